This is an optimization exercise on Yosys and OpenROAD, whose aim is small area, not a production implementation.
Where RTL was checked, it was by simulation tests only, not by an equivalence proof against the original.
Order is by start time. A run may have started before the one above it ended, and the first run may already hold edits.
The series may have gaps, and a smaller design here may also do less where the tests do not look.
Only the layout flow was run in runs 4, 5, 8 and 17; the RTL was not checked for function there.
The flow treats the clock pin as an ideal source, which a real chip does not have.
No activity file was given, so power comes from the tool's default toggle rates.

File: flow/config.mk
export PLATFORM = sky130hd
export DESIGN_NAME = timer_heap_scheduler_core
export DESIGN_NICKNAME = timer_heap_scheduler_core
export VERILOG_FILES = /design/flow/design.v
export SDC_FILE = /design/flow/constraint.sdc
export NUM_CORES = 4
export LEC_CHECK = 0
export CAP_MARGIN = 20
export CORE_MARGIN = 2
export CORE_UTILIZATION = 40
export SLEW_MARGIN = 20
File: flow/constraint.sdc
create_clock -name core_clock -period 9.0 [get_ports {clk}]
set_input_delay 1.8000 -clock core_clock [delete_from_list [all_inputs] [get_ports {clk}]]
set_output_delay 1.8000 -clock core_clock [all_outputs]
set_load 0.01 [all_outputs]
File: flow/design.v
package ths_pkg;
  localparam int DEPTH_DEF = 16;
  localparam int EW        = 24;   
  typedef enum logic [1:0] {
    KIND_ACCEPT = 2'd0,
    KIND_REJECT = 2'd1,
    KIND_FIRE   = 2'd2
  } kind_t;
endpackage
module ths_cmp
(
  input  logic [7:0] a,
  input  logic [7:0] b,
  output logic       lt
);
  assign lt = a < b;
endmodule
module ths_heap_ram
#(
  parameter int DEPTH = ths_pkg::DEPTH_DEF,
  parameter int W     = ths_pkg::EW
) (
  input  logic         clk,
  input  logic [W-1:0] wdata,
  output logic [W-1:0] head
);
  logic [DEPTH*W-1:0] ring_r;
  always_ff @(posedge clk) begin
    ring_r <= {wdata, ring_r[DEPTH*W-1:W]};
  end
  assign head = ring_r[W-1:0];
endmodule
module timer_heap_scheduler_core
#(
  parameter int DEPTH = ths_pkg::DEPTH_DEF
) (
  input  logic        clk,
  input  logic        rst_n,
  input  logic        start,
  output logic        busy,
  input  logic        in_operation,
  input  logic [15:0] in_delay,
  input  logic [7:0]  in_timer_id,
  output logic        out_valid,
  output logic [1:0]  out_kind,
  output logic [7:0]  out_fired_id,
  output logic [31:0] out_at_time,
  output logic        out_last
);
  localparam int PW = (DEPTH > 1) ? $clog2(DEPTH) : 1;
  logic          busy_r;      
  logic          op_r;        
  logic          dpass_r;     
  logic          f2_r;        
  logic          found_r;     
  logic          more_r;      
  logic          clr_r;       
  logic [PW-1:0] pcnt_r;      
  logic [7:0]    idr_r;       
  logic [15:0]   dreg_r;      
  logic [31:0]   t_r;         
  logic          ov_r;
  logic [1:0] kind_r;
  logic          last_r;
  logic [23:0]   head, wdata;
  logic [15:0]   hrel;
  logic [7:0]    hid;
  logic          hfree, hdue, id_lt;
  logic          take_req, ins, take, dec, pass_end;
  logic          found_nxt, more_nxt;
  logic [15:0]   wrel;
  logic [7:0]    wid;
  ths_heap_ram #(.DEPTH(DEPTH)) u_ram (
    .clk   (clk),
    .wdata (wdata),
    .head  (head)
  );
  ths_cmp u_cmp (
    .a  (hid),
    .b  (idr_r),
    .lt (id_lt)
  );
  assign hrel  = head[23:8];
  assign hid   = head[7:0];
  assign hfree = clr_r || (hrel == 16'd0);
  assign hdue  = !clr_r && (hrel == 16'd1);
  assign take_req = rst_n && start && !busy_r;
  assign ins      = busy_r && !op_r && !found_r && hfree;
  assign take     = busy_r && op_r && !dpass_r && hdue && (!found_r || id_lt);
  assign dec      = busy_r && op_r && dpass_r;
  assign pass_end = busy_r && !f2_r && (pcnt_r == PW'(DEPTH - 1));
  assign found_nxt = found_r || ins || take;
  assign more_nxt  = more_r || (busy_r && op_r && !dpass_r && hdue && found_r);
  always_comb begin
    wrel = hrel;
    wid  = hid;
    if (clr_r) begin
      wrel = 16'd0;
    end
    if (dec && hrel != 16'd0) begin
      wrel = hrel - 16'd1;
    end
    if (ins) begin
      wrel = dreg_r;
      wid  = idr_r;
    end
    if (take) begin
      wrel = {15'd0, found_r};
      wid  = idr_r;
    end
  end
  assign wdata = {wrel, wid};
  always_ff @(posedge clk) begin
    if (!rst_n) begin
      busy_r <= 1'b0;
      clr_r  <= 1'b1;
      t_r    <= 32'd0;
      ov_r   <= 1'b0;
      f2_r   <= 1'b0;
    end else begin
      ov_r <= 1'b0;
      if (take_req) begin
        busy_r <= 1'b1;
        if (in_operation) begin
          t_r <= t_r + 32'd1;
        end
      end
      if (pass_end) begin
        clr_r <= 1'b0;
        if (!op_r) begin
          ov_r <= 1'b1;
          f2_r <= found_nxt && dreg_r == 16'd0;
          if (!(found_nxt && dreg_r == 16'd0)) begin
            busy_r <= 1'b0;
          end
        end else if (!dpass_r) begin
          ov_r <= found_nxt;
        end else begin
          busy_r <= 1'b0;
        end
      end
      if (f2_r) begin
        ov_r   <= 1'b1;
        busy_r <= 1'b0;
        f2_r   <= 1'b0;
      end
    end
  end
  always_ff @(posedge clk) begin
    pcnt_r  <= pcnt_r + 1'b1;
    found_r <= found_nxt;
    more_r  <= more_nxt;
    if (take) begin
      idr_r <= hid;
    end
    if (pass_end) begin
      if (!op_r) begin
        kind_r <= found_nxt ? 2'(ths_pkg::KIND_ACCEPT) : 2'(ths_pkg::KIND_REJECT);
        last_r <= !(found_nxt && dreg_r == 16'd0);
      end else begin
        kind_r <= 2'(ths_pkg::KIND_FIRE);
        last_r <= !more_nxt;
        found_r <= 1'b0;
        more_r  <= 1'b0;
        if (!more_nxt) begin
          dpass_r <= 1'b1;
        end
      end
    end
    if (f2_r) begin
      kind_r <= 2'(ths_pkg::KIND_FIRE);
      last_r <= 1'b1;
    end
    if (take_req) begin
      op_r    <= in_operation;
      pcnt_r  <= '0;
      found_r <= 1'b0;
      more_r  <= 1'b0;
      dpass_r <= 1'b0;
      if (!in_operation) begin
        idr_r  <= in_timer_id;
        dreg_r <= in_delay;
      end
    end
  end
  assign busy         = busy_r;
  assign out_valid    = ov_r;
  assign out_kind     = kind_r;
  assign out_fired_id = idr_r;
  assign out_at_time  = t_r;
  assign out_last     = last_r;
endmodule
File: flow/run.sh
#!/bin/bash
# synth_recipe.tcl (not shown) runs the flow's synth.tcl, then flattens the netlist and writes it again
# the make line also repeats each setting of config.mk as NAME=value (left out here)
make -C /OpenROAD-flow-scripts/flow DESIGN_CONFIG=/design/flow/config.mk WORK_HOME=/design/flow/orfs CLKGATE_MAP_FILE= SYNTH_SCRIPT=/design/flow/synth_recipe.tcl finish
==> flow_metrics.env, run 1 <==
export IMPL_synthAdderAreaFrac_pct=1.307
export IMPL_r2r_start="idr_r[6]$_DFF_P_"
export IMPL_arrival_ns=4.49
export IMPL_hold_buffers=0
export IMPL_min_period_ns=4.093
export IMPL_max_freq_mhz=244.3
export IMPL_fillers=2433
export IMPL_fin_hold_ws_ns=0.3177
export IMPL_multiInputGateArea_um2=2116
export IMPL_synth_edf_count=17
export IMPL_routed_wl_mm=17.64
export IMPL_dominantRegCellSynth="dfxtp_1"
export IMPL_clk_latency_ns=0.52
export IMPL_grt_pass1_vias=5825
export IMPL_start_kind="input port"
export IMPL_tns_ns=0
export IMPL_grt_use_total_pct=11.95
export IMPL_cts_buffers=42
export IMPL_synth_distinct_cells=59
export IMPL_htree_levels=2
export IMPL_critPathRequiredTime_ns=9.40
export IMPL_path_max_fanout=37
export IMPL_core_um2=28470
export IMPL_synthXorXnorAreaFrac_pct=1.906
export IMPL_vias=5752
export IMPL_yosysSeqAreaShare_pct=80.78
export IMPL_drc=0
export IMPL_yosys_area_share_simple_pct=8.649
export IMPL_ir_drop_mv=0.1939
export IMPL_finalCoreUtilization_pct=49.36
export IMPL_critical_path_slowest_cell="nor3_1"
export IMPL_antenna_found_initial=0
export IMPL_slew_headroom_pct=45.22
export IMPL_wire_per_inst_um=13.49
export IMPL_cp_end_kind="register"
export IMPL_post_cts_resized_instances=0
export IMPL_synth_comb_area_leader="simple AND/OR/NAND/NOR gates"
export IMPL_ys_seq_elements=455
export IMPL_powerDensity_nw_per_um2=297.5
export IMPL_hold_viol=0
export IMPL_path_cells="clkdlybuf4s50_1, buf_4, and3b_1, nand3_1, nor3_1, nand2_1, and2_1, o21a_1"
export IMPL_seqCellArea_um2=9279
export IMPL_status="finished clean"
export IMPL_synthesis_instances=788
export IMPL_dieArea_um2=30090
export IMPL_rows=62
export IMPL_area_growth_pct=22.34
export IMPL_yosys_warnings=2
export IMPL_synth_mux_area_share_pct=1.667
export IMPL_async_flop_share_pct=0
export IMPL_yosysMostFrequentCell="dfxtp_1"
export IMPL_cp_startpoint="rst_n"
export IMPL_syn_area_um2=11490
export IMPL_antenna_cells=0
export IMPL_rsz0062_at_grt="false"
export IMPL_cts_root_buf="clkbuf_16"
export IMPL_tightestPinTransition_ns=0.8090
export IMPL_critical_path_class="input port to register"
export IMPL_cts_buffer_depth=3
export IMPL_hpwlAfterDp_mm=11.13
export IMPL_initial_core_util_pct=40.34
export IMPL_yosys_area_top_type="dfxtp_1"
export IMPL_fin_nets=934
export IMPL_drive_above_1_share_pct=9.848
export IMPL_yosys_top_cells_count="dfxtp_1 (438), nand2_1 (36), nor2_1 (29)"
export IMPL_setup_viol=0
export IMPL_clk_pin_slew_ns=0.06
export IMPL_cts_setup_buffers=0
export IMPL_synthTopCellsByArea="dfxtp_1 (76%), edfxtp_1 (4.4%), xnor2_1 (1.5%)"
export IMPL_dieHeight_um=173.5
export IMPL_drt_iter0_markers=255
export IMPL_grt_max_degree=38
export IMPL_grt_pass1_wl_mm=29.33
export IMPL_hp_start="u_ram.ring_r[83]$_DFF_P_"
export IMPL_cap_violations=0
export IMPL_synth_compound_area_share_pct=4.891
export IMPL_drt_pre_antenna_iters=4
export IMPL_fin_crit_sh_pct=45.47
export IMPL_min_delay_path_class="register to register"
export IMPL_die_x_um=173.5
export IMPL_finClkSkew_ns=0.01273
export IMPL_syn_num_nets=828
export IMPL_cts_tree="done"
export IMPL_clock_sinks=455
export IMPL_vias_per_cell=4.398
export IMPL_io_pins=73
export IMPL_overflow=0
export IMPL_p_leak_nw=5.520
export IMPL_ant_nets=0
export IMPL_synth_top_area_share_pct=76.34
export IMPL_synth_area_per_cell_um2=14.58
export IMPL_drv_slew=0
export IMPL_portBuffers=72
export IMPL_place_congestion=0.7806
export IMPL_max_stage_delay_ns=0.71
## per-layer routing
metal  global-route usage [%]  part of all wire (%)
met5                        0                     0
met4                    5.155                   2.9
met3                    2.654                   4.1
met2                    19.08                    46
met1                    15.69                    47
## cells by family after synthesis
kind of cell / count (synthesis)
mux: 18
fa+ha+maj: 12
xor+xnor: 25
flops: 455
compound gates: 76
buf+inv: 24
simple gates: 178
## state kept, by name, summed over array words and instances (netlist names), 2 cells and up
register,cells
u_ram.ring_r,384
t_r,32
dreg_r,16
idr_r,8
pcnt_r,4
kind_r,2
## layout by cell type (no fill, tap or decap), drive strengths merged, types with 5 or more instances in the layout
master / instances
dfxtp: 438
clkdlybuf4s50: 72
clkbuf: 57
nand2: 37
nor2: 32
and2: 25
xnor2: 20
edfxtp: 17
nand3: 17
a21oi: 15
inv: 15
nand4: 14
ha: 12
o211ai: 11
mux2: 9
mux2i: 9
o21ai: 9
clkinv: 9
or3: 8
nor3: 7
o311ai: 7
and4: 6
nor4: 6
a31oi: 6
nand2b: 5
nor2b: 5
xor2: 5
## metrics by stage
stage	instance area (µm²)	total power, mW	worst slack [ns]	cells
floorplan	11490	2.385	5.327	788
global placement	12650	2.469	4.432	1234
detailed placement	12650	2.475	4.341	1234
CTS	14050	4.239	4.881	1308
global route	14050	4.353	4.573	1308
finish	14050	4.180	4.907	1308
## worst max-delay path, delay by kind of cell
kind	cells	cell delay [ns]
compound gates	1	0.17
buf+inv	2	0.74
simple gates	5	1.77
## layout make-up
cell class / count / area share [%]
Sequential cell: 455 / 66.03
Multi-Input combinational cell: 309 / 15.06
Clock buffer: 57 / 8.530
Timing Repair Buffer: 73 / 5.182
Tap cell: 384 / 3.419
Clock inverter: 17 / 1.434
Inverter: 13 / 0.3473
## power by group
part           total [mW]  leakage [nW]  switching (mW)  internal (mW)
registers            2.28          3.74          0.0677           2.21
clock network        1.75         0.690           0.699           1.05
logic               0.152          1.09          0.0733         0.0786
## worst paths after layout
path | to | slack [ns] | cells after the start
setup / recovery | t_r[18]$_SDFFE_PN0P_ | 4.91 | 8
hold reg to reg | u_ram.ring_r[59]$_DFF_P_ | 0.32 | 0
hold / removal | u_ram.ring_r[59]$_DFF_P_ | 0.32 | 0
setup reg to reg | u_ram.ring_r[360]$_DFF_P_ | 6.40 | 7
==> run 2, diff against run 1 <==
--- a/flow/config.mk
+++ b/flow/config.mk
@@ -5,7 +5,9 @@
 export SDC_FILE = /design/flow/constraint.sdc
 export NUM_CORES = 4
 export LEC_CHECK = 0
+export ABC_AREA = 1
 export CAP_MARGIN = 20
 export CORE_MARGIN = 2
-export CORE_UTILIZATION = 40
+export CORE_UTILIZATION = 60
+export CTS_BUF_LIST = sky130_fd_sc_hd__clkbuf_8
 export SLEW_MARGIN = 20
==> run 2 against run 1 <==
  * Still clean
  * Clock skew rose by 0.023 ns
  * Non-clock buffer count fell by 1
  * Via count rose by 17%
  * Area after synthesis rose by 5.4%
  * Critical path depth fell by 1
  * Critical path type unchanged
  * Largest cell class unchanged
==> flow_metrics.env, run 2 <==
export IMPL_yosysMostFrequentCell="dfxtp_1"
export IMPL_core_um2=19650
export IMPL_synthesis_instances=1017
export IMPL_rr_endpoint="u_ram.ring_r[365]$_DFF_P_"
export IMPL_ys_seq_elements=455
export IMPL_multiInputGateArea_um2=2492
export IMPL_layout_common_cells="dfxtp_1 (438), nand2_1 (172), nor2_1 (81)"
export IMPL_drt_pre_antenna_iters=6
export IMPL_antenna_cells=0
export IMPL_tightestPinTransition_ns=0.8466
export IMPL_regMostFlops="u_ram.ring_r"
export IMPL_place_congestion=0.8452
export IMPL_area_growth_pct=18.41
export IMPL_ant_nets=0
export IMPL_hp_start="u_ram.ring_r[77]$_DFF_P_"
export IMPL_wire_per_inst_um=14.00
export IMPL_start_kind="input port"
export IMPL_status="finished clean"
export IMPL_synth_edf_count=17
export IMPL_seqCellArea_um2=9279
export IMPL_slew_headroom_pct=43.39
export IMPL_drv_slew=0
export IMPL_fin_area_um2=14340
export IMPL_clk_latency_ns=0.59
export IMPL_antenna_found_initial=0
export IMPL_htree_levels=3
export IMPL_r2r_start="idr_r[5]$_DFF_P_"
export IMPL_drive_above_1_share_pct=12.05
export IMPL_routed_wl_mm=20.33
export IMPL_cts_tree="done"
export IMPL_hold_depth=0
export IMPL_synth_distinct_cells=42
export IMPL_clk_pin_slew_ns=0.06
export IMPL_crit_family="buffers and inverters"
export IMPL_post_cts_resized_instances=0
export IMPL_hold_buffers=0
export IMPL_finClkSkew_ns=0.03558
export IMPL_place_area_um2=13080
export IMPL_finalCoreUtilization_pct=72.96
export IMPL_drc=0
export IMPL_tns_ns=0
export IMPL_path_cells="clkdlybuf4s50_1, nand3_4, nor2_4, inv_1, or2_2, nand2_1, inv_1"
export IMPL_syn_num_nets=1057
export IMPL_path_buf_inv=3
export IMPL_yosys_top_cells_count="dfxtp_1 (438), nand2_1 (172), nor2_1 (81)"
export IMPL_critPathRequiredTime_ns=9.47
export IMPL_dieHeight_um=146.1
export IMPL_die_x_um=146.1
export IMPL_cts_buffers=66
export IMPL_cp_end_kind="register"
export IMPL_critical_path_slowest_cell="clkdlybuf4s50_1"
export IMPL_power_mw=3.989
export IMPL_grt_pass1_wl_mm=33.64
export IMPL_rows=51
export IMPL_grt_use_total_pct=19.80
export IMPL_min_delay_path_class="register to register"
export IMPL_synth_top_area_share_pct=72.40
export IMPL_clock_sinks=455
export IMPL_setup_viol=0
export IMPL_cts_buffer_depth=3
export IMPL_cts_setup_buffers=0
export IMPL_r2r_setup_slack_ns=6.68
export IMPL_ir_drop_mv=0.1937
export IMPL_io_pins=73
export IMPL_dominantRegCellSynth="dfxtp_1"
export IMPL_largest_reg_flops=384
export IMPL_arrival_ns=4.35
export IMPL_fillers=1410
export IMPL_powerDensity_nw_per_um2=278.2
export IMPL_min_period_ns=3.880
export IMPL_drt_iter0_markers=381
export IMPL_vias_per_cell=4.638
export IMPL_max_freq_mhz=257.8
export IMPL_critical_path_class="input port to register"
export IMPL_initial_core_util_pct=61.62
export IMPL_synth_area_per_cell_um2=11.91
export IMPL_cts_root_buf="clkbuf_8"
export IMPL_p_leak_nw=5.997
export IMPL_yosys_warnings=2
export IMPL_grt_pass1_vias=6891
export IMPL_yosys_area_top_type="dfxtp_1"
export IMPL_fin_nets=1183
export IMPL_overflow=0
export IMPL_hold_path_end="u_ram.ring_r[53]$_DFF_P_"
export IMPL_final_common_cell="dfxtp_1"
export IMPL_fin_crit_sh_pct=43.11
export IMPL_portBuffers=72
export IMPL_grt_max_degree=22
export IMPL_cap_violations=0
export IMPL_crit_top_cell="inv_1"
export IMPL_syn_area_um2=12110
export IMPL_hold_viol=0
export IMPL_path_max_fanout=21
export IMPL_dieArea_um2=21340
export IMPL_largest_registers="u_ram.ring_r (384), t_r (32), dreg_r (16)"
export IMPL_async_flop_share_pct=0
export IMPL_synthTopCellsByArea="dfxtp_1 (72%), nand2_1 (5.3%), edfxtp_1 (4.2%)"
export IMPL_yosysSeqAreaShare_pct=76.62
export IMPL_r2r_cells=11
export IMPL_vias=6734
export IMPL_max_stage_delay_ns=1.02
export IMPL_rsz0062_at_grt="false"
export IMPL_hpwlAfterDp_mm=12.89
[run 2: through the flow]
| step | setup WS [ns] | hold slack [ns] | instances |
|---|---|---|---|
| floorplan | 5.999 | 0.3096 | 1017 |
| global placement | 4.552 | 0.3096 | 1340 |
| detailed placement | 4.478 | 0.3121 | 1340 |
| CTS | 5.084 | 0.3109 | 1452 |
| global route | 4.932 | 0.3082 | 1452 |
| finish | 5.120 | 0.3113 | 1452 |
[run 2: layer usage]
layer	global-route usage, %	wire, µm
met2	31.27	9220
met5	0	0
met4	8.252	497
met1	26.56	9766
met3	4.563	845
[run 2: final cells by class]
| type | instances | area share (%) |
|---|---|---|
| clock inverters | 36 | 1.527 |
| well taps | 265 | 2.312 |
| inverters | 67 | 1.754 |
| flip-flops and latches | 455 | 64.71 |
| multi-input cells | 481 | 17.38 |
| repair buffers | 72 | 5.026 |
| clock buffers | 76 | 7.294 |
[run 2: power breakdown]
group | internal, mW | total (mW) | switching, mW | leakage [nW]
sequential | 2.21 | 2.28 | 0.0677 | 3.74
clock | 0.808 | 1.53 | 0.725 | 0.718
combinational | 0.0831 | 0.181 | 0.0976 | 1.53
[run 2: cell families (layout without fill, tap and decap cells)]
logic type | Yosys count | count (layout) | share of synthesized area (%)
AOI/OAI and AO/OA | 54 | 54 | 2.407
xor gates and xnor gates | 20 | 20 | 1.446
adders and majority gates | 12 | 12 | 1.240
buffers and inverters | 81 | 251 | 2.800
DFF | 455 | 455 | 76.62
and+or+nand+nor | 395 | 395 | 15.49
[run 2: worst max-delay path by stage]
stage / start / endpoint / slack (ns) / depth (start not counted)
3_5_place_dp: rst_n / idr_r[7]$_DFF_P_ / 4.48 / 7
3_3_place_gp: rst_n / idr_r[7]$_DFF_P_ / 4.55 / 7
2_1_floorplan: rst_n / idr_r[3]$_DFF_P_ / 6.00 / 7
4_1_cts: rst_n / idr_r[6]$_DFF_P_ / 5.08 / 7
6_report: rst_n / idr_r[6]$_DFF_P_ / 5.12 / 7
5_1_grt: rst_n / idr_r[6]$_DFF_P_ / 4.93 / 7
==> run 3, diff against run 2 <==
--- a/flow/config.mk
+++ b/flow/config.mk
@@ -8,6 +8,6 @@
 export ABC_AREA = 1
 export CAP_MARGIN = 20
 export CORE_MARGIN = 2
-export CORE_UTILIZATION = 60
-export CTS_BUF_LIST = sky130_fd_sc_hd__clkbuf_8
+export CORE_UTILIZATION = 70
+export CTS_BUF_LIST = sky130_fd_sc_hd__clkbuf_4
 export SLEW_MARGIN = 20
==> run 3 against run 2 <==
  * Still clean
  * Clock power shrank 3%
  * Final cell count grew 1.5%
  * Final area shrank 0.81%
  * Synthesized cell count is the same
  * Utilization grew 10 points
  * Global-route usage grew 9.1 points
  * Sequential share of layout area grew 0.53 points
  * Critical path depth is the same
  * Power shrank 0.56%
  * First-iteration DRC count grew 39%
  * Wire length grew 25%
  * Critical endpoint is now idr_r[0]$_DFF_P_
==> flow_metrics.env, run 3 <==
export IMPL_status="finished clean"
export IMPL_multiInputGateArea_um2=2492
export IMPL_yosys_area_top_type="dfxtp_1"
export IMPL_cts_root_buf="clkbuf_4"
export IMPL_slew_headroom_pct=47.18
export IMPL_post_cts_resized_instances=0
export IMPL_largest_registers="u_ram.ring_r (384), t_r (32), dreg_r (16)"
export IMPL_cts_tree="done"
export IMPL_core_um2=17120
export IMPL_hold_buffers=0
export IMPL_critPathRequiredTime_ns=9.60
export IMPL_max_freq_mhz=268.5
export IMPL_wire_per_inst_um=17.31
export IMPL_place_ws_ns=4.567
export IMPL_synthesis_instances=1017
export IMPL_rr_endpoint="u_ram.ring_r[376]$_SDFF_PP0_"
export IMPL_clock_sinks=455
export IMPL_regMostFlops="u_ram.ring_r"
export IMPL_hpwlAfterDp_mm=14.60
export IMPL_drc=0
export IMPL_cp_startpoint="rst_n"
export IMPL_htree_levels=3
export IMPL_cp_end_kind="register"
export IMPL_seqCellArea_um2=9279
export IMPL_final_common_cell="dfxtp_1"
export IMPL_yosys_top_cells_count="dfxtp_1 (438), nand2_1 (172), nor2_1 (81)"
export IMPL_vias=7578
export IMPL_finClkSkew_ns=0.06704
export IMPL_fillers=838
export IMPL_p_leak_nw=5.992
export IMPL_clk_pin_slew_ns=0.08
export IMPL_rows=48
export IMPL_hold_viol=0
export IMPL_dieHeight_um=135.5
export IMPL_synth_area_per_cell_um2=11.91
export IMPL_tns_ns=0
export IMPL_setup_ws_ns=5.276
export IMPL_vias_per_cell=5.141
export IMPL_tightestPinTransition_ns=0.7898
export IMPL_yosysSeqAreaShare_pct=76.62
export IMPL_cts_buffers=99
export IMPL_r2r_start="u_ram.ring_r[8]$_DFF_P_"
export IMPL_r2r_cells=7
export IMPL_ant_nets=0
export IMPL_synthTopCellsByArea="dfxtp_1 (72%), nand2_1 (5.3%), edfxtp_1 (4.2%)"
export IMPL_hp_start="u_ram.ring_r[89]$_DFF_P_"
export IMPL_syn_num_nets=1057
export IMPL_r2r_setup_slack_ns=6.40
export IMPL_drv_slew=0
export IMPL_portBuffers=72
export IMPL_fin_nets=1216
export IMPL_arrival_ns=4.32
export IMPL_drt_pre_antenna_iters=6
export IMPL_min_delay_path_class="register to register"
export IMPL_drt_iter0_markers=530
export IMPL_crit_end="idr_r[0]$_DFF_P_"
export IMPL_cts_buffer_depth=3
export IMPL_rsz0062_at_grt="false"
export IMPL_layout_common_cells="dfxtp_1 (438), nand2_1 (172), clkbuf_4 (138)"
export IMPL_io_pins=73
export IMPL_synth_distinct_cells=42
export IMPL_dominantRegCellSynth="dfxtp_1"
export IMPL_place_congestion=0.8587
export IMPL_yosys_warnings=2
export IMPL_grt_max_degree=22
export IMPL_antenna_found_initial=1
export IMPL_place_area_um2=13030
export IMPL_cts_setup_buffers=0
export IMPL_area_growth_pct=17.45
export IMPL_start_kind="input port"
export IMPL_grt_pass1_vias=7910
export IMPL_cap_violations=0
export IMPL_syn_area_um2=12110
export IMPL_fin_crit_sh_pct=41.38
export IMPL_largest_reg_flops=384
export IMPL_ys_seq_elements=455
export IMPL_initial_core_util_pct=70.75
export IMPL_powerDensity_nw_per_um2=278.9
export IMPL_grt_use_total_pct=28.94
export IMPL_grt_pass1_wl_mm=40.22
export IMPL_setup_viol=0
export IMPL_path_max_fanout=21
export IMPL_die_x_um=135.5
export IMPL_drive_above_1_share_pct=16.11
export IMPL_async_flop_share_pct=0
export IMPL_critical_path_class="input port to register"
export IMPL_overflow=0
export IMPL_min_period_ns=3.724
export IMPL_ir_drop_mv=0.1931
export IMPL_routed_wl_mm=25.51
export IMPL_dieArea_um2=18370
export IMPL_synth_edf_count=17
export IMPL_synth_top_area_share_pct=72.40
export IMPL_yosysMostFrequentCell="dfxtp_1"
export IMPL_fin_area_um2=14220
export IMPL_clk_latency_ns=0.74
run 3: cell counts after synthesis:
No cell type changed its count.
run 3: worst min path at each step:
stage / endpoint / slack (ns) / cells past startpoint
after floorplan: u_ram.ring_r[0]$_DFF_P_ / 0.31 / 0
after global placement: u_ram.ring_r[251]$_DFF_P_ / 0.31 / 0
after detailed placement: u_ram.ring_r[16]$_DFF_P_ / 0.31 / 0
after CTS: u_ram.ring_r[104]$_DFF_P_ / 0.28 / 0
after global routing: u_ram.ring_r[104]$_DFF_P_ / 0.29 / 0
final: u_ram.ring_r[65]$_DFF_P_ / 0.27 / 0
run 3: final cells by class:
cell class                      instances  area share [%]
Sequential cell                       455           65.24
Inverter                               67           1.768
Antenna cell                            1         0.01759
Clock buffer                          138           7.284
Timing Repair Buffer                   72           5.067
Clock inverter                         35           1.126
Tap cell                              225           1.979
Multi-Input combinational cell        481           17.52
run 3: report_power, final:
group / internal, mW / switching, mW
clock: 0.715 / 0.771
combinational: 0.0832 / 0.113
sequential: 2.21 / 0.0784
total: 3.00 / 0.962
run 3: routing by layer:
layer | vias up | share of wire, % | global-route usage (%)
met5 | - | 0 | 0
met4 | 0 | 4.6 | 15.39
met3 | 90 | 6.9 | 7.744
met2 | 350 | 49 | 47.66
met1 | 3529 | 40 | 35.03
li1 | 3609 | - | -
run 3: worst max-delay path, stage by stage:
cell and delay, ns:
clkdlybuf4s50_1 0.98, nand3_4 0.21, nor2_4 0.51, inv_1 0.34, or2_2 0.35, nand2_1 0.07
inv_1 0.04
run 3: stage by stage:
| step | cells | hold slack (ns) | util, % | power (mW) |
|---|---|---|---|---|
| after floorplan | 1017 | 0.3096 | - | 2.408 |
| after global placement | 1300 | 0.3098 | 76.10 | 2.486 |
| after detailed placement | 1300 | 0.3121 | 76.10 | 2.506 |
| after CTS | 1473 | 0.2765 | 83.08 | 3.999 |
| after global routing | 1474 | 0.2942 | 83.10 | 4.132 |
| final | 1474 | 0.2742 | 83.10 | 3.967 |
run 3: cells by family (layout without fill, tap and decap cells):
kind of cell | Yosys count | after routing | synth area share, %
flops | 455 | 455 | 76.62
simple gates | 395 | 395 | 15.49
buf+inv | 81 | 312 | 2.800
compound gates | 54 | 54 | 2.407
xor+xnor | 20 | 20 | 1.446
fa+ha+maj | 12 | 12 | 1.240
other cells | 0 | 1 | 0
==> run 4, diff against run 3 <==
--- a/flow/design.v
+++ b/flow/design.v
@@ -93,8 +93,7 @@
   assign more_nxt  = more_r || (busy_r && op_r && !dpass_r && hdue && found_r);
   always_comb begin
     wrel = hrel;
-    wid  = hid;
-    if (clr_r) begin
+    if (clr_r || (take && !found_r)) begin
       wrel = 16'd0;
     end
     if (dec && hrel != 16'd0) begin
@@ -102,13 +101,9 @@
     end
     if (ins) begin
       wrel = dreg_r;
-      wid  = idr_r;
-    end
-    if (take) begin
-      wrel = {15'd0, found_r};
-      wid  = idr_r;
     end
   end
+  assign wid = (ins || take) ? idr_r : hid;
   assign wdata = {wrel, wid};
   always_ff @(posedge clk) begin
     if (!rst_n) begin
--- a/flow/config.mk
+++ b/flow/config.mk
@@ -5,9 +5,10 @@
 export SDC_FILE = /design/flow/constraint.sdc
 export NUM_CORES = 4
 export LEC_CHECK = 0
-export ABC_AREA = 1
 export CAP_MARGIN = 20
 export CORE_MARGIN = 2
-export CORE_UTILIZATION = 70
-export CTS_BUF_LIST = sky130_fd_sc_hd__clkbuf_4
+export CORE_UTILIZATION = 60
+export CTS_BUF_LIST = sky130_fd_sc_hd__clkbuf_8 sky130_fd_sc_hd__clkbuf_16
+export CTS_CLUSTER_DIAMETER = 120
+export CTS_CLUSTER_SIZE = 30
 export SLEW_MARGIN = 20
==> run 4 against run 3 <==
  * Still clean
  * Synthesized cell count down 18%
  * Die area is 11% higher
  * Global-route usage down 10 points
==> flow_metrics.env, run 4 <==
export IMPL_rsz0062_at_grt="false"
export IMPL_clk_latency_ns=0.52
export IMPL_dieArea_um2=20440
export IMPL_tightestPinTransition_ns=0.9757
export IMPL_syn_num_nets=878
export IMPL_hp_start="u_ram.ring_r[72]$_DFF_P_"
export IMPL_hold_buffers=0
export IMPL_synth_distinct_cells=57
export IMPL_async_flop_share_pct=0
export IMPL_r2r_setup_slack_ns=6.32
export IMPL_max_freq_mhz=261.1
export IMPL_cap_violations=0
export IMPL_pwr_share_clk_pct=27.9
export IMPL_grt_pass1_vias=6250
export IMPL_yosys_area_top_type="dfxtp_1"
export IMPL_hold_depth=0
export IMPL_yosys_top_cells_count="dfxtp_1 (438), nor2_1 (49), a21oi_1 (35)"
export IMPL_power_internal_mw=2.691
export IMPL_place_area_um2=12560
export IMPL_min_period_ns=3.831
export IMPL_core_um2=18830
export IMPL_setup_viol=0
export IMPL_r2r_start="u_ram.ring_r[8]$_DFF_P_"
export IMPL_drt_pre_antenna_iters=6
export IMPL_cts_setup_buffers=0
export IMPL_fin_crit_sh_pct=42.56
export IMPL_vias_per_cell=5.200
export IMPL_layout_common_cells="dfxtp_1 (438), clkdlybuf4s50_1 (72), nor2_1 (49)"
export IMPL_ir_drop_mv=0.2120
export IMPL_drc=0
export IMPL_largest_registers="u_ram.ring_r (384), t_r (32), dreg_r (16)"
export IMPL_min_delay_path_class="register to register"
export IMPL_drv_slew=0
export IMPL_regMostFlops="u_ram.ring_r"
export IMPL_start_kind="input port"
export IMPL_seq_power_share_pct=67.5
export IMPL_ant_nets=0
export IMPL_die_x_um=143.0
export IMPL_htree_levels=1
export IMPL_grt_use_total_pct=18.54
export IMPL_place_ws_ns=4.632
export IMPL_tns_ns=0
export IMPL_largest_reg_flops=384
export IMPL_drt_iter0_markers=359
export IMPL_power_share_combinational_pct=4.7
export IMPL_synthesis_instances=838
export IMPL_antenna_found_initial=0
export IMPL_critPathRequiredTime_ns=9.44
export IMPL_ys_seq_elements=455
export IMPL_io_pins=73
export IMPL_cts_buffers=19
export IMPL_yosysSeqAreaShare_pct=80.08
export IMPL_area_growth_pct=12.98
export IMPL_hpwlAfterDp_mm=12.23
export IMPL_placedCellCount=1154
export IMPL_hold_viol=0
export IMPL_drive_above_1_share_pct=3.595
export IMPL_rr_endpoint="u_ram.ring_r[371]$_DFF_P_"
export IMPL_initial_core_util_pct=61.53
export IMPL_synth_top_area_share_pct=75.67
export IMPL_dieHeight_um=143.0
export IMPL_synth_edf_count=17
export IMPL_path_max_fanout=12
export IMPL_portBuffers=72
export IMPL_post_cts_resized_instances=0
export IMPL_hold_path_end="u_ram.ring_r[48]$_DFF_P_"
export IMPL_power_mw=3.409
export IMPL_r2r_cells=7
export IMPL_rows=50
export IMPL_fin_nets=955
export IMPL_cts_buffer_depth=3
export IMPL_switchingPower_mw=0.7178
export IMPL_vias=6126
export IMPL_antenna_cells=0
export IMPL_cts_root_buf="clkbuf_16"
export IMPL_finalCoreUtilization_pct=69.52
export IMPL_synthTopCellsByArea="dfxtp_1 (76%), edfxtp_1 (4.4%), nor2_1 (1.6%)"
export IMPL_stdcell_count=1178
export IMPL_routed_wl_mm=18.62
export IMPL_slew_headroom_pct=34.88
export IMPL_clk_pin_slew_ns=0.10
export IMPL_overflow=0
export IMPL_clock_sinks=455
export IMPL_final_common_cell="dfxtp_1"
export IMPL_yosysMostFrequentCell="dfxtp_1"
export IMPL_dominantRegCellSynth="dfxtp_1"
export IMPL_wire_per_inst_um=15.81
export IMPL_status="finished clean"
export IMPL_grt_max_degree=33
export IMPL_grt_pass1_wl_mm=30.25
export IMPL_setup_ws_ns=5.169
export IMPL_powerDensity_nw_per_um2=260.4
export IMPL_cts_tree="done"
export IMPL_fin_hold_ws_ns=0.3088
export IMPL_switching_share_pct=21.05
export IMPL_critical_path_class="input port to register"
export IMPL_arrival_ns=4.27
export IMPL_finClkSkew_ns=0.02623
export IMPL_synth_area_per_cell_um2=13.83
export IMPL_place_congestion=0.8833
export IMPL_yosys_warnings=2
export IMPL_fin_area_um2=13090
export IMPL_p_leak_nw=5.023
export IMPL_syn_area_um2=11590
export IMPL_cp_end_kind="register"
==> run 4: cell types whose count changed after synthesis, moves of 8 or more <==
cell      previous run  this run
nand2_1            172        33
inv_1               59        16
nand3_1             61        24
nor2_1              81        49
or3_1                0        20
a31oi_1              0        13
a21oi_1             24        35
clkbuf_1             5        14
mux2_1               0         9
nand2_2              9         0
nor2_2               9         0
inv_2                8         0
xor2_1              12         4
==> run 4: layer usage <==
metal | GRT usage, % | routed length, µm | vias up
met1 | 25.43 | 8733 | 2920
li1 | - | - | 2998
met5 | 0 | 0 | -
met2 | 29.49 | 8423 | 160
met4 | 7.400 | 671 | 0
met3 | 3.219 | 795 | 48
==> run 4: layout make-up <==
cell class | count | area [µm²]
inverters | 17 | 63.81
clock inverters | 5 | 45.04
flip-flops and latches | 455 | 9279
fillers | 1303 | 5739
repair buffers | 74 | 735.7
multi-input cells | 348 | 2167
well taps | 260 | 325.3
clock buffers | 19 | 475.5
==> run 4: cell families after synthesis <==
group	count (synthesis)	share of synthesized area (%)
flip-flops	455	80.08
AND/OR/NAND/NOR	195	9.016
AO/OA/AOI/OAI	114	6.079
buffers and inverters	35	1.285
XOR/XNOR	17	1.285
adder cells (fa/ha/maj)	12	1.296
multiplexers	10	0.9610
==> run 4: how the worst max path moves through the flow <==
stage                      start  cells after the start              endpoint
floorplan           in_operation                      7  t_r[28]$_SDFFE_PN0P_
global placement           rst_n                      6  t_r[26]$_SDFFE_PN0P_
detailed placement         rst_n                      6  t_r[26]$_SDFFE_PN0P_
CTS                        rst_n                      6  t_r[26]$_SDFFE_PN0P_
global route               rst_n                      6  t_r[26]$_SDFFE_PN0P_
finish                     rst_n                      6  t_r[26]$_SDFFE_PN0P_
==> run 4: worst max-delay path: stages <==
cell             delay (ns)
clkdlybuf4s50_1        0.65
and4b_1                0.44
nand4_4                0.22
or4_4                  0.64
or3_1                  0.37
a21oi_1                0.14
==> run 4: power by group through the flow <==
stage	clock network, mW	logic (mW)	registers, mW
6_report	0.950	0.159	2.30
3_3_place_gp	0	0.152	2.34
2_1_floorplan	0	0.0867	2.32
5_1_grt	1.05	0.175	2.32
3_5_place_dp	0	0.155	2.34
4_1_cts	0.976	0.157	2.30
==> run 5, diff against run 4 <==
--- a/flow/config.mk
+++ b/flow/config.mk
@@ -5,10 +5,10 @@
 export SDC_FILE = /design/flow/constraint.sdc
 export NUM_CORES = 4
 export LEC_CHECK = 0
+export ABC_CLOCK_PERIOD_IN_PS = 50000
 export CAP_MARGIN = 20
 export CORE_MARGIN = 2
 export CORE_UTILIZATION = 60
-export CTS_BUF_LIST = sky130_fd_sc_hd__clkbuf_8 sky130_fd_sc_hd__clkbuf_16
 export CTS_CLUSTER_DIAMETER = 120
 export CTS_CLUSTER_SIZE = 30
 export SLEW_MARGIN = 20
==> run 5 against run 4 <==
  * Combinational power hardly changed
  * Via count about the same
  * Highest routed layer unchanged
  * Power grew 0.10%
  * Still clean
  * Hold slack unchanged
  * Critical path type unchanged
==> flow_metrics.env, run 5 <==
export IMPL_rsz0062_at_grt="false"
export IMPL_cap_violations=0
export IMPL_synth_edf_count=17
export IMPL_stdcell_count=1178
export IMPL_tightestPinTransition_ns=0.9764
export IMPL_yosysSeqAreaShare_pct=80.08
export IMPL_rows=50
export IMPL_synthesis_instances=838
export IMPL_fin_crit_sh_pct=42.58
export IMPL_min_delay_path_class="register to register"
export IMPL_cts_buffers=19
export IMPL_power_mw=3.413
export IMPL_arrival_ns=4.27
export IMPL_place_ws_ns=4.632
export IMPL_yosys_area_top_type="dfxtp_1"
export IMPL_htree_levels=1
export IMPL_syn_num_nets=878
export IMPL_synth_top_area_share_pct=75.67
export IMPL_setup_viol=0
export IMPL_final_common_cell="dfxtp_1"
export IMPL_portBuffers=72
export IMPL_routed_wl_mm=18.62
export IMPL_vias_per_cell=5.195
export IMPL_yosys_top_cells_count="dfxtp_1 (438), nor2_1 (49), a21oi_1 (35)"
export IMPL_critical_path_slowest_cell="clkdlybuf4s50_1"
export IMPL_grt_pass1_vias=6250
export IMPL_largest_reg_flops=384
export IMPL_clk_pin_slew_ns=0.10
export IMPL_core_um2=18830
export IMPL_powerDensity_nw_per_um2=260.7
export IMPL_fillers=1303
export IMPL_post_cts_resized_instances=0
export IMPL_place_congestion=0.8833
export IMPL_cts_setup_buffers=0
export IMPL_async_flop_share_pct=0
export IMPL_min_period_ns=3.832
export IMPL_yosysMostFrequentCell="dfxtp_1"
export IMPL_cts_root_buf="clkbuf_16"
export IMPL_crit_family="simple AND/OR/NAND/NOR gates"
export IMPL_cts_tree="done"
export IMPL_wire_per_inst_um=15.81
export IMPL_grt_use_total_pct=18.54
export IMPL_max_freq_mhz=260.9
export IMPL_setup_ws_ns=5.168
export IMPL_path_buf_inv=1
export IMPL_regMostFlops="u_ram.ring_r"
export IMPL_clk_latency_ns=0.52
export IMPL_drt_iter0_markers=359
export IMPL_critical_path_class="input port to register"
export IMPL_finalCoreUtilization_pct=69.52
export IMPL_fin_nets=955
export IMPL_path_cells="clkdlybuf4s50_1, and4b_1, nand4_4, or4_4, or3_1, a21oi_1"
export IMPL_grt_pass1_wl_mm=30.25
export IMPL_switching_share_pct=21.00
export IMPL_p_leak_nw=5.006
export IMPL_pwr_share_clk_pct=27.9
export IMPL_grt_max_degree=33
export IMPL_synth_area_per_cell_um2=13.83
export IMPL_drive_above_1_share_pct=3.595
export IMPL_io_pins=73
export IMPL_switchingPower_mw=0.7168
export IMPL_hold_buffers=0
export IMPL_vias=6120
export IMPL_power_internal_mw=2.696
export IMPL_dominantRegCellSynth="dfxtp_1"
export IMPL_hold_viol=0
export IMPL_layout_common_cells="dfxtp_1 (438), clkdlybuf4s50_1 (72), nor2_1 (49)"
export IMPL_fin_hold_ws_ns=0.3088
export IMPL_clock_sinks=455
export IMPL_drv_slew=0
export IMPL_power_share_combinational_pct=4.6
export IMPL_antenna_found_initial=0
export IMPL_largest_registers="u_ram.ring_r (384), t_r (32), dreg_r (16)"
export IMPL_tns_ns=0
export IMPL_place_area_um2=12560
export IMPL_overflow=0
export IMPL_antenna_cells=0
export IMPL_ir_drop_mv=0.2120
export IMPL_slew_headroom_pct=34.84
export IMPL_dieHeight_um=143.0
export IMPL_cts_buffer_depth=3
export IMPL_drt_pre_antenna_iters=5
export IMPL_synthTopCellsByArea="dfxtp_1 (76%), edfxtp_1 (4.4%), nor2_1 (1.6%)"
export IMPL_critPathRequiredTime_ns=9.44
export IMPL_path_max_fanout=12
export IMPL_yosys_warnings=2
export IMPL_seq_power_share_pct=67.4
export IMPL_fin_area_um2=13090
export IMPL_placedCellCount=1154
export IMPL_hpwlAfterDp_mm=12.23
export IMPL_cp_end_kind="register"
export IMPL_drc=0
export IMPL_syn_area_um2=11590
export IMPL_finClkSkew_ns=0.02623
export IMPL_start_kind="input port"
export IMPL_area_growth_pct=12.98
export IMPL_ant_nets=0
export IMPL_dieArea_um2=20440
export IMPL_ys_seq_elements=455
export IMPL_status="finished clean"
export IMPL_max_stage_delay_ns=0.65
export IMPL_synth_distinct_cells=57
export IMPL_die_x_um=143.0
export IMPL_initial_core_util_pct=61.53
-- run 5: power by group through the flow --
stage	Clock [mW]	Combinational, mW	Sequential (mW)
2_1_floorplan	0	0.0867	2.32
3_3_place_gp	0	0.152	2.34
3_5_place_dp	0	0.155	2.34
4_1_cts	0.980	0.157	2.30
5_1_grt	1.06	0.175	2.32
6_report	0.953	0.159	2.30
-- run 5: path summary, 6_finish.rpt --
path                       startpoint  depth (start not counted)  slack [ns]                        end
min reg2reg  u_ram.ring_r[72]$_DFF_P_                          0        0.31   u_ram.ring_r[48]$_DFF_P_
max                             rst_n                          6        5.17       t_r[26]$_SDFFE_PN0P_
min          u_ram.ring_r[72]$_DFF_P_                          0        0.31   u_ram.ring_r[48]$_DFF_P_
max reg2reg   u_ram.ring_r[8]$_DFF_P_                          7        6.30  u_ram.ring_r[371]$_DFF_P_
-- run 5: worst reg2reg max path, delay by kind of cell (launching register included) --
family          cells  cell delay (ns)
fa+ha+maj           1             0.25
compound gates      1             0.29
simple gates        3             1.15
mux                 1             0.38
buf+inv             1             0.09
flops               1             0.44
-- run 5: cells by family after synthesis --
logic type / synth area share (%)
flip-flops: 80.08
AND/OR/NAND/NOR: 9.016
AO/OA/AOI/OAI: 6.079
buffers and inverters: 1.285
XOR/XNOR: 1.285
adder cells (fa/ha/maj): 1.296
multiplexers: 0.9610
-- run 5: final cells by class --
cell class / count / area (µm²) / area share, %
Timing Repair Buffer: 74 / 735.7 / 5.620
Clock buffer: 23 / 490.5 / 3.747
Multi-Input combinational cell: 348 / 2167 / 16.55
Tap cell: 260 / 325.3 / 2.485
Inverter: 17 / 63.81 / 0.4874
Clock inverter: 1 / 30.03 / 0.2294
Sequential cell: 455 / 9279 / 70.88
-- run 5: per-layer routing --
metal | up-vias | wire (µm) | global-route usage (%)
li1 | 2998 | - | -
met1 | 2912 | 8716 | 25.43
met2 | 162 | 8407 | 29.49
met3 | 48 | 828 | 3.219
met4 | 0 | 671 | 7.400
met5 | - | 0 | 0
==> run 6, diff against run 5 <==
--- a/flow/design.v
+++ b/flow/design.v
@@ -60,8 +60,7 @@
   logic [15:0]   dreg_r;      
   logic [31:0]   t_r;         
   logic          ov_r;
-  logic [1:0] kind_r;
-  logic          last_r;
+  logic          dz;          
   logic [23:0]   head, wdata;
   logic [15:0]   hrel;
   logic [7:0]    hid;
@@ -124,8 +123,8 @@
         clr_r <= 1'b0;
         if (!op_r) begin
           ov_r <= 1'b1;
-          f2_r <= found_nxt && dreg_r == 16'd0;
-          if (!(found_nxt && dreg_r == 16'd0)) begin
+          f2_r <= found_nxt && dz;
+          if (!(found_nxt && dz)) begin
             busy_r <= 1'b0;
           end
         end else if (!dpass_r) begin
@@ -148,23 +147,12 @@
     if (take) begin
       idr_r <= hid;
     end
-    if (pass_end) begin
-      if (!op_r) begin
-        kind_r <= found_nxt ? 2'(ths_pkg::KIND_ACCEPT) : 2'(ths_pkg::KIND_REJECT);
-        last_r <= !(found_nxt && dreg_r == 16'd0);
-      end else begin
-        kind_r <= 2'(ths_pkg::KIND_FIRE);
-        last_r <= !more_nxt;
-        found_r <= 1'b0;
-        more_r  <= 1'b0;
-        if (!more_nxt) begin
-          dpass_r <= 1'b1;
-        end
+    if (pass_end && op_r) begin
+      found_r <= 1'b0;
+      more_r  <= 1'b0;
+      if (!more_nxt) begin
+        dpass_r <= 1'b1;
       end
-    end
-    if (f2_r) begin
-      kind_r <= 2'(ths_pkg::KIND_FIRE);
-      last_r <= 1'b1;
     end
     if (take_req) begin
       op_r    <= in_operation;
@@ -180,8 +168,10 @@
   end
   assign busy         = busy_r;
   assign out_valid    = ov_r;
-  assign out_kind     = kind_r;
+  assign dz = (dreg_r == 16'd0);
+  assign out_kind     = (op_r || (found_r && dz && !f2_r)) ? 2'(ths_pkg::KIND_FIRE) :
+                        found_r ? 2'(ths_pkg::KIND_ACCEPT) : 2'(ths_pkg::KIND_REJECT);
   assign out_fired_id = idr_r;
   assign out_at_time  = t_r;
-  assign out_last     = last_r;
+  assign out_last     = op_r ? dpass_r : !f2_r;
 endmodule
--- a/flow/config.mk
+++ b/flow/config.mk
@@ -5,7 +5,6 @@
 export SDC_FILE = /design/flow/constraint.sdc
 export NUM_CORES = 4
 export LEC_CHECK = 0
-export ABC_CLOCK_PERIOD_IN_PS = 50000
 export CAP_MARGIN = 20
 export CORE_MARGIN = 2
 export CORE_UTILIZATION = 60
==> run 6 against run 5 <==
  * Clock skew increased by 0.017 ns
  * Largest cell class unchanged
  * Setup slack got worse by 0.28 ns
  * Synthesized cell count decreased by 4.2%
  * Die area decreased by 0.48%
==> flow_metrics.env, run 6 <==
export IMPL_slew_headroom_pct=33.82
export IMPL_initial_core_util_pct=61.43
export IMPL_vias_per_cell=5.283
export IMPL_stdcell_count=1123
export IMPL_antenna_found_initial=0
export IMPL_layout_common_cells="dfxtp_1 (435), clkdlybuf4s50_1 (72), nor2_1 (53)"
export IMPL_start_kind="register"
export IMPL_grt_max_degree=33
export IMPL_rows=50
export IMPL_drc=0
export IMPL_path_cells="nor4_1, nand4_1, o21ai_0, clkdlybuf4s50_1"
export IMPL_seqCellArea_um2=9219
export IMPL_cap_violations=0
export IMPL_hold_viol=0
export IMPL_p_leak_nw=5.068
export IMPL_setup_viol=0
export IMPL_wl_met3_um=749
export IMPL_crit_family="buffers and inverters"
export IMPL_max_freq_mhz=243.0
export IMPL_hpwlAfterDp_mm=11.84
export IMPL_r2r_start="busy_r$_SDFF_PP0_"
export IMPL_grt_use_total_pct=18.16
export IMPL_dominantRegCellSynth="dfxtp_1"
export IMPL_io_pins=73
export IMPL_htree_levels=1
export IMPL_syn_num_nets=843
export IMPL_grt_pass1_wl_mm=29.38
export IMPL_place_area_um2=12470
export IMPL_path_max_fanout=2
export IMPL_place_congestion=0.9492
export IMPL_rsz0062_at_grt="false"
export IMPL_post_cts_resized_instances=0
export IMPL_drt_met1_wl_mm=8.253
export IMPL_yosysSeqAreaShare_pct=79.96
export IMPL_regMostFlops="u_ram.ring_r"
export IMPL_tns_ns=0
export IMPL_min_period_ns=4.116
export IMPL_finalCoreUtilization_pct=69.27
export IMPL_drt_iter0_markers=325
export IMPL_async_flop_share_pct=0
export IMPL_cts_buffers=19
export IMPL_path_buf_inv=1
export IMPL_synth_edf_count=17
export IMPL_cts_setup_buffers=0
export IMPL_core_um2=18770
export IMPL_dieArea_um2=20340
export IMPL_critical_path_class="register to output port"
export IMPL_dieHeight_um=142.6
export IMPL_ys_seq_elements=452
export IMPL_clk_pin_slew_ns=0.12
export IMPL_grt_pass1_vias=5882
export IMPL_drive_above_1_share_pct=5.512
export IMPL_yosysMostFrequentCell="dfxtp_1"
export IMPL_yosys_area_top_type="dfxtp_1"
export IMPL_vias=5933
export IMPL_hp_start="u_ram.ring_r[124]$_DFF_P_"
export IMPL_synth_area_per_cell_um2=14.36
export IMPL_max_stage_delay_ns=0.60
export IMPL_fin_crit_sh_pct=45.73
export IMPL_clk_latency_ns=0.52
export IMPL_finClkSkew_ns=0.04288
export IMPL_antenna_cells=0
export IMPL_routed_wl_mm=18.31
export IMPL_largest_reg_flops=384
export IMPL_r2r_setup_slack_ns=6.32
export IMPL_final_common_cell="dfxtp_1"
export IMPL_powerDensity_nw_per_um2=258.4
export IMPL_yosys_warnings=2
export IMPL_rr_endpoint="idr_r[7]$_DFF_P_"
export IMPL_die_x_um=142.6
export IMPL_drt_pre_antenna_iters=5
export IMPL_clock_sinks=452
export IMPL_syn_area_um2=11530
export IMPL_r2r_cells=6
export IMPL_ir_drop_mv=0.1947
export IMPL_fillers=1267
export IMPL_ant_nets=0
export IMPL_area_growth_pct=12.75
export IMPL_cts_root_buf="clkbuf_16"
export IMPL_critPathRequiredTime_ns=7.20
export IMPL_route_top_layer_used="met4"
export IMPL_hold_buffers=0
export IMPL_multiInputGateArea_um2=2137
export IMPL_synth_distinct_cells=67
export IMPL_cts_tree="done"
export IMPL_drv_slew=0
export IMPL_cp_end_kind="output port"
export IMPL_hold_path_end="u_ram.ring_r[100]$_DFF_P_"
export IMPL_min_delay_path_class="register to register"
export IMPL_largest_registers="u_ram.ring_r (384), t_r (32), dreg_r (16)"
export IMPL_synth_top_area_share_pct=75.53
export IMPL_critical_path_slowest_cell="clkdlybuf4s50_1"
export IMPL_cts_buffer_depth=3
export IMPL_power_mw=3.359
export IMPL_hold_depth=0
export IMPL_wl_met2_mm=8.915
export IMPL_overflow=0
export IMPL_synthTopCellsByArea="dfxtp_1 (76%), edfxtp_1 (4.4%), nor2_1 (1.7%)"
export IMPL_wire_per_inst_um=16.31
export IMPL_arrival_ns=2.32
export IMPL_status="finished clean"
export IMPL_portBuffers=72
export IMPL_placedCellCount=1098
export IMPL_synthesis_instances=803
export IMPL_tightestPinTransition_ns=0.9917
export IMPL_fin_nets=925
export IMPL_yosys_top_cells_count="dfxtp_1 (435), nor2_1 (53), o21ai_0 (26)"
export IMPL_fin_area_um2=13000
-- run 6: cell types whose count changed in the layout (fill, tap and decap cells not counted), moves of 6 or more --
cell and delta:
nand2_1 -14, a21oi_1 -12, or3_1 -12, xor2_1 +12, mux2_1 -9, inv_1 +8
mux2_2 +8, o211ai_1 -8, nand3_1 -7, o21ai_1 -6
-- run 6: kinds of logic (layout without fill, tap and decap cells) --
group                    Yosys count  after routing  share of synthesized area [%]
buffers and inverters             37            123                          1.508
AO/OA/AOI/OAI                     96             96                          5.893
flip-flops                       452            452                          79.96
XOR/XNOR                          27             27                          2.051
AND/OR/NAND/NOR                  168            168                          8.247
adder cells (fa/ha/maj)           12             12                          1.302
multiplexers                      11             11                          1.042
-- run 6: worst max path at each step --
| stage | from | endpoint | slack [ns] | cells after the start |
|---|---|---|---|---|
| 3_5_place_dp | rst_n | idr_r[0]$_DFF_P_ | 4.52 | 7 |
| 4_1_cts | dreg_r[3]$_DFFE_PP_ | out_kind[1] | 4.79 | 4 |
| 2_1_floorplan | start | idr_r[0]$_DFF_P_ | 5.78 | 6 |
| 5_1_grt | dreg_r[3]$_DFFE_PP_ | out_kind[1] | 4.74 | 4 |
| 3_3_place_gp | rst_n | idr_r[7]$_DFF_P_ | 4.75 | 7 |
| 6_report | dreg_r[2]$_DFFE_PP_ | out_kind[1] | 4.88 | 4 |
-- run 6: final cells by class --
cell class / count / area share, %
multi-input combinational: 314 / 16.44
timing repair buffer: 73 / 5.602
clock inverter: 2 / 0.2984
clock buffer: 23 / 3.773
inverter: 25 / 0.7218
tap: 234 / 2.252
sequential: 452 / 70.91
-- run 6: power by group --
part           switching [mW]  internal [mW]  leakage (nW)
registers              0.0677           2.19          3.72
logic                  0.0732         0.0688          1.10
clock network           0.561          0.398         0.255
-- run 6: stage by stage --
step | hold WS, ns | worst slack, ns
after global routing | 0.3330 | 4.738
final | 0.3315 | 4.884
after CTS | 0.3297 | 4.792
after global placement | 0.3102 | 4.753
after detailed placement | 0.3121 | 4.523
after floorplan | 0.3096 | 5.781
-- run 6: routing by layer --
layer / up-vias / GRT usage [%]
met5: - / 0
met4: 0 / 4.638
met3: 35 / 3.119
met2: 147 / 31.43
met1: 2882 / 23.87
li1: 2869 / -
==> run 7, diff against run 6 <==
==> flow/flow/run.sh (new file) <==
#!/bin/bash
# Layout flow: the standard ORFS flow, with the port buffers made from the smallest
# buffer cell (sky130_fd_sc_hd__buf_1) instead of the cell buffer_ports picks by default.
# Every input and output port still gets its own buffer. Full output in flow_standard.log.
set -euo pipefail
bash standard.sh "BUFFER_PORTS_ARGS=-buffer_cell sky130_fd_sc_hd__buf_1" finish > flow_standard.log 2>&1
==> flow/standard.sh (new file) <==
#!/bin/bash
# synth_recipe.tcl (not shown) runs the flow's synth.tcl, then flattens the netlist and writes it again
# the make line also repeats each setting of config.mk as NAME=value (left out here)
make -C /OpenROAD-flow-scripts/flow DESIGN_CONFIG=/design/flow/config.mk WORK_HOME=/design/flow/orfs CLKGATE_MAP_FILE= SYNTH_SCRIPT=/design/flow/synth_recipe.tcl "${@:-finish}"
removed: flow/run.sh
==> run 7 against run 6 <==
  * Still clean on timing, DRC and antenna
  * Sequential power about the same
  * Critical path depth did not move
  * Combinational power is 14% lower
  * Die area unchanged
  * Setup slack better by 0.34 ns
  * Sequential cell count unchanged
  * Non-clock buffer count is the same
  * Synthesized cell count unchanged
==> flow_metrics.env, run 7 <==
export IMPL_yosysSeqAreaShare_pct=79.96
export IMPL_regMostFlops="u_ram.ring_r"
export IMPL_wire_per_inst_um=15.38
export IMPL_dieHeight_um=142.6
export IMPL_area_growth_pct=8.844
export IMPL_synth_area_per_cell_um2=14.36
export IMPL_cap_violations=0
export IMPL_syn_num_nets=843
export IMPL_largest_reg_flops=384
export IMPL_rr_endpoint="u_ram.ring_r[360]$_DFF_P_"
export IMPL_pwr_share_clk_pct=28.6
export IMPL_hpwlAfterDp_mm=11.35
export IMPL_critical_path_class="register to output port"
export IMPL_path_max_fanout=2
export IMPL_io_pins=73
export IMPL_switching_share_pct=20.81
export IMPL_dieArea_um2=20340
export IMPL_antenna_cells=0
export IMPL_finClkSkew_ns=0.03812
export IMPL_syn_area_um2=11530
export IMPL_setup_viol=0
export IMPL_hold_buffers=0
export IMPL_start_kind="register"
export IMPL_drt_iter0_markers=319
export IMPL_grt_pass1_wl_mm=27.55
export IMPL_hp_start="u_ram.ring_r[355]$_DFF_P_"
export IMPL_place_area_um2=12020
export IMPL_max_stage_delay_ns=0.42
export IMPL_drv_slew=0
export IMPL_r2r_start="u_ram.ring_r[8]$_DFF_P_"
export IMPL_synthesis_instances=803
export IMPL_fin_crit_sh_pct=41.96
export IMPL_clock_sinks=452
export IMPL_core_um2=18770
export IMPL_rsz0062_at_grt="false"
export IMPL_p_leak_nw=4.888
export IMPL_vias=5848
export IMPL_min_delay_path_class="register to register"
export IMPL_fin_area_um2=12550
export IMPL_overflow=0
export IMPL_cp_num_cells=4
export IMPL_yosysMostFrequentCell="dfxtp_1"
export IMPL_hold_viol=0
export IMPL_vias_per_cell=5.207
export IMPL_path_cells="nor4_1, nand4_1, o21ai_0, buf_1"
export IMPL_clk_pin_slew_ns=0.11
export IMPL_status="finished clean"
export IMPL_finalCoreUtilization_pct=66.87
export IMPL_cts_buffers=19
export IMPL_seq_power_share_pct=67.8
export IMPL_ys_seq_elements=452
export IMPL_slew_headroom_pct=33.15
export IMPL_arrival_ns=1.98
export IMPL_crit_family="simple AND/OR/NAND/NOR gates"
export IMPL_power_share_combinational_pct=3.6
export IMPL_post_cts_resized_instances=0
export IMPL_powerDensity_nw_per_um2=265.4
export IMPL_ant_nets=0
export IMPL_portBuffers=72
export IMPL_critPathRequiredTime_ns=7.20
export IMPL_r2r_setup_slack_ns=6.35
export IMPL_cts_tree="done"
export IMPL_power_internal_mw=2.637
export IMPL_tightestPinTransition_ns=1.002
export IMPL_antenna_found_initial=0
export IMPL_path_buf_inv=1
export IMPL_synth_distinct_cells=67
export IMPL_yosys_area_top_type="dfxtp_1"
export IMPL_final_common_cell="dfxtp_1"
export IMPL_cts_buffer_depth=3
export IMPL_dominantRegCellSynth="dfxtp_1"
export IMPL_r2r_cells=7
export IMPL_layout_common_cells="dfxtp_1 (435), buf_1 (72), nor2_1 (53)"
export IMPL_fillers=1367
export IMPL_grt_pass1_vias=5654
export IMPL_async_flop_share_pct=0
export IMPL_routed_wl_mm=17.28
export IMPL_drt_pre_antenna_iters=5
export IMPL_critical_path_slowest_cell="edfxtp_1"
export IMPL_drc=0
export IMPL_cts_setup_buffers=0
export IMPL_synthTopCellsByArea="dfxtp_1 (76%), edfxtp_1 (4.4%), nor2_1 (1.7%)"
export IMPL_largest_registers="u_ram.ring_r (384), t_r (32), dreg_r (16)"
export IMPL_drive_above_1_share_pct=5.512
export IMPL_cts_root_buf="clkbuf_16"
export IMPL_place_ws_ns=4.974
export IMPL_initial_core_util_pct=61.43
export IMPL_die_x_um=142.6
export IMPL_fin_nets=925
export IMPL_htree_levels=1
export IMPL_cp_end_kind="output port"
export IMPL_crit_end="out_kind[1]"
export IMPL_tns_ns=0
export IMPL_cp_startpoint="dreg_r[3]$_DFFE_PP_"
export IMPL_yosys_top_cells_count="dfxtp_1 (435), nor2_1 (53), o21ai_0 (26)"
export IMPL_grt_max_degree=33
export IMPL_switchingPower_mw=0.6932
export IMPL_max_freq_mhz=264.8
export IMPL_synth_top_area_share_pct=75.53
export IMPL_setup_ws_ns=5.224
export IMPL_min_period_ns=3.776
export IMPL_synth_edf_count=17
export IMPL_rows=50
export IMPL_place_congestion=0.8140
export IMPL_clk_latency_ns=0.53
export IMPL_ir_drop_mv=0.2074
export IMPL_yosys_warnings=2
export IMPL_grt_use_total_pct=16.90
-- run 7: cell count changes in the layout (fill, tap and decap cells not counted), sizes merged --
cell,delta
buf,+72
clkdlybuf4s50,-72
-- run 7: how the worst min path moves through the flow --
stage	to	slack, ns	depth (start not counted)
after CTS	u_ram.ring_r[331]$_DFF_P_	0.32	0
final	u_ram.ring_r[331]$_DFF_P_	0.32	0
after global routing	u_ram.ring_r[331]$_DFF_P_	0.33	0
after detailed placement	u_ram.ring_r[270]$_DFF_P_	0.31	0
after global placement	u_ram.ring_r[359]$_DFF_P_	0.31	0
after floorplan	u_ram.ring_r[0]$_DFF_P_	0.31	0
-- run 7: kinds of logic (layout without fill, tap and decap cells) --
group / after synthesis / after routing / synth area share, %
AOI/OAI and AO/OA: 96 / 96 / 5.893
xor gates and xnor gates: 27 / 27 / 2.051
adders and majority gates: 12 / 12 / 1.302
buffers and inverters: 37 / 123 / 1.508
DFF: 452 / 452 / 79.96
muxes: 11 / 11 / 1.042
and+or+nand+nor: 168 / 168 / 8.247
-- run 7: metrics by stage --
stage	std cells	power, mW	hold slack (ns)
after floorplan	803	2.365	0.3096
after global placement	1098	2.414	0.3097
after detailed placement	1098	2.423	0.3121
after CTS	1123	3.368	0.3225
after global routing	1123	3.467	0.3308
final	1123	3.331	0.3214
-- run 7: power by group through the flow --
stage / combinational [mW] / clock [mW] / sequential [mW]
2_1_floorplan: 0.0890 / 0 / 2.28
3_3_place_gp: 0.117 / 0 / 2.30
3_5_place_dp: 0.121 / 0 / 2.30
4_1_cts: 0.122 / 0.986 / 2.26
5_1_grt: 0.136 / 1.05 / 2.28
6_report: 0.122 / 0.952 / 2.26
-- run 7: area by class of cell --
type	instances	area (µm²)	share of cell area, %
repair buffers	73	277.8	2.213
clock buffers	23	490.5	3.908
clock inverters	2	38.79	0.3091
flip-flops and latches	452	9219	73.46
multi-input cells	314	2137	17.03
well taps	234	292.8	2.333
inverters	25	93.84	0.7478
-- run 7: metal layers --
metal | wire, µm | global-route usage [%]
met1 | 8151 | 22.99
met2 | 8015 | 27.81
met3 | 681 | 2.918
met4 | 427 | 5.472
met5 | 0 | 0
-- run 7: worst register-to-register path, stage by stage (launching register included) --
cell     delay, ns
dfxtp_1       0.45
inv_1         0.12
ha_1          0.26
nor4b_1       0.17
and4_2        0.28
o211a_1       0.47
a21oi_4       0.39
mux2_2        0.39
==> run 8, diff against run 7 <==
--- a/flow/design.v
+++ b/flow/design.v
@@ -69,6 +69,27 @@
   logic          found_nxt, more_nxt;
   logic [15:0]   wrel;
   logic [7:0]    wid;
+  logic [31:0]   t_inc;
+  logic [15:0]   hrel_dec;
+  logic [PW-1:0] pcnt_inc;
+  always_comb begin
+    logic c;
+    c = take_req && in_operation;
+    for (int i = 0; i < 32; i++) begin
+      t_inc[i] = t_r[i] ^ c;
+      c        = c & t_r[i];
+    end
+    c = 1'b1;
+    for (int i = 0; i < 16; i++) begin
+      hrel_dec[i] = hrel[i] ^ c;
+      c           = c & ~hrel[i];
+    end
+    c = 1'b1;
+    for (int i = 0; i < PW; i++) begin
+      pcnt_inc[i] = pcnt_r[i] ^ c;
+      c           = c & pcnt_r[i];
+    end
+  end
   ths_heap_ram #(.DEPTH(DEPTH)) u_ram (
     .clk   (clk),
     .wdata (wdata),
@@ -96,7 +117,7 @@
       wrel = 16'd0;
     end
     if (dec && hrel != 16'd0) begin
-      wrel = hrel - 16'd1;
+      wrel = hrel_dec;
     end
     if (ins) begin
       wrel = dreg_r;
@@ -113,11 +134,9 @@
       f2_r   <= 1'b0;
     end else begin
       ov_r <= 1'b0;
+      t_r  <= t_inc;
       if (take_req) begin
         busy_r <= 1'b1;
-        if (in_operation) begin
-          t_r <= t_r + 32'd1;
-        end
       end
       if (pass_end) begin
         clr_r <= 1'b0;
@@ -141,7 +160,7 @@
     end
   end
   always_ff @(posedge clk) begin
-    pcnt_r  <= pcnt_r + 1'b1;
+    pcnt_r  <= pcnt_inc;
     found_r <= found_nxt;
     more_r  <= more_nxt;
     if (take) begin
==> flow/flow/run.sh (replaced) <==
#!/bin/bash
# Layout flow: the standard ORFS flow with two changes that leave the design and the
# measurement alone:
#  - synthesis is the standard flow's own script (synth_recipe.tcl) with ABC's combinational mapping
#    done by an area-oriented script (flow/area.abc) instead of ORFS's speed script;
#    registers, their names and cell types come out as in the standard synthesis;
#  - the port buffers are the smallest buffer cell (sky130_fd_sc_hd__buf_1); every input
#    and output port still gets its own buffer.
# Full tool output: flow_standard.log (and ORFS's per-step logs under orfs/logs).
set -euo pipefail
W=$PWD
ABC_SCRIPT=$W/flow/area.abc
cat > $W/area_synth.tcl <<EOT
proc synth {args} { yosys synth -nofsm -noshare {*}\$args }
proc abc {args} {
  set i [lsearch -exact \$args -script]
  if { \$i >= 0 } { lset args [expr {\$i + 1}] $ABC_SCRIPT }
  yosys abc {*}\$args
}
source \$::env(SCRIPTS_DIR)/synth.tcl
# left out here: clear keep_hierarchy, flatten, clean up
yosys rename -hide {w:*\$func\$*}
write_verilog -noattr -nohex -nodec \$::env(RESULTS_DIR)/1_2_yosys.v
EOT
bash standard.sh SYNTH_SCRIPT=$W/area_synth.tcl \
  "BUFFER_PORTS_ARGS=-buffer_cell sky130_fd_sc_hd__buf_1" finish > flow_standard.log 2>&1
==> flow/flow/area.abc (new file) <==
strash
&get -n
&fraig -x
&put
scorr
dc2
strash
&get -n
&dch -f
&nf -R 1000
&put
==> run 8 against run 7 <==
  * Power down 1.6%
  * Count of clock-buffer cells in the layout up 2
  * Global-route usage down 1.8 points
  * Non-clock buffer count up 4
  * Synthesized cell count down 12%
  * Final area down 3.1%
  * Critical path type is now input port to register
  * Critical path depth up 33
  * Wire length down 17%
  * Sequential cell count unchanged
  * Clock power up 0.6%
  * Still clean on timing, DRC and antenna
==> flow_metrics.env, run 8 <==
export IMPL_status="finished clean"
export IMPL_synth_distinct_cells=30
export IMPL_critical_path_slowest_cell="and2_0"
export IMPL_finalCoreUtilization_pct=67.67
export IMPL_antenna_found_initial=0
export IMPL_min_delay_path_class="register to register"
export IMPL_clk_pin_slew_ns=0.10
export IMPL_io_pins=73
export IMPL_stdcell_count=1037
export IMPL_ys_seq_elements=452
export IMPL_yosysSeqAreaShare_pct=83.70
export IMPL_fin_crit_sh_pct=85.58
export IMPL_synth_area_per_cell_um2=15.65
export IMPL_overflow=0
export IMPL_cts_setup_buffers=0
export IMPL_cts_buffer_depth=3
export IMPL_antenna_cells=0
export IMPL_path_max_fanout=8
export IMPL_drt_pre_antenna_iters=4
export IMPL_dominantRegCellSynth="dfxtp_1"
export IMPL_arrival_ns=8.11
export IMPL_finClkSkew_ns=0.03192
export IMPL_dieHeight_um=139.5
export IMPL_largest_reg_flops=384
export IMPL_rows=49
export IMPL_drive_above_1_share_pct=3.465
export IMPL_tightestPinTransition_ns=1.023
export IMPL_max_freq_mhz=129.8
export IMPL_async_flop_share_pct=0
export IMPL_critical_path_class="input port to register"
export IMPL_r2r_start="busy_r$_SDFF_PP0_"
export IMPL_vias_per_cell=4.745
export IMPL_clk_latency_ns=0.52
export IMPL_yosys_warnings=2
export IMPL_die_x_um=139.5
export IMPL_cap_violations=0
export IMPL_post_cts_resized_instances=0
export IMPL_p_leak_nw=5.003
export IMPL_cts_root_buf="clkbuf_16"
export IMPL_setup_viol=0
export IMPL_hpwlAfterDp_mm=9.354
export IMPL_ir_drop_mv=0.3362
export IMPL_grt_max_degree=37
export IMPL_yosys_top_cells_count="dfxtp_1 (435), ha_1 (55), o21ai_0 (33)"
export IMPL_dieArea_um2=19460
export IMPL_yosysMostFrequentCell="dfxtp_1"
export IMPL_ant_nets=0
export IMPL_syn_num_nets=787
export IMPL_tns_ns=0
export IMPL_cts_buffers=19
export IMPL_drc=0
export IMPL_layout_common_cells="dfxtp_1 (435), buf_1 (72), ha_1 (55)"
export IMPL_min_period_ns=7.702
export IMPL_wire_per_inst_um=13.90
export IMPL_synthTopCellsByArea="dfxtp_1 (79%), ha_1 (6.2%), edfxtp_1 (4.6%)"
export IMPL_cts_tree="done"
export IMPL_hold_viol=0
export IMPL_start_kind="input port"
export IMPL_initial_core_util_pct=61.32
export IMPL_max_stage_delay_ns=0.20
export IMPL_powerDensity_nw_per_um2=269.6
export IMPL_place_ws_ns=0.7210
export IMPL_area_growth_pct=10.36
export IMPL_fin_nets=885
export IMPL_syn_area_um2=11010
export IMPL_drt_iter0_markers=176
export IMPL_crit_top_cell="ha_1"
export IMPL_placedCellCount=1010
export IMPL_final_common_cell="dfxtp_1"
export IMPL_synth_top_area_share_pct=79.06
export IMPL_fin_area_um2=12160
export IMPL_clock_sinks=452
export IMPL_rsz0062_at_grt="false"
export IMPL_regMostFlops="u_ram.ring_r"
export IMPL_r2r_setup_slack_ns=2.20
export IMPL_synth_edf_count=17
export IMPL_routed_wl_mm=14.41
export IMPL_critPathRequiredTime_ns=9.40
export IMPL_place_area_um2=11620
export IMPL_place_congestion=0.7617
export IMPL_htree_levels=1
export IMPL_largest_registers="u_ram.ring_r (384), t_r (32), dreg_r (16)"
export IMPL_yosys_area_top_type="dfxtp_1"
export IMPL_slew_headroom_pct=31.45
export IMPL_hold_buffers=0
export IMPL_cp_startpoint="rst_n"
export IMPL_synthesis_instances=704
export IMPL_hp_start="u_ram.ring_r[289]$_DFF_P_"
export IMPL_cp_end_kind="register"
export IMPL_core_um2=17960
export IMPL_drv_slew=0
export IMPL_grt_pass1_vias=5008
export IMPL_portBuffers=72
export IMPL_grt_pass1_wl_mm=24.11
export IMPL_vias=4921
export IMPL_grt_use_total_pct=15.13
export IMPL_setup_ws_ns=1.298
==> run 8: cell types whose count changed after synthesis, sizes merged, moves of 14 or more <==
cell / delta
nor2: -37
clkinv: +25
xor2: -16
ha: +43
and2: +30
a21oi: -17
inv: -24
nand3: -14
==> run 8: per-stage QoR <==
stage	hold WS (ns)	power [mW]
after CTS	0.3158	3.317
after floorplan	0.3096	2.308
after detailed placement	0.3121	2.367
final	0.3132	3.277
after global routing	0.3056	3.413
after global placement	0.3105	2.359
==> run 8: cells by family (layout without fill, tap and decap cells) <==
family / Yosys count / count (layout) / share of synthesized area, %
flip-flops: 452 / 452 / 83.70
AND/OR/NAND/NOR: 96 / 96 / 4.567
AO/OA/AOI/OAI: 63 / 63 / 3.499
adder cells (fa/ha/maj): 55 / 55 / 6.248
buffers and inverters: 26 / 130 / 0.8860
multiplexers: 10 / 10 / 0.9429
XOR/XNOR: 2 / 2 / 0.1591
==> run 8: layout make-up <==
cell class | count | area [µm²]
flip-flops and latches | 452 | 9219
fillers | 1309 | 5808
multi-input cells | 226 | 1708
clock buffers | 25 | 498.0
repair buffers | 77 | 307.8
well taps | 229 | 286.5
inverters | 26 | 97.59
clock inverters | 2 | 38.79
==> run 8: power breakdown <==
part / switching [mW] / internal, mW
registers: 0.0494 / 2.16
logic: 0.0606 / 0.0465
clock network: 0.557 / 0.401
==> run 8: per-layer routing <==
layer	vias up	GRT usage, %	part of all wire, %
met2	80	25.70	47
li1	2504	-	-
met3	29	2.856	3.8
met1	2308	20.17	47
met4	0	3.987	2.2
met5	-	0	0
==> run 8: final timing paths <==
check / end / depth (start not counted)
setup / recovery: t_r[31]$_SDFF_PN0_ / 37
hold / removal: u_ram.ring_r[265]$_DFF_P_ / 0
setup reg to reg: t_r[31]$_SDFF_PN0_ / 35
hold reg to reg: u_ram.ring_r[265]$_DFF_P_ / 0
==> run 8: worst max-delay path, delay by kind of cell <==
| kind | cells | cell delay [ns] |
|---|---|---|
| fa+ha+maj | 31 | 5.58 |
| compound gates | 2 | 0.22 |
| simple gates | 3 | 0.42 |
| buf+inv | 1 | 0.09 |
==> run 9, diff against run 8 <==
--- a/flow/design.v
+++ b/flow/design.v
@@ -79,7 +79,7 @@
       t_inc[i] = t_r[i] ^ c;
       c        = c & t_r[i];
     end
-    c = 1'b1;
+    c = dec && (hrel != 16'd0);
     for (int i = 0; i < 16; i++) begin
       hrel_dec[i] = hrel[i] ^ c;
       c           = c & ~hrel[i];
@@ -112,12 +112,9 @@
   assign found_nxt = found_r || ins || take;
   assign more_nxt  = more_r || (busy_r && op_r && !dpass_r && hdue && found_r);
   always_comb begin
-    wrel = hrel;
+    wrel = hrel_dec;
     if (clr_r || (take && !found_r)) begin
       wrel = 16'd0;
-    end
-    if (dec && hrel != 16'd0) begin
-      wrel = hrel_dec;
     end
     if (ins) begin
       wrel = dreg_r;
==> run 9 against run 8 <==
  * Critical endpoint is now t_r[30]$_SDFF_PN0_
  * Clock power is 1% lower
  * Non-clock buffer count increased by 1
  * Power shrank 1.1%
  * Synthesized cell count shrank 0.43%
  * Maximum frequency increased by 1.3%
  * Sequential power barely moved
  * Via count decreased by 2.8%
  * Sequential cell count unchanged
  * Die area shrank 0.38%
  * Count of clock-buffer cells in the layout down 2
  * Clock skew is 0.0080 ns lower
  * Sequential share of layout area rose by 0.30 points
==> flow_metrics.env, run 9 <==
export IMPL_hold_buffers=0
export IMPL_cp_end_kind="register"
export IMPL_start_kind="input port"
export IMPL_regMostFlops="u_ram.ring_r"
export IMPL_vias_per_cell=4.630
export IMPL_cts_tree="done"
export IMPL_ir_drop_mv=0.2406
export IMPL_arrival_ns=8.01
export IMPL_max_stage_delay_ns=0.26
export IMPL_cts_setup_buffers=0
export IMPL_hpwlAfterDp_mm=9.145
export IMPL_cts_root_buf="clkbuf_16"
export IMPL_die_x_um=139.2
export IMPL_async_flop_share_pct=0
export IMPL_grt_max_degree=37
export IMPL_yosys_warnings=2
export IMPL_switching_share_pct=20.01
export IMPL_dieHeight_um=139.2
export IMPL_tns_ns=0
export IMPL_switchingPower_mw=0.6482
export IMPL_min_delay_path_class="register to register"
export IMPL_place_congestion=0.7798
export IMPL_status="finished clean"
export IMPL_htree_levels=1
export IMPL_syn_num_nets=784
export IMPL_synthesis_instances=701
export IMPL_pwr_share_clk_pct=29.2
export IMPL_min_period_ns=7.607
export IMPL_tightestPinTransition_ns=1.003
export IMPL_synth_distinct_cells=29
export IMPL_yosys_area_top_type="dfxtp_1"
export IMPL_powerDensity_nw_per_um2=267.6
export IMPL_rsz0062_at_grt="false"
export IMPL_crit_top_cell="ha_1"
export IMPL_wire_per_inst_um=13.34
export IMPL_drc=0
export IMPL_rows=49
export IMPL_syn_area_um2=10970
export IMPL_drt_pre_antenna_iters=4
export IMPL_synth_edf_count=17
export IMPL_fin_hold_ws_ns=0.3001
export IMPL_synthTopCellsByArea="dfxtp_1 (79%), ha_1 (6.3%), edfxtp_1 (4.7%)"
export IMPL_fin_crit_sh_pct=84.52
export IMPL_power_mw=3.240
export IMPL_antenna_found_initial=0
export IMPL_post_cts_resized_instances=0
export IMPL_yosysSeqAreaShare_pct=84.02
export IMPL_overflow=0
export IMPL_synth_top_area_share_pct=79.37
export IMPL_layout_common_cells="dfxtp_1 (435), buf_1 (72), ha_1 (55)"
export IMPL_cap_violations=0
export IMPL_yosysMostFrequentCell="dfxtp_1"
export IMPL_hold_viol=0
export IMPL_clk_latency_ns=0.50
export IMPL_ant_nets=0
export IMPL_power_internal_mw=2.592
export IMPL_setup_viol=0
export IMPL_yosys_top_cells_count="dfxtp_1 (435), ha_1 (55), nand2_1 (34)"
export IMPL_grt_pass1_vias=4802
export IMPL_largest_reg_flops=384
export IMPL_critical_path_slowest_cell="ha_1"
export IMPL_synth_area_per_cell_um2=15.65
export IMPL_drt_iter0_markers=185
export IMPL_path_buf_inv=1
export IMPL_slew_headroom_pct=33.16
export IMPL_grt_pass1_wl_mm=23.20
export IMPL_ys_seq_elements=452
export IMPL_core_um2=17960
export IMPL_antenna_cells=0
export IMPL_clk_pin_slew_ns=0.10
export IMPL_cts_buffers=19
export IMPL_initial_core_util_pct=61.08
export IMPL_crit_family="adder cells"
export IMPL_dieArea_um2=19380
export IMPL_io_pins=73
export IMPL_fin_nets=883
export IMPL_power_share_combinational_pct=2.7
export IMPL_cts_buffer_depth=3
export IMPL_p_leak_nw=4.989
export IMPL_finalCoreUtilization_pct=67.40
export IMPL_critPathRequiredTime_ns=9.40
export IMPL_drive_above_1_share_pct=3.483
export IMPL_drv_slew=0
export IMPL_grt_use_total_pct=14.64
export IMPL_path_max_fanout=2
export IMPL_routed_wl_mm=13.78
export IMPL_critical_path_class="input port to register"
export IMPL_largest_registers="u_ram.ring_r (384), t_r (32), dreg_r (16)"
export IMPL_clock_sinks=452
export IMPL_portBuffers=72
export IMPL_vias=4783
export IMPL_final_common_cell="dfxtp_1"
export IMPL_seq_power_share_pct=68.1
export IMPL_finClkSkew_ns=0.02395
export IMPL_area_growth_pct=10.35
export IMPL_max_freq_mhz=131.5
export IMPL_dominantRegCellSynth="dfxtp_1"
run 9: area by class of cell:
type | instances | area (µm²)
Sequential cell | 452 | 9219
Fill cell | 1306 | 5856
Multi-Input combinational cell | 224 | 1664
Clock buffer | 23 | 490.5
Timing Repair Buffer | 78 | 315.3
Tap cell | 229 | 286.5
Inverter | 25 | 93.84
Clock inverter | 2 | 38.79
run 9: final timing paths:
kind	startpoint	endpoint	slack (ns)	cells after the start
min reg2reg	u_ram.ring_r[170]$_DFF_P_	u_ram.ring_r[146]$_DFF_P_	0.30	0
max reg2reg	busy_r$_SDFF_PP0_	t_r[30]$_SDFF_PN0_	2.31	34
max	rst_n	t_r[30]$_SDFF_PN0_	1.39	36
min	u_ram.ring_r[170]$_DFF_P_	u_ram.ring_r[146]$_DFF_P_	0.30	0
run 9: cell families (layout without fill, tap and decap cells):
group,Yosys count,count (layout),synth area share [%]
XOR/XNOR,2,2,0.1597
adder cells (fa/ha/maj),55,55,6.272
AO/OA/AOI/OAI,52,52,2.919
multiplexers,9,9,0.8325
AND/OR/NAND/NOR,106,106,4.938
buffers and inverters,25,128,0.8553
flip-flops,452,452,84.02
run 9: power groups by stage:
stage | sequential, mW | clock (mW) | combinational (mW)
final | 2.20 | 0.946 | 0.0888
after global routing | 2.22 | 1.05 | 0.102
after CTS | 2.21 | 0.980 | 0.0913
after detailed placement | 2.25 | 0 | 0.0900
after global placement | 2.25 | 0 | 0.0858
after floorplan | 2.24 | 0 | 0.0523
run 9: metrics by stage:
step                setup slack [ns]  std cells  cell area (µm²)
floorplan                      1.219        701            10970
global placement              0.9817       1008            11580
detailed placement            0.7886       1008            11580
CTS                            1.329       1033            12110
global route                  0.9584       1033            12110
finish                         1.393       1033            12110
run 9: layer usage:
layer  GRT usage (%)  part of all wire, %  wire, µm
met3           2.512                  3.0       419
met5               0                    0         0
met2           23.50                   45      6240
met1           21.03                   50      6920
met4           3.668                  1.5       201
==> run 10, diff against run 9 <==
--- a/flow/flow/run.sh
+++ b/flow/flow/run.sh
@@ -4,6 +4,8 @@
 #  - synthesis is the standard flow's own script (synth_recipe.tcl) with ABC's combinational mapping
 #    done by an area-oriented script (flow/area.abc) instead of ORFS's speed script;
 #    registers, their names and cell types come out as in the standard synthesis;
+#    ORFS's half-adder extraction is skipped (ADDER_MAP_FILE empty) so that ABC maps the
+#    counters together with their enable and reset logic;
 #  - the port buffers are the smallest buffer cell (sky130_fd_sc_hd__buf_1); every input
 #    and output port still gets its own buffer.
 # Full tool output: flow_standard.log (and ORFS's per-step logs under orfs/logs).
@@ -22,5 +24,5 @@
 yosys rename -hide {w:*\$func\$*}
 write_verilog -noattr -nohex -nodec \$::env(RESULTS_DIR)/1_2_yosys.v
 EOT
-bash standard.sh SYNTH_SCRIPT=$W/area_synth.tcl \
+bash standard.sh SYNTH_SCRIPT=$W/area_synth.tcl ADDER_MAP_FILE= \
   "BUFFER_PORTS_ARGS=-buffer_cell sky130_fd_sc_hd__buf_1" finish > flow_standard.log 2>&1
==> flow/flow/area.abc (replaced) <==
strash
&get -n
&fraig -x
&put
scorr
dc2
strash
&get -n
&dch -f
&nf -R 1000
&put
strash
&get -n
&dch -f
&nf -R 1000
&put
==> run 10 against run 9 <==
  * Still clean on timing, DRC and antenna
  * Register-to-register slack better by 0.59 ns
  * Wire length is 8.6% higher
  * Count of clock-buffer cells in the layout is 4 higher
  * Largest cell class unchanged
  * Highest routed layer unchanged
==> flow_metrics.env, run 10 <==
export IMPL_die_x_um=137.3
export IMPL_dieHeight_um=137.3
export IMPL_fin_crit_sh_pct=82.36
export IMPL_ys_seq_elements=452
export IMPL_max_freq_mhz=134.9
export IMPL_core_um2=17360
export IMPL_antenna_cells=0
export IMPL_drv_slew=0
export IMPL_clock_sinks=452
export IMPL_grt_max_degree=37
export IMPL_antenna_found_initial=0
export IMPL_final_common_cell="dfxtp_1"
export IMPL_powerDensity_nw_per_um2=278.9
export IMPL_cap_violations=0
export IMPL_cts_tree="done"
export IMPL_cp_end_kind="register"
export IMPL_portBuffers=72
export IMPL_grt_pass1_vias=4898
export IMPL_ant_nets=0
export IMPL_grt_use_total_pct=16.05
export IMPL_hp_start="u_ram.ring_r[243]$_DFF_P_"
export IMPL_hold_buffers=0
export IMPL_tns_ns=0
export IMPL_p_leak_nw=4.560
export IMPL_clk_latency_ns=0.51
export IMPL_grt_pass1_wl_mm=23.68
export IMPL_min_period_ns=7.412
export IMPL_drt_iter0_markers=194
export IMPL_path_max_fanout=36
export IMPL_area_growth_pct=10.46
export IMPL_htree_levels=1
export IMPL_tightestPinTransition_ns=1.061
export IMPL_yosysMostFrequentCell="dfxtp_1"
export IMPL_vias_per_cell=4.843
export IMPL_yosys_warnings=2
export IMPL_largest_registers="u_ram.ring_r (384), t_r (32), dreg_r (16)"
export IMPL_hold_viol=0
export IMPL_syn_area_um2=10660
export IMPL_overflow=0
export IMPL_cts_setup_buffers=0
export IMPL_cts_root_buf="clkbuf_16"
export IMPL_wire_per_inst_um=14.37
export IMPL_regMostFlops="u_ram.ring_r"
export IMPL_async_flop_share_pct=0
export IMPL_slew_headroom_pct=28.86
export IMPL_synth_edf_count=17
export IMPL_initial_core_util_pct=61.39
export IMPL_dieArea_um2=18840
export IMPL_drive_above_1_share_pct=2.938
export IMPL_critPathRequiredTime_ns=9.45
export IMPL_synthTopCellsByArea="dfxtp_1 (82%), edfxtp_1 (4.8%), o21ai_0 (2.8%)"
export IMPL_rsz0062_at_grt="false"
export IMPL_vias=5046
export IMPL_status="finished clean"
export IMPL_drt_pre_antenna_iters=4
export IMPL_cp_startpoint="rst_n"
export IMPL_finalCoreUtilization_pct=67.81
export IMPL_cts_buffers=19
export IMPL_min_delay_path_class="register to register"
export IMPL_routed_wl_mm=14.97
export IMPL_arrival_ns=7.86
export IMPL_synth_top_area_share_pct=81.73
export IMPL_stdcell_count=1042
export IMPL_placedCellCount=1014
export IMPL_finClkSkew_ns=0.03396
export IMPL_syn_num_nets=742
export IMPL_clk_pin_slew_ns=0.10
export IMPL_fin_nets=838
export IMPL_synthesis_instances=714
export IMPL_r2r_start="busy_r$_SDFF_PP0_"
export IMPL_rows=48
export IMPL_synth_area_per_cell_um2=14.92
export IMPL_yosys_area_top_type="dfxtp_1"
export IMPL_setup_viol=0
export IMPL_ir_drop_mv=0.2016
export IMPL_post_cts_resized_instances=0
export IMPL_io_pins=73
export IMPL_layout_common_cells="dfxtp_1 (435), buf_1 (72), o21ai_0 (59)"
export IMPL_dominantRegCellSynth="dfxtp_1"
export IMPL_hpwlAfterDp_mm=9.505
export IMPL_largest_reg_flops=384
export IMPL_drc=0
export IMPL_yosysSeqAreaShare_pct=86.52
export IMPL_critical_path_class="input port to register"
export IMPL_cts_buffer_depth=3
export IMPL_place_congestion=0.8035
export IMPL_synth_distinct_cells=34
export IMPL_fillers=1270
export IMPL_yosys_top_cells_count="dfxtp_1 (435), o21ai_0 (59), nand2_1 (38)"
export IMPL_start_kind="input port"
run 10: changes by cell type in the layout (fill, tap and decap cells not counted), moves of 5 or more:
cell	previous run	this run
clkinv_1	25	10
ha_1	55	0
nor3_1	1	6
a21oi_1	6	30
and3_1	0	13
xor2_1	0	6
nor3b_1	1	11
o31ai_1	16	1
and2_0	32	11
o21ai_0	22	59
nor2_1	13	26
nor2b_1	7	2
run 10: logic make-up (layout without fill, tap and decap cells):
family	count (synthesis)	count (layout)	share of synthesized area (%)
xor+xnor	10	10	0.8219
mux	7	7	0.6693
buf+inv	10	113	0.3523
fa+ha+maj	4	4	0.3758
flops	452	452	86.52
simple gates	125	125	5.860
compound gates	106	106	5.402
run 10: cell type report:
cell class | count | area [µm²] | share of cell area, %
Clock buffer | 27 | 505.5 | 4.295
Clock inverter | 1 | 30.03 | 0.2551
Inverter | 10 | 37.54 | 0.3189
Multi-Input combinational cell | 252 | 1404 | 11.93
Sequential cell | 452 | 9219 | 78.32
Tap cell | 225 | 281.5 | 2.392
Timing Repair Buffer | 75 | 292.8 | 2.488
run 10: per-stage QoR:
stage	power (mW)	hold slack [ns]	worst slack, ns	instance area, µm²
floorplan	2.319	0.3096	2.360	10660
global placement	2.365	0.3105	1.554	11230
detailed placement	2.371	0.3121	1.115	11230
CTS	3.317	0.3159	1.615	11770
global route	3.414	0.3176	0.8471	11770
finish	3.283	0.3134	1.588	11770
run 10: per-layer routing:
metal / up-vias / part of all wire (%) / track usage, %
li1: 2549 / - / -
met1: 2378 / 48 / 22.03
met2: 89 / 44 / 24.99
met3: 30 / 4.3 / 3.569
met4: 0 / 3.6 / 6.357
met5: - / 0 / 0
run 10: power breakdown:
group	leakage, nW	internal (mW)	switching, mW
Sequential	3.72	2.18	0.0583
Combinational	0.586	0.0340	0.0489
Clock	0.255	0.403	0.554
run 10: worst paths after layout:
| kind | endpoint | slack, ns | cells past startpoint |
|---|---|---|---|
| setup / recovery | t_r[31]$_SDFF_PN0_ | 1.59 | 27 |
| hold / removal | u_ram.ring_r[219]$_DFF_P_ | 0.31 | 0 |
| setup reg to reg | t_r[31]$_SDFF_PN0_ | 2.90 | 24 |
| hold reg to reg | u_ram.ring_r[219]$_DFF_P_ | 0.31 | 0 |
run 10: critical path, stage by stage:
cell	delay, ns
buf_1	0.06
buf_4	0.27
nand2_1	0.12
nor2_1	0.45
and3_1	0.27
and2_0	0.23
and3_1	0.22
and2_0	0.24
and3_1	0.21
and2_0	0.24
and3_1	0.22
and2_0	0.23
and3_1	0.22
and2_0	0.24
and3_1	0.22
and2_0	0.24
and3_1	0.22
and2_0	0.24
and3_1	0.23
and2_0	0.24
and3_1	0.22
and2_0	0.25
and3_1	0.23
and2_0	0.25
and3_1	0.25
o21ai_0	0.10
a21oi_1	0.13
==> run 11, diff against run 10 <==
--- a/flow/flow/run.sh
+++ b/flow/flow/run.sh
@@ -8,6 +8,8 @@
 #    counters together with their enable and reset logic;
 #  - the port buffers are the smallest buffer cell (sky130_fd_sc_hd__buf_1); every input
 #    and output port still gets its own buffer.
+#  - clock tree synthesis adds no dummy loads (-dont_use_dummy_load); otherwise the same
+#    clock_tree_synthesis arguments ORFS builds from CTS_CLUSTER_SIZE/DIAMETER.
 # Full tool output: flow_standard.log (and ORFS's per-step logs under orfs/logs).
 set -euo pipefail
 W=$PWD
@@ -25,4 +27,6 @@
 write_verilog -noattr -nohex -nodec \$::env(RESULTS_DIR)/1_2_yosys.v
 EOT
 bash standard.sh SYNTH_SCRIPT=$W/area_synth.tcl ADDER_MAP_FILE= \
-  "BUFFER_PORTS_ARGS=-buffer_cell sky130_fd_sc_hd__buf_1" finish > flow_standard.log 2>&1
+  "BUFFER_PORTS_ARGS=-buffer_cell sky130_fd_sc_hd__buf_1" \
+  "CTS_ARGS=-sink_clustering_enable -repair_clock_nets -sink_clustering_size 30 -sink_clustering_max_diameter 120 -dont_use_dummy_load" \
+  finish > flow_standard.log 2>&1
==> run 11 against run 10 <==
  * Hold slack got worse by 0.047 ns
  * Sequential cell count unchanged
  * Final area decreased by 0.51%
  * Die area unchanged
  * Register-to-register slack about the same
  * Combinational power about the same
  * Count of clock-buffer cells in the layout decreased by 8
  * Critical endpoint unchanged
  * Largest cell class unchanged
  * Largest power group unchanged
==> flow_metrics.env, run 11 <==
export IMPL_regMostFlops="u_ram.ring_r"
export IMPL_drt_iter0_markers=243
export IMPL_synth_mux_area_share_pct=0.6693
export IMPL_post_cts_resized_instances=0
export IMPL_ys_seq_elements=452
export IMPL_max_freq_mhz=135.0
export IMPL_antenna_found_initial=0
export IMPL_path_buf_inv=2
export IMPL_clock_sinks=452
export IMPL_hold_viol=0
export IMPL_yosys_area_share_simple_pct=5.860
export IMPL_power_mw=3.240
export IMPL_dieArea_um2=18840
export IMPL_io_pins=73
export IMPL_clk_pin_slew_ns=0.10
export IMPL_place_congestion=0.8035
export IMPL_max_stage_delay_ns=0.45
export IMPL_wire_per_inst_um=14.52
export IMPL_finClkSkew_ns=0.06625
export IMPL_use_met2_pct=25.10
export IMPL_final_common_cell="dfxtp_1"
export IMPL_rows=48
export IMPL_layout_common_cells="dfxtp_1 (435), buf_1 (72), o21ai_0 (59)"
export IMPL_die_x_um=137.3
export IMPL_r2r_setup_slack_ns=2.91
export IMPL_min_period_ns=7.410
export IMPL_tightestPinTransition_ns=1.039
export IMPL_rr_endpoint="t_r[31]$_SDFF_PN0_"
export IMPL_synthXorXnorAreaFrac_pct=0.8220
export IMPL_synth_area_per_cell_um2=14.92
export IMPL_r2r_start="busy_r$_SDFF_PP0_"
export IMPL_overflow=0
export IMPL_yosysMostFrequentCell="dfxtp_1"
export IMPL_hold_path_end="u_ram.ring_r[219]$_DFF_P_"
export IMPL_cap_violations=0
export IMPL_arrival_ns=7.86
export IMPL_hold_depth=0
export IMPL_drive_above_1_share_pct=2.847
export IMPL_grt_pass1_wl_mm=23.67
export IMPL_largest_registers="u_ram.ring_r (384), t_r (32), dreg_r (16)"
export IMPL_p_leak_nw=4.540
export IMPL_fin_nets=838
export IMPL_yosys_area_top_type="dfxtp_1"
export IMPL_r2r_cells=24
export IMPL_synth_compound_area_share_pct=5.402
export IMPL_path_max_fanout=36
export IMPL_synthAdderAreaFrac_pct=0.3758
export IMPL_cts_setup_buffers=0
export IMPL_yosys_warnings=2
export IMPL_synth_comb_area_leader="simple AND/OR/NAND/NOR gates"
export IMPL_powerDensity_nw_per_um2=276.7
export IMPL_async_flop_share_pct=0
export IMPL_placedCellCount=1014
export IMPL_busiest_layer="met2"
export IMPL_syn_num_nets=742
export IMPL_ant_nets=0
export IMPL_ir_drop_mv=0.2027
export IMPL_drc=0
export IMPL_cts_buffers=19
export IMPL_tns_ns=0
export IMPL_yosysSeqAreaShare_pct=86.52
export IMPL_critPathRequiredTime_ns=9.45
export IMPL_vias_per_cell=4.857
export IMPL_antenna_cells=0
export IMPL_min_delay_path_class="register to register"
export IMPL_hold_buffers=0
export IMPL_grt_pass1_vias=4916
export IMPL_grt_max_degree=37
export IMPL_dieHeight_um=137.3
export IMPL_critical_path_class="input port to register"
export IMPL_critical_path_slowest_cell="nor2_1"
export IMPL_met1_usage_pct=21.92
export IMPL_stdcell_count=1033
export IMPL_cp_end_kind="register"
export IMPL_synthesis_instances=714
export IMPL_synth_distinct_cells=34
export IMPL_syn_area_um2=10660
export IMPL_crit_top_cell="and3_1"
export IMPL_synth_top_area_share_pct=81.73
export IMPL_drt_pre_antenna_iters=4
export IMPL_grt_use_total_pct=16.05
export IMPL_vias=5017
export IMPL_rsz0062_at_grt="false"
export IMPL_synth_edf_count=17
export IMPL_area_growth_pct=9.899
export IMPL_fin_crit_sh_pct=82.33
export IMPL_largest_reg_flops=384
export IMPL_drv_slew=0
export IMPL_clk_latency_ns=0.51
export IMPL_grt_met3_usage_pct=3.642
export IMPL_finalCoreUtilization_pct=67.47
export IMPL_fin_hold_ws_ns=0.2663
export IMPL_initial_core_util_pct=61.39
export IMPL_crit_family="simple AND/OR/NAND/NOR gates"
export IMPL_setup_viol=0
export IMPL_hp_start="u_ram.ring_r[243]$_DFF_P_"
export IMPL_routed_wl_mm=14.99
export IMPL_slew_headroom_pct=30.36
export IMPL_hpwlAfterDp_mm=9.505
export IMPL_yosys_top_cells_count="dfxtp_1 (435), o21ai_0 (59), nand2_1 (38)"
export IMPL_portBuffers=72
export IMPL_core_um2=17360
export IMPL_start_kind="input port"
export IMPL_synthTopCellsByArea="dfxtp_1 (82%), edfxtp_1 (4.8%), o21ai_0 (2.8%)"
export IMPL_cts_tree="done"
export IMPL_dominantRegCellSynth="dfxtp_1"
export IMPL_status="finished clean"
## run 11: cell counts after synthesis
Identical to the previous run, type by type.
## run 11: cell families (layout without fill, tap and decap cells)
logic type / Yosys count / count (layout)
AO/OA/AOI/OAI: 106 / 106
buffers and inverters: 10 / 104
flip-flops: 452 / 452
multiplexers: 7 / 7
AND/OR/NAND/NOR: 125 / 125
adder cells (fa/ha/maj): 4 / 4
XOR/XNOR: 10 / 10
## run 11: how the worst max path moves through the flow
| stage | start | endpoint | slack (ns) | cells after the start |
|---|---|---|---|---|
| 2_1_floorplan | rst_n | t_r[31]$_SDFF_PN0_ | 2.36 | 25 |
| 3_5_place_dp | rst_n | t_r[31]$_SDFF_PN0_ | 1.12 | 27 |
| 6_report | rst_n | t_r[31]$_SDFF_PN0_ | 1.59 | 27 |
| 5_1_grt | rst_n | t_r[31]$_SDFF_PN0_ | 0.87 | 27 |
| 3_3_place_gp | rst_n | t_r[31]$_SDFF_PN0_ | 1.55 | 27 |
| 4_1_cts | rst_n | t_r[31]$_SDFF_PN0_ | 1.63 | 27 |
## run 11: layout make-up
| cell class | count | area (µm²) |
|---|---|---|
| Sequential cell | 452 | 9219 |
| Fill cell | 1284 | 5647 |
| Clock buffer | 19 | 475.5 |
| Multi-Input combinational cell | 252 | 1404 |
| Tap cell | 225 | 281.5 |
| Timing Repair Buffer | 75 | 292.8 |
| Inverter | 10 | 37.54 |
## run 11: where the power goes
part / total [mW] / internal [mW] / leakage [nW] / switching [mW]
Combinational: 0.0828 / 0.0340 / 0.586 / 0.0488
Clock: 0.915 / 0.381 / 0.234 / 0.533
Sequential: 2.24 / 2.18 / 3.72 / 0.0583
## run 11: per-layer routing
metal  part of all wire, %  vias to the layer above
met4                   3.3                        0
li1                      -                     2535
met2                    44                       87
met1                    49                     2370
met3                   4.2                       25
met5                     0                        -
## run 11: per-stage QoR
stage / instance area, µm² / worst slack (ns)
finish: 11710 / 1.590
global route: 11710 / 0.8675
CTS: 11710 / 1.630
detailed placement: 11230 / 1.115
global placement: 11230 / 1.554
floorplan: 10660 / 2.360
==> run 12, diff against run 11 <==
--- a/flow/flow/run.sh
+++ b/flow/flow/run.sh
@@ -8,8 +8,6 @@
 #    counters together with their enable and reset logic;
 #  - the port buffers are the smallest buffer cell (sky130_fd_sc_hd__buf_1); every input
 #    and output port still gets its own buffer.
-#  - clock tree synthesis adds no dummy loads (-dont_use_dummy_load); otherwise the same
-#    clock_tree_synthesis arguments ORFS builds from CTS_CLUSTER_SIZE/DIAMETER.
 # Full tool output: flow_standard.log (and ORFS's per-step logs under orfs/logs).
 set -euo pipefail
 W=$PWD
@@ -27,6 +25,4 @@
 write_verilog -noattr -nohex -nodec \$::env(RESULTS_DIR)/1_2_yosys.v
 EOT
 bash standard.sh SYNTH_SCRIPT=$W/area_synth.tcl ADDER_MAP_FILE= \
-  "BUFFER_PORTS_ARGS=-buffer_cell sky130_fd_sc_hd__buf_1" \
-  "CTS_ARGS=-sink_clustering_enable -repair_clock_nets -sink_clustering_size 30 -sink_clustering_max_diameter 120 -dont_use_dummy_load" \
-  finish > flow_standard.log 2>&1
+  "BUFFER_PORTS_ARGS=-buffer_cell sky130_fd_sc_hd__buf_1" finish > flow_standard.log 2>&1
--- a/flow/config.mk
+++ b/flow/config.mk
@@ -9,5 +9,5 @@
 export CORE_MARGIN = 2
 export CORE_UTILIZATION = 60
 export CTS_CLUSTER_DIAMETER = 120
-export CTS_CLUSTER_SIZE = 30
+export CTS_CLUSTER_SIZE = 32
 export SLEW_MARGIN = 20
==> run 12 against run 11 <==
  * Still clean on timing, DRC and antenna
  * Setup slack got worse by 0.0091 ns
  * Clock skew is 0.026 ns lower
  * Global-route usage is essentially flat
  * Non-clock buffer count is the same
  * Sequential power about the same
  * Die area unchanged
  * Maximum frequency fell by 0.12%
  * Power increased by 1.1%
  * First-iteration DRC count fell by 14%
  * Sequential cell count did not move
  * Sequential share of layout area shrank 0.35 points
  * Largest power group unchanged
==> flow_metrics.env, run 12 <==
export IMPL_status="finished clean"
export IMPL_async_flop_share_pct=0
export IMPL_layout_common_cells="dfxtp_1 (435), buf_1 (72), o21ai_0 (59)"
export IMPL_dieArea_um2=18840
export IMPL_cts_setup_buffers=0
export IMPL_htree_levels=1
export IMPL_max_freq_mhz=134.8
export IMPL_cts_root_buf="clkbuf_16"
export IMPL_clk_latency_ns=0.52
export IMPL_r2r_cells=24
export IMPL_cp_end_kind="register"
export IMPL_cts_buffer_depth=3
export IMPL_fin_nets=837
export IMPL_cp_num_cells=27
export IMPL_post_cts_resized_instances=0
export IMPL_setup_viol=0
export IMPL_clk_pin_slew_ns=0.11
export IMPL_rr_endpoint="t_r[31]$_SDFF_PN0_"
export IMPL_critPathRequiredTime_ns=9.45
export IMPL_yosysMostFrequentCell="dfxtp_1"
export IMPL_arrival_ns=7.87
export IMPL_drv_slew=0
export IMPL_syn_num_nets=742
export IMPL_cts_tree="done"
export IMPL_rsz0062_at_grt="false"
export IMPL_core_um2=17360
export IMPL_yosys_area_top_type="dfxtp_1"
export IMPL_hold_buffers=0
export IMPL_dominantRegCellSynth="dfxtp_1"
export IMPL_r2r_setup_slack_ns=2.90
export IMPL_ir_drop_mv=0.2646
export IMPL_powerDensity_nw_per_um2=278.4
export IMPL_grt_pass1_vias=4937
export IMPL_tns_ns=0
export IMPL_path_buf_inv=2
export IMPL_start_kind="input port"
export IMPL_slew_headroom_pct=28.93
export IMPL_grt_max_degree=37
export IMPL_hold_viol=0
export IMPL_largest_registers="u_ram.ring_r (384), t_r (32), dreg_r (16)"
export IMPL_max_stage_delay_ns=0.45
export IMPL_cap_violations=0
export IMPL_crit_end="t_r[31]$_SDFF_PN0_"
export IMPL_io_pins=73
export IMPL_antenna_cells=0
export IMPL_area_growth_pct=10.39
export IMPL_critical_path_class="input port to register"
export IMPL_path_max_fanout=36
export IMPL_overflow=0
export IMPL_antenna_found_initial=0
export IMPL_min_period_ns=7.419
export IMPL_ant_nets=0
export IMPL_min_delay_path_class="register to register"
export IMPL_largest_reg_flops=384
export IMPL_synth_edf_count=17
export IMPL_crit_top_cell="and3_1"
export IMPL_r2r_start="busy_r$_SDFF_PP0_"
export IMPL_cp_startpoint="rst_n"
export IMPL_stdcell_count=1040
export IMPL_drc=0
export IMPL_vias=5008
export IMPL_drt_pre_antenna_iters=4
export IMPL_dieHeight_um=137.3
export IMPL_synth_top_area_share_pct=81.73
export IMPL_fin_crit_sh_pct=82.44
export IMPL_p_leak_nw=4.558
export IMPL_crit_family="simple AND/OR/NAND/NOR gates"
export IMPL_initial_core_util_pct=61.39
export IMPL_routed_wl_mm=14.92
export IMPL_clock_sinks=452
export IMPL_wire_per_inst_um=14.35
export IMPL_grt_use_total_pct=16.00
export IMPL_placedCellCount=1014
export IMPL_yosys_top_cells_count="dfxtp_1 (435), o21ai_0 (59), nand2_1 (38)"
export IMPL_hpwlAfterDp_mm=9.505
export IMPL_vias_per_cell=4.815
export IMPL_synth_area_per_cell_um2=14.92
export IMPL_tightestPinTransition_ns=1.060
export IMPL_die_x_um=137.3
export IMPL_drive_above_1_share_pct=2.945
export IMPL_finClkSkew_ns=0.04022
export IMPL_cts_buffers=18
export IMPL_place_congestion=0.8035
export IMPL_portBuffers=72
export IMPL_rows=48
export IMPL_syn_area_um2=10660
export IMPL_critical_path_slowest_cell="nor2_1"
export IMPL_synthTopCellsByArea="dfxtp_1 (82%), edfxtp_1 (4.8%), o21ai_0 (2.8%)"
export IMPL_drt_iter0_markers=210
export IMPL_ys_seq_elements=452
export IMPL_synth_distinct_cells=34
export IMPL_regMostFlops="u_ram.ring_r"
export IMPL_yosys_warnings=2
export IMPL_grt_pass1_wl_mm=23.63
export IMPL_yosysSeqAreaShare_pct=86.52
export IMPL_final_common_cell="dfxtp_1"
export IMPL_synthesis_instances=714
[run 12: worst reg2reg max path, delay by kind of cell (launching register included)]
kind / cells / cell delay, ns
AOI/OAI and AO/OA: 2 / 0.23
DFF: 1 / 0.41
and+or+nand+nor: 22 / 5.40
[run 12: per-layer routing]
| layer | vias to the layer above | global-route usage (%) | routed length (µm) |
|---|---|---|---|
| met2 | 78 | 25.32 | 6542 |
| met5 | - | 0 | 0 |
| met4 | 0 | 5.842 | 455 |
| met3 | 27 | 3.606 | 636 |
| met1 | 2364 | 21.78 | 7289 |
| li1 | 2539 | - | - |
[run 12: cells by family (layout without fill, tap and decap cells)]
| logic type | count (synthesis) | after routing | share of synthesized area, % |
|---|---|---|---|
| XOR/XNOR | 10 | 10 | 0.8219 |
| flip-flops | 452 | 452 | 86.52 |
| buffers and inverters | 10 | 111 | 0.3523 |
| adder cells (fa/ha/maj) | 4 | 4 | 0.3758 |
| multiplexers | 7 | 7 | 0.6693 |
| AO/OA/AOI/OAI | 106 | 106 | 5.402 |
| AND/OR/NAND/NOR | 125 | 125 | 5.860 |
[run 12: worst min path at each step]
stage	depth (start not counted)	start	endpoint
after floorplan	0	u_ram.ring_r[24]$_DFF_P_	u_ram.ring_r[0]$_DFF_P_
after global placement	0	u_ram.ring_r[297]$_DFF_P_	u_ram.ring_r[273]$_DFF_P_
after detailed placement	0	u_ram.ring_r[142]$_DFF_P_	u_ram.ring_r[118]$_DFF_P_
after CTS	0	u_ram.ring_r[26]$_DFF_P_	u_ram.ring_r[2]$_DFF_P_
after global routing	0	u_ram.ring_r[26]$_DFF_P_	u_ram.ring_r[2]$_DFF_P_
final	0	u_ram.ring_r[26]$_DFF_P_	u_ram.ring_r[2]$_DFF_P_
[run 12: power breakdown]
part | internal [mW] | switching (mW) | leakage, nW
Clock | 0.399 | 0.550 | 0.253
Combinational | 0.0340 | 0.0498 | 0.586
Sequential | 2.18 | 0.0581 | 3.72
Total | 2.62 | 0.657 | 4.56
[run 12: through the flow]
step | utilization, % | power, mW | hold slack [ns] | cell area (µm²) | setup slack (ns)
after floorplan | - | 2.319 | 0.3096 | 10660 | 2.360
after global placement | 64.73 | 2.365 | 0.3105 | 11230 | 1.554
after detailed placement | 64.73 | 2.371 | 0.3121 | 11230 | 1.115
after CTS | 67.77 | 3.306 | 0.3033 | 11760 | 1.628
after global routing | 67.77 | 3.402 | 0.3060 | 11760 | 0.8600
final | 67.77 | 3.274 | 0.3032 | 11760 | 1.581
[run 12: area by class of cell]
| cell class | instances | area [µm²] |
|---|---|---|
| Fill cell | 1276 | 5594 |
| Clock buffer | 25 | 498.0 |
| Multi-Input combinational cell | 252 | 1404 |
| Timing Repair Buffer | 75 | 292.8 |
| Clock inverter | 1 | 30.03 |
| Sequential cell | 452 | 9219 |
| Inverter | 10 | 37.54 |
| Tap cell | 225 | 281.5 |
==> run 13, diff against run 12 <==
--- a/flow/flow/run.sh
+++ b/flow/flow/run.sh
@@ -8,6 +8,8 @@
 #    counters together with their enable and reset logic;
 #  - the port buffers are the smallest buffer cell (sky130_fd_sc_hd__buf_1); every input
 #    and output port still gets its own buffer.
+#  - clock tree synthesis adds no dummy loads (-dont_use_dummy_load); otherwise the same
+#    clock_tree_synthesis arguments ORFS builds from CTS_CLUSTER_SIZE/DIAMETER.
 # Full tool output: flow_standard.log (and ORFS's per-step logs under orfs/logs).
 set -euo pipefail
 W=$PWD
@@ -25,4 +27,6 @@
 write_verilog -noattr -nohex -nodec \$::env(RESULTS_DIR)/1_2_yosys.v
 EOT
 bash standard.sh SYNTH_SCRIPT=$W/area_synth.tcl ADDER_MAP_FILE= \
-  "BUFFER_PORTS_ARGS=-buffer_cell sky130_fd_sc_hd__buf_1" finish > flow_standard.log 2>&1
+  "BUFFER_PORTS_ARGS=-buffer_cell sky130_fd_sc_hd__buf_1" \
+  "CTS_ARGS=-sink_clustering_enable -repair_clock_nets -sink_clustering_size 36 -sink_clustering_max_diameter 80 -dont_use_dummy_load" \
+  finish > flow_standard.log 2>&1
--- a/flow/config.mk
+++ b/flow/config.mk
@@ -7,7 +7,8 @@
 export LEC_CHECK = 0
 export CAP_MARGIN = 20
 export CORE_MARGIN = 2
-export CORE_UTILIZATION = 60
-export CTS_CLUSTER_DIAMETER = 120
-export CTS_CLUSTER_SIZE = 32
+export CORE_UTILIZATION = 65
+export CTS_CLUSTER_DIAMETER = 80
+export CTS_CLUSTER_SIZE = 36
+export PLACE_DENSITY = 0.8
 export SLEW_MARGIN = 20
==> run 13 against run 12 <==
  * Still clean on timing, DRC and antenna
  * Final cell count shrank 1.8%
  * Combinational power is essentially flat
  * Hold slack lost 0.012 ns
  * Critical path depth is the same
  * Maximum frequency shrank 2.2%
  * Die area shrank 7.5%
  * Sequential power is essentially flat
  * Utilization grew 5.1 points
  * Sequential share of layout area grew 0.94 points
  * Synthesized cell count is the same
  * Largest power group unchanged
==> flow_metrics.env, run 13 <==
export IMPL_synth_compound_area_share_pct=5.402
export IMPL_clk_latency_ns=0.51
export IMPL_area_growth_pct=9.088
export IMPL_post_cts_resized_instances=0
export IMPL_place_congestion=0.8169
export IMPL_rr_endpoint="t_r[31]$_SDFF_PN0_"
export IMPL_critPathRequiredTime_ns=9.44
export IMPL_tns_ns=0
export IMPL_r2r_cells=24
export IMPL_yosys_area_share_simple_pct=5.860
export IMPL_dieArea_um2=17430
export IMPL_synthXorXnorAreaFrac_pct=0.8220
export IMPL_syn_num_nets=742
export IMPL_cp_end_kind="register"
export IMPL_hold_viol=0
export IMPL_largest_registers="u_ram.ring_r (384), t_r (32), dreg_r (16)"
export IMPL_dieHeight_um=132.0
export IMPL_fin_crit_sh_pct=84.31
export IMPL_ir_drop_mv=0.2357
export IMPL_fillers=1015
export IMPL_antenna_found_initial=1
export IMPL_hold_depth=0
export IMPL_synth_distinct_cells=34
export IMPL_place_ws_ns=1.089
export IMPL_wire_per_inst_um=15.28
export IMPL_synth_comb_area_leader="simple AND/OR/NAND/NOR gates"
export IMPL_routed_wl_mm=15.60
export IMPL_hpwlAfterDp_mm=10.04
export IMPL_clk_pin_slew_ns=0.12
export IMPL_hold_path_end="u_ram.ring_r[267]$_DFF_P_"
export IMPL_hold_buffers=0
export IMPL_yosys_top_cells_count="dfxtp_1 (435), o21ai_0 (59), nand2_1 (38)"
export IMPL_hp_start="u_ram.ring_r[291]$_DFF_P_"
export IMPL_setup_viol=0
export IMPL_yosys_warnings=2
export IMPL_cap_violations=0
export IMPL_p_leak_nw=4.503
export IMPL_regMostFlops="u_ram.ring_r"
export IMPL_grt_use_total_pct=18.21
export IMPL_synth_edf_count=17
export IMPL_path_max_fanout=36
export IMPL_drive_above_1_share_pct=2.484
export IMPL_r2r_setup_slack_ns=2.76
export IMPL_die_x_um=132.0
export IMPL_r2r_start="busy_r$_SDFF_PP0_"
export IMPL_yosys_area_top_type="dfxtp_1"
export IMPL_synth_area_per_cell_um2=14.92
export IMPL_critical_path_class="input port to register"
export IMPL_cts_tree="done"
export IMPL_setup_ws_ns=1.412
export IMPL_final_common_cell="dfxtp_1"
export IMPL_synthTopCellsByArea="dfxtp_1 (82%), edfxtp_1 (4.8%), o21ai_0 (2.8%)"
export IMPL_overflow=0
export IMPL_status="finished clean"
export IMPL_antenna_cells=0
export IMPL_portBuffers=72
export IMPL_max_freq_mhz=131.8
export IMPL_core_um2=15940
export IMPL_largest_reg_flops=384
export IMPL_synth_mux_area_share_pct=0.6693
export IMPL_arrival_ns=8.03
export IMPL_clock_sinks=452
export IMPL_powerDensity_nw_per_um2=273.1
export IMPL_start_kind="input port"
export IMPL_yosysMostFrequentCell="dfxtp_1"
export IMPL_slew_headroom_pct=44.58
export IMPL_cts_setup_buffers=0
export IMPL_rows=46
export IMPL_grt_pass1_vias=5165
export IMPL_dominantRegCellSynth="dfxtp_1"
export IMPL_vias_per_cell=5.034
export IMPL_grt_pass1_wl_mm=25.45
export IMPL_tightestPinTransition_ns=0.8312
export IMPL_yosysSeqAreaShare_pct=86.52
export IMPL_fin_nets=835
export IMPL_io_pins=73
export IMPL_min_period_ns=7.588
export IMPL_cts_buffers=16
export IMPL_grt_max_degree=37
export IMPL_synthesis_instances=714
export IMPL_layout_common_cells="dfxtp_1 (435), buf_1 (72), o21ai_0 (59)"
export IMPL_drt_pre_antenna_iters=5
export IMPL_power_mw=3.175
export IMPL_finClkSkew_ns=0.05371
export IMPL_vias=5140
export IMPL_async_flop_share_pct=0
export IMPL_syn_area_um2=10660
export IMPL_drv_slew=0
export IMPL_synth_top_area_share_pct=81.73
export IMPL_synthAdderAreaFrac_pct=0.3758
export IMPL_ant_nets=0
export IMPL_drc=0
export IMPL_ys_seq_elements=452
export IMPL_drt_iter0_markers=277
export IMPL_rsz0062_at_grt="false"
export IMPL_initial_core_util_pct=66.83
export IMPL_min_delay_path_class="register to register"
run 13: changes by cell type in the layout (fill, tap and decap cells not counted), sizes merged:
| cell | change |
|---|---|
| clkbuf | -9 |
| clkinv | -1 |
run 13: through the flow:
| step | hold slack [ns] | util (%) | std cells | cell area (µm²) |
|---|---|---|---|---|
| floorplan | 0.3096 | - | 714 | 10660 |
| global placement | 0.3097 | 70.40 | 1005 | 11220 |
| detailed placement | 0.3121 | 70.40 | 1005 | 11220 |
| CTS | 0.2913 | 72.91 | 1021 | 11620 |
| global route | 0.2959 | 72.91 | 1021 | 11620 |
| finish | 0.2911 | 72.91 | 1021 | 11620 |
run 13: per-layer routing:
metal	wire (µm)	global-route usage [%]	up-vias
met3	826	3.960	34
met5	0	0	-
met1	7056	24.25	2438
li1	-	-	2536
met2	7278	30.06	132
met4	435	5.857	0
run 13: cell families after synthesis:
logic type / Yosys count
and+or+nand+nor: 125
adders and majority gates: 4
muxes: 7
DFF: 452
buffers and inverters: 10
AOI/OAI and AO/OA: 106
xor gates and xnor gates: 10
run 13: area by class of cell:
class,count,area (µm²),share of cell area [%]
clock buffers,16,400.4,3.445
multi-input cells,252,1404,12.08
repair buffers,75,292.8,2.519
well taps,216,270.3,2.325
flip-flops and latches,452,9219,79.31
inverters,10,37.54,0.3229
run 13: how the worst max path moves through the flow:
stage | start | to | slack, ns | cells past startpoint
2_1_floorplan | rst_n | t_r[31]$_SDFF_PN0_ | 2.36 | 25
4_1_cts | rst_n | t_r[31]$_SDFF_PN0_ | 1.59 | 27
3_3_place_gp | rst_n | t_r[31]$_SDFF_PN0_ | 1.65 | 27
6_report | rst_n | t_r[31]$_SDFF_PN0_ | 1.41 | 27
3_5_place_dp | rst_n | t_r[31]$_SDFF_PN0_ | 1.09 | 27
5_1_grt | rst_n | t_r[31]$_SDFF_PN0_ | 0.78 | 27
run 13: worst max-delay path, stage by stage:
cell and delay (ns):
buf_1 0.07, buf_4 0.29, nand2_1 0.13, nor2_1 0.48, and3_1 0.27, and2_0 0.24, and3_1 0.22, and2_0 0.26
and3_1 0.23, and2_0 0.25, and3_1 0.23, and2_0 0.23, and3_1 0.22, and2_0 0.24, and3_1 0.22, and2_0 0.25
and3_1 0.23, and2_0 0.26, and3_1 0.24, and2_0 0.24, and3_1 0.22, and2_0 0.25, and3_1 0.23, and2_0 0.26
and3_1 0.23, o21ai_0 0.08, a21oi_1 0.12
run 13: power breakdown:
group	switching [mW]	internal, mW
registers	0.0632	2.18
clock network	0.518	0.325
logic	0.0499	0.0340
total	0.631	2.54
==> run 14, diff against run 13 <==
--- a/flow/flow/run.sh
+++ b/flow/flow/run.sh
@@ -28,5 +28,5 @@
 EOT
 bash standard.sh SYNTH_SCRIPT=$W/area_synth.tcl ADDER_MAP_FILE= \
   "BUFFER_PORTS_ARGS=-buffer_cell sky130_fd_sc_hd__buf_1" \
-  "CTS_ARGS=-sink_clustering_enable -repair_clock_nets -sink_clustering_size 36 -sink_clustering_max_diameter 80 -dont_use_dummy_load" \
+  "CTS_ARGS=-sink_clustering_enable -repair_clock_nets -sink_clustering_size 32 -sink_clustering_max_diameter 120 -dont_use_dummy_load" \
   finish > flow_standard.log 2>&1
--- a/flow/config.mk
+++ b/flow/config.mk
@@ -7,8 +7,7 @@
 export LEC_CHECK = 0
 export CAP_MARGIN = 20
 export CORE_MARGIN = 2
-export CORE_UTILIZATION = 65
-export CTS_CLUSTER_DIAMETER = 80
-export CTS_CLUSTER_SIZE = 36
-export PLACE_DENSITY = 0.8
+export CORE_UTILIZATION = 60
+export CTS_CLUSTER_DIAMETER = 120
+export CTS_CLUSTER_SIZE = 32
 export SLEW_MARGIN = 20
==> run 14 against run 13 <==
  * Power rose by 1.3%
  * Highest routed layer unchanged
  * Clock skew rose by 0.024 ns
  * Still clean
  * Final cell count rose by 1.1%
  * Sequential share of layout area fell by 0.42 points
  * Critical path depth did not move
  * Largest cell class unchanged
  * Largest power group unchanged
  * Utilization fell by 5.6 points
  * Register-to-register slack improved by 0.14 ns
  * Via count fell by 3.0%
  * Synthesized cell count did not move
  * Global-route usage fell by 2.2 points
  * Combinational power fell by 0.6%
==> flow_metrics.env, run 14 <==
export IMPL_status="finished clean"
export IMPL_synthesis_instances=714
export IMPL_final_common_cell="dfxtp_1"
export IMPL_path_max_fanout=36
export IMPL_drive_above_1_share_pct=2.726
export IMPL_cap_violations=0
export IMPL_antenna_cells=0
export IMPL_antenna_found_initial=0
export IMPL_drt_iter0_markers=198
export IMPL_ys_seq_elements=452
export IMPL_rows=48
export IMPL_rsz0062_at_grt="false"
export IMPL_clk_pin_slew_ns=0.11
export IMPL_cp_end_kind="register"
export IMPL_dieArea_um2=18840
export IMPL_yosys_top_cells_count="dfxtp_1 (435), o21ai_0 (59), nand2_1 (38)"
export IMPL_setup_viol=0
export IMPL_tightestPinTransition_ns=1.068
export IMPL_critPathRequiredTime_ns=9.44
export IMPL_largest_registers="u_ram.ring_r (384), t_r (32), dreg_r (16)"
export IMPL_yosysMostFrequentCell="dfxtp_1"
export IMPL_synth_top_area_share_pct=81.73
export IMPL_yosysSeqAreaShare_pct=86.52
export IMPL_min_delay_path_class="register to register"
export IMPL_r2r_start="busy_r$_SDFF_PP0_"
export IMPL_cts_tree="done"
export IMPL_start_kind="input port"
export IMPL_place_congestion=0.8035
export IMPL_critical_path_class="input port to register"
export IMPL_initial_core_util_pct=61.39
export IMPL_overflow=0
export IMPL_arrival_ns=7.87
export IMPL_hold_viol=0
export IMPL_syn_num_nets=742
export IMPL_synthTopCellsByArea="dfxtp_1 (82%), edfxtp_1 (4.8%), o21ai_0 (2.8%)"
export IMPL_die_x_um=137.3
export IMPL_synth_area_per_cell_um2=14.92
export IMPL_cts_buffers=18
export IMPL_routed_wl_mm=14.90
export IMPL_regMostFlops="u_ram.ring_r"
export IMPL_ant_nets=0
export IMPL_fin_crit_sh_pct=82.49
export IMPL_area_growth_pct=9.665
export IMPL_hold_buffers=0
export IMPL_grt_max_degree=37
export IMPL_drc=0
export IMPL_powerDensity_nw_per_um2=275.2
export IMPL_cp_startpoint="rst_n"
export IMPL_power_mw=3.216
export IMPL_cts_setup_buffers=0
export IMPL_syn_area_um2=10660
export IMPL_fin_hold_ws_ns=0.2554
export IMPL_yosys_area_top_type="dfxtp_1"
export IMPL_async_flop_share_pct=0
export IMPL_io_pins=73
export IMPL_portBuffers=72
export IMPL_yosys_warnings=2
export IMPL_ir_drop_mv=0.2646
export IMPL_tns_ns=0
export IMPL_drt_pre_antenna_iters=4
export IMPL_grt_pass1_wl_mm=23.56
export IMPL_synth_distinct_cells=34
export IMPL_min_period_ns=7.424
export IMPL_vias_per_cell=4.833
export IMPL_crit_end="t_r[31]$_SDFF_PN0_"
export IMPL_core_um2=17360
export IMPL_fin_nets=837
export IMPL_grt_pass1_vias=4921
export IMPL_wire_per_inst_um=14.43
export IMPL_vias=4988
export IMPL_dieHeight_um=137.3
export IMPL_clk_latency_ns=0.52
export IMPL_clock_sinks=452
export IMPL_slew_headroom_pct=28.40
export IMPL_rr_endpoint="t_r[31]$_SDFF_PN0_"
export IMPL_drv_slew=0
export IMPL_r2r_setup_slack_ns=2.90
export IMPL_r2r_cells=24
export IMPL_place_ws_ns=1.115
export IMPL_hpwlAfterDp_mm=9.505
export IMPL_synth_edf_count=17
export IMPL_setup_ws_ns=1.576
export IMPL_finClkSkew_ns=0.07768
export IMPL_layout_common_cells="dfxtp_1 (435), buf_1 (72), o21ai_0 (59)"
export IMPL_dominantRegCellSynth="dfxtp_1"
export IMPL_largest_reg_flops=384
export IMPL_max_freq_mhz=134.7
export IMPL_grt_use_total_pct=15.96
export IMPL_p_leak_nw=4.527
export IMPL_post_cts_resized_instances=0
## run 14: cell types whose count changed in the layout (fill, tap and decap cells not counted), sizes merged
| cell | previous run | this run |
|---|---|---|
| clkbuf | 16 | 18 |
## run 14: metrics by stage
step                      cell area [µm²]  std cells  utilization (%)
final                               11690       1032            67.32
after global routing                11690       1032            67.32
after CTS                           11690       1032            67.32
after detailed placement            11230       1014            64.73
after global placement              11230       1014            64.73
after floorplan                     10660        714                -
## run 14: cell type report
| type | count | area [µm²] |
|---|---|---|
| clock buffer | 18 | 450.4 |
| fill | 1287 | 5672 |
| inverter | 10 | 37.54 |
| multi-input combinational | 252 | 1404 |
| sequential | 452 | 9219 |
| tap | 225 | 281.5 |
| timing repair buffer | 75 | 292.8 |
## run 14: worst min path at each step
stage / startpoint / to / cells after the start
final: u_ram.ring_r[26]$_DFF_P_ / u_ram.ring_r[2]$_DFF_P_ / 0
after global routing: u_ram.ring_r[26]$_DFF_P_ / u_ram.ring_r[2]$_DFF_P_ / 0
after CTS: u_ram.ring_r[26]$_DFF_P_ / u_ram.ring_r[2]$_DFF_P_ / 0
after detailed placement: u_ram.ring_r[142]$_DFF_P_ / u_ram.ring_r[118]$_DFF_P_ / 0
after global placement: u_ram.ring_r[297]$_DFF_P_ / u_ram.ring_r[273]$_DFF_P_ / 0
after floorplan: u_ram.ring_r[24]$_DFF_P_ / u_ram.ring_r[0]$_DFF_P_ / 0
## run 14: report_power, final
part	switching [mW]	leakage, nW	total, mW	internal [mW]
combinational	0.0494	0.586	0.0834	0.0340
sequential	0.0580	3.72	2.24	2.18
clock	0.528	0.222	0.890	0.362
total	0.635	4.53	3.22	2.58
## run 14: kinds of logic (layout without fill, tap and decap cells)
kind of cell / after synthesis / count (layout) / share of synthesized area [%]
AO/OA/AOI/OAI: 106 / 106 / 5.402
XOR/XNOR: 10 / 10 / 0.8219
adder cells (fa/ha/maj): 4 / 4 / 0.3758
buffers and inverters: 10 / 103 / 0.3523
flip-flops: 452 / 452 / 86.52
multiplexers: 7 / 7 / 0.6693
AND/OR/NAND/NOR: 125 / 125 / 5.860
## run 14: worst max-delay path: stages
cell and delay (ns):
buf_1 0.06, buf_4 0.27, nand2_1 0.13, nor2_1 0.44, and3_1 0.27, and2_0 0.23
and3_1 0.22, and2_0 0.24, and3_1 0.21, and2_0 0.24, and3_1 0.22, and2_0 0.23
and3_1 0.22, and2_0 0.24, and3_1 0.22, and2_0 0.24, and3_1 0.22, and2_0 0.24
and3_1 0.23, and2_0 0.24, and3_1 0.22, and2_0 0.25, and3_1 0.23, and2_0 0.25
and3_1 0.25, o21ai_0 0.10, a21oi_1 0.13
## run 14: metal layers
layer	share of wire [%]	global-route usage, %	vias to the layer above
met5	0	0	-
li1	-	-	2530
met4	3.3	5.956	0
met1	49	21.80	2355
met3	4.3	3.716	26
met2	43	25.01	77
==> run 15, diff against run 14 <==
--- a/flow/flow/run.sh
+++ b/flow/flow/run.sh
@@ -28,5 +28,5 @@
 EOT
 bash standard.sh SYNTH_SCRIPT=$W/area_synth.tcl ADDER_MAP_FILE= \
   "BUFFER_PORTS_ARGS=-buffer_cell sky130_fd_sc_hd__buf_1" \
-  "CTS_ARGS=-sink_clustering_enable -repair_clock_nets -sink_clustering_size 32 -sink_clustering_max_diameter 120 -dont_use_dummy_load" \
+  "CTS_ARGS=-sink_clustering_enable -repair_clock_nets -sink_clustering_size 36 -sink_clustering_max_diameter 60 -dont_use_dummy_load" \
   finish > flow_standard.log 2>&1
--- a/flow/config.mk
+++ b/flow/config.mk
@@ -7,7 +7,8 @@
 export LEC_CHECK = 0
 export CAP_MARGIN = 20
 export CORE_MARGIN = 2
-export CORE_UTILIZATION = 60
-export CTS_CLUSTER_DIAMETER = 120
-export CTS_CLUSTER_SIZE = 32
+export CORE_UTILIZATION = 70
+export CTS_CLUSTER_DIAMETER = 60
+export CTS_CLUSTER_SIZE = 36
+export PLACE_DENSITY = 0.85
 export SLEW_MARGIN = 20
==> run 15 against run 14 <==
  * Still clean
  * Highest routed layer unchanged
  * Sequential power hardly changed
  * Sequential share of layout area is 0.49 points higher
  * Synthesized cell count stayed put
  * Largest cell class unchanged
  * Largest power group unchanged
  * Global-route usage is 5.7 points higher
  * Combinational power is 5.2% higher
==> flow_metrics.env, run 15 <==
export IMPL_wire_per_inst_um=17.41
export IMPL_critical_path_class="input port to register"
export IMPL_path_max_fanout=22
export IMPL_slew_headroom_pct=29.58
export IMPL_placedCellCount=977
export IMPL_fin_nets=836
export IMPL_ys_seq_elements=452
export IMPL_grt_pass1_vias=5294
export IMPL_portBuffers=72
export IMPL_met1_usage_pct=28.71
export IMPL_cts_buffers=17
export IMPL_vias_per_cell=5.233
export IMPL_switchingPower_mw=0.6510
export IMPL_drt_pre_antenna_iters=4
export IMPL_overflow=0
export IMPL_largest_registers="u_ram.ring_r (384), t_r (32), dreg_r (16)"
export IMPL_syn_area_um2=10660
export IMPL_finalCoreUtilization_pct=77.25
export IMPL_fillers=842
export IMPL_tns_ns=0
export IMPL_busiest_layer="met2"
export IMPL_drt_iter0_markers=363
export IMPL_vias=5202
export IMPL_ir_drop_mv=0.2462
export IMPL_synth_edf_count=17
export IMPL_yosys_top_cells_count="dfxtp_1 (435), o21ai_0 (59), nand2_1 (38)"
export IMPL_dieHeight_um=127.4
export IMPL_drv_slew=0
export IMPL_hold_viol=0
export IMPL_post_cts_resized_instances=0
export IMPL_antenna_cells=0
export IMPL_multiInputGateArea_um2=1404
export IMPL_power_internal_mw=2.563
export IMPL_use_met2_pct=37.18
export IMPL_initial_core_util_pct=70.88
export IMPL_final_common_cell="dfxtp_1"
export IMPL_die_x_um=127.4
export IMPL_seqCellArea_um2=9219
export IMPL_grt_use_total_pct=21.64
export IMPL_core_um2=15030
export IMPL_yosysSeqAreaShare_pct=86.52
export IMPL_synth_area_per_cell_um2=14.92
export IMPL_stdcell_count=994
export IMPL_hpwlAfterDp_mm=10.51
export IMPL_tightestPinTransition_ns=1.051
export IMPL_switching_share_pct=20.25
export IMPL_cts_setup_buffers=0
export IMPL_clk_latency_ns=0.51
export IMPL_min_period_ns=7.816
export IMPL_synthesis_instances=714
export IMPL_p_leak_nw=4.515
export IMPL_io_pins=73
export IMPL_synth_top_area_share_pct=81.73
export IMPL_hold_depth=0
export IMPL_dominantRegCellSynth="dfxtp_1"
export IMPL_largest_reg_flops=384
export IMPL_area_growth_pct=8.994
export IMPL_rows=45
export IMPL_synthTopCellsByArea="dfxtp_1 (82%), edfxtp_1 (4.8%), o21ai_0 (2.8%)"
export IMPL_yosys_warnings=2
export IMPL_start_kind="input port"
export IMPL_arrival_ns=8.26
export IMPL_ant_nets=0
export IMPL_synth_distinct_cells=34
export IMPL_antenna_found_initial=0
export IMPL_powerDensity_nw_per_um2=276.8
export IMPL_cts_tree="done"
export IMPL_critPathRequiredTime_ns=9.44
export IMPL_finClkSkew_ns=0.03396
export IMPL_clock_sinks=452
export IMPL_routed_wl_mm=17.30
export IMPL_status="finished clean"
export IMPL_pwr_share_clk_pct=27.2
export IMPL_cp_end_kind="register"
export IMPL_dieArea_um2=16220
export IMPL_min_delay_path_class="register to register"
export IMPL_max_freq_mhz=127.9
export IMPL_yosysMostFrequentCell="dfxtp_1"
export IMPL_regMostFlops="u_ram.ring_r"
export IMPL_power_share_combinational_pct=2.7
export IMPL_hold_buffers=0
export IMPL_clk_pin_slew_ns=0.11
export IMPL_yosys_area_top_type="dfxtp_1"
export IMPL_syn_num_nets=742
export IMPL_async_flop_share_pct=0
export IMPL_place_congestion=0.8057
export IMPL_r2r_cells=24
export IMPL_grt_met3_usage_pct=3.392
export IMPL_grt_max_degree=37
export IMPL_rsz0062_at_grt="false"
export IMPL_setup_viol=0
export IMPL_grt_pass1_wl_mm=27.30
export IMPL_fin_crit_sh_pct=86.85
export IMPL_cap_violations=0
export IMPL_layout_common_cells="dfxtp_1 (435), buf_1 (72), o21ai_0 (59)"
export IMPL_seq_power_share_pct=70.1
export IMPL_drc=0
export IMPL_drive_above_1_share_pct=2.605
[run 15: worst paths after layout]
kind | startpoint | end | slack [ns]
setup / recovery | rst_n | t_r[31]$_SDFF_PN0_ | 1.18
hold / removal | u_ram.ring_r[91]$_DFF_P_ | u_ram.ring_r[67]$_DFF_P_ | 0.31
setup reg to reg | busy_r$_SDFF_PP0_ | t_r[31]$_SDFF_PN0_ | 2.84
hold reg to reg | u_ram.ring_r[91]$_DFF_P_ | u_ram.ring_r[67]$_DFF_P_ | 0.31
[run 15: through the flow]
step / hold WS [ns] / instance area (µm²) / setup WS (ns) / power [mW]
global route: 0.3140 / 11610 / 0.4382 / 3.319
floorplan: 0.3096 / 10660 / 2.360 / 2.319
finish: 0.3056 / 11610 / 1.184 / 3.214
detailed placement: 0.3121 / 11190 / 0.7538 / 2.378
global placement: 0.3097 / 11190 / 1.431 / 2.360
CTS: 0.3108 / 11610 / 1.233 / 3.232
[run 15: logic make-up (layout without fill, tap and decap cells)]
kind of cell	count (synthesis)	after routing	synth area share, %
simple gates	125	125	5.860
buf+inv	10	102	0.3523
compound gates	106	106	5.402
xor+xnor	10	10	0.8219
mux	7	7	0.6693
flops	452	452	86.52
fa+ha+maj	4	4	0.3758
[run 15: area by class of cell]
class / count / area share (%)
flip-flops and latches: 452 / 79.38
clock buffers: 17 / 3.663
repair buffers: 75 / 2.521
well taps: 188 / 2.025
inverters: 10 / 0.3232
multi-input cells: 252 / 12.09
[run 15: routing by layer]
metal / part of all wire (%) / wire length (µm)
met1: 44 / 7630
met2: 49 / 8470
met3: 3.9 / 669
met4: 3.1 / 532
met5: 0 / 0
[run 15: power by group through the flow]
stage / Clock (mW) / Sequential [mW] / Combinational, mW
global route: 0.953 / 2.27 / 0.0973
global placement: 0 / 2.28 / 0.0783
detailed placement: 0 / 2.29 / 0.0843
floorplan: 0 / 2.27 / 0.0484
finish: 0.874 / 2.25 / 0.0877
CTS: 0.890 / 2.25 / 0.0876
[run 15: worst max-delay path, cell delays in order]
cell	delay, ns
buf_1	0.58
nand2_1	0.21
nor2_1	0.50
and3_1	0.28
and2_0	0.24
and3_1	0.21
and2_0	0.23
and3_1	0.22
and2_0	0.24
and3_1	0.22
and2_0	0.24
and3_1	0.22
and2_0	0.23
and3_1	0.22
and2_0	0.24
and3_1	0.22
and2_0	0.23
and3_1	0.22
and2_0	0.23
and3_1	0.22
and2_0	0.25
and3_1	0.23
and2_0	0.31
and3_1	0.26
o21ai_0	0.09
a21oi_1	0.11
==> run 16, diff against run 15 <==
--- a/flow/flow/run.sh
+++ b/flow/flow/run.sh
@@ -28,5 +28,5 @@
 EOT
 bash standard.sh SYNTH_SCRIPT=$W/area_synth.tcl ADDER_MAP_FILE= \
   "BUFFER_PORTS_ARGS=-buffer_cell sky130_fd_sc_hd__buf_1" \
-  "CTS_ARGS=-sink_clustering_enable -repair_clock_nets -sink_clustering_size 36 -sink_clustering_max_diameter 60 -dont_use_dummy_load" \
+  "CTS_ARGS=-sink_clustering_enable -repair_clock_nets -sink_clustering_size 36 -sink_clustering_max_diameter 80 -dont_use_dummy_load -buf_list {sky130_fd_sc_hd__clkbuf_8 sky130_fd_sc_hd__clkbuf_16} -root_buf sky130_fd_sc_hd__clkbuf_8 -tree_buf sky130_fd_sc_hd__clkbuf_8 -sink_clustering_buffer sky130_fd_sc_hd__clkbuf_16" \
   finish > flow_standard.log 2>&1
--- a/flow/config.mk
+++ b/flow/config.mk
@@ -7,8 +7,8 @@
 export LEC_CHECK = 0
 export CAP_MARGIN = 20
 export CORE_MARGIN = 2
-export CORE_UTILIZATION = 70
-export CTS_CLUSTER_DIAMETER = 60
+export CORE_UTILIZATION = 65
+export CTS_CLUSTER_DIAMETER = 80
 export CTS_CLUSTER_SIZE = 36
-export PLACE_DENSITY = 0.85
+export PLACE_DENSITY = 0.8
 export SLEW_MARGIN = 20
==> run 16 against run 15 <==
  * Still clean
  * Sequential share of layout area rose by 0.16 points
  * Hold slack got worse by 0.014 ns
  * Via count fell by 1.9%
  * Die area rose by 7.5%
  * Global-route usage fell by 3.4 points
  * Final cell count rose by 2.7%
  * Sequential cell count did not move
  * Count of clock-buffer cells in the layout fell by 1
  * Maximum frequency rose by 4.1%
  * Largest power group unchanged
==> flow_metrics.env, run 16 <==
export IMPL_status="finished clean"
export IMPL_initial_core_util_pct=66.83
export IMPL_wire_per_inst_um=15.35
export IMPL_powerDensity_nw_per_um2=271.3
export IMPL_multiInputGateArea_um2=1404
export IMPL_vias_per_cell=4.998
export IMPL_hpwlAfterDp_mm=10.04
export IMPL_finClkSkew_ns=0.05294
export IMPL_tns_ns=0
export IMPL_grt_pass1_vias=5110
export IMPL_fillers=1036
export IMPL_die_x_um=132.0
export IMPL_clk_latency_ns=0.57
export IMPL_largest_registers="u_ram.ring_r (384), t_r (32), dreg_r (16)"
export IMPL_grt_max_degree=37
export IMPL_hp_start="u_ram.ring_r[291]$_DFF_P_"
export IMPL_hold_buffers=0
export IMPL_fin_area_um2=11590
export IMPL_yosysSeqAreaShare_pct=86.52
export IMPL_start_kind="input port"
export IMPL_final_common_cell="dfxtp_1"
export IMPL_fin_nets=835
export IMPL_antenna_cells=0
export IMPL_core_um2=15940
export IMPL_tightestPinTransition_ns=0.8352
export IMPL_crit_top_cell="and3_1"
export IMPL_drc=0
export IMPL_synth_edf_count=17
export IMPL_ys_seq_elements=452
export IMPL_io_pins=73
export IMPL_min_delay_path_class="register to register"
export IMPL_cts_tree="done"
export IMPL_place_congestion=0.8169
export IMPL_yosys_top_cells_count="dfxtp_1 (435), o21ai_0 (59), nand2_1 (38)"
export IMPL_placedCellCount=1005
export IMPL_yosys_area_top_type="dfxtp_1"
export IMPL_synth_distinct_cells=34
export IMPL_ant_nets=0
export IMPL_place_area_um2=11220
export IMPL_synthesis_instances=714
export IMPL_layout_common_cells="dfxtp_1 (435), buf_1 (72), o21ai_0 (59)"
export IMPL_hold_viol=0
export IMPL_slew_headroom_pct=44.32
export IMPL_hold_depth=0
export IMPL_rows=46
export IMPL_regMostFlops="u_ram.ring_r"
export IMPL_grt_pass1_wl_mm=25.39
export IMPL_routed_wl_mm=15.67
export IMPL_async_flop_share_pct=0
export IMPL_dominantRegCellSynth="dfxtp_1"
export IMPL_drt_iter0_markers=260
export IMPL_min_period_ns=7.511
export IMPL_path_buf_inv=2
export IMPL_r2r_start="busy_r$_SDFF_PP0_"
export IMPL_seqCellArea_um2=9219
export IMPL_rr_endpoint="t_r[31]$_SDFF_PN0_"
export IMPL_dieArea_um2=17430
export IMPL_cp_end_kind="register"
export IMPL_syn_area_um2=10660
export IMPL_arrival_ns=8.01
export IMPL_stdcell_count=1021
export IMPL_drt_pre_antenna_iters=5
export IMPL_max_stage_delay_ns=0.47
export IMPL_crit_family="simple AND/OR/NAND/NOR gates"
export IMPL_yosys_warnings=2
export IMPL_synth_area_per_cell_um2=14.92
export IMPL_largest_reg_flops=384
export IMPL_cts_buffers=16
export IMPL_overflow=0
export IMPL_hold_path_end="u_ram.ring_r[267]$_DFF_P_"
export IMPL_critical_path_class="input port to register"
export IMPL_p_leak_nw=4.487
export IMPL_clock_sinks=452
export IMPL_critPathRequiredTime_ns=9.50
export IMPL_synthTopCellsByArea="dfxtp_1 (82%), edfxtp_1 (4.8%), o21ai_0 (2.8%)"
export IMPL_setup_viol=0
export IMPL_clk_pin_slew_ns=0.12
export IMPL_drv_slew=0
export IMPL_dieHeight_um=132.0
export IMPL_area_growth_pct=8.772
export IMPL_synth_top_area_share_pct=81.73
export IMPL_yosysMostFrequentCell="dfxtp_1"
export IMPL_critical_path_slowest_cell="nor2_1"
export IMPL_r2r_cells=24
export IMPL_cap_violations=0
export IMPL_vias=5103
export IMPL_rsz0062_at_grt="false"
export IMPL_portBuffers=72
export IMPL_path_max_fanout=36
export IMPL_ir_drop_mv=0.2352
export IMPL_max_freq_mhz=133.1
export IMPL_antenna_found_initial=1
export IMPL_r2r_setup_slack_ns=2.78
export IMPL_grt_use_total_pct=18.26
export IMPL_drive_above_1_share_pct=2.484
export IMPL_post_cts_resized_instances=0
export IMPL_syn_num_nets=742
export IMPL_fin_crit_sh_pct=83.46
export IMPL_cts_setup_buffers=0
==> run 16: how the worst max path moves through the flow <==
stage	slack, ns	end	cells past startpoint	startpoint
6_report	1.49	t_r[31]$_SDFF_PN0_	27	rst_n
5_1_grt	0.85	t_r[31]$_SDFF_PN0_	27	rst_n
4_1_cts	1.65	t_r[31]$_SDFF_PN0_	27	rst_n
3_5_place_dp	1.09	t_r[31]$_SDFF_PN0_	27	rst_n
3_3_place_gp	1.65	t_r[31]$_SDFF_PN0_	27	rst_n
2_1_floorplan	2.36	t_r[31]$_SDFF_PN0_	25	rst_n
==> run 16: where the power goes <==
part	internal, mW	leakage [nW]	switching, mW
registers	2.18	3.72	0.0630
logic	0.0340	0.586	0.0505
clock network	0.294	0.182	0.518
==> run 16: layer usage <==
layer  wire length (µm)  part of all wire (%)  up-vias  GRT usage, %
met5                 13                 0.083        -             0
li1                   -                     -     2535             -
met3                700                   4.5       33         3.768
met4                422                   2.7        2         5.918
met1               7231                    46     2417         24.42
met2               7301                    47      116         30.15
==> run 16: cell families after synthesis <==
kind of cell               count (synthesis)  synth area share (%)
AOI/OAI and AO/OA                        106                 5.402
xor gates and xnor gates                  10                0.8219
adders and majority gates                  4                0.3758
buffers and inverters                     10                0.3523
DFF                                      452                 86.52
muxes                                      7                0.6693
and+or+nand+nor                          125                 5.860
==> run 16: through the flow <==
| step | hold slack (ns) | total power, mW | setup slack [ns] | utilization (%) |
|---|---|---|---|---|
| global placement | 0.3097 | 2.361 | 1.652 | 70.40 |
| detailed placement | 0.3121 | 2.376 | 1.089 | 70.40 |
| finish | 0.2914 | 3.144 | 1.489 | 72.70 |
| global route | 0.2960 | 3.252 | 0.8546 | 72.70 |
| floorplan | 0.3096 | 2.319 | 2.360 | - |
| CTS | 0.2915 | 3.164 | 1.647 | 72.70 |
==> run 16: area by class of cell <==
cell class                      instances  area share (%)
Sequential cell                       452           79.54
Multi-Input combinational cell        252           12.11
Clock buffer                           16           3.163
Timing Repair Buffer                   75           2.526
Tap cell                              216           2.332
Inverter                               10          0.3239
==> run 16: worst register-to-register path, delay by kind of cell, from the launching register on <==
kind	cells	cell delay, ns
simple gates	22	5.53
compound gates	2	0.20
flops	1	0.42
==> run 17, diff against run 16 <==
--- a/flow/design.v
+++ b/flow/design.v
@@ -50,8 +50,7 @@
   localparam int PW = (DEPTH > 1) ? $clog2(DEPTH) : 1;
   logic          busy_r;      
   logic          op_r;        
-  logic          dpass_r;     
-  logic          f2_r;        
+  logic          p2_r;        
   logic          found_r;     
   logic          more_r;      
   logic          clr_r;       
@@ -65,7 +64,7 @@
   logic [15:0]   hrel;
   logic [7:0]    hid;
   logic          hfree, hdue, id_lt;
-  logic          take_req, ins, take, dec, pass_end;
+  logic          take_req, ins, take, dec, pass_end, f2;
   logic          found_nxt, more_nxt;
   logic [15:0]   wrel;
   logic [7:0]    wid;
@@ -106,11 +105,12 @@
   assign hdue  = !clr_r && (hrel == 16'd1);
   assign take_req = rst_n && start && !busy_r;
   assign ins      = busy_r && !op_r && !found_r && hfree;
-  assign take     = busy_r && op_r && !dpass_r && hdue && (!found_r || id_lt);
-  assign dec      = busy_r && op_r && dpass_r;
-  assign pass_end = busy_r && !f2_r && (pcnt_r == PW'(DEPTH - 1));
+  assign take     = busy_r && op_r && !p2_r && hdue && (!found_r || id_lt);
+  assign dec      = busy_r && op_r && p2_r;
+  assign f2       = busy_r && !op_r && p2_r;
+  assign pass_end = busy_r && !(p2_r && !op_r) && (pcnt_r == PW'(DEPTH - 1));
   assign found_nxt = found_r || ins || take;
-  assign more_nxt  = more_r || (busy_r && op_r && !dpass_r && hdue && found_r);
+  assign more_nxt  = more_r || (busy_r && op_r && !p2_r && hdue && found_r);
   always_comb begin
     wrel = hrel_dec;
     if (clr_r || (take && !found_r)) begin
@@ -128,7 +128,6 @@
       clr_r  <= 1'b1;
       t_r    <= 32'd0;
       ov_r   <= 1'b0;
-      f2_r   <= 1'b0;
     end else begin
       ov_r <= 1'b0;
       t_r  <= t_inc;
@@ -139,20 +138,18 @@
         clr_r <= 1'b0;
         if (!op_r) begin
           ov_r <= 1'b1;
-          f2_r <= found_nxt && dz;
           if (!(found_nxt && dz)) begin
             busy_r <= 1'b0;
           end
-        end else if (!dpass_r) begin
+        end else if (!p2_r) begin
           ov_r <= found_nxt;
         end else begin
           busy_r <= 1'b0;
         end
       end
-      if (f2_r) begin
+      if (f2) begin
         ov_r   <= 1'b1;
         busy_r <= 1'b0;
-        f2_r   <= 1'b0;
       end
     end
   end
@@ -163,19 +160,26 @@
     if (take) begin
       idr_r <= hid;
     end
-    if (pass_end && op_r) begin
-      found_r <= 1'b0;
-      more_r  <= 1'b0;
-      if (!more_nxt) begin
-        dpass_r <= 1'b1;
+    if (pass_end) begin
+      if (!op_r) begin
+        p2_r <= found_nxt && dz;
+      end else begin
+        found_r <= 1'b0;
+        more_r  <= 1'b0;
+        if (!more_nxt) begin
+          p2_r <= 1'b1;
+        end
       end
+    end
+    if (f2) begin
+      p2_r <= 1'b0;
     end
     if (take_req) begin
       op_r    <= in_operation;
       pcnt_r  <= '0;
       found_r <= 1'b0;
       more_r  <= 1'b0;
-      dpass_r <= 1'b0;
+      p2_r    <= 1'b0;
       if (!in_operation) begin
         idr_r  <= in_timer_id;
         dreg_r <= in_delay;
@@ -185,9 +189,9 @@
   assign busy         = busy_r;
   assign out_valid    = ov_r;
   assign dz = (dreg_r == 16'd0);
-  assign out_kind     = (op_r || (found_r && dz && !f2_r)) ? 2'(ths_pkg::KIND_FIRE) :
+  assign out_kind     = (op_r || (found_r && dz && !p2_r)) ? 2'(ths_pkg::KIND_FIRE) :
                         found_r ? 2'(ths_pkg::KIND_ACCEPT) : 2'(ths_pkg::KIND_REJECT);
   assign out_fired_id = idr_r;
   assign out_at_time  = t_r;
-  assign out_last     = op_r ? dpass_r : !f2_r;
+  assign out_last     = op_r ? p2_r : !p2_r;
 endmodule
==> run 17 against run 16 <==
  * Global-route usage is 0.35 points higher
  * Maximum frequency is 1.3% higher
  * Area after synthesis is 0.15% higher
  * Clock power hardly changed
  * Utilization is 0.086 points higher
  * Clock skew is 0.017 ns lower
  * Register-to-register slack better by 0.03 ns
  * Largest power group unchanged
==> flow_metrics.env, run 17 <==
export IMPL_antenna_found_initial=0
export IMPL_grt_pass1_wl_mm=26.09
export IMPL_status="finished clean"
export IMPL_cap_violations=0
export IMPL_grt_use_total_pct=18.61
export IMPL_yosys_area_top_type="dfxtp_1"
export IMPL_yosysMostFrequentCell="dfxtp_1"
export IMPL_cp_num_cells=28
export IMPL_p_leak_nw=4.564
export IMPL_seq_power_share_pct=71.7
export IMPL_arrival_ns=7.88
export IMPL_hold_buffers=0
export IMPL_syn_num_nets=745
export IMPL_power_internal_mw=2.574
export IMPL_core_um2=15940
export IMPL_cts_setup_buffers=0
export IMPL_wire_per_inst_um=15.59
export IMPL_drt_pre_antenna_iters=4
export IMPL_async_flop_share_pct=0
export IMPL_place_area_um2=11240
export IMPL_cp_end_kind="register"
export IMPL_antenna_cells=0
export IMPL_initial_core_util_pct=66.94
export IMPL_max_stage_delay_ns=0.32
export IMPL_dieHeight_um=132.1
export IMPL_grt_pass1_vias=5181
export IMPL_post_cts_resized_instances=0
export IMPL_crit_top_cell="and3_1"
export IMPL_max_freq_mhz=134.9
export IMPL_fin_hold_ws_ns=0.3087
export IMPL_largest_reg_flops=384
export IMPL_yosys_area_share_simple_pct=6.343
export IMPL_pwr_share_clk_pct=25.0
export IMPL_synth_edf_count=17
export IMPL_clk_latency_ns=0.56
export IMPL_start_kind="input port"
export IMPL_overflow=0
export IMPL_synthesis_instances=717
export IMPL_slew_headroom_pct=54.56
export IMPL_fillers=1016
export IMPL_drc=0
export IMPL_synth_distinct_cells=35
export IMPL_setup_viol=0
export IMPL_ys_seq_elements=451
export IMPL_finClkSkew_ns=0.03591
export IMPL_fin_nets=838
export IMPL_rows=46
export IMPL_yosys_warnings=2
export IMPL_io_pins=73
export IMPL_fin_crit_sh_pct=82.39
export IMPL_power_mw=3.243
export IMPL_critPathRequiredTime_ns=9.47
export IMPL_synth_mux_area_share_pct=0.7621
export IMPL_fin_area_um2=11600
export IMPL_vias=5170
export IMPL_drive_above_1_share_pct=2.475
export IMPL_largest_registers="u_ram.ring_r (384), t_r (32), dreg_r (16)"
export IMPL_ir_drop_mv=0.2066
export IMPL_die_x_um=132.1
export IMPL_place_congestion=0.8112
export IMPL_min_delay_path_class="register to register"
export IMPL_rsz0062_at_grt="false"
export IMPL_hold_viol=0
export IMPL_regMostFlops="u_ram.ring_r"
export IMPL_routed_wl_mm=15.96
export IMPL_layout_common_cells="dfxtp_1 (434), buf_1 (72), o21ai_0 (53)"
export IMPL_tightestPinTransition_ns=0.6817
export IMPL_placedCellCount=1008
export IMPL_synth_comb_area_leader="simple AND/OR/NAND/NOR gates"
export IMPL_portBuffers=72
export IMPL_synthAdderAreaFrac_pct=0.3752
export IMPL_tns_ns=0
export IMPL_clock_sinks=451
export IMPL_power_share_combinational_pct=3.4
export IMPL_path_max_fanout=36
export IMPL_clk_pin_slew_ns=0.12
export IMPL_synth_compound_area_share_pct=5.229
export IMPL_crit_family="simple AND/OR/NAND/NOR gates"
export IMPL_critical_path_class="input port to register"
export IMPL_ant_nets=0
export IMPL_yosysSeqAreaShare_pct=86.20
export IMPL_drv_slew=0
export IMPL_vias_per_cell=5.049
export IMPL_final_common_cell="dfxtp_1"
export IMPL_switchingPower_mw=0.6695
export IMPL_synthTopCellsByArea="dfxtp_1 (81%), edfxtp_1 (4.8%), o21ai_0 (2.5%)"
export IMPL_drt_iter0_markers=274
export IMPL_yosys_top_cells_count="dfxtp_1 (434), o21ai_0 (53), a21oi_1 (36)"
export IMPL_dominantRegCellSynth="dfxtp_1"
export IMPL_r2r_cells=25
export IMPL_synthXorXnorAreaFrac_pct=0.7387
export IMPL_dieArea_um2=17460
export IMPL_path_buf_inv=3
export IMPL_cts_tree="done"
export IMPL_stdcell_count=1024
export IMPL_switching_share_pct=20.64
export IMPL_grt_max_degree=37
export IMPL_cts_buffers=16
export IMPL_min_period_ns=7.415
export IMPL_hpwlAfterDp_mm=10.00
export IMPL_synth_area_per_cell_um2=14.88
export IMPL_critical_path_slowest_cell="or2_0"
export IMPL_powerDensity_nw_per_um2=279.5
export IMPL_synth_top_area_share_pct=81.42
export IMPL_hold_depth=0
export IMPL_syn_area_um2=10670
export IMPL_area_growth_pct=8.735
==> run 17: cell types whose count changed after synthesis, moves of 2 or more <==
cell      delta
or3_1        +2
o21ai_0      -6
xor2_1       -2
nand2b_1     +2
a31oi_1      -2
nand2_1      -4
a21oi_1      +6
nor2b_1      +3
==> run 17: routing by layer <==
metal | global-route usage [%] | wire length (µm)
met1 | 24.75 | 7236
met2 | 31.89 | 7758
met3 | 2.768 | 583
met4 | 5.616 | 382
met5 | 0 | 0
==> run 17: path summary, 6_finish.rpt <==
kind,start,slack (ns),end
hold / removal,u_ram.ring_r[177]$_DFF_P_,0.31,u_ram.ring_r[153]$_DFF_P_
setup / recovery,rst_n,1.59,t_r[31]$_SDFF_PN0_
hold reg to reg,u_ram.ring_r[177]$_DFF_P_,0.31,u_ram.ring_r[153]$_DFF_P_
setup reg to reg,busy_r$_SDFF_PP0_,2.81,t_r[31]$_SDFF_PN0_
==> run 17: power by group through the flow <==
stage	Sequential (mW)	Clock, mW	Combinational [mW]
after floorplan	2.34	0	0.0631
after global placement	2.35	0	0.0982
after detailed placement	2.36	0	0.105
after CTS	2.33	0.829	0.108
after global routing	2.35	0.893	0.121
final	2.32	0.810	0.109
==> run 17: logic make-up (layout without fill, tap and decap cells) <==
kind of cell	Yosys count	in the layout
buffers and inverters	10	101
AND/OR/NAND/NOR	131	131
multiplexers	8	8
XOR/XNOR	9	9
flip-flops	451	451
AO/OA/AOI/OAI	104	104
adder cells (fa/ha/maj)	4	4
==> run 17: final cells by class <==
type | count | area (µm²) | share of cell area (%)
clock buffer | 16 | 366.6 | 3.159
inverter | 10 | 37.54 | 0.3235
multi-input combinational | 256 | 1438 | 12.39
sequential | 451 | 9199 | 79.28
tap | 216 | 270.3 | 2.329
timing repair buffer | 75 | 292.8 | 2.523
==> run 17: through the flow <==
stage / setup WS [ns] / util, %
after CTS: 1.644 / 72.78
after global routing: 0.8717 / 72.78
after global placement: 1.697 / 70.48
after floorplan: 2.253 / -
final: 1.585 / 72.78
after detailed placement: 1.093 / 70.48
==> run 17: worst reg2reg max path: stages (launching register included) <==
cell and delay, ns:
dfxtp_1 0.48, or2_0 0.35, clkinv_1 0.26, and3_1 0.26
and2_0 0.22, and3_1 0.23, and2_0 0.23, and3_1 0.23
and2_0 0.21, and3_1 0.22, and2_0 0.21, and3_1 0.22
and2_0 0.21, and3_1 0.23, and2_0 0.22, and3_1 0.24
and2_0 0.24, and3_1 0.24, and2_0 0.21, and3_1 0.22
and2_0 0.21, and3_1 0.23, and2_0 0.23, and3_1 0.24
o21ai_0 0.15, a21oi_1 0.07
==> run 18, diff against run 17 <==
==> flow/design.v: back to that of run 9 <==
--- a/flow/flow/run.sh
+++ b/flow/flow/run.sh
@@ -28,5 +28,5 @@
 EOT
 bash standard.sh SYNTH_SCRIPT=$W/area_synth.tcl ADDER_MAP_FILE= \
   "BUFFER_PORTS_ARGS=-buffer_cell sky130_fd_sc_hd__buf_1" \
-  "CTS_ARGS=-sink_clustering_enable -repair_clock_nets -sink_clustering_size 36 -sink_clustering_max_diameter 80 -dont_use_dummy_load -buf_list {sky130_fd_sc_hd__clkbuf_8 sky130_fd_sc_hd__clkbuf_16} -root_buf sky130_fd_sc_hd__clkbuf_8 -tree_buf sky130_fd_sc_hd__clkbuf_8 -sink_clustering_buffer sky130_fd_sc_hd__clkbuf_16" \
+  "CTS_ARGS=-sink_clustering_enable -repair_clock_nets -sink_clustering_size 36 -sink_clustering_max_diameter 80 -dont_use_dummy_load -buf_list {sky130_fd_sc_hd__clkbuf_4 sky130_fd_sc_hd__clkbuf_16} -root_buf sky130_fd_sc_hd__clkbuf_4 -tree_buf sky130_fd_sc_hd__clkbuf_4 -sink_clustering_buffer sky130_fd_sc_hd__clkbuf_16" \
   finish > flow_standard.log 2>&1
==> run 18 against run 17 <==
  * Power down 3.8%
  * Non-clock buffer count unchanged
  * Highest routed layer is now met5
  * Still clean on timing, DRC and antenna
  * Critical path depth down 1
  * Global-route usage down 0.62 points
  * Final cell count down 0.20%
==> flow_metrics.env, run 18 <==
export IMPL_status="finished clean"
export IMPL_portBuffers=72
export IMPL_dieHeight_um=132.0
export IMPL_yosys_top_cells_count="dfxtp_1 (435), o21ai_0 (59), nand2_1 (38)"
export IMPL_path_max_fanout=36
export IMPL_pwr_share_clk_pct=25.3
export IMPL_slew_headroom_pct=43.89
export IMPL_yosysSeqAreaShare_pct=86.52
export IMPL_antenna_found_initial=2
export IMPL_drt_iter0_markers=282
export IMPL_setup_viol=0
export IMPL_area_growth_pct=8.619
export IMPL_place_congestion=0.8169
export IMPL_seq_power_share_pct=72.0
export IMPL_switchingPower_mw=0.6277
export IMPL_grt_pass1_vias=5114
export IMPL_overflow=0
export IMPL_p_leak_nw=4.479
export IMPL_synth_area_per_cell_um2=14.92
export IMPL_powerDensity_nw_per_um2=269.7
export IMPL_vias=5094
export IMPL_max_freq_mhz=135.3
export IMPL_drive_above_1_share_pct=2.484
export IMPL_tns_ns=0
export IMPL_initial_core_util_pct=66.83
export IMPL_routed_wl_mm=15.52
export IMPL_fin_nets=835
export IMPL_die_x_um=132.0
export IMPL_max_stage_delay_ns=0.47
export IMPL_finClkSkew_ns=0.07838
export IMPL_critical_path_slowest_cell="nor2_1"
export IMPL_yosys_area_top_type="dfxtp_1"
export IMPL_hpwlAfterDp_mm=10.04
export IMPL_min_delay_path_class="register to register"
export IMPL_critical_path_class="input port to register"
export IMPL_critPathRequiredTime_ns=9.60
export IMPL_dominantRegCellSynth="dfxtp_1"
export IMPL_cts_setup_buffers=0
export IMPL_switching_share_pct=20.11
export IMPL_stdcell_count=1022
export IMPL_largest_reg_flops=384
export IMPL_grt_use_total_pct=17.99
export IMPL_core_um2=15940
export IMPL_largest_registers="u_ram.ring_r (384), t_r (32), dreg_r (16)"
export IMPL_layout_common_cells="dfxtp_1 (435), buf_1 (72), o21ai_0 (59)"
export IMPL_synth_top_area_share_pct=81.73
export IMPL_path_buf_inv=2
export IMPL_arrival_ns=8.00
export IMPL_synth_distinct_cells=34
export IMPL_synthesis_instances=714
export IMPL_io_pins=73
export IMPL_yosys_warnings=2
export IMPL_vias_per_cell=4.984
export IMPL_clk_pin_slew_ns=0.12
export IMPL_crit_family="simple AND/OR/NAND/NOR gates"
export IMPL_start_kind="input port"
export IMPL_final_common_cell="dfxtp_1"
export IMPL_grt_pass1_wl_mm=25.11
export IMPL_yosysMostFrequentCell="dfxtp_1"
export IMPL_cts_tree="done"
export IMPL_power_share_combinational_pct=2.7
export IMPL_clock_sinks=452
export IMPL_clk_latency_ns=0.70
export IMPL_ys_seq_elements=452
export IMPL_wire_per_inst_um=15.18
export IMPL_syn_num_nets=742
export IMPL_rsz0062_at_grt="false"
export IMPL_ant_nets=0
export IMPL_crit_top_cell="and3_1"
export IMPL_regMostFlops="u_ram.ring_r"
export IMPL_post_cts_resized_instances=0
export IMPL_drt_pre_antenna_iters=5
export IMPL_min_period_ns=7.393
export IMPL_async_flop_share_pct=0
export IMPL_power_internal_mw=2.494
export IMPL_cts_buffers=16
export IMPL_tightestPinTransition_ns=0.8417
export IMPL_dieArea_um2=17430
export IMPL_hold_viol=0
export IMPL_ir_drop_mv=0.2346
export IMPL_syn_area_um2=10660
export IMPL_drc=0
export IMPL_drv_slew=0
export IMPL_synth_edf_count=17
export IMPL_cp_end_kind="register"
export IMPL_synthTopCellsByArea="dfxtp_1 (82%), edfxtp_1 (4.8%), o21ai_0 (2.8%)"
export IMPL_rows=46
export IMPL_grt_max_degree=37
export IMPL_hold_buffers=0
export IMPL_fin_crit_sh_pct=82.14
export IMPL_finalCoreUtilization_pct=72.59
export IMPL_placedCellCount=1005
export IMPL_cap_violations=0
## run 18: cell count changes in the layout (fill, tap and decap cells not counted), sizes merged, moves of 2 or more
cell	change
nand2	+4
a21oi	-6
or3	-2
xor2	+2
nor2b	-3
a31oi	+2
nand2b	-2
o21ai	+6
## run 18: path summary, 6_finish.rpt
path / to / slack, ns / cells past startpoint / from
worst min register to register: u_ram.ring_r[267]$_DFF_P_ / 0.29 / 0 / u_ram.ring_r[291]$_DFF_P_
worst max register to register: t_r[31]$_SDFF_PN0_ / 2.79 / 24 / busy_r$_SDFF_PP0_
worst max-delay path: t_r[31]$_SDFF_PN0_ / 1.61 / 27 / rst_n
worst min-delay path: u_ram.ring_r[267]$_DFF_P_ / 0.29 / 0 / u_ram.ring_r[291]$_DFF_P_
## run 18: final cells by class
cell class / instances / area, µm²
timing repair buffer: 75 / 292.8
clock buffer: 16 / 347.8
sequential: 452 / 9219
inverter: 10 / 37.54
multi-input combinational: 252 / 1404
tap: 216 / 270.3
antenna: 1 / 2.502
fill: 1034 / 4369
## run 18: cell families (layout without fill, tap and decap cells)
group | count (synthesis) | after routing | synth area share, %
DFF | 452 | 452 | 86.52
and+or+nand+nor | 125 | 125 | 5.860
AOI/OAI and AO/OA | 106 | 106 | 5.402
xor gates and xnor gates | 10 | 10 | 0.8219
buffers and inverters | 10 | 101 | 0.3523
muxes | 7 | 7 | 0.6693
adders and majority gates | 4 | 4 | 0.3758
other | 0 | 1 | 0
## run 18: power by group through the flow
stage	Clock [mW]	Combinational [mW]	Sequential (mW)
final	0.790	0.0839	2.25
after CTS	0.805	0.0850	2.25
after global routing	0.869	0.0937	2.27
after floorplan	0	0.0484	2.27
after global placement	0	0.0794	2.28
after detailed placement	0	0.0839	2.29
## run 18: per-stage QoR
stage                     area (µm²)  hold slack [ns]  setup slack (ns)  power [mW]
final                          11570           0.2917             1.607       3.122
after global routing           11570           0.2962            0.9827       3.229
after floorplan                10660           0.3096             2.360       2.319
after detailed placement       11220           0.3121             1.089       2.376
after global placement         11220           0.3097             1.652       2.361
after CTS                      11570           0.2917             1.775       3.140
## run 18: worst reg2reg max path, stage by stage (launching register included)
cell and delay (ns):
dfxtp_1 0.43, nor2_1 0.51, and3_1 0.27, and2_0 0.24, and3_1 0.22, and2_0 0.26, and3_1 0.23, and2_0 0.25
and3_1 0.23, and2_0 0.23, and3_1 0.23, and2_0 0.25, and3_1 0.22, and2_0 0.25, and3_1 0.23, and2_0 0.25
and3_1 0.23, and2_0 0.24, and3_1 0.22, and2_0 0.25, and3_1 0.23, and2_0 0.26, and3_1 0.23, o21ai_0 0.08
a21oi_1 0.12
## run 18: layer usage
metal / global-route usage (%) / wire (µm) / up-vias
met2: 29.57 / 7167 / 118
li1: - / - / 2535
met3: 3.614 / 756 / 39
met1: 24.08 / 7187 / 2400
met5: 0 / 13 / -
met4: 6.220 / 391 / 2
==> run 19, diff against run 18 <==
==> flow/flow/run.sh (replaced) <==
#!/bin/bash
# Layout flow: the standard ORFS flow with these changes, which leave the design and
# the measurement alone:
#  - synthesis is the standard flow's own script (synth_recipe.tcl) with ABC's combinational mapping
#    done by an area-oriented script (flow/area.abc) instead of ORFS's speed script;
#    registers, their names and cell types come out as in the standard synthesis;
#    ORFS's half-adder extraction is skipped (ADDER_MAP_FILE empty) so that ABC maps the
#    counters together with their enable and reset logic;
#  - the port buffers are the smallest buffer cell (sky130_fd_sc_hd__buf_1); every input
#    and output port still gets its own buffer.
#  - clock tree synthesis: the sink clusters (36 flip-flops, 80 um) are driven by
#    clkbuf_16 and the root and branch buffers above them are clkbuf_8 (they only drive a few
#    clkbuf_16 inputs); no dummy loads (-dont_use_dummy_load). The tree is still built
#    by TritonCTS with ORFS's other arguments; every flip-flop gets its clock from a
#    clkbuf_16 leaf buffer.
# Full tool output: flow_standard.log (and ORFS's per-step logs under orfs/logs).
set -euo pipefail
W=$PWD
ABC_SCRIPT=$W/flow/area.abc
cat > $W/area_synth.tcl <<EOT
proc synth {args} { yosys synth -nofsm -noshare {*}\$args }
proc abc {args} {
  set i [lsearch -exact \$args -script]
  if { \$i >= 0 } { lset args [expr {\$i + 1}] $ABC_SCRIPT }
  yosys abc {*}\$args
}
source \$::env(SCRIPTS_DIR)/synth.tcl
# left out here: clear keep_hierarchy, flatten, clean up
yosys rename -hide {w:*\$func\$*}
write_verilog -noattr -nohex -nodec \$::env(RESULTS_DIR)/1_2_yosys.v
EOT
bash standard.sh SYNTH_SCRIPT=$W/area_synth.tcl ADDER_MAP_FILE= \
  "BUFFER_PORTS_ARGS=-buffer_cell sky130_fd_sc_hd__buf_1" \
  "CTS_ARGS=-sink_clustering_enable -repair_clock_nets -sink_clustering_size 36 -sink_clustering_max_diameter 80 -dont_use_dummy_load -buf_list {sky130_fd_sc_hd__clkbuf_8 sky130_fd_sc_hd__clkbuf_16} -root_buf sky130_fd_sc_hd__clkbuf_8 -tree_buf sky130_fd_sc_hd__clkbuf_8 -sink_clustering_buffer sky130_fd_sc_hd__clkbuf_16" \
  finish > flow_standard.log 2>&1
==> run 19 against run 18 <==
  * Still clean
  * Final cell count about the same
  * Combinational power increased by 0.7%
  * Sequential power barely moved
  * Wire length up 0.99%
  * Die area unchanged
==> flow_metrics.env, run 19 <==
export IMPL_status="finished clean"
export IMPL_powerDensity_nw_per_um2=271.3
export IMPL_area_growth_pct=8.772
export IMPL_die_x_um=132.0
export IMPL_io_pins=73
export IMPL_yosysMostFrequentCell="dfxtp_1"
export IMPL_cp_startpoint="rst_n"
export IMPL_drive_above_1_share_pct=2.484
export IMPL_critPathRequiredTime_ns=9.50
export IMPL_wire_per_inst_um=15.35
export IMPL_drc=0
export IMPL_ys_seq_elements=452
export IMPL_ant_nets=0
export IMPL_power_mw=3.144
export IMPL_fillers=1036
export IMPL_yosys_top_cells_count="dfxtp_1 (435), o21ai_0 (59), nand2_1 (38)"
export IMPL_synthTopCellsByArea="dfxtp_1 (82%), edfxtp_1 (4.8%), o21ai_0 (2.8%)"
export IMPL_largest_reg_flops=384
export IMPL_tns_ns=0
export IMPL_synth_area_per_cell_um2=14.92
export IMPL_drt_iter0_markers=260
export IMPL_cts_buffers=16
export IMPL_r2r_start="busy_r$_SDFF_PP0_"
export IMPL_setup_ws_ns=1.489
export IMPL_initial_core_util_pct=66.83
export IMPL_finClkSkew_ns=0.05294
export IMPL_htree_levels=1
export IMPL_clk_latency_ns=0.57
export IMPL_cp_end_kind="register"
export IMPL_min_delay_path_class="register to register"
export IMPL_routed_wl_mm=15.67
export IMPL_yosysSeqAreaShare_pct=86.52
export IMPL_setup_viol=0
export IMPL_clk_pin_slew_ns=0.12
export IMPL_place_ws_ns=1.089
export IMPL_async_flop_share_pct=0
export IMPL_grt_use_total_pct=18.26
export IMPL_yosys_area_top_type="dfxtp_1"
export IMPL_grt_pass1_vias=5110
export IMPL_dieHeight_um=132.0
export IMPL_slew_headroom_pct=44.32
export IMPL_overflow=0
export IMPL_grt_max_degree=37
export IMPL_arrival_ns=8.01
export IMPL_critical_path_class="input port to register"
export IMPL_hpwlAfterDp_mm=10.04
export IMPL_portBuffers=72
export IMPL_largest_registers="u_ram.ring_r (384), t_r (32), dreg_r (16)"
export IMPL_yosys_warnings=2
export IMPL_dieArea_um2=17430
export IMPL_seqCellArea_um2=9219
export IMPL_min_period_ns=7.511
export IMPL_drv_slew=0
export IMPL_ir_drop_mv=0.2352
export IMPL_antenna_cells=0
export IMPL_vias=5103
export IMPL_clock_sinks=452
export IMPL_fin_crit_sh_pct=83.46
export IMPL_regMostFlops="u_ram.ring_r"
export IMPL_syn_area_um2=10660
export IMPL_core_um2=15940
export IMPL_hold_buffers=0
export IMPL_cts_buffer_depth=3
export IMPL_dominantRegCellSynth="dfxtp_1"
export IMPL_cts_root_buf="clkbuf_8"
export IMPL_rsz0062_at_grt="false"
export IMPL_path_max_fanout=36
export IMPL_fin_nets=835
export IMPL_vias_per_cell=4.998
export IMPL_cap_violations=0
export IMPL_grt_pass1_wl_mm=25.39
export IMPL_cts_setup_buffers=0
export IMPL_synth_edf_count=17
export IMPL_layout_common_cells="dfxtp_1 (435), buf_1 (72), o21ai_0 (59)"
export IMPL_synthesis_instances=714
export IMPL_start_kind="input port"
export IMPL_place_congestion=0.8169
export IMPL_synth_top_area_share_pct=81.73
export IMPL_tightestPinTransition_ns=0.8352
export IMPL_antenna_found_initial=1
export IMPL_p_leak_nw=4.487
export IMPL_final_common_cell="dfxtp_1"
export IMPL_drt_pre_antenna_iters=5
export IMPL_multiInputGateArea_um2=1404
export IMPL_hp_start="u_ram.ring_r[291]$_DFF_P_"
export IMPL_post_cts_resized_instances=0
export IMPL_rows=46
export IMPL_max_freq_mhz=133.1
export IMPL_syn_num_nets=742
export IMPL_cts_tree="done"
export IMPL_synth_distinct_cells=34
export IMPL_hold_viol=0
[run 19: worst max-delay path: stages]
cell and delay [ns]:
buf_1 0.07, buf_4 0.28, nand2_1 0.13, nor2_1 0.47, and3_1 0.27, and2_0 0.24
and3_1 0.22, and2_0 0.26, and3_1 0.23, and2_0 0.25, and3_1 0.23, and2_0 0.23
and3_1 0.22, and2_0 0.24, and3_1 0.22, and2_0 0.25, and3_1 0.23, and2_0 0.26
and3_1 0.23, and2_0 0.24, and3_1 0.22, and2_0 0.25, and3_1 0.23, and2_0 0.26
and3_1 0.23, o21ai_0 0.08, a21oi_1 0.12
[run 19: final timing paths]
path                            slack (ns)  depth (start not counted)                         to
worst max-delay path                  1.49                         27         t_r[31]$_SDFF_PN0_
worst max register to register        2.78                         24         t_r[31]$_SDFF_PN0_
worst min register to register        0.29                          0  u_ram.ring_r[267]$_DFF_P_
worst min-delay path                  0.29                          0  u_ram.ring_r[267]$_DFF_P_
[run 19: power breakdown]
part	internal [mW]	switching (mW)	leakage, nW
clock	0.294	0.518	0.182
sequential	2.18	0.0630	3.72
combinational	0.0340	0.0505	0.586
[run 19: layout make-up]
| type | count | area share [%] |
|---|---|---|
| sequential | 452 | 79.54 |
| timing repair buffer | 75 | 2.526 |
| clock buffer | 16 | 3.163 |
| multi-input combinational | 252 | 12.11 |
| inverter | 10 | 0.3239 |
| tap | 216 | 2.332 |
[run 19: metrics by stage]
step           utilization, %  instances  hold slack, ns  instance area [µm²]
2_1_floorplan               -        714          0.3096                10660
3_3_place_gp            70.40       1005          0.3097                11220
3_5_place_dp            70.40       1005          0.3121                11220
4_1_cts                 72.70       1021          0.2915                11590
5_1_grt                 72.70       1021          0.2960                11590
6_report                72.70       1021          0.2914                11590
[run 19: cells by family after synthesis]
logic type / count (synthesis) / share of synthesized area (%)
buffers and inverters: 10 / 0.3523
xor gates and xnor gates: 10 / 0.8219
DFF: 452 / 86.52
AOI/OAI and AO/OA: 106 / 5.402
and+or+nand+nor: 125 / 5.860
muxes: 7 / 0.6693
adders and majority gates: 4 / 0.3758
[run 19: metal layers]
metal / GRT usage (%) / wire length (µm) / share of wire (%)
met5: 0 / 13 / 0.083
met2: 30.15 / 7301 / 47
met4: 5.918 / 422 / 2.7
met3: 3.768 / 700 / 4.5
met1: 24.42 / 7231 / 46
==> run 20, diff against run 19 <==
--- a/flow/flow/run.sh
+++ b/flow/flow/run.sh
@@ -9,7 +9,7 @@
 #  - the port buffers are the smallest buffer cell (sky130_fd_sc_hd__buf_1); every input
 #    and output port still gets its own buffer.
 #  - clock tree synthesis: the sink clusters (36 flip-flops, 80 um) are driven by
-#    clkbuf_16 and the root and branch buffers above them are clkbuf_8 (they only drive a few
+#    clkbuf_16 and the root and branch buffers above them are clkbuf_4 (they only drive a few
 #    clkbuf_16 inputs); no dummy loads (-dont_use_dummy_load). The tree is still built
 #    by TritonCTS with ORFS's other arguments; every flip-flop gets its clock from a
 #    clkbuf_16 leaf buffer.
@@ -31,5 +31,5 @@
 EOT
 bash standard.sh SYNTH_SCRIPT=$W/area_synth.tcl ADDER_MAP_FILE= \
   "BUFFER_PORTS_ARGS=-buffer_cell sky130_fd_sc_hd__buf_1" \
-  "CTS_ARGS=-sink_clustering_enable -repair_clock_nets -sink_clustering_size 36 -sink_clustering_max_diameter 80 -dont_use_dummy_load -buf_list {sky130_fd_sc_hd__clkbuf_8 sky130_fd_sc_hd__clkbuf_16} -root_buf sky130_fd_sc_hd__clkbuf_8 -tree_buf sky130_fd_sc_hd__clkbuf_8 -sink_clustering_buffer sky130_fd_sc_hd__clkbuf_16" \
+  "CTS_ARGS=-sink_clustering_enable -repair_clock_nets -sink_clustering_size 36 -sink_clustering_max_diameter 80 -dont_use_dummy_load -buf_list {sky130_fd_sc_hd__clkbuf_4 sky130_fd_sc_hd__clkbuf_16} -root_buf sky130_fd_sc_hd__clkbuf_4 -tree_buf sky130_fd_sc_hd__clkbuf_4 -sink_clustering_buffer sky130_fd_sc_hd__clkbuf_16" \
   finish > flow_standard.log 2>&1
==> run 20 against run 19 <==
  * Utilization fell by 0.10 points
  * Clock power fell by 2.7%
  * Critical path type unchanged
  * Die area did not move
  * Highest routed layer unchanged
  * Sequential cell count did not move
  * Hold slack barely moved
  * Setup slack improved by 0.12 ns
  * Global-route usage fell by 0.27 points
==> flow_metrics.env, run 20 <==
export IMPL_vias=5094
export IMPL_synthesis_instances=714
export IMPL_syn_area_um2=10660
export IMPL_cts_buffer_depth=3
export IMPL_cts_tree="done"
export IMPL_yosys_warnings=2
export IMPL_tns_ns=0
export IMPL_min_delay_path_class="register to register"
export IMPL_min_period_ns=7.393
export IMPL_hold_viol=0
export IMPL_yosysMostFrequentCell="dfxtp_1"
export IMPL_regMostFlops="u_ram.ring_r"
export IMPL_drc=0
export IMPL_antenna_found_initial=2
export IMPL_ant_nets=0
export IMPL_hold_buffers=0
export IMPL_drive_above_1_share_pct=2.484
export IMPL_layout_common_cells="dfxtp_1 (435), buf_1 (72), o21ai_0 (59)"
export IMPL_io_pins=73
export IMPL_cts_buffers=16
export IMPL_place_ws_ns=1.089
export IMPL_cp_end_kind="register"
export IMPL_dieArea_um2=17430
export IMPL_max_freq_mhz=135.3
export IMPL_final_common_cell="dfxtp_1"
export IMPL_clock_sinks=452
export IMPL_yosys_top_cells_count="dfxtp_1 (435), o21ai_0 (59), nand2_1 (38)"
export IMPL_setup_ws_ns=1.607
export IMPL_placedCellCount=1005
export IMPL_synthTopCellsByArea="dfxtp_1 (82%), edfxtp_1 (4.8%), o21ai_0 (2.8%)"
export IMPL_slew_headroom_pct=43.89
export IMPL_critical_path_class="input port to register"
export IMPL_cts_setup_buffers=0
export IMPL_initial_core_util_pct=66.83
export IMPL_setup_viol=0
export IMPL_path_max_fanout=36
export IMPL_core_um2=15940
export IMPL_synth_area_per_cell_um2=14.92
export IMPL_vias_per_cell=4.984
export IMPL_critPathRequiredTime_ns=9.60
export IMPL_grt_pass1_vias=5114
export IMPL_route_top_layer_used="met5"
export IMPL_synth_edf_count=17
export IMPL_fin_nets=835
export IMPL_crit_family="simple AND/OR/NAND/NOR gates"
export IMPL_max_stage_delay_ns=0.47
export IMPL_post_cts_resized_instances=0
export IMPL_hpwlAfterDp_mm=10.04
export IMPL_place_congestion=0.8169
export IMPL_syn_num_nets=742
export IMPL_synth_top_area_share_pct=81.73
export IMPL_grt_pass1_wl_mm=25.11
export IMPL_fin_crit_sh_pct=82.14
export IMPL_drt_iter0_markers=282
export IMPL_cts_root_buf="clkbuf_4"
export IMPL_fillers=1034
export IMPL_arrival_ns=8.00
export IMPL_ir_drop_mv=0.2346
export IMPL_clk_pin_slew_ns=0.12
export IMPL_async_flop_share_pct=0
export IMPL_drt_pre_antenna_iters=5
export IMPL_dieHeight_um=132.0
export IMPL_wl_met2_mm=7.167
export IMPL_ys_seq_elements=452
export IMPL_path_buf_inv=2
export IMPL_cap_violations=0
export IMPL_portBuffers=72
export IMPL_grt_use_total_pct=17.99
export IMPL_crit_top_cell="and3_1"
export IMPL_routed_wl_mm=15.52
export IMPL_status="finished clean"
export IMPL_rsz0062_at_grt="false"
export IMPL_finalCoreUtilization_pct=72.59
export IMPL_drt_met1_wl_mm=7.187
export IMPL_die_x_um=132.0
export IMPL_critical_path_slowest_cell="nor2_1"
export IMPL_powerDensity_nw_per_um2=269.7
export IMPL_wl_met3_um=756
export IMPL_largest_reg_flops=384
export IMPL_wire_per_inst_um=15.18
export IMPL_dominantRegCellSynth="dfxtp_1"
export IMPL_tightestPinTransition_ns=0.8417
export IMPL_largest_registers="u_ram.ring_r (384), t_r (32), dreg_r (16)"
export IMPL_synth_distinct_cells=34
export IMPL_start_kind="input port"
export IMPL_drv_slew=0
export IMPL_p_leak_nw=4.479
export IMPL_yosysSeqAreaShare_pct=86.52
export IMPL_finClkSkew_ns=0.07838
export IMPL_area_growth_pct=8.619
export IMPL_rows=46
export IMPL_yosys_area_top_type="dfxtp_1"
export IMPL_grt_max_degree=37
export IMPL_power_mw=3.122
export IMPL_htree_levels=1
export IMPL_stdcell_count=1022
export IMPL_clk_latency_ns=0.70
export IMPL_overflow=0
==> run 20: cell counts after synthesis <==
Identical to the previous run, type by type.
==> run 20: final timing paths <==
| check | from | to | slack [ns] | cells after the start |
|---|---|---|---|---|
| worst max register to register | busy_r$_SDFF_PP0_ | t_r[31]$_SDFF_PN0_ | 2.79 | 24 |
| worst max-delay path | rst_n | t_r[31]$_SDFF_PN0_ | 1.61 | 27 |
| worst min-delay path | u_ram.ring_r[291]$_DFF_P_ | u_ram.ring_r[267]$_DFF_P_ | 0.29 | 0 |
| worst min register to register | u_ram.ring_r[291]$_DFF_P_ | u_ram.ring_r[267]$_DFF_P_ | 0.29 | 0 |
==> run 20: stage by stage <==
step	hold slack [ns]	area (µm²)
6_report	0.2917	11570
5_1_grt	0.2962	11570
4_1_cts	0.2917	11570
3_5_place_dp	0.3121	11220
3_3_place_gp	0.3097	11220
2_1_floorplan	0.3096	10660
==> run 20: worst reg2reg max path, delay by kind of cell, from the launching register on <==
kind,cells,cell delay (ns)
AND/OR/NAND/NOR,22,5.53
flip-flops,1,0.43
AO/OA/AOI/OAI,2,0.20
==> run 20: per-layer routing <==
metal	GRT usage, %	vias to the layer above
met5	0	-
met4	6.220	2
met2	29.57	118
met3	3.614	39
li1	-	2535
met1	24.08	2400
==> run 20: where the power goes <==
group	total [mW]	internal (mW)	leakage [nW]	switching, mW
logic	0.0839	0.0340	0.586	0.0499
registers	2.25	2.18	3.72	0.0631
clock network	0.790	0.275	0.174	0.515
total	3.12	2.49	4.48	0.628
==> run 20: cell type report <==
type	instances	area, µm²	share of cell area [%]
inverter	10	37.54	0.3243
tap	216	270.3	2.335
clock buffer	16	347.8	3.005
multi-input combinational	252	1404	12.13
timing repair buffer	75	292.8	2.530
sequential	452	9219	79.65
antenna	1	2.502	0.02162
==> run 20: cell families after synthesis <==
logic type               synth area share [%]
AND/OR/NAND/NOR                         5.860
buffers and inverters                  0.3523
flip-flops                              86.52
multiplexers                           0.6693
adder cells (fa/ha/maj)                0.3758
AO/OA/AOI/OAI                           5.402
XOR/XNOR                               0.8219
==> run 21, diff against run 20 <==
==> flow/flow/area.abc (replaced) <==
strash
&get -n
&fraig -x
&put
scorr
dc2
strash
&get -n
&dch -f
&nf -R 1000 -p -F 8 -A 4 -a
&put
strash
&get -n
&dch -f
&nf -R 1000 -p -F 8 -A 4 -a
&put
==> run 21 against run 20 <==
  * Count of clock-buffer cells in the layout stayed put
  * Area after synthesis is 0.11% higher
  * Clock power hardly changed
  * Sequential power hardly changed
  * Wire length is 4.7% lower
  * Register-to-register slack hardly changed
  * Largest cell class unchanged
  * Still clean
  * Hold slack better by 0.010 ns
  * Power is 0.15% higher
  * Maximum frequency is 0.63% higher
  * First-iteration DRC count is 7.8% lower
  * Non-clock buffer count is 1 higher
  * Final area is 0.14% higher
==> flow_metrics.env, run 21 <==
export IMPL_status="finished clean"
export IMPL_max_stage_delay_ns=0.49
export IMPL_grt_pass1_wl_mm=24.43
export IMPL_cp_end_kind="register"
export IMPL_synthTopCellsByArea="dfxtp_1 (82%), edfxtp_1 (4.8%), o21ai_0 (2.3%)"
export IMPL_max_freq_mhz=136.1
export IMPL_cts_tree="done"
export IMPL_dominantRegCellSynth="dfxtp_1"
export IMPL_cts_buffers=16
export IMPL_antenna_found_initial=0
export IMPL_min_period_ns=7.347
export IMPL_cts_buffer_depth=3
export IMPL_slew_headroom_pct=35.06
export IMPL_rr_endpoint="t_r[31]$_SDFF_PN0_"
export IMPL_initial_core_util_pct=66.90
export IMPL_synth_distinct_cells=37
export IMPL_regMostFlops="u_ram.ring_r"
export IMPL_place_area_um2=11240
export IMPL_yosysMostFrequentCell="dfxtp_1"
export IMPL_overflow=0
export IMPL_yosys_area_top_type="dfxtp_1"
export IMPL_drt_met1_wl_mm=7.340
export IMPL_hold_viol=0
export IMPL_crit_top_cell="and3_1"
export IMPL_p_leak_nw=4.562
export IMPL_min_delay_path_class="register to register"
export IMPL_synth_edf_count=17
export IMPL_ys_seq_elements=452
export IMPL_cap_violations=0
export IMPL_drv_slew=0
export IMPL_crit_family="simple AND/OR/NAND/NOR gates"
export IMPL_vias_per_cell=4.838
export IMPL_path_buf_inv=2
export IMPL_area_growth_pct=8.657
export IMPL_clock_sinks=452
export IMPL_wire_per_inst_um=14.45
export IMPL_cts_setup_buffers=0
export IMPL_synthesis_instances=715
export IMPL_tns_ns=0
export IMPL_routed_wl_mm=14.78
export IMPL_rows=46
export IMPL_r2r_start="busy_r$_SDFF_PP0_"
export IMPL_portBuffers=72
export IMPL_async_flop_share_pct=0
export IMPL_tightestPinTransition_ns=0.9689
export IMPL_fin_nets=837
export IMPL_arrival_ns=7.96
export IMPL_syn_area_um2=10670
export IMPL_largest_reg_flops=384
export IMPL_layout_common_cells="dfxtp_1 (435), buf_1 (72), o21ai_0 (48)"
export IMPL_place_congestion=0.7956
export IMPL_drc=0
export IMPL_route_top_layer_used="met4"
export IMPL_powerDensity_nw_per_um2=269.7
export IMPL_grt_use_total_pct=17.22
export IMPL_drt_iter0_markers=260
export IMPL_wl_met2_mm=6.828
export IMPL_fin_area_um2=11590
export IMPL_dieHeight_um=132.1
export IMPL_die_x_um=132.1
export IMPL_wl_met3_um=414
export IMPL_critical_path_slowest_cell="nor2_1"
export IMPL_vias=4949
export IMPL_htree_levels=1
export IMPL_syn_num_nets=743
export IMPL_grt_max_degree=37
export IMPL_critical_path_class="input port to register"
export IMPL_clk_pin_slew_ns=0.12
export IMPL_setup_viol=0
export IMPL_grt_pass1_vias=4987
export IMPL_synth_top_area_share_pct=81.64
export IMPL_drive_above_1_share_pct=2.602
export IMPL_hpwlAfterDp_mm=9.284
export IMPL_clk_latency_ns=0.68
export IMPL_post_cts_resized_instances=0
export IMPL_io_pins=73
export IMPL_cts_root_buf="clkbuf_4"
export IMPL_critPathRequiredTime_ns=9.61
export IMPL_ant_nets=0
export IMPL_largest_registers="u_ram.ring_r (384), t_r (32), dreg_r (16)"
export IMPL_yosys_top_cells_count="dfxtp_1 (435), o21ai_0 (49), a21oi_1 (39)"
export IMPL_yosys_warnings=2
export IMPL_cp_startpoint="rst_n"
export IMPL_fillers=1038
export IMPL_rsz0062_at_grt="false"
export IMPL_cp_num_cells=27
export IMPL_r2r_setup_slack_ns=2.80
export IMPL_fin_crit_sh_pct=81.63
export IMPL_r2r_cells=24
export IMPL_start_kind="input port"
export IMPL_ir_drop_mv=0.2403
export IMPL_finClkSkew_ns=0.07548
export IMPL_finalCoreUtilization_pct=72.70
export IMPL_crit_end="t_r[31]$_SDFF_PN0_"
export IMPL_synth_area_per_cell_um2=14.92
export IMPL_dieArea_um2=17450
export IMPL_hold_buffers=0
export IMPL_path_max_fanout=36
export IMPL_antenna_cells=0
export IMPL_drt_pre_antenna_iters=6
export IMPL_core_um2=15940
export IMPL_final_common_cell="dfxtp_1"
export IMPL_yosysSeqAreaShare_pct=86.43
-- run 21: area by class of cell --
class,count,area (µm²),share of cell area [%]
multi-input combinational,251,1408,12.15
sequential,452,9219,79.54
inverter,12,45.04,0.3886
clock buffer,16,347.8,3.001
timing repair buffer,76,300.3,2.591
tap,216,270.3,2.332
-- run 21: through the flow --
step	std cells	hold slack (ns)	total power [mW]	setup WS [ns]
after floorplan	715	0.3096	2.324	2.391
after detailed placement	1007	0.3121	2.377	1.083
after CTS	1023	0.3111	3.144	1.767
after global routing	1023	0.3105	3.241	0.9011
after global placement	1007	0.3102	2.365	1.728
final	1023	0.3018	3.126	1.653
-- run 21: logic make-up (layout without fill, tap and decap cells) --
| group | Yosys count | in the layout | synth area share (%) |
|---|---|---|---|
| compound gates | 107 | 107 | 5.537 |
| simple gates | 124 | 124 | 5.818 |
| flops | 452 | 452 | 86.43 |
| fa+ha+maj | 3 | 3 | 0.2815 |
| mux | 9 | 9 | 0.8563 |
| buf+inv | 12 | 104 | 0.4223 |
| xor+xnor | 8 | 8 | 0.6568 |
-- run 21: worst register-to-register path: cells and delay by family (launching register included) --
family / cells / cell delay (ns)
DFF: 1 / 0.43
and+or+nand+nor: 22 / 5.46
AOI/OAI and AO/OA: 2 / 0.22
-- run 21: worst min path at each step --
stage / from / endpoint / slack [ns] / cells past startpoint
floorplan: u_ram.ring_r[24]$_DFF_P_ / u_ram.ring_r[0]$_DFF_P_ / 0.31 / 0
global placement: u_ram.ring_r[360]$_DFF_P_ / u_ram.ring_r[336]$_DFF_P_ / 0.31 / 0
detailed placement: u_ram.ring_r[315]$_DFF_P_ / u_ram.ring_r[291]$_DFF_P_ / 0.31 / 0
CTS: u_ram.ring_r[254]$_DFF_P_ / u_ram.ring_r[230]$_DFF_P_ / 0.31 / 0
global route: u_ram.ring_r[254]$_DFF_P_ / u_ram.ring_r[230]$_DFF_P_ / 0.31 / 0
finish: u_ram.ring_r[206]$_DFF_P_ / u_ram.ring_r[182]$_DFF_P_ / 0.30 / 0
-- run 21: where the power goes --
part | switching [mW] | internal [mW] | leakage [nW]
Clock | 0.517 | 0.276 | 0.174
Combinational | 0.0492 | 0.0367 | 0.670
Sequential | 0.0627 | 2.19 | 3.72
-- run 21: layer usage --
layer,global-route usage (%),vias to the layer above
met2,28.15,73
met1,24.72,2317
met4,3.684,0
met5,0,-
met3,2.730,16
li1,-,2543
==> run 22, diff against run 21 <==
==> flow/flow/area.abc (replaced) <==
strash
&get -n
&fraig -x
&put
scorr
dc2
strash
&get -n
&dch -f
&nf -R 1000
&put
==> run 22 against run 21 <==
  * Power about the same
  * First-iteration DRC count increased by 19%
  * Clock power about the same
  * Final area is essentially flat
  * Critical path depth is the same
  * Setup slack worse by 0.021 ns
  * Highest routed layer unchanged
==> flow_metrics.env, run 22 <==
export IMPL_setup_viol=0
export IMPL_syn_num_nets=747
export IMPL_finalCoreUtilization_pct=72.47
export IMPL_placedCellCount=1009
export IMPL_ys_seq_elements=452
export IMPL_routed_wl_mm=15.84
export IMPL_cts_root_buf="clkbuf_4"
export IMPL_yosys_area_top_type="dfxtp_1"
export IMPL_place_ws_ns=1.057
export IMPL_crit_family="simple AND/OR/NAND/NOR gates"
export IMPL_cts_setup_buffers=0
export IMPL_hold_buffers=0
export IMPL_arrival_ns=7.97
export IMPL_ir_drop_mv=0.2378
export IMPL_tightestPinTransition_ns=0.8258
export IMPL_drt_pre_antenna_iters=4
export IMPL_min_period_ns=7.367
export IMPL_cts_buffer_depth=3
export IMPL_cap_violations=0
export IMPL_syn_area_um2=10690
export IMPL_drv_slew=0
export IMPL_rows=46
export IMPL_power_mw=3.128
export IMPL_dieArea_um2=17480
export IMPL_initial_core_util_pct=66.78
export IMPL_synthTopCellsByArea="dfxtp_1 (81%), edfxtp_1 (4.8%), o21ai_0 (2.5%)"
export IMPL_area_growth_pct=8.524
export IMPL_status="finished clean"
export IMPL_critical_path_slowest_cell="nor2_1"
export IMPL_die_x_um=132.2
export IMPL_tns_ns=0
export IMPL_vias_per_cell=5.043
export IMPL_fin_crit_sh_pct=81.86
export IMPL_synth_area_per_cell_um2=14.86
export IMPL_wire_per_inst_um=15.44
export IMPL_cp_end_kind="register"
export IMPL_max_stage_delay_ns=0.45
export IMPL_clk_latency_ns=0.70
export IMPL_dieHeight_um=132.2
export IMPL_drc=0
export IMPL_regMostFlops="u_ram.ring_r"
export IMPL_yosys_warnings=2
export IMPL_core_um2=16000
export IMPL_drt_iter0_markers=310
export IMPL_min_delay_path_class="register to register"
export IMPL_yosys_top_cells_count="dfxtp_1 (435), o21ai_0 (54), nand2_1 (40)"
export IMPL_largest_registers="u_ram.ring_r (384), t_r (32), dreg_r (16)"
export IMPL_finClkSkew_ns=0.08009
export IMPL_clk_pin_slew_ns=0.12
export IMPL_yosysSeqAreaShare_pct=86.28
export IMPL_vias=5174
export IMPL_critical_path_class="input port to register"
export IMPL_grt_pass1_wl_mm=25.59
export IMPL_largest_reg_flops=384
export IMPL_path_max_fanout=36
export IMPL_ant_nets=0
export IMPL_drive_above_1_share_pct=2.349
export IMPL_synthesis_instances=719
export IMPL_stdcell_count=1026
export IMPL_cts_buffers=16
export IMPL_io_pins=73
export IMPL_hold_viol=0
export IMPL_post_cts_resized_instances=0
export IMPL_grt_pass1_vias=5197
export IMPL_portBuffers=72
export IMPL_synth_edf_count=17
export IMPL_crit_top_cell="and3_1"
export IMPL_start_kind="input port"
export IMPL_slew_headroom_pct=44.64
export IMPL_synth_top_area_share_pct=81.50
export IMPL_synth_distinct_cells=34
export IMPL_layout_common_cells="dfxtp_1 (435), buf_1 (72), o21ai_0 (54)"
export IMPL_antenna_found_initial=1
export IMPL_final_common_cell="dfxtp_1"
export IMPL_dominantRegCellSynth="dfxtp_1"
export IMPL_powerDensity_nw_per_um2=269.7
export IMPL_htree_levels=1
export IMPL_overflow=0
export IMPL_p_leak_nw=4.544
export IMPL_path_buf_inv=2
export IMPL_fin_nets=839
export IMPL_max_freq_mhz=135.7
export IMPL_grt_max_degree=37
export IMPL_async_flop_share_pct=0
export IMPL_hpwlAfterDp_mm=10.34
export IMPL_critPathRequiredTime_ns=9.60
export IMPL_grt_use_total_pct=18.24
export IMPL_yosysMostFrequentCell="dfxtp_1"
export IMPL_place_congestion=0.8249
export IMPL_clock_sinks=452
export IMPL_setup_ws_ns=1.633
export IMPL_rsz0062_at_grt="false"
export IMPL_cts_tree="done"
[run 22: cell count changes after synthesis, sizes merged, moves of 3 or more]
cell / change
a21oi: -8
and2: +4
nand2: +7
nand3: -3
o21ai: +5
or3: -3
[run 22: final timing paths]
path	startpoint	end	slack (ns)	cells past startpoint
worst min register to register	u_ram.ring_r[100]$_DFF_P_	u_ram.ring_r[76]$_DFF_P_	0.29	0
worst min-delay path	u_ram.ring_r[100]$_DFF_P_	u_ram.ring_r[76]$_DFF_P_	0.29	0
worst max register to register	busy_r$_SDFF_PP0_	t_r[31]$_SDFF_PN0_	2.80	24
worst max-delay path	rst_n	t_r[31]$_SDFF_PN0_	1.63	27
[run 22: logic make-up after synthesis]
group | count (synthesis) | synth area share [%]
flops | 452 | 86.28
simple gates | 134 | 6.253
fa+ha+maj | 2 | 0.1874
xor+xnor | 9 | 0.7377
buf+inv | 10 | 0.3513
mux | 10 | 0.9719
compound gates | 102 | 5.223
[run 22: where the power goes]
group	internal, mW	switching (mW)
logic	0.0360	0.0536
registers	2.18	0.0628
clock network	0.275	0.518
total	2.49	0.634
[run 22: final cells by class]
type,instances,area (µm²)
Sequential cell,452,9219
Fill cell,1047,4404
Multi-Input combinational cell,257,1434
Clock buffer,16,347.8
Timing Repair Buffer,74,285.3
Tap cell,216,270.3
Inverter,10,37.54
Antenna cell,1,2.502
[run 22: through the flow]
stage	hold slack (ns)	instance area [µm²]
finish	0.2892	11600
global route	0.3014	11600
CTS	0.2985	11590
detailed placement	0.3121	11250
global placement	0.3099	11250
floorplan	0.3096	10690
[run 22: worst register-to-register path, delay by kind of cell, from the launching register on]
family	cells	cell delay [ns]
compound gates	2	0.21
flops	1	0.44
simple gates	22	5.49
[run 22: per-layer routing]
layer  track usage, %  routed length, µm  up-vias
li1                 -                  -     2542
met1            24.26               7297     2477
met2            30.99               7564      115
met3            2.960                558       40
met4            5.795                423        0
met5                0                  0        -

[what the ideal ports hide]
The flow's constraints put no driver on any port. The routed layouts listed below were extracted and timed again, unchanged, in two steps. Step 1: set_driving_cell puts a clkbuf_16 on clk and a buf_2 on each other input, an assumption about the parent block. Step 2, shift: input delay + t, output delay - t, t = (earliest + latest rising clock arrival at the registers) / 2. This alone moves slack from input paths to output paths. Slacks: ideal / step 1 / step 2; pairs: ideal / step 1.
run | shift t [ns] | setup slack, ns | hold WS [ns] | worst slew at a driven data input, ns
run 1 | 0.556 | 4.907 / 4.921 / 4.366 | 0.318 / 0.318 / 0.318 | 0.03
run 2 | 0.609 | 5.120 / 5.141 / 4.532 | 0.311 / 0.311 / 0.311 | 0.05
run 3 | 0.746 | 5.276 / 5.293 / 4.547 | 0.274 / 0.274 / 0.274 | 0.07
run 4 | 0.554 | 5.169 / 5.159 / 4.605 | 0.309 / 0.309 / 0.309 | 0.06
run 5 | 0.553 | 5.168 / 5.157 / 4.604 | 0.309 / 0.309 / 0.309 | 0.06
run 6 | 0.545 | 4.884 / 4.842 / 4.500 | 0.331 / 0.331 / 0.331 | 0.05
run 7 | 0.548 | 5.224 / 5.182 / 4.982 | 0.321 / 0.321 / 0.321 | 0.05
run 8 | 0.542 | 1.298 / 1.314 / 0.771 | 0.313 / 0.313 / 0.313 | 0.05
run 9 | 0.538 | 1.393 / 1.408 / 0.870 | 0.300 / 0.300 / 0.300 | 0.03
run 10 | 0.541 | 1.588 / 1.611 / 1.070 | 0.313 / 0.313 / 0.313 | 0.04
run 11 | 0.524 | 1.590 / 1.613 / 1.089 | 0.266 / 0.266 / 0.266 | 0.04
run 12 | 0.545 | 1.581 / 1.604 / 1.058 | 0.303 / 0.303 / 0.303 | 0.04
run 13 | 0.528 | 1.412 / 1.430 / 0.902 | 0.291 / 0.291 / 0.291 | 0.04
run 14 | 0.525 | 1.576 / 1.599 / 1.074 | 0.255 / 0.255 / 0.255 | 0.04
run 15 | 0.539 | 1.184 / 1.198 / 0.659 | 0.306 / 0.306 / 0.306 | 0.05
run 16 | 0.580 | 1.489 / 1.504 / 0.924 | 0.291 / 0.291 / 0.291 | 0.04
run 17 | 0.582 | 1.585 / 1.601 / 1.019 | 0.309 / 0.309 / 0.309 | 0.04
run 18 | 0.700 | 1.607 / 1.621 / 0.921 | 0.292 / 0.292 / 0.292 | 0.04
run 19 | 0.580 | 1.489 / 1.504 / 0.924 | 0.291 / 0.291 / 0.291 | 0.04
run 20 | 0.700 | 1.607 / 1.621 / 0.921 | 0.292 / 0.292 / 0.292 | 0.04
run 21 | 0.679 | 1.653 / 1.667 / 0.988 | 0.302 / 0.302 / 0.302 | 0.05
run 22 | 0.699 | 1.633 / 1.645 / 0.947 | 0.289 / 0.289 / 0.289 | 0.05
After both steps every run listed still meets setup and hold. For run 3, which loses most, drivers alone change the setup slack by +0.017 ns; drivers and shift together by -0.729 ns.
